What follows belongs to an exercise in optimizing a design on an open flow for small area; a production flow would make more cautious choices. Where RTL was checked, it was by simulation tests only, not by an equivalence proof against the original. Runs are listed by start time; runs that overlapped did not see each other's results, and the first one shown may already differ from the original design. Not every run is shown, and edits may drop behaviour that the tests do not exercise. The RTL of runs 6, 9 and 14 to 17 was laid out without a check of its function. No activity file was given, so power comes from the tool's default toggle rates. The clock port is modelled as an ideal driver; clocking choices that lean on that would not hold on a real chip.

[flow/design.v]
package calc_pkg;
	typedef enum logic [2:0] {
		OP_WRITE       = 3'd0,
		OP_READ        = 3'd1,
		OP_READ2       = 3'd2,
		OP_WRITE_READ  = 3'd3,
		OP_WRITE_READ2 = 3'd4,
		OP_LESS        = 3'd5,
		OP_XOR         = 3'd6,
		OP_SHIFT       = 3'd7
	} calc_op_e;
	typedef logic [16-1:0] calc_word_t;
	typedef logic [5-1:0] calc_addr_t;
	typedef union packed {
		logic [16*8-1:0]     flat;
		logic [0:16-1][7:0] chars;
	} lcd_line_u;
endpackage
`timescale 1ns/1ns
module operand_entry (
	input  logic                     PB1,
	input  logic                     reset,
	input  logic                     cmd_load,
	input  logic                     step,
	input  logic                     hold,
	input  logic [4-1:0] nibble,
	output logic [2:0]                 op,
	output calc_pkg::calc_addr_t               rd_addr_a,
	output calc_pkg::calc_addr_t               rd_addr_b,
	output calc_pkg::calc_addr_t               wr_addr,
	output calc_pkg::calc_word_t               entry_data,
	output logic [4-1:0] shift_amt,
	output logic                     wr_en,
	output logic                     show
);
	localparam logic [3:0] ACT_NONE  = 4'd0;
	localparam logic [3:0] ACT_A_HI  = 4'd1;
	localparam logic [3:0] ACT_A_LO  = 4'd2;
	localparam logic [3:0] ACT_B_HI  = 4'd3;
	localparam logic [3:0] ACT_B_LO  = 4'd4;
	localparam logic [3:0] ACT_W_HI  = 4'd5;
	localparam logic [3:0] ACT_W_LO  = 4'd6;
	localparam logic [3:0] ACT_DATA  = 4'd7;
	localparam logic [3:0] ACT_SHAMT = 4'd8;
	localparam logic [3:0] ACT_WRITE = 4'd9;
	localparam logic [3:0] ACT_SHOW  = 4'd10;
	logic [3:0] count;     
	logic       step_q;
	logic       step_evt;
	logic [3:0] act;
	assign step_evt = step & ~step_q & ~hold & ~cmd_load;
	always_comb begin
		act = ACT_NONE;
		case (op)
			calc_pkg::OP_WRITE: begin
				case (count)
					4'd1:                   act = ACT_W_HI;
					4'd2:                   act = ACT_W_LO;
					4'd3, 4'd4, 4'd5, 4'd6: act = ACT_DATA;
					4'd7:                   act = ACT_WRITE;
					4'd8:                   act = ACT_SHOW;
					default:                act = ACT_NONE;
				endcase
			end
			calc_pkg::OP_READ: begin
				case (count)
					4'd1:    act = ACT_A_HI;
					4'd2:    act = ACT_A_LO;
					4'd3:    act = ACT_SHOW;
					default: act = ACT_NONE;
				endcase
			end
			calc_pkg::OP_READ2: begin
				case (count)
					4'd1:    act = ACT_A_HI;
					4'd2:    act = ACT_A_LO;
					4'd3:    act = ACT_B_HI;
					4'd4:    act = ACT_B_LO;
					4'd5:    act = ACT_SHOW;
					default: act = ACT_NONE;
				endcase
			end
			calc_pkg::OP_WRITE_READ: begin
				case (count)
					4'd1:                   act = ACT_A_HI;
					4'd2:                   act = ACT_A_LO;
					4'd3:                   act = ACT_W_HI;
					4'd4:                   act = ACT_W_LO;
					4'd5, 4'd6, 4'd7, 4'd8: act = ACT_DATA;
					4'd9:                   act = ACT_WRITE;
					4'd10:                  act = ACT_SHOW;
					default:                act = ACT_NONE;
				endcase
			end
			calc_pkg::OP_WRITE_READ2: begin
				case (count)
					4'd1:                    act = ACT_A_HI;
					4'd2:                    act = ACT_A_LO;
					4'd3:                    act = ACT_B_HI;
					4'd4:                    act = ACT_B_LO;
					4'd5:                    act = ACT_W_HI;
					4'd6:                    act = ACT_W_LO;
					4'd7, 4'd8, 4'd9, 4'd10: act = ACT_DATA;
					4'd11:                   act = ACT_WRITE;
					4'd12:                   act = ACT_SHOW;
					default:                 act = ACT_NONE;
				endcase
			end
			calc_pkg::OP_LESS, calc_pkg::OP_XOR: begin
				case (count)
					4'd1:    act = ACT_A_HI;
					4'd2:    act = ACT_A_LO;
					4'd3:    act = ACT_B_HI;
					4'd4:    act = ACT_B_LO;
					4'd5:    act = ACT_W_HI;
					4'd6:    act = ACT_W_LO;
					4'd7:    act = ACT_WRITE;
					4'd8:    act = ACT_SHOW;
					default: act = ACT_NONE;
				endcase
			end
			calc_pkg::OP_SHIFT: begin
				case (count)
					4'd1:    act = ACT_A_HI;
					4'd2:    act = ACT_A_LO;
					4'd3:    act = ACT_W_HI;
					4'd4:    act = ACT_W_LO;
					4'd5:    act = ACT_SHAMT;
					4'd6:    act = ACT_WRITE;
					4'd7:    act = ACT_SHOW;
					default: act = ACT_NONE;
				endcase
			end
			default: act = ACT_NONE;
		endcase
	end
	always_ff @(posedge PB1) begin
		if (reset) begin
			op     <= calc_pkg::OP_WRITE;
			count  <= '0;
			step_q <= 1'b0;
			wr_en  <= 1'b0;
			show   <= 1'b0;
		end else begin
			step_q <= step;
			wr_en  <= step_evt && (act == ACT_WRITE);
			show   <= step_evt && (act == ACT_SHOW);
			if (cmd_load) begin
				op    <= nibble[2:0];
				count <= '0;
			end else if (hold) begin
				count <= '0;  
			end else if (step_evt) begin
				count <= (act == ACT_SHOW) ? 4'd0 : count + 4'd1;
			end
		end
	end
	always_ff @(posedge PB1) begin
		if (step_evt) begin
			case (act)
				ACT_A_HI:  rd_addr_a[5-1:1] <= nibble;
				ACT_A_LO:  rd_addr_a[0] <= nibble[0];
				ACT_B_HI:  rd_addr_b[5-1:1] <= nibble;
				ACT_B_LO:  rd_addr_b[0] <= nibble[0];
				ACT_W_HI:  wr_addr[5-1:1] <= nibble;
				ACT_W_LO:  wr_addr[0] <= nibble[0];
				ACT_DATA:  entry_data <= {entry_data[16-4-1:0], nibble};
				ACT_SHAMT: shift_amt <= nibble;
				default:   ;
			endcase
		end
	end
endmodule
`timescale 1ns/1ns
module calc_datapath (
	input  logic                     PB1,
	input  logic                     reset,
	input  logic [2:0]                 op,
	input  calc_pkg::calc_addr_t               rd_addr_a,
	input  calc_pkg::calc_addr_t               rd_addr_b,
	input  calc_pkg::calc_addr_t               wr_addr,
	input  calc_pkg::calc_word_t               entry_data,
	input  logic [4-1:0] shift_amt,
	input  logic                     wr_en,
	output calc_pkg::calc_word_t               word_a,
	output calc_pkg::calc_word_t               word_b,
	output calc_pkg::calc_word_t               result
);
	calc_pkg::calc_word_t regs [0:32-1];
	logic       a_less_b;
	calc_pkg::calc_word_t xor_word;
	calc_pkg::calc_word_t shift_word;
	calc_pkg::calc_word_t wr_word;
	assign word_a = regs[rd_addr_a];
	assign word_b = regs[rd_addr_b];
	assign a_less_b   = $signed(word_a) < $signed(word_b);
	assign xor_word   = word_a ^ word_b;
	assign shift_word = word_a >> shift_amt;     
	always_comb begin
		case (op)
			calc_pkg::OP_LESS:  wr_word = calc_pkg::calc_word_t'(a_less_b);
			calc_pkg::OP_XOR:   wr_word = xor_word;
			calc_pkg::OP_SHIFT: wr_word = shift_word;
			default:  wr_word = entry_data;      
		endcase
	end
	always_ff @(posedge PB1) begin
		if (reset) begin
			for (int i = 0; i < 32; i++) begin
				regs[i] <= '0;
			end
			result <= '0;
		end else if (wr_en) begin
			regs[wr_addr] <= wr_word;
			result        <= wr_word;
		end
	end
endmodule
`timescale 1ns/1ns
module line_formatter (
	input  logic       PB1,
	input  logic       reset,
	input  logic [2:0]   op,
	input  logic       show,
	input  calc_pkg::calc_addr_t rd_addr_a,
	input  calc_pkg::calc_addr_t wr_addr,
	input  calc_pkg::calc_word_t word_a,
	input  calc_pkg::calc_word_t word_b,
	input  calc_pkg::calc_word_t result,
	output logic [16*8-1:0] line_top,
	output logic [16*8-1:0] line_bottom,
	output logic       line_valid
);
	localparam int         LINE_W     = 16*8;
	localparam logic [7:0] CHAR_ZERO  = 8'h30;
	localparam logic [7:0] CHAR_ONE   = 8'h31;
	localparam logic [7:0] CHAR_SPACE = 8'h20;
	logic [LINE_W-1:0] next_top;
	logic [LINE_W-1:0] next_bottom;
	function automatic logic [LINE_W-1:0] addr_line(input logic [5-1:0] addr);
		logic [LINE_W-1:0] l;
		l = {16{CHAR_SPACE}};
		for (int i = 0; i < 5; i++) begin
			l[LINE_W-1-8*i -: 8] = addr[5-1-i] ? CHAR_ONE : CHAR_ZERO;
		end
		addr_line = l;
	endfunction
	function automatic logic [LINE_W-1:0] word_line(input logic [16-1:0] word);
		logic [LINE_W-1:0] l;
		for (int i = 0; i < 16; i++) begin
			l[LINE_W-1-8*i -: 8] = word[16-1-i] ? CHAR_ONE : CHAR_ZERO;
		end
		word_line = l;
	endfunction
	always_comb begin
		case (op)
			calc_pkg::OP_READ, calc_pkg::OP_WRITE_READ: begin
				next_top    = addr_line(rd_addr_a);
				next_bottom = word_line(word_a);
			end
			calc_pkg::OP_READ2, calc_pkg::OP_WRITE_READ2: begin
				next_top    = word_line(word_a);
				next_bottom = word_line(word_b);
			end
			default: begin  
				next_top    = addr_line(wr_addr);
				next_bottom = word_line(result);
			end
		endcase
	end
	always_ff @(posedge PB1) begin
		if (reset) begin
			line_top    <= {16{CHAR_SPACE}};
			line_bottom <= {16{CHAR_SPACE}};
			line_valid       <= 1'b0;
		end else begin
			line_valid <= show;
			if (show) begin
				line_top    <= next_top;
				line_bottom <= next_bottom;
			end
		end
	end
endmodule
`timescale 1ns/1ns
module calc_top (
	input  logic                        PB1,
	input  logic                        reset,
	input  logic                        cmd_load,
	input  logic                        step,
	input  logic                        hold,
	input  logic [4-1:0]    nibble,
	output logic [16*8-1:0] line_top,
	output logic [16*8-1:0] line_bottom,
	output logic                        line_valid
);
	logic [2:0]                  op;
	calc_pkg::calc_addr_t                rd_addr_a;
	calc_pkg::calc_addr_t                rd_addr_b;
	calc_pkg::calc_addr_t                wr_addr;
	calc_pkg::calc_word_t                entry_data;
	logic [4-1:0] shift_amt;
	logic                      wr_en;
	logic                      show;
	calc_pkg::calc_word_t                word_a;
	calc_pkg::calc_word_t                word_b;
	calc_pkg::calc_word_t                result;
	logic [16*8-1:0] top_u;
	logic [16*8-1:0] bottom_u;
	operand_entry u_operand_entry (
		.PB1        (PB1),
		.reset      (reset),
		.cmd_load   (cmd_load),
		.step       (step),
		.hold       (hold),
		.nibble     (nibble),
		.op         (op),
		.rd_addr_a  (rd_addr_a),
		.rd_addr_b  (rd_addr_b),
		.wr_addr    (wr_addr),
		.entry_data (entry_data),
		.shift_amt  (shift_amt),
		.wr_en      (wr_en),
		.show       (show)
	);
	calc_datapath u_calc_datapath (
		.PB1        (PB1),
		.reset      (reset),
		.op         (op),
		.rd_addr_a  (rd_addr_a),
		.rd_addr_b  (rd_addr_b),
		.wr_addr    (wr_addr),
		.entry_data (entry_data),
		.shift_amt  (shift_amt),
		.wr_en      (wr_en),
		.word_a     (word_a),
		.word_b     (word_b),
		.result     (result)
	);
	line_formatter u_line_formatter (
		.PB1         (PB1),
		.reset       (reset),
		.op          (op),
		.show        (show),
		.rd_addr_a   (rd_addr_a),
		.wr_addr     (wr_addr),
		.word_a      (word_a),
		.word_b      (word_b),
		.result      (result),
		.line_top    (top_u),
		.line_bottom (bottom_u),
		.line_valid  (line_valid)
	);
	assign line_top    = top_u;
	assign line_bottom = bottom_u;
endmodule
[flow/run.sh]
#!/bin/bash
# synth_recipe.tcl (not shown) runs the flow's synth.tcl, then flattens the netlist and writes it again
# the make line also repeats each setting of config.mk as NAME=value (left out here)
make -C /OpenROAD-flow-scripts/flow DESIGN_CONFIG=/design/flow/config.mk WORK_HOME=/design/flow/orfs CLKGATE_MAP_FILE= SYNTH_SCRIPT=/design/flow/synth_recipe.tcl finish
[flow/config.mk]
export PLATFORM = sky130hd
export DESIGN_NAME = calc_top
export DESIGN_NICKNAME = calc_top
export VERILOG_FILES = /design/flow/design.v
export SDC_FILE = /design/flow/constraint.sdc
export NUM_CORES = 4
export LEC_CHECK = 0
export CAP_MARGIN = 20
export CORE_MARGIN = 2
export CORE_UTILIZATION = 40
export SLEW_MARGIN = 20
[flow/constraint.sdc]
create_clock -name core_clock -period 10.0 [get_ports {PB1}]
set_input_delay 2.0000 -clock core_clock [delete_from_list [all_inputs] [get_ports {PB1}]]
set_output_delay 2.0000 -clock core_clock [all_outputs]
set_load 0.01 [all_outputs]
==> summary.md, run 1 <==
| Metric | Value |
|---|---|
| Outcome | `complete, no violations` |
| Crit-path slowest cell | `edfxtp_1` |
| Chip Width | `297.1 um` |
| Initial antenna violation count | `6` |
| Critical path class | `reg -> reg` |
| Max-slew violations | `0` |
| Dpl hpwl | `80200 um` |
| Crit-path max FO | `26` |
| HP Class | `reg -> reg` |
| Final setup fails | `0` |
| Input/output buffers | `73` |
| YS warnings | `3` |
| Clk Latency, worst-skew pair | `0.63 ns` |
| Row cnt | `107` |
| Yosys cell types | `85` |
| Yosys top cell area share | `0.4781` |
| Routed WL | `121700 um` |
| WL per Instance | `30.60 um` |
| Fmax | `0.1549 GHz` |
| Hold Buf Count CTS | `0` |
| Gr ovfl total | `0` |
| Number of enable flip-flop cells after synthesis | `547` |
| H-tree Lvls | `3` |
| Remaining antenna violation count | `0` |
| RSZ-0062 raised after global routing | `false` |
| # nets final | `2815` |
| Final period util | `0.6457` |
| Buf+Inv Stages, Crit Path | `2` |
| Post-Syn Area per Cell | `12.31 um2` |
| Post-route cell area | `37530 um2` |
| Cell Area, Placed | `35390 um2` |
| Synth area leaders | `edfxtp_1, mux4_2, nor2_1, mux2i_1, buf_4` |
| Share of cells above drive strength 1 | `0.1706` |
| CTS resizes | `0` |
| Die H | `297.1 um` |
| Cell family with most CP delay | `compound AO/OA/AOI/OAI gates` |
| Minimum clock period | `6.457 ns` |
| Initial core utilization | `0.4035` |
| Leak | `13.61 nW` |
| Synth top cells by count | `nor2_1, edfxtp_1, buf_4, mux2i_1, mux4_2` |
| Mapped Cells | `2791` |
| Vias in the first global route | `23690` |
| Setup TNS | `0 ns` |
| Post-synthesis register bit count | `623` |
| Total CTS buffers | `70` |
| Global-route usage over all layers | `0.2698` |
| Worst path cell trace | `buf_4 -> and2_2 -> buf_4 -> a22o_1 -> nor3_1 -> a31oi_1 -> nand2_1 -> ha_1 -> a21o_1 -> a2111oi_0 -> a21oi_1 -> o21ai_0 -> a31oi_1 -> a2bb2oi_1 -> o21ai_0 -> o31ai_4 -> nor2_1` |
| Clk pin slew, worst setup/hold paths | `0.06 ns` |
| CP Capture Type | `flop` |
| Sink Count | `623` |
| Most used DFF post-synth | `edfxtp_1` |
| Ys async rst share | `0` |
| Crit-path max cell delay | `0.94 ns` |
| Fillers | `7790` |
| Fin. Hold Viols | `0` |
| Max-cap violations | `0` |
| Worst clock skew | `0.02857 ns` |
| Number of setup buffers added after CTS | `0` |
| Total vias in the final route | `24140` |
| Residual DRC | `0` |
| Largest net degree at the start of global routing | `129` |
| Die Footprint | `88260 um2` |
| Relative slew slack | `0.2263` |
| Vias per inst | `6.071` |
| P&R area growth vs syn | `9.235%` |
| First DRT Iteration DRCs | `3380` |
| GP Congestion | `1.005` |
| Count leader, synth | `nor2_1` |
| CTS tree | `built` |
| Critical path data required time | `10.34 ns` |
| Longest Clk Path Bufs | `3` |
| Sequential area share after synthesis | `0.5223` |
| VDD IR max | `0.0001041 V` |
| Worst endpoint data arrival time | `6.80 ns` |
| Setup crit start kind | `flop` |
| Mapped Area | `34360 um2` |
| First drt pass iteration count | `8` |
| CTS root buf | `clkbuf_16` |
| Post-synth top area cell | `edfxtp_1` |
| Tightest Pin Transition | `1.161 ns` |
| IO Count | `266` |
| First-pass GRT wire length | `172600 um` |
| Core area | `85150 um2` |
| Pwr per Cell Area | `153.3 nW/um2` |
-- placed cells by master, fill, tap and decap left out, types with 12 or more instances in the layout --
cell type | netlist | routed
a21oi_1 | 56 | 53
mux2i_1 | 198 | 198
o21ai_0 | 23 | 23
a221oi_1 | 18 | 18
a22oi_1 | 66 | 66
clkdlybuf4s50_1 | 0 | 72
edfxtp_1 | 547 | 547
mux4_2 | 185 | 185
inv_1 | 18 | 18
buf_4 | 233 | 98
nand3_1 | 22 | 22
nand2_1 | 107 | 107
o22ai_1 | 33 | 31
conb_1 | 2 | 192
mux4_1 | 14 | 14
nor2_1 | 592 | 589
clkbuf_16 | 0 | 70
nand2b_1 | 67 | 57
clkbuf_1 | 105 | 15
ha_1 | 25 | 25
and3_1 | 12 | 12
nor3_1 | 44 | 43
nor2_2 | 30 | 32
clkinv_1 | 1 | 17
dfxtp_1 | 76 | 76
-- worst register-to-register path, stage by stage, from the launching register on --
cell and delay [ns]:
edfxtp_1 0.94, buf_4 0.48, and2_2 0.58, buf_4 0.46, a22o_1 0.22, nor3_1 0.05, a31oi_1 0.39, nand2_1 0.31
ha_1 0.42, a21o_1 0.14, a2111oi_0 0.10, a21oi_1 0.21, o21ai_0 0.12, a31oi_1 0.17, a2bb2oi_1 0.25, o21ai_0 0.27
o31ai_4 0.94, nor2_1 0.11
-- final timing paths --
kind | cells after the start | endpoint | start | slack (ns)
hold reg to reg | 0 | u_operand_entry.entry_data[5] | u_operand_entry.entry_data[1] | 0.45
setup / recovery | 17 | u_calc_datapath.regs[9][0] | u_operand_entry.rd_addr_a[2] | 3.54
hold / removal | 0 | u_operand_entry.entry_data[5] | u_operand_entry.entry_data[1] | 0.45
setup reg to reg | 17 | u_calc_datapath.regs[9][0] | u_operand_entry.rd_addr_a[2] | 3.54
-- area by class of cell --
class                      instances  area [um2]  share of cell area
multi-input combinational       1889       14430              0.3843
inverter                          21       78.83            0.002100
tap                             1144        1431             0.03814
sequential                       623       17950              0.4782
clock buffer                      86        1822             0.04854
clock inverter                    36       261.5            0.006967
timing repair buffer             176        1564             0.04167
antenna                            1       2.502          0.00006667
-- state kept, by name, indices dropped and copies added, names as in the netlist, 3 cells and up, named ones only --
name / cells
u_operand_entry.shift_amt: 4
u_operand_entry.count: 4
u_calc_datapath.result: 16
u_operand_entry.entry_data: 16
u_operand_entry.rd_addr_b: 5
u_calc_datapath.regs: 512
u_operand_entry.rd_addr_a: 5
u_line_formatter.line_bottom: 17
u_operand_entry.wr_addr: 5
u_operand_entry.op: 3
u_line_formatter.line_top: 17
-- kinds of logic (layout without fill, tap and decap cells) --
kind of cell               Yosys count  count (layout)  synth area share
and+or+nand+nor                    933             933            0.1181
other                                2             193         0.0002186
adders and majority gates           25              25          0.009104
DFF                                623             623            0.5223
xor gates and xnor gates             5               5          0.001275
AOI/OAI and AO/OA                  317             317           0.06733
buffers and inverters              469             319           0.08423
muxes                              417             417            0.1974
-- through the flow --
step | instances | utilization | setup slack (ns) | power [W] | hold WS [ns]
after detailed placement | 3851 | 0.4157 | 3.819 | 0.003361 | 0.4300
after global placement | 3851 | 0.4157 | 3.904 | 0.003354 | 0.4311
final | 3976 | 0.4408 | 3.543 | 0.005752 | 0.4475
after CTS | 3973 | 0.4401 | 3.793 | 0.005750 | 0.4449
after floorplan | 2981 | - | 5.526 | 0.003259 | 0.4168
after global routing | 3975 | 0.4408 | 3.283 | 0.005875 | 0.4659
-- per-layer routing --
| layer | share of wire | global-route usage | up-vias |
|---|---|---|---|
| li1 | - | - | 9936 |
| met1 | 0.37 | 0.3471 | 12300 |
| met2 | 0.46 | 0.4236 | 1597 |
| met3 | 0.11 | 0.06800 | 305 |
| met4 | 0.056 | 0.1366 | 2 |
| met5 | 0.000099 | 0 | - |
-- report_power, final --
| part | leakage (nW) | total, W | switching (W) | internal [W] |
|---|---|---|---|---|
| Clock | 1.02 | 0.00243 | 0.00108 | 0.00135 |
| Sequential | 6.19 | 0.00294 | 0.0000457 | 0.00290 |
| Combinational | 6.41 | 0.000380 | 0.000266 | 0.000114 |
| Total | 13.6 | 0.00575 | 0.00139 | 0.00436 |
==> run 2: changes to the inputs <==
==> flow/design.v (replaced) <==
package calc_pkg;
	typedef enum logic [2:0] {
		OP_WRITE       = 3'd0,
		OP_READ        = 3'd1,
		OP_READ2       = 3'd2,
		OP_WRITE_READ  = 3'd3,
		OP_WRITE_READ2 = 3'd4,
		OP_LESS        = 3'd5,
		OP_XOR         = 3'd6,
		OP_SHIFT       = 3'd7
	} calc_op_e;
	typedef logic [16-1:0] calc_word_t;
	typedef logic [5-1:0] calc_addr_t;
	typedef union packed {
		logic [16*8-1:0]     flat;
		logic [0:16-1][7:0] chars;
	} lcd_line_u;
endpackage
`timescale 1ns/1ns
module calc_top (
	input  logic                        PB1,
	input  logic                        reset,
	input  logic                        cmd_load,
	input  logic                        step,
	input  logic                        hold,
	input  logic [4-1:0]    nibble,
	output logic [16*8-1:0] line_top,
	output logic [16*8-1:0] line_bottom,
	output logic                        line_valid
);
	localparam logic [3:0] ACT_NONE  = 4'd0;
	localparam logic [3:0] ACT_A_HI  = 4'd1;
	localparam logic [3:0] ACT_A_LO  = 4'd2;
	localparam logic [3:0] ACT_B_HI  = 4'd3;
	localparam logic [3:0] ACT_B_LO  = 4'd4;
	localparam logic [3:0] ACT_W_HI  = 4'd5;
	localparam logic [3:0] ACT_W_LO  = 4'd6;
	localparam logic [3:0] ACT_DATA  = 4'd7;
	localparam logic [3:0] ACT_SHAMT = 4'd8;
	localparam logic [3:0] ACT_WRITE = 4'd9;
	localparam logic [3:0] ACT_SHOW  = 4'd10;
	logic [2:0]  op;
	logic [3:0]  count;
	logic        step_q;
	logic        step_evt;
	logic [3:0]  act;
	logic        wr_en;
	logic        show;
	logic [4:0]  rd_addr_a;
	logic [4:0]  rd_addr_b;
	logic [4:0]  wr_addr;
	logic [15:0] entry_data;
	logic [3:0]  shift_amt;
	logic [4:0]  port_addr;
	logic [15:0] port;
	logic [15:0] wr_word;
	logic [15:0] top_bits;
	logic [15:0] bot_bits;
	logic        shown;
	logic        top_word;
	wire op_two  = (op == calc_pkg::OP_READ2) || (op == calc_pkg::OP_WRITE_READ2);
	wire op_one  = (op == calc_pkg::OP_READ) || (op == calc_pkg::OP_WRITE_READ);
	wire need_b  = op_two || (op == calc_pkg::OP_LESS) || (op == calc_pkg::OP_XOR);
	assign step_evt = step & ~step_q & ~hold & ~cmd_load;
	always_comb begin
		act = ACT_NONE;
		case (op)
			calc_pkg::OP_WRITE: begin
				case (count)
					4'd1:                   act = ACT_W_HI;
					4'd2:                   act = ACT_W_LO;
					4'd3, 4'd4, 4'd5, 4'd6: act = ACT_DATA;
					4'd7:                   act = ACT_WRITE;
					4'd8:                   act = ACT_SHOW;
					default:                act = ACT_NONE;
				endcase
			end
			calc_pkg::OP_READ: begin
				case (count)
					4'd1:    act = ACT_A_HI;
					4'd2:    act = ACT_A_LO;
					4'd3:    act = ACT_SHOW;
					default: act = ACT_NONE;
				endcase
			end
			calc_pkg::OP_READ2: begin
				case (count)
					4'd1:    act = ACT_A_HI;
					4'd2:    act = ACT_A_LO;
					4'd3:    act = ACT_B_HI;
					4'd4:    act = ACT_B_LO;
					4'd5:    act = ACT_SHOW;
					default: act = ACT_NONE;
				endcase
			end
			calc_pkg::OP_WRITE_READ: begin
				case (count)
					4'd1:                   act = ACT_A_HI;
					4'd2:                   act = ACT_A_LO;
					4'd3:                   act = ACT_W_HI;
					4'd4:                   act = ACT_W_LO;
					4'd5, 4'd6, 4'd7, 4'd8: act = ACT_DATA;
					4'd9:                   act = ACT_WRITE;
					4'd10:                  act = ACT_SHOW;
					default:                act = ACT_NONE;
				endcase
			end
			calc_pkg::OP_WRITE_READ2: begin
				case (count)
					4'd1:                    act = ACT_A_HI;
					4'd2:                    act = ACT_A_LO;
					4'd3:                    act = ACT_B_HI;
					4'd4:                    act = ACT_B_LO;
					4'd5:                    act = ACT_W_HI;
					4'd6:                    act = ACT_W_LO;
					4'd7, 4'd8, 4'd9, 4'd10: act = ACT_DATA;
					4'd11:                   act = ACT_WRITE;
					4'd12:                   act = ACT_SHOW;
					default:                 act = ACT_NONE;
				endcase
			end
			calc_pkg::OP_LESS, calc_pkg::OP_XOR: begin
				case (count)
					4'd1:    act = ACT_A_HI;
					4'd2:    act = ACT_A_LO;
					4'd3:    act = ACT_B_HI;
					4'd4:    act = ACT_B_LO;
					4'd5:    act = ACT_W_HI;
					4'd6:    act = ACT_W_LO;
					4'd7:    act = ACT_WRITE;
					4'd8:    act = ACT_SHOW;
					default: act = ACT_NONE;
				endcase
			end
			calc_pkg::OP_SHIFT: begin
				case (count)
					4'd1:    act = ACT_A_HI;
					4'd2:    act = ACT_A_LO;
					4'd3:    act = ACT_W_HI;
					4'd4:    act = ACT_W_LO;
					4'd5:    act = ACT_SHAMT;
					4'd6:    act = ACT_WRITE;
					4'd7:    act = ACT_SHOW;
					default: act = ACT_NONE;
				endcase
			end
			default: act = ACT_NONE;
		endcase
	end
	always_ff @(posedge PB1) begin
		if (reset) begin
			op     <= calc_pkg::OP_WRITE;
			count  <= '0;
			step_q <= 1'b0;
			wr_en  <= 1'b0;
			show   <= 1'b0;
		end else begin
			step_q <= step;
			wr_en  <= step_evt && (act == ACT_WRITE);
			show   <= step_evt && (act == ACT_SHOW);
			if (cmd_load) begin
				op    <= nibble[2:0];
				count <= '0;
			end else if (hold) begin
				count <= '0;
			end else if (step_evt) begin
				count <= (act == ACT_SHOW) ? 4'd0 : count + 4'd1;
			end
		end
	end
	logic [16*32-1:0] ring;
	logic [4:0]  rot;
	logic        clr;
	logic [2:0]  clr_n;
	logic        pend;
	logic [4:0]  pend_addr;
	logic [4:0]  pend_slot;
	logic        pend_on;
	logic        zero_fill;
	logic [15:0] ins_data;
	logic [3:0]  ins_sel;
	assign zero_fill = reset || clr;
	assign pend_on   = pend || wr_en;
	assign pend_slot = pend_addr - rot;
	assign ins_data  = zero_fill ? 16'd0 : entry_data;
	always_comb begin
		for (int k = 0; k < 4; k++)
			ins_sel[k] = zero_fill || (pend_on && pend_slot == 5'(8*k + 1));
	end
	always_ff @(posedge PB1) begin
		for (int s = 0; s < 32; s++) begin
			if (s % 8 == 0 && ins_sel[s/8])
				ring[16*s +: 16] <= ins_data;
			else
				ring[16*s +: 16] <= ring[16*((s+1) % 32) +: 16];
		end
	end
	always_ff @(posedge PB1) begin
		if (reset) begin
			rot   <= '0;
			clr   <= 1'b1;
			clr_n <= '0;
			pend  <= 1'b0;
		end else begin
			rot <= rot + 5'd1;
			if (clr) begin
				clr_n <= clr_n + 3'd1;
				if (clr_n == 3'd6) clr <= 1'b0;
			end
			pend <= pend_on && (ins_sel == 4'd0);
		end
	end
	logic        a_ok, b_ok;
	logic [15:0] a_word, b_word;
	logic [4:0]  look_addr;
	logic [4:0]  look_slot;
	logic        look_fwd;
	logic        tap_hit;
	logic [15:0] tap_word;
	logic        got;
	logic [15:0] got_word;
	wire         look_b = a_ok && need_b;
	assign look_addr = look_b ? rd_addr_b : rd_addr_a;
	assign look_slot = look_addr - rot;
	always_comb begin
		tap_hit  = 1'b0;
		tap_word = ring[15:0];
		for (int t = 0; t < 11; t++) begin
			if (look_slot == 5'(3*t)) begin
				tap_hit  = 1'b1;
				tap_word = ring[16*3*t +: 16];
			end
		end
	end
	assign look_fwd = pend_on && (pend_addr == look_addr);
	assign got      = clr || look_fwd || tap_hit;
	assign got_word = clr ? 16'd0 : (look_fwd ? entry_data : tap_word);
	wire a_step = step_evt && (act == ACT_A_HI || act == ACT_A_LO);
	wire b_step = step_evt && (act == ACT_B_HI || act == ACT_B_LO);
	always_ff @(posedge PB1) begin
		if (reset || a_step) begin
			a_ok <= 1'b0;
		end else if (!a_ok && got) begin
			a_ok   <= 1'b1;
			a_word <= got_word;
		end
		if (reset || b_step) begin
			b_ok <= 1'b0;
		end else if (look_b && !b_ok && got) begin
			b_ok   <= 1'b1;
			b_word <= got_word;
		end
	end
	always_comb begin
		case (op)
			calc_pkg::OP_LESS:  wr_word = {15'd0, $signed(a_word) < $signed(b_word)};
			calc_pkg::OP_XOR:   wr_word = a_word ^ b_word;
			default:            wr_word = a_word >> shift_amt;
		endcase
	end
	always_ff @(posedge PB1) begin
		if (step_evt) begin
			case (act)
				ACT_A_HI:  rd_addr_a[4:1] <= nibble;
				ACT_A_LO:  rd_addr_a[0] <= nibble[0];
				ACT_B_HI:  rd_addr_b[4:1] <= nibble;
				ACT_B_LO:  rd_addr_b[0] <= nibble[0];
				ACT_W_HI:  wr_addr[4:1] <= nibble;
				ACT_W_LO:  wr_addr[0] <= nibble[0];
				ACT_SHAMT: shift_amt <= nibble;
				default:   ;
			endcase
		end
		if (step_evt && act == ACT_DATA)
			entry_data <= {entry_data[11:0], nibble};
		else if (step_evt && act == ACT_WRITE && (op == calc_pkg::OP_LESS || op == calc_pkg::OP_XOR || op == calc_pkg::OP_SHIFT))
			entry_data <= wr_word;
		if (step_evt && act == ACT_WRITE)
			pend_addr <= wr_addr;
	end
	wire a_is_w = (rd_addr_a == wr_addr);
	wire b_is_w = (rd_addr_b == wr_addr);
	always_ff @(posedge PB1) begin
		if (reset) begin
			top_bits   <= '0;
			bot_bits   <= '0;
			shown      <= 1'b0;
			top_word   <= 1'b0;
			line_valid <= 1'b0;
		end else begin
			line_valid <= show;
			if (show) begin
				shown    <= 1'b1;
				top_word <= op_two;
				case (op)
					calc_pkg::OP_READ: begin
						top_bits <= {rd_addr_a, 11'd0};
						bot_bits <= a_ok ? a_word : got_word;
					end
					calc_pkg::OP_READ2: begin
						top_bits <= a_word;
						bot_bits <= b_ok ? b_word : got_word;
					end
					calc_pkg::OP_WRITE_READ: begin
						top_bits <= {rd_addr_a, 11'd0};
						bot_bits <= a_is_w ? entry_data : a_word;
					end
					calc_pkg::OP_WRITE_READ2: begin
						top_bits <= a_is_w ? entry_data : a_word;
						bot_bits <= b_is_w ? entry_data : b_word;
					end
					default: begin
						top_bits <= {wr_addr, 11'd0};
						bot_bits <= entry_data;
					end
				endcase
			end
		end
	end
	always_comb begin
		for (int i = 0; i < 16; i++) begin
			line_top[127-8*i -: 8]    = {3'b001, (i < 5) ? shown : top_word, 3'b000, top_bits[15-i]};
			line_bottom[127-8*i -: 8] = {3'b001, shown, 3'b000, bot_bits[15-i]};
		end
	end
endmodule
==> flow/flow/run.sh (new file) <==
#!/bin/bash
# Standard layout (standard.sh: standard synthesis and ORFS steps) with these changes:
#  - constant outputs share one tie cell per value instead of one tie cell per port
#  - CTS inserts no dummy loads, and uses smaller clock buffers in larger sink clusters
#  - port buffers are the smallest buffer
set -euo pipefail
export SKIP_REPAIR_TIE_FANOUT=1
export CTS_ARGS="-sink_clustering_enable -repair_clock_nets -dont_use_dummy_load -buf_list {sky130_fd_sc_hd__clkbuf_4 sky130_fd_sc_hd__clkbuf_8} -sink_clustering_size 18 -sink_clustering_max_diameter 80"
export BUFFER_PORTS_ARGS="-buffer_cell sky130_fd_sc_hd__buf_1"
bash standard.sh > flow_make.log 2>&1
==> flow/standard.sh (new file) <==
#!/bin/bash
# synth_recipe.tcl (not shown) runs the flow's synth.tcl, then flattens the netlist and writes it again
# the make line also repeats each setting of config.mk as NAME=value (left out here)
make -C /OpenROAD-flow-scripts/flow DESIGN_CONFIG=/design/flow/config.mk WORK_HOME=/design/flow/orfs CLKGATE_MAP_FILE= SYNTH_SCRIPT=/design/flow/synth_recipe.tcl "${@:-finish}"
removed: flow/run.sh
==> run 2 against run 1 <==
Compared with the run above: still clean on timing, DRC and antenna; cell area is 38% lower; global-route usage is 7.1 points lower; clock skew is 0.062 ns higher; routed wire length is 50% lower; clock power is 51% lower; cell count is 31% lower; fmax is 19% higher; synthesized area is 32% lower; clock-buffer cell count is 41 lower; non-clock buffer count is 81 lower.
==> summary.md, run 2 <==
| Metric | Value |
|---|---|
| Initial antenna violation count | `0` |
| Row cnt | `88` |
| # nets final | `2017` |
| Most frequent cells in the layout | `dfxtp_1, nor2_1, a21oi_1` |
| Combinational power share | `0.078` |
| Remaining antenna violation count | `0` |
| Vias in the first global route | `14460` |
| Relative slew slack | `0.2003` |
| First-pass GRT wire length | `91280 um` |
| Sequential power share | `0.638` |
| Setup crit end | `bot_bits[0]` |
| RSZ-0062 raised after global routing | `false` |
| Post-place setup slack | `4.455 ns` |
| Hold Buf Count CTS | `0` |
| Max-cap violations | `0` |
| VDD IR max | `0.00008990 V` |
| Post-synth top area cell | `dfxtp_1` |
| YS warnings | `1` |
| P&R area growth vs syn | `-0.3145%` |
| Outcome | `complete, no violations` |
| Global-route usage over all layers | `0.1986` |
| Sequential area share after synthesis | `0.5902` |
| HP Class | `reg -> reg` |
| Fin. Hold Viols | `0` |
| Worst reg2reg setup slack | `4.58 ns` |
| Residual DRC | `0` |
| Vias per inst | `5.398` |
| Core area | `57810 um2` |
| Cell Int Power | `0.003165 W` |
| Synth top cells by count | `dfxtp_1, buf_4, nor2_1, a21oi_1, nand2_1` |
| Chip Width | `246.2 um` |
| H-tree Lvls | `2` |
| Share of cells above drive strength 1 | `0.06199` |
| Largest net degree at the start of global routing | `161` |
| Tightest Pin Transition | `1.197 ns` |
| Final period util | `0.5419` |
| Clk Latency, worst-skew pair | `0.68 ns` |
| Largest register FFs | `512` |
| Most flop-heavy register | `ring` |
| Leak | `8.960 nW` |
| Worst endpoint data arrival time | `5.94 ns` |
| Input/output buffers | `73` |
| Gr ovfl total | `0` |
| Final setup fails | `0` |
| Pwr per Cell Area | `179.7 nW/um2` |
| Mapped Area | `23470 um2` |
| CP Capture Type | `flop` |
| Yosys top cell area share | `0.4981` |
| Setup TNS | `0 ns` |
| Number of setup buffers added after CTS | `0` |
| Worst R2R End | `bot_bits[0]` |
| Worst clock skew | `0.09060 ns` |
| WL per Instance | `22.13 um` |
| Mapped Cells | `2156` |
| Most used DFF post-synth | `dfxtp_1` |
| Dpl hpwl | `42020 um` |
| IO Count | `266` |
| Clk pin slew, worst setup/hold paths | `0.11 ns` |
| CTS resizes | `0` |
| Die Footprint | `60630 um2` |
| Worst setup margin | `4.581 ns` |
| P_sw | `0.001041 W` |
| Critical path data required time | `10.52 ns` |
| Fmax | `0.1845 GHz` |
| Number of enable flip-flop cells after synthesis | `72` |
| Clock Power Share | `0.283` |
| Critical Path Source | `op[0]` |
| Minimum clock period | `5.419 ns` |
| Count leader, synth | `dfxtp_1` |
| Total vias in the final route | `14750` |
| Sink Count | `656` |
| CTS root buf | `clkbuf_8` |
| Post-Syn Area per Cell | `10.89 um2` |
| Initial core utilization | `0.4061` |
| Routed WL | `60490 um` |
| Max-slew violations | `0` |
| Yosys cell types | `94` |
| Setup crit start kind | `flop` |
| Sw Share | `0.2475` |
| Critical path class | `reg -> reg` |
| Commonest non-fill, non-tap cell in the layout | `dfxtp_1` |
| GP Congestion | `0.8970` |
| Crit-path max FO | `23` |
| CTS tree | `built` |
| Synth area leaders | `dfxtp_1, edfxtp_1, buf_4, mux2i_1, a21oi_1` |
| Die H | `246.2 um` |
| Longest Clk Path Bufs | `3` |
| ANT cells | `0` |
| First drt pass iteration count | `8` |
| Post-synthesis register bit count | `656` |
| First DRT Iteration DRCs | `1045` |
| Register-to-Register Path Depth | `15` |
| Ys async rst share | `0` |
| Total CTS buffers | `45` |
| Crit Reg-Reg Startpoint | `op[0]` |
==> run 2: changes by cell type after synthesis, moves of 30 or more <==
cell,previous run,this run
clkbuf_1,105,65
nand2b_1,67,13
dfxtp_1,76,584
nor2_1,592,184
mux2i_1,198,93
inv_1,18,52
o21ai_0,23,91
a21oi_1,56,147
mux4_2,185,2
buf_2,69,24
edfxtp_1,547,72
a22oi_1,66,30
nor2_2,30,0
==> run 2: through the flow <==
| stage | util | power, W | std cells | cell area (um2) | hold slack (ns) |
|---|---|---|---|---|---|
| 5_1_grt | 0.4048 | 0.004369 | 2733 | 23400 | 0.2686 |
| 4_1_cts | 0.4046 | 0.004238 | 2733 | 23390 | 0.2770 |
| 3_5_place_dp | 0.3939 | 0.003066 | 2688 | 22770 | 0.3121 |
| 3_3_place_gp | 0.3939 | 0.003065 | 2688 | 22770 | 0.3097 |
| 2_1_floorplan | - | 0.003030 | 2156 | 23470 | 0.3096 |
| 6_report | 0.4048 | 0.004205 | 2733 | 23400 | 0.2676 |
==> run 2: logic make-up after synthesis <==
kind of cell               count (synthesis)  share of synthesized area
muxes                                    102                    0.04494
other                                      2                  0.0003199
DFF                                      656                     0.5902
AOI/OAI and AO/OA                        490                     0.1404
and+or+nand+nor                          454                    0.09137
xor gates and xnor gates                  33                    0.01290
buffers and inverters                    381                    0.09899
adders and majority gates                 38                    0.02090
==> run 2: how the worst min path moves through the flow <==
stage               depth (start not counted)       from         to  slack, ns
finish                                      0   ring[60]   ring[44]       0.27
global route                                0   ring[60]   ring[44]       0.27
CTS                                         0  ring[460]  ring[444]       0.28
detailed placement                          0  ring[179]  ring[163]       0.31
global placement                            0  ring[121]  ring[105]       0.31
floorplan                                   0  ring[116]  ring[100]       0.31
==> run 2: critical path, stage by stage (launching register included) <==
cell and delay [ns]:
dfxtp_1 0.83, and2_4 0.34, nor2_8 0.07, mux2i_1 0.16
ha_1 0.20, inv_1 0.07, fa_1 0.51, buf_4 0.31
nand2_1 0.17, a211oi_2 1.01, o21ai_2 0.24, and3_1 0.46
o211ai_1 0.21, a21oi_1 0.07, o21a_1 0.30, a221o_1 0.34
==> run 2: power groups by stage <==
stage	registers (W)	clock network (W)	logic (W)
5_1_grt	0.00269	0.00133	0.000356
4_1_cts	0.00268	0.00123	0.000322
3_3_place_gp	0.00274	0	0.000321
3_5_place_dp	0.00274	0	0.000321
6_report	0.00269	0.00119	0.000328
2_1_floorplan	0.00273	0	0.000296
==> run 2: area by class of cell <==
type	instances	area, um2
sequential	656	13850
tap	765	957.2
fill	5588	34410
clock buffer	45	619.3
inverter	53	198.9
multi-input combinational	1119	7328
timing repair buffer	95	440.4
==> run 2: metal layers <==
metal,share of wire,GRT usage
met5,0,0
met4,0.025,0.06043
met3,0.060,0.03083
met2,0.47,0.3313
met1,0.45,0.2646
==> run 3: changes to the inputs <==
==> flow/flow/run.sh (replaced) <==
#!/bin/bash
# Standard layout (standard.sh: standard synthesis and ORFS steps) with these changes:
#  - constant output ports share tie cells in groups of up to 8 (flow/split_ties.tcl)
#    instead of one tie cell per port
#  - CTS inserts no dummy loads, and uses smaller clock buffers in larger sink clusters
#  - port buffers are the smallest buffer
set -euo pipefail
export SKIP_REPAIR_TIE_FANOUT=1
export POST_FLOORPLAN_TCL="$PWD/flow/split_ties.tcl"
export CTS_ARGS="-sink_clustering_enable -repair_clock_nets -dont_use_dummy_load -buf_list {sky130_fd_sc_hd__clkbuf_4 sky130_fd_sc_hd__clkbuf_8} -sink_clustering_size 16 -sink_clustering_max_diameter 80"
export BUFFER_PORTS_ARGS="-buffer_cell sky130_fd_sc_hd__buf_1"
bash standard.sh > flow_make.log 2>&1
==> flow/flow/split_ties.tcl (new file) <==
# Run after floorplan (POST_FLOORPLAN_TCL). Synthesis leaves one tie cell per constant value;
# give every group of up to 8 constant output ports its own tie cell, so that no tie net is
# long, while not spending a tie cell on every port.
set group_size 8
set block [ord::get_db_block]
set made 0
foreach inst [$block getInsts] {
  set master [$inst getMaster]
  if {[$master getName] ne "sky130_fd_sc_hd__conb_1"} { continue }
  foreach iterm [$inst getITerms] {
    set pin [[$iterm getMTerm] getName]
    if {$pin ne "HI" && $pin ne "LO"} { continue }
    set net [$iterm getNet]
    if {$net eq "NULL"} { continue }
    set ports {}
    foreach bterm [$net getBTerms] { lappend ports [list [$bterm getName] $bterm] }
    # keep the first group on the existing tie, together with any cell loads
    set ports [lsort -dictionary -index 0 $ports]
    set n [llength $ports]
    for {set i $group_size} {$i < $n} {incr i $group_size} {
      set name "tie_split_${made}"
      set tie [odb::dbInst_create $block $master $name]
      set tnet [odb::dbNet_create $block "${name}_net"]
      [$tie findITerm $pin] connect $tnet
      foreach p [lrange $ports $i [expr {$i + $group_size - 1}]] {
        set bterm [lindex $p 1]
        $bterm disconnect
        $bterm connect $tnet
      }
      incr made
    }
  }
}
puts "split_ties: added $made tie cells"
==> run 3 against run 2 <==
Compared with the run above: worst setup slack worse by 0.012 ns; via count is 0.52% higher; sequential power hardly changed; fmax decreased by 0.22%; critical endpoint is now a_word[14].
==> summary.md, run 3 <==
| Metric | Value |
|---|---|
| Outcome | `complete, no violations` |
| Largest register FFs | `512` |
| Worst endpoint data arrival time | `5.89 ns` |
| Dpl hpwl | `42020 um` |
| Routed WL | `60560 um` |
| Critical path data required time | `10.46 ns` |
| HP Class | `reg -> reg` |
| Final setup fails | `0` |
| Leak | `8.981 nW` |
| Pwr per Cell Area | `180.5 nW/um2` |
| Synth area leaders | `dfxtp_1, edfxtp_1, buf_4, mux2i_1, a21oi_1` |
| Fmax | `0.1841 GHz` |
| Setup TNS | `0 ns` |
| Most used DFF post-synth | `dfxtp_1` |
| Most frequent cells in the layout | `dfxtp_1, nor2_1, a21oi_1` |
| CTS tree | `built` |
| Setup crit start kind | `flop` |
| Placed Cells incl. Taps | `2688` |
| Relative slew slack | `0.2110` |
| Chip Width | `246.2 um` |
| Worst setup margin | `4.569 ns` |
| Hold Buf Count CTS | `0` |
| Clk pin slew, worst setup/hold paths | `0.11 ns` |
| Most flop-heavy register | `ring` |
| Total CTS buffers | `48` |
| Final Util | `0.4055` |
| Sink Count | `656` |
| Synth top cells by count | `dfxtp_1, buf_4, nor2_1, a21oi_1, nand2_1` |
| Initial core utilization | `0.4061` |
| Number of enable flip-flop cells after synthesis | `72` |
| Ys async rst share | `0` |
| GP Congestion | `0.8970` |
| Max-cap violations | `0` |
| Share of cells above drive strength 1 | `0.06342` |
| Row cnt | `88` |
| Sequential area share after synthesis | `0.5902` |
| # nets final | `2020` |
| Yosys top cell area share | `0.4981` |
| Post-synthesis compound-gate area fraction | `0.1404` |
| Fin. Hold Viols | `0` |
| Mapped Area | `23470 um2` |
| YS warnings | `1` |
| RSZ-0062 raised after global routing | `false` |
| Worst clock skew | `0.07907 ns` |
| Initial antenna violation count | `0` |
| Post-place setup slack | `4.455 ns` |
| Global-route usage over all layers | `0.1985` |
| Number of setup buffers added after CTS | `0` |
| CP Capture Type | `flop` |
| Hold Slack | `0.2633 ns` |
| P&R area growth vs syn | `-0.1385%` |
| Largest net degree at the start of global routing | `161` |
| Gr ovfl total | `0` |
| CTS resizes | `0` |
| Max-slew violations | `0` |
| ANT cells | `0` |
| Final cell count without fillers | `2736` |
| Crit-path max FO | `23` |
| Vias in the first global route | `14480` |
| Main combinational cell family by area after synthesis | `compound AO/OA/AOI/OAI gates` |
| Fillers | `5582` |
| Die Footprint | `60630 um2` |
| Post-synthesis mux area share | `0.04494` |
| Longest Clk Path Bufs | `3` |
| IO Count | `266` |
| VDD IR max | `0.00009086 V` |
| Remaining antenna violation count | `0` |
| Total vias in the final route | `14830` |
| H-tree Lvls | `2` |
| Post-Syn Area per Cell | `10.89 um2` |
| Critical path class | `reg -> reg` |
| Tightest Pin Transition | `1.181 ns` |
| Simple-gate area share of the yosys netlist | `0.09136` |
| First-pass GRT wire length | `91290 um` |
| Core area | `57810 um2` |
| CTS root buf | `clkbuf_8` |
| Clk Latency, worst-skew pair | `0.69 ns` |
| Vias per inst | `5.420` |
| Die H | `246.2 um` |
| Minimum clock period | `5.431 ns` |
| Post-synthesis adder-cell area fraction | `0.02090` |
| First drt pass iteration count | `7` |
| Mapped Cells | `2156` |
| Xor/xnor cell area share of the yosys netlist | `0.01290` |
| Count leader, synth | `dfxtp_1` |
| Post-synth top area cell | `dfxtp_1` |
| Residual DRC | `0` |
| Yosys cell types | `94` |
| Input/output buffers | `73` |
| Final period util | `0.5431` |
| First DRT Iteration DRCs | `1090` |
| Post-synthesis register bit count | `656` |
| WL per Instance | `22.14 um` |
| Commonest non-fill, non-tap cell in the layout | `dfxtp_1` |
==> run 3: changes by cell type in the layout (fill, tap and decap cells not counted) <==
| cell | before | now |
|---|---|---|
| clkbuf_8 | 45 | 48 |
==> run 3: worst paths after layout <==
check / start / endpoint / slack (ns) / cells past startpoint
max: op[0] / a_word[14] / 4.57 / 14
min: ring[460] / ring[444] / 0.26 / 0
max reg2reg: op[0] / a_word[14] / 4.57 / 14
min reg2reg: ring[460] / ring[444] / 0.26 / 0
==> run 3: metrics by stage <==
stage / instance area [um2] / power [W]
2_1_floorplan: 23470 / 0.003030
3_3_place_gp: 22770 / 0.003065
3_5_place_dp: 22770 / 0.003066
4_1_cts: 23430 / 0.004272
5_1_grt: 23440 / 0.004400
6_report: 23440 / 0.004232
==> run 3: cell families after synthesis <==
logic type | count (synthesis)
buffers and inverters | 381
XOR/XNOR | 33
other | 2
AND/OR/NAND/NOR | 454
flip-flops | 656
multiplexers | 102
AO/OA/AOI/OAI | 490
adder cells (fa/ha/maj) | 38
==> run 3: worst max-delay path, stage by stage, from the launching register on <==
cell       delay [ns]
dfxtp_1          0.83
and2_4           0.35
nor2_8           0.07
mux2i_1          0.17
ha_1             0.20
inv_1            0.07
fa_1             0.45
xor2_1           0.32
nor3_1           0.39
nand4b_1         0.81
o21ai_0          0.57
a2111oi_0        0.12
a2111oi_0        0.67
nor2_1           0.09
nor2_1           0.15
==> run 3: layout make-up <==
type / count / area (um2) / share of cell area
flip-flops and latches: 656 / 13850 / 0.5911
multi-input cells: 1119 / 7328 / 0.3126
well taps: 765 / 957.2 / 0.04083
clock buffers: 48 / 660.6 / 0.02818
repair buffers: 95 / 440.4 / 0.01879
inverters: 53 / 198.9 / 0.008487
==> run 3: where the power goes <==
group / switching, W / total (W) / leakage [nW] / internal [W]
combinational: 0.000234 / 0.000328 / 3.27 / 0.0000939
sequential: 0.0000198 / 0.00268 / 5.36 / 0.00266
clock: 0.000789 / 0.00122 / 0.345 / 0.000430
==> run 3: per-layer routing <==
layer | wire (um) | track usage | vias to the layer above
met2 | 28090 | 0.3277 | 578
met1 | 26900 | 0.2653 | 7229
met3 | 3668 | 0.02680 | 122
li1 | - | - | 6901
met5 | 0 | 0 | -
met4 | 1909 | 0.07237 | 0
==> run 4: changes to the inputs <==
==> flow/flow/split_ties.tcl (replaced) <==
# Run after floorplan (POST_FLOORPLAN_TCL). Synthesis leaves one tie cell per constant value;
# give every group of up to 8 loads of a tie net its own tie cell, so that no tie net is long,
# while not spending a tie cell on every constant output port.
set group_size 8
set block [ord::get_db_block]
set made 0
set ties {}
foreach inst [$block getInsts] {
  if {[[$inst getMaster] getName] eq "sky130_fd_sc_hd__conb_1"} { lappend ties $inst }
}
foreach inst $ties {
  set master [$inst getMaster]
  foreach iterm [$inst getITerms] {
    set pin [[$iterm getMTerm] getName]
    if {$pin ne "HI" && $pin ne "LO"} { continue }
    set net [$iterm getNet]
    if {$net eq "NULL"} { continue }
    set loads {}
    foreach it [$net getITerms] {
      if {[$it getInst] eq $inst} { continue }
      lappend loads [list "[[$it getInst] getName]/[[$it getMTerm] getName]" i $it]
    }
    foreach bt [$net getBTerms] { lappend loads [list [$bt getName] b $bt] }
    set loads [lsort -dictionary -index 0 $loads]
    set n [llength $loads]
    # the first group stays on the existing tie
    for {set i $group_size} {$i < $n} {incr i $group_size} {
      set name "tie_split_${made}"
      set tie [odb::dbInst_create $block $master $name]
      set tnet [odb::dbNet_create $block "${name}_net"]
      [$tie findITerm $pin] connect $tnet
      foreach l [lrange $loads $i [expr {$i + $group_size - 1}]] {
        set obj [lindex $l 2]
        $obj disconnect
        $obj connect $tnet
      }
      incr made
    }
  }
}
puts "split_ties: added $made tie cells"
==> run 4 against run 3 <==
Compared with the run above: still clean on timing, DRC and antenna; synthesized area unchanged; die area unchanged; flip-flop and latch count unchanged; critical path depth down 1; cell area up 0.38%; utilization up 0.15 points; clock skew down 0.021 ns; non-clock buffer count up 2; critical path type unchanged; critical endpoint is now b_word[14]; highest routed layer unchanged.
==> summary.md, run 4 <==
| Metric | Value |
|---|---|
| Final setup fails | `0` |
| Routed WL | `60800 um` |
| CP Capture Type | `flop` |
| Fmax | `0.1784 GHz` |
| Post-synthesis register bit count | `656` |
| Clk pin slew, worst setup/hold paths | `0.10 ns` |
| Cell Area, Placed | `22870 um2` |
| First DRT Iteration DRCs | `1246` |
| Commonest non-fill, non-tap cell in the layout | `dfxtp_1` |
| Total CTS buffers | `48` |
| First drt pass iteration count | `5` |
| Worst endpoint data arrival time | `6.09 ns` |
| Fin. Hold Viols | `0` |
| Tightest Pin Transition | `1.116 ns` |
| Met3 Wirelength | `3440 um` |
| Setup crit start kind | `flop` |
| Share of cells above drive strength 1 | `0.06366` |
| Number of setup buffers added after CTS | `0` |
| Remaining antenna violation count | `0` |
| Minimum clock period | `5.604 ns` |
| WL per Instance | `22.03 um` |
| Gr ovfl total | `0` |
| Hold Buf Count CTS | `0` |
| Number of enable flip-flop cells after synthesis | `72` |
| Relative slew slack | `0.2534` |
| Synth top cells by count | `dfxtp_1, buf_4, nor2_1, a21oi_1, nand2_1` |
| Uppermost layer routed | `met4` |
| Largest net degree at the start of global routing | `66` |
| Synth area leaders | `dfxtp_1, edfxtp_1, buf_4, mux2i_1, a21oi_1` |
| Most frequent cells in the layout | `dfxtp_1, nor2_1, a21oi_1` |
| Input/output buffers | `73` |
| GP Congestion | `0.9023` |
| Critical path class | `reg -> reg` |
| IO Count | `266` |
| Most flop-heavy register | `ring` |
| First-pass GRT wire length | `91300 um` |
| Max-cap violations | `0` |
| Final period util | `0.5604` |
| RSZ-0062 raised after global routing | `false` |
| Worst clock skew | `0.05828 ns` |
| Vias per inst | `5.383` |
| Met1 wire length | `27870 um` |
| Most used DFF post-synth | `dfxtp_1` |
| # nets final | `2044` |
| Initial antenna violation count | `2` |
| YS warnings | `1` |
| Leak | `9.058 nW` |
| Setup TNS | `0 ns` |
| Global-route usage over all layers | `0.1987` |
| Clk Latency, worst-skew pair | `0.68 ns` |
| Met2 wire length | `27680 um` |
| Residual DRC | `0` |
| Die Footprint | `60630 um2` |
| Initial core utilization | `0.4061` |
| Mapped Cells | `2156` |
| Outcome | `complete, no violations` |
| CTS resizes | `0` |
| Core area | `57810 um2` |
| Post-route cell area | `23530 um2` |
| Count leader, synth | `dfxtp_1` |
| Post-Syn Area per Cell | `10.89 um2` |
| Sink Count | `656` |
| HP Class | `reg -> reg` |
| Longest Clk Path Bufs | `3` |
| Critical path data required time | `10.48 ns` |
| VDD IR max | `0.0001130 V` |
| H-tree Lvls | `2` |
| Sequential area share after synthesis | `0.5902` |
| Largest register FFs | `512` |
| Yosys cell types | `94` |
| Row cnt | `88` |
| P&R area growth vs syn | `0.2398%` |
| Chip Width | `246.2 um` |
| Post-synth top area cell | `dfxtp_1` |
| CTS root buf | `clkbuf_8` |
| Crit-path max FO | `22` |
| Ys async rst share | `0` |
| Dpl hpwl | `42870 um` |
| Total vias in the final route | `14860` |
| Vias in the first global route | `14330` |
| Yosys top cell area share | `0.4981` |
| ANT cells | `0` |
| CTS tree | `built` |
| Power consumption | `0.004233 W` |
| Mapped Area | `23470 um2` |
| Die H | `246.2 um` |
| Max-slew violations | `0` |
| Pwr per Cell Area | `179.9 nW/um2` |
## run 4: changes by cell type in the layout (fill, tap and decap cells not counted), sizes merged
cell / delta
buf: +2
conb: +22
## run 4: per-layer routing
layer	track usage	vias up
li1	-	6922
met1	0.2769	7233
met2	0.3187	586
met3	0.02484	115
met4	0.06631	0
met5	0	-
## run 4: path summary, 6_finish.rpt
| path | start | end | slack [ns] | cells after the start |
|---|---|---|---|---|
| hold reg to reg | ring[214] | ring[198] | 0.28 | 0 |
| setup reg to reg | op[1] | b_word[14] | 4.40 | 13 |
| setup / recovery | op[1] | b_word[14] | 4.40 | 13 |
| hold / removal | ring[214] | ring[198] | 0.28 | 0 |
## run 4: where the power goes
part | switching [W] | internal, W
Sequential | 0.0000162 | 0.00266
Clock | 0.000789 | 0.000430
Combinational | 0.000238 | 0.0000942
Total | 0.00104 | 0.00319
## run 4: cells by family (layout without fill, tap and decap cells)
group | Yosys count | in the layout | synth area share
fa+ha+maj | 38 | 38 | 0.02090
mux | 102 | 102 | 0.04494
flops | 656 | 656 | 0.5902
simple gates | 454 | 454 | 0.09137
xor+xnor | 33 | 33 | 0.01290
compound gates | 490 | 490 | 0.1404
other cells | 2 | 24 | 0.0003199
buf+inv | 381 | 198 | 0.09899
## run 4: final cells by class
| type | count | area, um2 |
|---|---|---|
| fillers | 5589 | 34280 |
| repair buffers | 97 | 455.4 |
| clock buffers | 48 | 660.6 |
| multi-input cells | 1141 | 7403 |
| flip-flops and latches | 656 | 13850 |
| well taps | 765 | 957.2 |
| inverters | 53 | 198.9 |
## run 4: critical path, stage by stage, from the launching register on
cell and delay, ns:
dfxtp_1 0.77, o21ai_4 0.17, nor2_8 0.18, mux2i_1 0.21
ha_1 0.19, inv_1 0.06, fa_1 1.17, nand2_1 0.23
a211oi_2 0.91, and3_1 0.49, a2111oi_0 0.12, a2111oi_0 0.72
nor2_1 0.09, nor2_1 0.14
## run 4: metrics by stage
stage / instances / setup slack, ns / util / hold slack (ns)
finish: 2760 / 4.396 / 0.4070 / 0.2782
global route: 2760 / 4.062 / 0.4070 / 0.2819
CTS: 2760 / 4.501 / 0.4070 / 0.2844
floorplan: 2156 / 3.803 / - / 0.3096
global placement: 2712 / 4.535 / 0.3956 / 0.3096
detailed placement: 2712 / 4.514 / 0.3956 / 0.3121
==> run 5: changes to the inputs <==
--- a/flow/config.mk
+++ b/flow/config.mk
@@ -9,3 +9,3 @@
 export CORE_MARGIN = 2
-export CORE_UTILIZATION = 40
+export CORE_UTILIZATION = 65
 export SLEW_MARGIN = 20
==> run 5 against run 4 <==
Compared with the run above: cell count shrank 11%; synthesized cell count stayed put; combinational power is 1% lower; non-clock buffer count down 1; critical endpoint unchanged.
==> summary.md, run 5 <==
| Metric | Value |
|---|---|
| CTS root buf | `clkbuf_8` |
| Number of setup buffers added after CTS | `0` |
| ANT cells | `0` |
| Setup crit start kind | `flop` |
| Most used DFF post-synth | `dfxtp_1` |
| Placed Cells incl. Taps | `2407` |
| Hold Buf Count CTS | `0` |
| HP Class | `reg -> reg` |
| Residual DRC | `0` |
| Register-to-Register Path Depth | `13` |
| VDD IR max | `0.0001781 V` |
| H-tree Lvls | `2` |
| GP Congestion | `0.9172` |
| Worst clock skew | `0.06083 ns` |
| Commonest non-fill, non-tap cell in the layout | `dfxtp_1` |
| Critical Path Source | `op[0]` |
| Worst endpoint data arrival time | `6.38 ns` |
| Input/output buffers | `73` |
| CP Capture Type | `flop` |
| Post-synthesis register bit count | `656` |
| WL per Instance | `23.45 um` |
| Post-synth top area cell | `dfxtp_1` |
| Chip Width | `194.0 um` |
| Initial antenna violation count | `1` |
| YS warnings | `1` |
| Sink Count | `656` |
| IO Count | `266` |
| Core area | `35570 um2` |
| Vias in the first global route | `14610` |
| Fmax | `0.1697 GHz` |
| Yosys top cell area share | `0.4981` |
| Clk pin slew, worst setup/hold paths | `0.11 ns` |
| Longest Clk Path Bufs | `3` |
| Crit-path max FO | `23` |
| Global-route usage over all layers | `0.3044` |
| Post-Syn Area per Cell | `10.89 um2` |
| Largest register FFs | `512` |
| Number of enable flip-flop cells after synthesis | `72` |
| Pwr per Cell Area | `182.0 nW/um2` |
| First-pass GRT wire length | `88410 um` |
| Dpl hpwl | `40110 um` |
| Max-cap violations | `0` |
| Row cnt | `69` |
| Critical path class | `reg -> reg` |
| First drt pass iteration count | `6` |
| Synth area leaders | `dfxtp_1, edfxtp_1, buf_4, mux2i_1, a21oi_1` |
| CTS tree | `built` |
| RSZ-0062 raised after global routing | `false` |
| Worst R2R End | `b_word[14]` |
| Tightest Pin Transition | `1.145 ns` |
| Leak | `9.056 nW` |
| Worst reg2reg setup slack | `4.11 ns` |
| Final cell count without fillers | `2455` |
| Max-slew violations | `0` |
| Total vias in the final route | `15040` |
| Mapped Area | `23470 um2` |
| Sequential area share after synthesis | `0.5902` |
| Total CTS buffers | `48` |
| Remaining antenna violation count | `0` |
| CTS resizes | `0` |
| Cell Area, Placed | `22480 um2` |
| Final period util | `0.5891` |
| Share of cells above drive strength 1 | `0.06319` |
| Relative slew slack | `0.2365` |
| Routed WL | `57580 um` |
| Post-route cell area | `23150 um2` |
| Setup crit end | `b_word[14]` |
| Critical path data required time | `10.48 ns` |
| Vias per inst | `6.125` |
| Die H | `194.0 um` |
| Most frequent cells in the layout | `dfxtp_1, nor2_1, a21oi_1` |
| Largest net degree at the start of global routing | `66` |
| # nets final | `2043` |
| Clk Latency, worst-skew pair | `0.64 ns` |
| P&R area growth vs syn | `-1.380%` |
| Minimum clock period | `5.891 ns` |
| Gr ovfl total | `0` |
| Count leader, synth | `dfxtp_1` |
| Setup TNS | `0 ns` |
| Final setup fails | `0` |
| Final Util | `0.6508` |
| Yosys cell types | `94` |
| Outcome | `complete, no violations` |
| First DRT Iteration DRCs | `1320` |
| Die Footprint | `37650 um2` |
| Most flop-heavy register | `ring` |
| Crit Reg-Reg Startpoint | `op[0]` |
| Synth top cells by count | `dfxtp_1, buf_4, nor2_1, a21oi_1, nand2_1` |
| Fin. Hold Viols | `0` |
| Mapped Cells | `2156` |
| Ys async rst share | `0` |
| Initial core utilization | `0.6599` |
## run 5: area by class of cell
| class | count | area, um2 |
|---|---|---|
| Timing Repair Buffer | 96 | 447.9 |
| Multi-Input combinational cell | 1141 | 7411 |
| Tap cell | 461 | 576.8 |
| Clock buffer | 48 | 660.6 |
| Fill cell | 2795 | 12420 |
| Sequential cell | 656 | 13850 |
| Inverter | 53 | 198.9 |
## run 5: stage by stage
step / setup WS, ns / total power [W] / hold WS, ns
4_1_cts: 4.223 / 0.004223 / 0.2697
3_3_place_gp: 4.435 / 0.003056 / 0.3095
5_1_grt: 3.806 / 0.004354 / 0.2632
2_1_floorplan: 3.803 / 0.003030 / 0.3096
6_report: 4.109 / 0.004212 / 0.2660
3_5_place_dp: 4.269 / 0.003060 / 0.3121
## run 5: worst min path at each step
stage                           end  cells past startpoint      start
after detailed placement  ring[203]                      0  ring[219]
after global routing      ring[347]                      0  ring[363]
after global placement    ring[145]                      0  ring[161]
final                     ring[347]                      0  ring[363]
after CTS                 ring[347]                      0  ring[363]
after floorplan           ring[100]                      0  ring[116]
## run 5: kinds of logic (layout without fill, tap and decap cells)
| logic type | after synthesis | in the layout | share of synthesized area |
|---|---|---|---|
| compound gates | 490 | 490 | 0.1404 |
| buf+inv | 381 | 197 | 0.09899 |
| xor+xnor | 33 | 33 | 0.01290 |
| simple gates | 454 | 454 | 0.09137 |
| flops | 656 | 656 | 0.5902 |
| fa+ha+maj | 38 | 38 | 0.02090 |
| other cells | 2 | 24 | 0.0003199 |
| mux | 102 | 102 | 0.04494 |
## run 5: report_power, final
group	internal (W)	leakage (nW)	switching [W]
registers	0.00266	5.36	0.0000167
logic	0.0000941	3.35	0.000234
clock network	0.000430	0.345	0.000772
total	0.00319	9.06	0.00102
## run 5: per-layer routing
layer,up-vias,wire length [um],track usage
li1,6930,-,-
met1,7267,24710,0.4174
met2,686,26540,0.4908
met3,153,4189,0.04627
met4,0,2142,0.1150
met5,-,0,0
## run 5: critical path, stage by stage (launching register included)
cell       delay [ns]
dfxtp_1          0.85
and2_4           0.34
nor2_8           0.07
mux2i_1          0.16
ha_1             0.19
inv_1            0.06
fa_1             1.22
nand2_1          0.24
a211oi_2         0.92
and3_1           0.49
a2111oi_0        0.13
a2111oi_0        0.81
nor2_1           0.09
nor2_1           0.16
==> run 6: changes to the inputs <==
--- a/flow/design.v
+++ b/flow/design.v
@@ -30,13 +30,2 @@
 );
-	localparam logic [3:0] ACT_NONE  = 4'd0;
-	localparam logic [3:0] ACT_A_HI  = 4'd1;
-	localparam logic [3:0] ACT_A_LO  = 4'd2;
-	localparam logic [3:0] ACT_B_HI  = 4'd3;
-	localparam logic [3:0] ACT_B_LO  = 4'd4;
-	localparam logic [3:0] ACT_W_HI  = 4'd5;
-	localparam logic [3:0] ACT_W_LO  = 4'd6;
-	localparam logic [3:0] ACT_DATA  = 4'd7;
-	localparam logic [3:0] ACT_SHAMT = 4'd8;
-	localparam logic [3:0] ACT_WRITE = 4'd9;
-	localparam logic [3:0] ACT_SHOW  = 4'd10;
 	logic [2:0]  op;
@@ -45,3 +34,2 @@
 	logic        step_evt;
-	logic [3:0]  act;
 	logic        wr_en;
@@ -64,87 +52,27 @@
 	assign step_evt = step & ~step_q & ~hold & ~cmd_load;
-	always_comb begin
-		act = ACT_NONE;
-		case (op)
-			calc_pkg::OP_WRITE: begin
-				case (count)
-					4'd1:                   act = ACT_W_HI;
-					4'd2:                   act = ACT_W_LO;
-					4'd3, 4'd4, 4'd5, 4'd6: act = ACT_DATA;
-					4'd7:                   act = ACT_WRITE;
-					4'd8:                   act = ACT_SHOW;
-					default:                act = ACT_NONE;
-				endcase
-			end
-			calc_pkg::OP_READ: begin
-				case (count)
-					4'd1:    act = ACT_A_HI;
-					4'd2:    act = ACT_A_LO;
-					4'd3:    act = ACT_SHOW;
-					default: act = ACT_NONE;
-				endcase
-			end
-			calc_pkg::OP_READ2: begin
-				case (count)
-					4'd1:    act = ACT_A_HI;
-					4'd2:    act = ACT_A_LO;
-					4'd3:    act = ACT_B_HI;
-					4'd4:    act = ACT_B_LO;
-					4'd5:    act = ACT_SHOW;
-					default: act = ACT_NONE;
-				endcase
-			end
-			calc_pkg::OP_WRITE_READ: begin
-				case (count)
-					4'd1:                   act = ACT_A_HI;
-					4'd2:                   act = ACT_A_LO;
-					4'd3:                   act = ACT_W_HI;
-					4'd4:                   act = ACT_W_LO;
-					4'd5, 4'd6, 4'd7, 4'd8: act = ACT_DATA;
-					4'd9:                   act = ACT_WRITE;
-					4'd10:                  act = ACT_SHOW;
-					default:                act = ACT_NONE;
-				endcase
-			end
-			calc_pkg::OP_WRITE_READ2: begin
-				case (count)
-					4'd1:                    act = ACT_A_HI;
-					4'd2:                    act = ACT_A_LO;
-					4'd3:                    act = ACT_B_HI;
-					4'd4:                    act = ACT_B_LO;
-					4'd5:                    act = ACT_W_HI;
-					4'd6:                    act = ACT_W_LO;
-					4'd7, 4'd8, 4'd9, 4'd10: act = ACT_DATA;
-					4'd11:                   act = ACT_WRITE;
-					4'd12:                   act = ACT_SHOW;
-					default:                 act = ACT_NONE;
-				endcase
-			end
-			calc_pkg::OP_LESS, calc_pkg::OP_XOR: begin
-				case (count)
-					4'd1:    act = ACT_A_HI;
-					4'd2:    act = ACT_A_LO;
-					4'd3:    act = ACT_B_HI;
-					4'd4:    act = ACT_B_LO;
-					4'd5:    act = ACT_W_HI;
-					4'd6:    act = ACT_W_LO;
-					4'd7:    act = ACT_WRITE;
-					4'd8:    act = ACT_SHOW;
-					default: act = ACT_NONE;
-				endcase
-			end
-			calc_pkg::OP_SHIFT: begin
-				case (count)
-					4'd1:    act = ACT_A_HI;
-					4'd2:    act = ACT_A_LO;
-					4'd3:    act = ACT_W_HI;
-					4'd4:    act = ACT_W_LO;
-					4'd5:    act = ACT_SHAMT;
-					4'd6:    act = ACT_WRITE;
-					4'd7:    act = ACT_SHOW;
-					default: act = ACT_NONE;
-				endcase
-			end
-			default: act = ACT_NONE;
-		endcase
-	end
+	wire op_w   = (op == calc_pkg::OP_WRITE);
+	wire op_r   = (op == calc_pkg::OP_READ);
+	wire op_r2  = (op == calc_pkg::OP_READ2);
+	wire op_wr  = (op == calc_pkg::OP_WRITE_READ);
+	wire op_wr2 = (op == calc_pkg::OP_WRITE_READ2);
+	wire op_lx  = (op == calc_pkg::OP_LESS) || (op == calc_pkg::OP_XOR);
+	wire op_sh  = (op == calc_pkg::OP_SHIFT);
+	wire has_b  = op_r2 || op_wr2 || op_lx;
+	wire do_a_hi  = !op_w && count == 4'd1;
+	wire do_a_lo  = !op_w && count == 4'd2;
+	wire do_b_hi  = has_b && count == 4'd3;
+	wire do_b_lo  = has_b && count == 4'd4;
+	wire do_w_hi  = (op_w && count == 4'd1) || ((op_wr || op_sh) && count == 4'd3) ||
+	                ((op_wr2 || op_lx) && count == 4'd5);
+	wire do_w_lo  = (op_w && count == 4'd2) || ((op_wr || op_sh) && count == 4'd4) ||
+	                ((op_wr2 || op_lx) && count == 4'd6);
+	wire do_data  = (op_w && count >= 4'd3 && count <= 4'd6) ||
+	                (op_wr && count >= 4'd5 && count <= 4'd8) ||
+	                (op_wr2 && count >= 4'd7 && count <= 4'd10);
+	wire do_shamt = op_sh && count == 4'd5;
+	wire do_write = ((op_w || op_lx) && count == 4'd7) || (op_wr && count == 4'd9) ||
+	                (op_wr2 && count == 4'd11) || (op_sh && count == 4'd6);
+	wire do_show  = ((op_w || op_lx) && count == 4'd8) || (op_r && count == 4'd3) ||
+	                (op_r2 && count == 4'd5) || (op_wr && count == 4'd10) ||
+	                (op_wr2 && count == 4'd12) || (op_sh && count == 4'd7);
 	always_ff @(posedge PB1) begin
@@ -158,4 +86,4 @@
 			step_q <= step;
-			wr_en  <= step_evt && (act == ACT_WRITE);
-			show   <= step_evt && (act == ACT_SHOW);
+			wr_en  <= step_evt && (do_write);
+			show   <= step_evt && (do_show);
 			if (cmd_load) begin
@@ -166,3 +94,3 @@
 			end else if (step_evt) begin
-				count <= (act == ACT_SHOW) ? 4'd0 : count + 4'd1;
+				count <= (do_show) ? 4'd0 : count + 4'd1;
 			end
@@ -237,4 +165,4 @@
 	assign got_word = clr ? 16'd0 : (look_fwd ? entry_data : tap_word);
-	wire a_step = step_evt && (act == ACT_A_HI || act == ACT_A_LO);
-	wire b_step = step_evt && (act == ACT_B_HI || act == ACT_B_LO);
+	wire a_step = step_evt && (do_a_hi || do_a_lo);
+	wire b_step = step_evt && (do_b_hi || do_b_lo);
 	always_ff @(posedge PB1) begin
@@ -262,18 +190,15 @@
 		if (step_evt) begin
-			case (act)
-				ACT_A_HI:  rd_addr_a[4:1] <= nibble;
-				ACT_A_LO:  rd_addr_a[0] <= nibble[0];
-				ACT_B_HI:  rd_addr_b[4:1] <= nibble;
-				ACT_B_LO:  rd_addr_b[0] <= nibble[0];
-				ACT_W_HI:  wr_addr[4:1] <= nibble;
-				ACT_W_LO:  wr_addr[0] <= nibble[0];
-				ACT_SHAMT: shift_amt <= nibble;
-				default:   ;
-			endcase
-		end
-		if (step_evt && act == ACT_DATA)
+			if (do_a_hi)  rd_addr_a[4:1] <= nibble;
+			if (do_a_lo)  rd_addr_a[0] <= nibble[0];
+			if (do_b_hi)  rd_addr_b[4:1] <= nibble;
+			if (do_b_lo)  rd_addr_b[0] <= nibble[0];
+			if (do_w_hi)  wr_addr[4:1] <= nibble;
+			if (do_w_lo)  wr_addr[0] <= nibble[0];
+			if (do_shamt) shift_amt <= nibble;
+		end
+		if (step_evt && do_data)
 			entry_data <= {entry_data[11:0], nibble};
-		else if (step_evt && act == ACT_WRITE && (op == calc_pkg::OP_LESS || op == calc_pkg::OP_XOR || op == calc_pkg::OP_SHIFT))
+		else if (step_evt && do_write && (op == calc_pkg::OP_LESS || op == calc_pkg::OP_XOR || op == calc_pkg::OP_SHIFT))
 			entry_data <= wr_word;
-		if (step_evt && act == ACT_WRITE)
+		if (step_evt && do_write)
 			pend_addr <= wr_addr;
--- a/flow/config.mk
+++ b/flow/config.mk
@@ -9,3 +9,3 @@
 export CORE_MARGIN = 2
-export CORE_UTILIZATION = 65
+export CORE_UTILIZATION = 40
 export SLEW_MARGIN = 20
==> run 6 against run 5 <==
Compared with the run above: die area is 59% higher; cell count is 12% higher; largest cell class unchanged; largest power group unchanged; worst setup slack got worse by 0.14 ns; synthesized cell count increased by 0.23%; synthesized area decreased by 1.1%; highest routed layer is now met5; combinational power fell by 3%; still clean on timing, DRC and antenna.
==> summary.md, run 6 <==
| Metric | Value |
|---|---|
| Outcome | `complete, no violations` |
| Dpl hpwl | `41210 um` |
| Row cnt | `88` |
| Commonest non-fill, non-tap cell in the layout | `dfxtp_1` |
| Clk pin slew, worst setup/hold paths | `0.10 ns` |
| Global-route usage over all layers | `0.1883` |
| IO Count | `266` |
| Yosys cell types | `80` |
| Mapped Cells | `2161` |
| RSZ-0062 raised after global routing | `false` |
| Ys async rst share | `0` |
| P_sw | `0.0009932 W` |
| Relative slew slack | `0.2466` |
| P&R area growth vs syn | `0.08606%` |
| CTS root buf | `clkbuf_8` |
| CP Capture Type | `flop` |
| H-tree Lvls | `2` |
| Routed WL | `57170 um` |
| GP Congestion | `0.8811` |
| HP Class | `reg -> reg` |
| Fillers | `5490` |
| Remaining antenna violation count | `0` |
| Sequential power share | `0.637` |
| Fin. Hold Viols | `0` |
| Tightest Pin Transition | `1.124 ns` |
| Share of cells above drive strength 1 | `0.05891` |
| Sw Share | `0.2415` |
| VDD IR max | `0.00007487 V` |
| Post-synth top area cell | `dfxtp_1` |
| Worst clock skew | `0.06885 ns` |
| Xor/xnor cell area share of the yosys netlist | `0.01283` |
| Cell Int Power | `0.003120 W` |
| Most flop-heavy register | `ring` |
| Sequential area share after synthesis | `0.5837` |
| Final setup fails | `0` |
| Post-synthesis adder-cell area fraction | `0.01897` |
| Crit-path max FO | `29` |
| Main combinational cell family by area after synthesis | `compound AO/OA/AOI/OAI gates` |
| Chip Width | `244.9 um` |
| Setup TNS | `0 ns` |
| Vias in the first global route | `14140` |
| Count leader, synth | `dfxtp_1` |
| Initial antenna violation count | `3` |
| First drt pass iteration count | `7` |
| Post-Syn Area per Cell | `10.74 um2` |
| First-pass GRT wire length | `87040 um` |
| Combinational power share | `0.077` |
| Setup crit start kind | `flop` |
| CTS tree | `built` |
| Clock Power Share | `0.286` |
| Number of enable flip-flop cells after synthesis | `72` |
| Number of setup buffers added after CTS | `0` |
| Final period util | `0.6033` |
| Yosys top cell area share | `0.4906` |
| Die H | `244.9 um` |
| Total vias in the final route | `14530` |
| Hold depth | `0` |
| Pwr per Cell Area | `177.0 nW/um2` |
| First DRT Iteration DRCs | `1077` |
| Gr ovfl total | `0` |
| Residual DRC | `0` |
| Initial core utilization | `0.4032` |
| Synth top cells by count | `dfxtp_1, buf_4, nor2_1, nand2_1, mux2i_1` |
| # nets final | `2031` |
| Most frequent cells in the layout | `dfxtp_1, nor2_1, nand2_1` |
| Critical path data required time | `10.40 ns` |
| Worst reg2reg setup slack | `3.97 ns` |
| Die Footprint | `59990 um2` |
| Post-synthesis mux area share | `0.05691` |
| Leak | `8.819 nW` |
| Largest register FFs | `512` |
| Hold Buf Count CTS | `0` |
| Worst path cell trace | `or2_2 -> nand3_2 -> mux2i_1 -> ha_1 -> inv_1 -> fa_1 -> nor2b_1 -> nand2_1 -> a21o_1 -> nor3_4 -> mux2_2 -> o31ai_1 -> o2111a_1 -> nor4_1` |
| Max-slew violations | `0` |
| Power consumption | `0.004113 W` |
| Register-to-Register Path Depth | `14` |
| Crit-path max cell delay | `0.85 ns` |
| Critical path class | `reg -> reg` |
| Mapped Area | `23220 um2` |
| WL per Instance | `20.77 um` |
| Post-synthesis compound-gate area fraction | `0.1237` |
| Post-synthesis register bit count | `641` |
| Max-cap violations | `0` |
| Cell family with most CP delay | `simple AND/OR/NAND/NOR gates` |
| Largest net degree at the start of global routing | `66` |
| Crit-path slowest cell | `dfxtp_1` |
| Cell depth of the worst setup path | `14` |
| CTS resizes | `0` |
| YS warnings | `1` |
| Synth area leaders | `dfxtp_1, edfxtp_1, buf_4, mux2i_1, nor2_1` |
| Longest Clk Path Bufs | `3` |
| Total CTS buffers | `47` |
| Input/output buffers | `73` |
| Minimum clock period | `6.033 ns` |
| Sink Count | `641` |
| Buf+Inv Stages, Crit Path | `1` |
| Core area | `57590 um2` |
| Worst endpoint data arrival time | `6.44 ns` |
| Most used DFF post-synth | `dfxtp_1` |
| Vias per inst | `5.279` |
| Fmax | `0.1657 GHz` |
| Clk Latency, worst-skew pair | `0.66 ns` |
| Simple-gate area share of the yosys netlist | `0.1003` |
[run 6: power by group through the flow]
stage / clock (W) / combinational [W] / sequential (W)
global placement: 0 / 0.000306 / 0.00268
CTS: 0.00122 / 0.000310 / 0.00262
floorplan: 0 / 0.000291 / 0.00267
detailed placement: 0 / 0.000308 / 0.00268
finish: 0.00118 / 0.000318 / 0.00262
global route: 0.00131 / 0.000347 / 0.00262
[run 6: path summary, 6_finish.rpt]
check                               start         to
worst max-delay path                op[2]  a_word[5]
worst min-delay path            ring[353]  ring[337]
worst max register to register      op[2]  a_word[5]
worst min register to register  ring[353]  ring[337]
[run 6: kinds of logic after synthesis]
family          after synthesis
mux                         128
simple gates                492
other cells                   2
buf+inv                     408
xor+xnor                     34
fa+ha+maj                    34
flops                       641
compound gates              422
[run 6: cell type report]
class	instances	area, um2	share of cell area
sequential	641	13550	0.5832
tap	765	957.2	0.04119
timing repair buffer	94	432.9	0.01863
multi-input combinational	1134	7383	0.3177
clock buffer	47	646.9	0.02784
inverter	70	262.8	0.01131
antenna	1	2.502	0.0001077
[run 6: routing by layer]
layer / vias up / track usage / share of wire
li1: 6858 / - / -
met1: 6965 / 0.2585 / 0.46
met2: 587 / 0.3035 / 0.45
met3: 115 / 0.03083 / 0.063
met4: 2 / 0.05882 / 0.029
met5: - / 0 / 0.00023
[run 6: through the flow]
step | util | setup slack, ns | area (um2) | hold slack [ns] | std cells
after global placement | 0.3921 | 4.226 | 22580 | 0.3098 | 2704
final | 0.4036 | 3.967 | 23240 | 0.2992 | 2752
after detailed placement | 0.3922 | 4.014 | 22590 | 0.3121 | 2704
after CTS | 0.4035 | 4.023 | 23230 | 0.2841 | 2751
after global routing | 0.4036 | 3.415 | 23240 | 0.2937 | 2752
after floorplan | - | 4.732 | 23220 | 0.3096 | 2161
==> run 7: changes to the inputs <==
--- a/flow/design.v
+++ b/flow/design.v
@@ -144,3 +144,2 @@
 	logic [4:0]  look_slot;
-	logic        look_fwd;
 	logic        tap_hit;
@@ -162,20 +161,17 @@
 	end
-	assign look_fwd = pend_on && (pend_addr == look_addr);
-	assign got      = clr || look_fwd || tap_hit;
-	assign got_word = clr ? 16'd0 : (look_fwd ? entry_data : tap_word);
+	assign got      = clr || tap_hit;
+	assign got_word = clr ? 16'd0 : tap_word;
 	wire a_step = step_evt && (do_a_hi || do_a_lo);
 	wire b_step = step_evt && (do_b_hi || do_b_lo);
-	always_ff @(posedge PB1) begin
-		if (reset || a_step) begin
-			a_ok <= 1'b0;
-		end else if (!a_ok && got) begin
-			a_ok   <= 1'b1;
-			a_word <= got_word;
-		end
-		if (reset || b_step) begin
-			b_ok <= 1'b0;
-		end else if (look_b && !b_ok && got) begin
-			b_ok   <= 1'b1;
-			b_word <= got_word;
-		end
+	wire         b_hold = b_ok || !look_b;
+	wire [15:0]  a_next = a_ok ? a_word : got_word;
+	wire [15:0]  b_next = b_hold ? b_word : got_word;
+	wire upd   = wr_en || (pend && ins_sel != 4'd0);
+	wire a_upd = upd && (rd_addr_a == pend_addr);
+	wire b_upd = upd && (rd_addr_b == pend_addr);
+	always_ff @(posedge PB1) begin
+		a_word <= a_upd ? entry_data : a_next;
+		b_word <= b_upd ? entry_data : b_next;
+		a_ok   <= !(reset || a_step) && (a_ok || got);
+		b_ok   <= !(reset || b_step) && (b_ok || (look_b && got));
 	end
@@ -205,4 +201,2 @@
 	end
-	wire a_is_w = (rd_addr_a == wr_addr);
-	wire b_is_w = (rd_addr_b == wr_addr);
 	always_ff @(posedge PB1) begin
@@ -219,24 +213,8 @@
 				top_word <= op_two;
-				case (op)
-					calc_pkg::OP_READ: begin
-						top_bits <= {rd_addr_a, 11'd0};
-						bot_bits <= a_ok ? a_word : got_word;
-					end
-					calc_pkg::OP_READ2: begin
-						top_bits <= a_word;
-						bot_bits <= b_ok ? b_word : got_word;
-					end
-					calc_pkg::OP_WRITE_READ: begin
-						top_bits <= {rd_addr_a, 11'd0};
-						bot_bits <= a_is_w ? entry_data : a_word;
-					end
-					calc_pkg::OP_WRITE_READ2: begin
-						top_bits <= a_is_w ? entry_data : a_word;
-						bot_bits <= b_is_w ? entry_data : b_word;
-					end
-					default: begin
-						top_bits <= {wr_addr, 11'd0};
-						bot_bits <= entry_data;
-					end
-				endcase
+				if (op_two)      top_bits <= a_word;
+				else if (op_one) top_bits <= {rd_addr_a, 11'd0};
+				else             top_bits <= {wr_addr, 11'd0};
+				if (op_two)      bot_bits <= b_next;
+				else if (op_one) bot_bits <= a_next;
+				else             bot_bits <= entry_data;
 			end
==> run 7 against run 6 <==
Compared with the run above: still clean on timing, DRC and antenna; utilization grew 0.19 points; synthesized area is 2.1% lower; clock skew down 0.0098 ns; fmax is 1.6% lower; cell count shrank 2.8%; combinational power shrank 16%; sequential share of layout area shrank 0.33 points; clock power about the same; cell area is 1.8% lower; critical path depth is 1 higher; routed wire length up 1.9%; largest power group unchanged; highest routed layer is now met4.
==> summary.md, run 7 <==
| Metric | Value |
|---|---|
| Outcome | `complete, no violations` |
| CP Capture Type | `flop` |
| Worst endpoint data arrival time | `6.68 ns` |
| Post-synth top area cell | `dfxtp_1` |
| First DRT Iteration DRCs | `1243` |
| VDD IR max | `0.00007654 V` |
| Register Area | `13230 um2` |
| Vias in the first global route | `14140` |
| Crit-path max FO | `25` |
| Sequential area share after synthesis | `0.5819` |
| Clk Latency, worst-skew pair | `0.66 ns` |
| Die H | `242.4 um` |
| # nets final | `1964` |
| Cell Int Power | `0.003073 W` |
| Relative slew slack | `0.2027` |
| Most frequent cells in the layout | `dfxtp_1, nor2_1, mux2i_1` |
| Placed Cells incl. Taps | `2628` |
| ANT cells | `0` |
| Tightest Pin Transition | `1.188 ns` |
| Longest Clk Path Bufs | `3` |
| H-tree Lvls | `2` |
| Fmax | `0.1631 GHz` |
| IO Count | `266` |
| P_sw | `0.0009781 W` |
| Worst path cell trace | `and2_4 -> nor2_1 -> nand2_1 -> mux2i_1 -> ha_1 -> inv_1 -> fa_1 -> nand2b_1 -> nor4_2 -> nand3_1 -> o221a_2 -> o21ai_0 -> o21ai_1 -> a22oi_1 -> o21ai_1` |
| RSZ-0062 raised after global routing | `false` |
| Leak | `8.731 nW` |
| First drt pass iteration count | `8` |
| Synth top cells by count | `dfxtp_1, buf_4, nor2_1, mux2i_1, nand2_1` |
| Routed WL | `58250 um` |
| Critical path data required time | `10.55 ns` |
| Critical path class | `reg -> reg` |
| Crit-path slowest cell | `nor4_2` |
| Sw Share | `0.2415` |
| Mapped Area | `22740 um2` |
| Combinational power share | `0.066` |
| GP Congestion | `0.9169` |
| Fin. Hold Viols | `0` |
| Largest net degree at the start of global routing | `66` |
| Sequential power share | `0.638` |
| Die Footprint | `58780 um2` |
| Clock Power Share | `0.296` |
| Share of cells above drive strength 1 | `0.07712` |
| Initial core utilization | `0.4041` |
| Number of enable flip-flop cells after synthesis | `40` |
| Mapped Cells | `2079` |
| Post-synthesis register bit count | `641` |
| Hold depth | `0` |
| Global-route usage over all layers | `0.1937` |
| HP Class | `reg -> reg` |
| Ys async rst share | `0` |
| Uppermost layer routed | `met4` |
| Gr ovfl total | `0` |
| Met2 wire length | `26550 um` |
| Worst clock skew | `0.05909 ns` |
| Core area | `56280 um2` |
| Pwr per Cell Area | `177.5 nW/um2` |
| Yosys cell types | `86` |
| Chip Width | `242.4 um` |
| Power consumption | `0.004051 W` |
| Register-to-Register Path Depth | `15` |
| Clk pin slew, worst setup/hold paths | `0.10 ns` |
| Setup crit start kind | `flop` |
| First-pass GRT wire length | `87660 um` |
| Sink Count | `641` |
| Crit-path max cell delay | `0.99 ns` |
| YS warnings | `1` |
| Met3 Wirelength | `3778 um` |
| Input/output buffers | `73` |
| Max-cap violations | `0` |
| Most used DFF post-synth | `dfxtp_1` |
| Initial antenna violation count | `0` |
| Row cnt | `87` |
| Met1 wire length | `26240 um` |
| Largest register FFs | `512` |
| Multi-input gate area | `7303 um2` |
| Remaining antenna violation count | `0` |
| Max-slew violations | `0` |
| Number of setup buffers added after CTS | `0` |
| Final setup fails | `0` |
| Final cell count without fillers | `2675` |
| Setup TNS | `0 ns` |
| Total vias in the final route | `14430` |
| Total CTS buffers | `47` |
| WL per Instance | `21.78 um` |
| Hold Buf Count CTS | `0` |
| Most flop-heavy register | `ring` |
| CTS tree | `built` |
| Post-place setup slack | `3.952 ns` |
| Fillers | `5361` |
| Worst setup margin | `3.868 ns` |
| Final period util | `0.6132` |
| CTS root buf | `clkbuf_8` |
| Final Util | `0.4054` |
| Vias per inst | `5.393` |
| Count leader, synth | `dfxtp_1` |
| P&R area growth vs syn | `0.3302%` |
| Minimum clock period | `6.132 ns` |
| Dpl hpwl | `40660 um` |
| Synth area leaders | `dfxtp_1, buf_4, edfxtp_1, mux2i_1, nor2_1` |
| Residual DRC | `0` |
| Commonest non-fill, non-tap cell in the layout | `dfxtp_1` |
| Post-Syn Area per Cell | `10.94 um2` |
| CP most frequent cell | `o21ai_1` |
| CTS resizes | `0` |
| Yosys top cell area share | `0.5290` |
==> run 7: changes by cell type after synthesis, sizes merged, moves of 16 or more <==
| cell | delta |
|---|---|
| a21oi | -52 |
| inv | -22 |
| a32oi | +16 |
| a31oi | +23 |
| o21ai | -28 |
| nand3 | +19 |
| and3 | +20 |
| dfxtp | +32 |
| edfxtp | -32 |
| nor2 | -19 |
| or4 | -23 |
| o31ai | -37 |
==> run 7: critical path, delay by kind of cell, from the launching register on <==
kind | cells | cell delay (ns)
buffers and inverters | 1 | 0.05
multiplexers | 1 | 0.23
AND/OR/NAND/NOR | 6 | 2.76
adder cells (fa/ha/maj) | 2 | 1.02
AO/OA/AOI/OAI | 5 | 1.11
flip-flops | 1 | 0.87
==> run 7: final cells by class <==
cell class	count	area share
sequential	641	0.5800
inverter	48	0.007896
timing repair buffer	104	0.02226
multi-input combinational	1079	0.3201
clock buffer	47	0.02835
tap	756	0.04146
==> run 7: final timing paths <==
check,startpoint,endpoint,slack [ns]
setup / recovery,op[0],b_word[10],3.87
hold / removal,ring[332],ring[316],0.30
setup reg to reg,op[0],b_word[10],3.87
hold reg to reg,ring[332],ring[316],0.30
==> run 7: cells by family after synthesis <==
family | synth area share
buffers and inverters | 0.1015
muxes | 0.05590
xor gates and xnor gates | 0.01150
DFF | 0.5819
other | 0.0003302
adders and majority gates | 0.01937
and+or+nand+nor | 0.1050
AOI/OAI and AO/OA | 0.1245
==> run 7: power by group through the flow <==
stage / logic (W) / clock network (W) / registers, W
after floorplan: 0.000248 / 0 / 0.00264
after global placement: 0.000259 / 0 / 0.00264
after detailed placement: 0.000261 / 0 / 0.00265
after CTS: 0.000262 / 0.00123 / 0.00259
after global routing: 0.000289 / 0.00132 / 0.00259
final: 0.000268 / 0.00120 / 0.00259
==> run 7: metrics by stage <==
stage / hold slack [ns] / instance area [um2]
2_1_floorplan: 0.3096 / 22740
3_3_place_gp: 0.3096 / 22170
3_5_place_dp: 0.3121 / 22170
4_1_cts: 0.3088 / 22810
5_1_grt: 0.3075 / 22820
6_report: 0.2979 / 22820
==> run 7: per-layer routing <==
| layer | up-vias | GRT usage |
|---|---|---|
| met2 | 565 | 0.3148 |
| met4 | 0 | 0.06754 |
| met3 | 99 | 0.03334 |
| met1 | 7053 | 0.2600 |
| met5 | - | 0 |
| li1 | 6709 | - |
==> run 8: changes to the inputs <==
--- a/flow/config.mk
+++ b/flow/config.mk
@@ -7,2 +7,3 @@
 export LEC_CHECK = 0
+export ABC_AREA = 1
 export CAP_MARGIN = 20
==> run 8 against run 7 <==
Compared with the run above: worst setup slack better by 1.3 ns; cell area shrank 1.9%; global-route usage shrank 1.8 points; non-clock buffer count decreased by 12; die area decreased by 1.9%; clock skew is 0.0057 ns lower; critical endpoint is now b_ok; flip-flop and latch count is the same.
==> summary.md, run 8 <==
| Metric | Value |
|---|---|
| Row cnt | `86` |
| Post-synth top area cell | `dfxtp_1` |
| Clk pin slew, worst setup/hold paths | `0.10 ns` |
| Register-to-Register Path Depth | `19` |
| Setup crit start kind | `flop` |
| Initial core utilization | `0.4049` |
| Cell family with most CP delay | `simple AND/OR/NAND/NOR gates` |
| Crit-path max cell delay | `0.76 ns` |
| First drt pass iteration count | `5` |
| Crit-path max FO | `18` |
| Routed WL | `50420 um` |
| Tightest Pin Transition | `0.9850 ns` |
| Post-Syn Area per Cell | `8.958 um2` |
| Vias in the first global route | `14110` |
| Pwr per Cell Area | `181.2 nW/um2` |
| Cell depth of the worst setup path | `19` |
| Total vias in the final route | `14560` |
| HP Class | `reg -> reg` |
| Yosys cell types | `53` |
| Max-slew violations | `0` |
| Input/output buffers | `73` |
| Longest Clk Path Bufs | `3` |
| Number of enable flip-flop cells after synthesis | `40` |
| RSZ-0062 raised after global routing | `false` |
| Total CTS buffers | `47` |
| Chip Width | `240.2 um` |
| CP most frequent cell | `nand2_1` |
| Yosys top cell area share | `0.5394` |
| Most flop-heavy register | `ring` |
| GP Congestion | `0.8928` |
| First DRT Iteration DRCs | `1055` |
| Largest net degree at the start of global routing | `37` |
| Crit-path slowest cell | `nor4_1` |
| Ys async rst share | `0` |
| Worst endpoint data arrival time | `5.38 ns` |
| Post-synthesis register bit count | `641` |
| Share of cells above drive strength 1 | `0.04638` |
| Die Footprint | `57670 um2` |
| Fin. Hold Viols | `0` |
| Dpl hpwl | `34640 um` |
| Minimum clock period | `4.868 ns` |
| Mapped Cells | `2490` |
| WL per Instance | `16.28 um` |
| Residual DRC | `0` |
| Max-cap violations | `0` |
| Sink Count | `641` |
| Buf+Inv Stages, Crit Path | `2` |
| Die H | `240.2 um` |
| Commonest non-fill, non-tap cell in the layout | `nand2_1` |
| Final setup fails | `0` |
| Final period util | `0.4868` |
| Critical path data required time | `10.52 ns` |
| Fillers | `5538` |
| CTS tree | `built` |
| Final cell count without fillers | `3098` |
| Hold Buf Count CTS | `0` |
| Global-route usage over all layers | `0.1756` |
| Mapped Area | `22310 um2` |
| Synth top cells by count | `nand2_1, dfxtp_1, buf_4, inv_1, o21ai_0` |
| # nets final | `2395` |
| Worst setup margin | `5.132 ns` |
| Clk Latency, worst-skew pair | `0.66 ns` |
| VDD IR max | `0.0001208 V` |
| Worst path cell trace | `inv_2 -> nand2_2 -> nand3_2 -> o21ai_0 -> ha_1 -> inv_1 -> fa_1 -> nand3_1 -> nand2_1 -> nand2_1 -> nand2_1 -> nand2_4 -> nand2_8 -> nand2_1 -> nand2_1 -> nor4_1 -> nor2_1 -> nor2_1 -> nor4_1` |
| Leak | `9.506 nW` |
| Remaining antenna violation count | `0` |
| Largest register FFs | `512` |
| Most frequent cells in the layout | `nand2_1, dfxtp_1, inv_1` |
| Post-place setup slack | `4.796 ns` |
| Hold Slack | `0.3060 ns` |
| H-tree Lvls | `2` |
| Fmax | `0.2054 GHz` |
| Worst clock skew | `0.05336 ns` |
| Placed Cells incl. Taps | `3051` |
| Vias per inst | `4.700` |
| ANT cells | `0` |
| Count leader, synth | `nand2_1` |
| CP Capture Type | `flop` |
| Gr ovfl total | `0` |
| Power consumption | `0.004057 W` |
| IO Count | `266` |
| Sequential area share after synthesis | `0.5932` |
| Number of setup buffers added after CTS | `0` |
| P&R area growth vs syn | `0.3479%` |
| Critical path class | `reg -> reg` |
| Synth area leaders | `dfxtp_1, nand2_1, buf_4, edfxtp_1, inv_1` |
| Outcome | `complete, no violations` |
| Relative slew slack | `0.3393` |
| Hold depth | `0` |
| CTS resizes | `0` |
| Setup TNS | `0 ns` |
| Most used DFF post-synth | `dfxtp_1` |
| CTS root buf | `clkbuf_8` |
| Initial antenna violation count | `0` |
| YS warnings | `1` |
| Core area | `55090 um2` |
| First-pass GRT wire length | `78380 um` |
## run 8: cell types whose count changed after synthesis, sizes merged, moves of 23 or more
cell    change
inv       +192
nor2       -49
o21ai     +111
and3       -23
mux2i      -91
clkbuf     -30
nand2     +563
a22oi      -24
nand3      +79
## run 8: stage by stage
| step | util | area [um2] |
|---|---|---|
| after CTS | 0.4062 | 22380 |
| after global placement | 0.3943 | 21720 |
| after floorplan | - | 22310 |
| after detailed placement | 0.3945 | 21730 |
| after global routing | 0.4063 | 22380 |
| final | 0.4063 | 22380 |
## run 8: layer usage
metal,wire (um),global-route usage,share of wire,up-vias
met5,0,0,0,-
met4,1382,0.05364,0.027,0
met3,3320,0.04340,0.066,79
met2,21860,0.2697,0.43,335
met1,23870,0.2432,0.47,6880
li1,-,-,-,7268
## run 8: final timing paths
kind                   from        end  slack (ns)
setup / recovery      op[2]       b_ok        5.13
setup reg to reg      op[2]       b_ok        5.13
hold / removal    ring[139]  ring[123]        0.31
hold reg to reg   ring[139]  ring[123]        0.31
## run 8: area by class of cell
cell class	instances	area, um2	share of cell area
Sequential cell	641	13230	0.5912
Multi-Input combinational cell	1327	6233	0.2785
Tap cell	748	935.9	0.04181
Inverter	243	914.6	0.04086
Clock buffer	47	646.9	0.02890
Timing Repair Buffer	92	420.4	0.01878
## run 8: kinds of logic after synthesis
group,after synthesis,share of synthesized area
fa+ha+maj,34,0.01974
simple gates,961,0.1764
mux,9,0.004039
flops,641,0.5932
compound gates,289,0.07084
xor+xnor,10,0.003926
other cells,2,0.0003367
buf+inv,544,0.1315
## run 8: where the power goes
group / total, W / internal, W / switching (W)
Sequential: 0.00260 / 0.00259 / 0.00000902
Combinational: 0.000273 / 0.0000675 / 0.000205
Clock: 0.00119 / 0.000422 / 0.000764
## run 8: worst register-to-register path, delay by kind of cell, from the launching register on
| kind | cells | cell delay, ns |
|---|---|---|
| AND/OR/NAND/NOR | 14 | 3.30 |
| flip-flops | 1 | 0.49 |
| AO/OA/AOI/OAI | 1 | 0.22 |
| buffers and inverters | 2 | 0.18 |
| adder cells (fa/ha/maj) | 2 | 0.57 |
==> run 9: changes to the inputs <==
--- a/flow/design.v
+++ b/flow/design.v
@@ -101,3 +101,2 @@
 	logic        clr;
-	logic [2:0]  clr_n;
 	logic        pend;
@@ -129,3 +128,2 @@
 			clr   <= 1'b1;
-			clr_n <= '0;
 			pend  <= 1'b0;
@@ -133,6 +131,3 @@
 			rot <= rot + 5'd1;
-			if (clr) begin
-				clr_n <= clr_n + 3'd1;
-				if (clr_n == 3'd6) clr <= 1'b0;
-			end
+			if (rot == 5'd6) clr <= 1'b0;
 			pend <= pend_on && (ins_sel == 4'd0);
@@ -177,5 +172,12 @@
 	end
+	logic a_lt_b;
+	always_comb begin
+		a_lt_b = 1'b0;
+		for (int i = 0; i < 15; i++)
+			a_lt_b = (a_word[i] == b_word[i]) ? a_lt_b : b_word[i];
+		a_lt_b = (a_word[15] == b_word[15]) ? a_lt_b : a_word[15];
+	end
 	always_comb begin
 		case (op)
-			calc_pkg::OP_LESS:  wr_word = {15'd0, $signed(a_word) < $signed(b_word)};
+			calc_pkg::OP_LESS:  wr_word = {15'd0, a_lt_b};
 			calc_pkg::OP_XOR:   wr_word = a_word ^ b_word;
==> run 9 against run 8 <==
Compared with the run above: total power shrank 0.34%; clock-buffer cell count is the same; synthesized area shrank 0.34%; register-to-register slack is essentially flat; cell area shrank 0.45%; utilization shrank 0.10 points; critical path depth grew 9; clock skew grew 0.043 ns; non-clock buffer count shrank 7; worst hold slack lost 0.019 ns.
==> summary.md, run 9 <==
| Metric | Value |
|---|---|
| Outcome | `complete, no violations` |
| First-pass GRT wire length | `81530 um` |
| Max-cap violations | `0` |
| Input/output buffers | `73` |
| Worst reg2reg setup slack | `5.12 ns` |
| Register-to-Register Path Depth | `28` |
| Post-synthesis register bit count | `638` |
| Largest net degree at the start of global routing | `34` |
| # nets final | `2382` |
| Global-route usage over all layers | `0.1843` |
| Crit-path slowest cell | `nand3_2` |
| Leak | `9.562 nW` |
| Vias per inst | `4.726` |
| Clk Latency, worst-skew pair | `0.66 ns` |
| Largest register FFs | `512` |
| Synth area leaders | `dfxtp_1, nand2_1, buf_4, edfxtp_1, o21ai_0` |
| P&R area growth vs syn | `0.2363%` |
| Vias in the first global route | `14280` |
| Tightest Pin Transition | `1.042 ns` |
| Critical path class | `reg -> reg` |
| Number of setup buffers added after CTS | `0` |
| Cell family with most CP delay | `simple AND/OR/NAND/NOR gates` |
| GP Congestion | `0.8787` |
| Fillers | `5475` |
| Crit Reg-Reg Startpoint | `op[2]` |
| Sw Share | `0.2431` |
| Total CTS buffers | `47` |
| Cell Int Power | `0.003060 W` |
| Sink Count | `638` |
| End of the worst hold path | `ring[435]` |
| Combinational power share | `0.068` |
| CTS root buf | `clkbuf_8` |
| Final period util | `0.4880` |
| Total vias in the final route | `14660` |
| Core area | `54990 um2` |
| Yosys cell types | `49` |
| Clock Power Share | `0.292` |
| CTS resizes | `0` |
| Mapped Area | `22230 um2` |
| First DRT Iteration DRCs | `1107` |
| Dpl hpwl | `35970 um` |
| Fmax | `0.2049 GHz` |
| Count leader, synth | `nand2_1` |
| Setup TNS | `0 ns` |
| Pwr per Cell Area | `181.4 nW/um2` |
| Placed Cells incl. Taps | `3053` |
| Sequential power share | `0.639` |
| Post-place setup slack | `5.170 ns` |
| IO Count | `266` |
| Worst endpoint data arrival time | `5.34 ns` |
| Most frequent cells in the layout | `nand2_1, dfxtp_1, inv_1` |
| Critical path data required time | `10.46 ns` |
| First drt pass iteration count | `5` |
| RSZ-0062 raised after global routing | `false` |
| Mapped Cells | `2498` |
| Die H | `239.7 um` |
| Worst clock skew | `0.09622 ns` |
| Yosys top cell area share | `0.5385` |
| YS warnings | `1` |
| Hold Slack | `0.2866 ns` |
| Minimum clock period | `4.880 ns` |
| Residual DRC | `0` |
| Final cell count without fillers | `3101` |
| WL per Instance | `16.96 um` |
| Number of enable flip-flop cells after synthesis | `40` |
| Chip Width | `239.7 um` |
| Synth top cells by count | `nand2_1, dfxtp_1, buf_4, inv_1, o21ai_0` |
| Commonest non-fill, non-tap cell in the layout | `nand2_1` |
| Worst R2R End | `bot_bits[6]` |
| Gr ovfl total | `0` |
| Hold Buf Count CTS | `0` |
| Clk pin slew, worst setup/hold paths | `0.10 ns` |
| Sequential area share after synthesis | `0.5926` |
| Routed WL | `52580 um` |
| Max-slew violations | `0` |
| CP Capture Type | `flop` |
| Worst setup margin | `5.120 ns` |
| Most flop-heavy register | `ring` |
| Remaining antenna violation count | `0` |
| Most used DFF post-synth | `dfxtp_1` |
| H-tree Lvls | `2` |
| Hold depth | `0` |
| Setup crit start kind | `flop` |
| Ys async rst share | `0` |
| Die Footprint | `57480 um2` |
| Relative slew slack | `0.3036` |
| Share of cells above drive strength 1 | `0.05227` |
| CP most frequent cell | `nand2_1` |
| Longest Clk Path Bufs | `3` |
| ANT cells | `0` |
| Crit-path max FO | `17` |
| Buf+Inv Stages, Crit Path | `4` |
| Final setup fails | `0` |
| Row cnt | `86` |
| Initial antenna violation count | `0` |
| VDD IR max | `0.00009294 V` |
| Min-Delay Startpoint | `ring[451]` |
| CTS tree | `built` |
| Initial core utilization | `0.4043` |
| HP Class | `reg -> reg` |
| Fin. Hold Viols | `0` |
| Crit-path max cell delay | `0.59 ns` |
| P_sw | `0.0009829 W` |
| Post-synth top area cell | `dfxtp_1` |
| Post-Syn Area per Cell | `8.899 um2` |
[run 9: changes by cell type after synthesis, sizes merged, moves of 6 or more]
cell | previous run | this run
o211ai | 1 | 16
xor2 | 6 | 16
nor2 | 150 | 144
ha | 32 | 16
o21ai | 173 | 162
inv | 240 | 216
nand2 | 661 | 731
a21oi | 62 | 52
nor3 | 7 | 15
[run 9: area by class of cell]
cell class                 count  area, um2  area share
sequential                   638      13170      0.5912
timing repair buffer          85      379.1     0.01701
clock buffer                  47      646.9     0.02903
multi-input combinational   1365       6325      0.2838
tap                          748      935.9     0.04200
inverter                     218      823.3     0.03695
[run 9: cells by family after synthesis]
family                   synth area share
buffers and inverters              0.1278
AO/OA/AOI/OAI                     0.06642
AND/OR/NAND/NOR                    0.1907
multiplexers                     0.002702
flip-flops                         0.5926
XOR/XNOR                         0.008668
other                           0.0003378
adder cells (fa/ha/maj)           0.01081
[run 9: how the worst max path moves through the flow]
stage | slack, ns | from | cells past startpoint | end
floorplan | 5.50 | step | 6 | entry_data[0]
global placement | 5.27 | op[2] | 27 | bot_bits[14]
detailed placement | 5.17 | reset | 9 | b_word[0]
CTS | 5.16 | op[2] | 28 | bot_bits[6]
global route | 4.76 | op[2] | 27 | bot_bits[14]
finish | 5.12 | op[2] | 28 | bot_bits[6]
[run 9: metrics by stage]
step | util | power, W | instance area (um2)
floorplan | - | 0.002899 | 22230
global placement | 0.3927 | 0.002916 | 21590
detailed placement | 0.3930 | 0.002919 | 21610
CTS | 0.4048 | 0.004090 | 22260
global route | 0.4052 | 0.004216 | 22280
finish | 0.4052 | 0.004043 | 22280
[run 9: power groups by stage]
stage / Sequential (W) / Combinational [W] / Clock (W)
floorplan: 0.00264 / 0.000259 / 0
global placement: 0.00264 / 0.000273 / 0
detailed placement: 0.00264 / 0.000276 / 0
CTS: 0.00258 / 0.000276 / 0.00123
global route: 0.00259 / 0.000312 / 0.00132
finish: 0.00258 / 0.000277 / 0.00118
[run 9: layer usage]
layer | vias up | global-route usage | wire (um)
li1 | 7265 | - | -
met2 | 419 | 0.3006 | 23810
met5 | - | 0 | 0
met3 | 84 | 0.02731 | 3019
met4 | 0 | 0.05909 | 1336
met1 | 6888 | 0.2510 | 24420
==> run 10: changes to the inputs <==
--- a/flow/design.v
+++ b/flow/design.v
@@ -137,4 +137,2 @@
 	logic [15:0] a_word, b_word;
-	logic [4:0]  look_addr;
-	logic [4:0]  look_slot;
 	logic        tap_hit;
@@ -144,14 +142,29 @@
 	wire         look_b = a_ok && need_b;
-	assign look_addr = look_b ? rd_addr_b : rd_addr_a;
-	assign look_slot = look_addr - rot;
-	always_comb begin
-		tap_hit  = 1'b0;
-		tap_word = ring[15:0];
-		for (int t = 0; t < 11; t++) begin
-			if (look_slot == 5'(3*t)) begin
-				tap_hit  = 1'b1;
-				tap_word = ring[16*3*t +: 16];
-			end
-		end
-	end
+	logic [10:0] tap_sel;
+	logic [2:0]  op_nx;
+	logic [4:0]  a_nx, b_nx, look_nx, slot_nx;
+	logic        a_ok_nx;
+	always_comb begin
+		op_nx = reset ? calc_pkg::OP_WRITE : (cmd_load ? nibble[2:0] : op);
+		a_nx  = rd_addr_a;
+		b_nx  = rd_addr_b;
+		if (step_evt && do_a_hi) a_nx[4:1] = nibble;
+		if (step_evt && do_a_lo) a_nx[0]   = nibble[0];
+		if (step_evt && do_b_hi) b_nx[4:1] = nibble;
+		if (step_evt && do_b_lo) b_nx[0]   = nibble[0];
+		a_ok_nx = !(reset || a_step) && (a_ok || got);
+		look_nx = (a_ok_nx && (op_nx == calc_pkg::OP_READ2 || op_nx == calc_pkg::OP_WRITE_READ2 ||
+		           op_nx == calc_pkg::OP_LESS || op_nx == calc_pkg::OP_XOR)) ? b_nx : a_nx;
+		slot_nx = look_nx - (reset ? 5'd0 : rot + 5'd1);
+	end
+	always_ff @(posedge PB1) begin
+		for (int t = 0; t < 11; t++)
+			tap_sel[t] <= (slot_nx == 5'(3*t));
+	end
+	always_comb begin
+		tap_word = '0;
+		for (int t = 0; t < 11; t++)
+			tap_word = tap_word | ({16{tap_sel[t]}} & ring[16*3*t +: 16]);
+	end
+	assign tap_hit = |tap_sel;
 	assign got      = clr || tap_hit;
@@ -169,3 +182,3 @@
 		b_word <= b_upd ? entry_data : b_next;
-		a_ok   <= !(reset || a_step) && (a_ok || got);
+		a_ok   <= a_ok_nx;
 		b_ok   <= !(reset || b_step) && (b_ok || (look_b && got));
--- a/flow/config.mk
+++ b/flow/config.mk
@@ -7,3 +7,2 @@
 export LEC_CHECK = 0
-export ABC_AREA = 1
 export CAP_MARGIN = 20
==> run 10 against run 9 <==
Compared with the run above: still clean on timing, DRC and antenna; clock skew shrank 0.053 ns; routed wire length shrank 11%; critical path depth shrank 14; largest cell class unchanged; highest routed layer unchanged.
==> summary.md, run 10 <==
| Metric | Value |
|---|---|
| Outcome | `complete, no violations` |
| Minimum clock period | `5.213 ns` |
| Ys async rst share | `0` |
| Mapped Cells | `1820` |
| Worst clock skew | `0.04351 ns` |
| Yosys top cell area share | `0.5674` |
| Total CTS buffers | `46` |
| Remaining antenna violation count | `0` |
| Post-synthesis register bit count | `649` |
| ANT cells | `0` |
| Global-route usage over all layers | `0.1653` |
| Cell Area, Placed | `20870 um2` |
| GP Congestion | `0.8712` |
| Commonest non-fill, non-tap cell in the layout | `dfxtp_1` |
| Final setup fails | `0` |
| Clk pin slew, worst setup/hold paths | `0.10 ns` |
| H-tree Lvls | `2` |
| Tightest Pin Transition | `1.109 ns` |
| Dpl hpwl | `29960 um` |
| Count leader, synth | `dfxtp_1` |
| IO Count | `266` |
| Total vias in the final route | `11930` |
| Largest register FFs | `512` |
| Crit-path max cell delay | `0.53 ns` |
| Vias per inst | `5.056` |
| VDD IR max | `0.00009171 V` |
| Post-synth top area cell | `dfxtp_1` |
| Fmax | `0.1918 GHz` |
| First-pass GRT wire length | `70820 um` |
| Most flop-heavy register | `ring` |
| Most used DFF post-synth | `dfxtp_1` |
| Buf+Inv Stages, Crit Path | `2` |
| Cell family with most CP delay | `simple AND/OR/NAND/NOR gates` |
| Cell depth of the worst setup path | `14` |
| Pwr per Cell Area | `182.2 nW/um2` |
| Simple-gate area share of the yosys netlist | `0.06679` |
| Input/output buffers | `73` |
| Initial core utilization | `0.4064` |
| Final period util | `0.5213` |
| Crit-path slowest cell | `clkbuf_2` |
| Main combinational cell family by area after synthesis | `buffers and inverters` |
| Row cnt | `84` |
| CTS resizes | `0` |
| Setup crit start kind | `primary input` |
| Relative slew slack | `0.2597` |
| Register-to-Register Path Depth | `14` |
| Chip Width | `235.8 um` |
| Crit-path max FO | `31` |
| Vias in the first global route | `11760` |
| First DRT Iteration DRCs | `794` |
| Post-Syn Area per Cell | `11.81 um2` |
| Synth area leaders | `dfxtp_1, buf_4, mux2i_1, edfxtp_1, nor2_1` |
| Fin. Hold Viols | `0` |
| Sink Count | `649` |
| Critical Path Source | `reset` |
| First drt pass iteration count | `7` |
| Leak | `8.109 nW` |
| WL per Instance | `19.85 um` |
| CP Capture Type | `flop` |
| Setup TNS | `0 ns` |
| Initial antenna violation count | `1` |
| Post-route cell area | `21500 um2` |
| CTS tree | `built` |
| RSZ-0062 raised after global routing | `false` |
| Max-slew violations | `0` |
| Hold depth | `0` |
| Mapped Area | `21490 um2` |
| Post-synthesis adder-cell area fraction | `0.01351` |
| P&R area growth vs syn | `0.07584%` |
| Gr ovfl total | `0` |
| Number of setup buffers added after CTS | `0` |
| Max-cap violations | `0` |
| Core area | `52870 um2` |
| HP Class | `reg -> reg` |
| Min-Delay Startpoint | `ring[463]` |
| Clk Latency, worst-skew pair | `0.62 ns` |
| Crit Reg-Reg Startpoint | `op[2]` |
| Largest net degree at the start of global routing | `65` |
| Final cell count without fillers | `2360` |
| Placed Cells incl. Taps | `2314` |
| Share of cells above drive strength 1 | `0.07656` |
| Number of enable flip-flop cells after synthesis | `40` |
| Worst path cell trace | `clkbuf_2 -> nor2_1 -> a21boi_0 -> nand2_2 -> or3_1 -> o211ai_1 -> ha_1 -> fa_1 -> inv_1 -> a21o_1 -> a21oi_1 -> xnor2_1 -> xor2_1 -> nor4b_1` |
| Routed WL | `46850 um` |
| Worst endpoint data arrival time | `5.73 ns` |
| Critical path data required time | `10.51 ns` |
| Longest Clk Path Bufs | `3` |
| Post-synthesis compound-gate area fraction | `0.09055` |
| Most frequent cells in the layout | `dfxtp_1, mux2i_1, nor2_1` |
| Residual DRC | `0` |
| Die Footprint | `55580 um2` |
| Post-synthesis mux area share | `0.08368` |
| YS warnings | `1` |
| Die H | `235.8 um` |
| Xor/xnor cell area share of the yosys netlist | `0.01794` |
| # nets final | `1701` |
| Hold Buf Count CTS | `0` |
| CTS root buf | `clkbuf_8` |
| Synth top cells by count | `dfxtp_1, buf_4, mux2i_1, nor2_1, clkbuf_1` |
| Critical path class | `in -> reg` |
| Sequential area share after synthesis | `0.6233` |
| Yosys cell types | `65` |
-- run 10: cell types whose count changed after synthesis, sizes merged, moves of 26 or more --
cell	change
nand2	-686
inv	-168
o21ai	-124
o22ai	+28
mux2	+27
clkbuf	+26
a22oi	+47
nand3	-83
mux2i	+132
-- run 10: final cells by class --
| cell class | instances | area [um2] |
|---|---|---|
| timing repair buffer | 98 | 462.9 |
| inverter | 48 | 180.2 |
| multi-input combinational | 831 | 5972 |
| fill | 4985 | 31360 |
| clock buffer | 46 | 633.1 |
| tap | 688 | 860.8 |
| sequential | 649 | 13390 |
-- run 10: final timing paths --
check	endpoint	slack [ns]
max	tap_sel[0]	4.79
min	ring[447]	0.31
max reg2reg	tap_sel[0]	5.65
min reg2reg	ring[447]	0.31
-- run 10: power by group --
group	total [W]	switching [W]	leakage [nW]	internal (W)
logic	0.000135	0.000105	2.51	0.0000300
clock network	0.00116	0.000749	0.331	0.000414
registers	0.00262	0.00000861	5.27	0.00261
total	0.00392	0.000863	8.11	0.00305
-- run 10: per-layer routing --
metal	GRT usage	part of all wire	wire length, um
met1	0.2265	0.46	21450
met2	0.2699	0.46	21550
met3	0.02955	0.060	2831
met4	0.04227	0.022	1018
met5	0	0	0
-- run 10: kinds of logic after synthesis --
kind of cell	after synthesis
flops	649
compound gates	277
fa+ha+maj	23
other cells	2
buf+inv	362
simple gates	293
xor+xnor	44
mux	170
-- run 10: worst reg2reg max path, cell delays in order (launching register included) --
cell and delay (ns):
dfxtp_1 0.84, mux2i_1 0.20, a21oi_1 0.18, a21boi_0 0.48, nand2_2 0.17, or3_1 0.39
o211ai_1 0.10, ha_1 0.23, fa_1 0.27, inv_1 0.06, a21o_1 0.17, a21oi_1 0.19
xnor2_1 0.15, xor2_1 0.52, nor4b_1 0.30
-- run 10: through the flow --
step                utilization  setup WS (ns)  hold WS, ns  power, W
floorplan                     -          4.896       0.3096  0.002833
global placement         0.3948          4.290       0.3098  0.002813
detailed placement       0.3948          4.162       0.3121  0.002815
CTS                      0.4067          4.840       0.3133  0.003963
global route             0.4067          4.431       0.3009  0.004067
finish                   0.4067          4.787       0.3091  0.003917
==> run 11: changes to the inputs <==
--- a/flow/config.mk
+++ b/flow/config.mk
@@ -7,2 +7,3 @@
 export LEC_CHECK = 0
+export ABC_AREA = 1
 export CAP_MARGIN = 20
==> run 11 against run 10 <==
Compared with the run above: first-iteration DRC count increased by 49%; clock-buffer cell count unchanged; via count grew 12%; clock power hardly changed; total power is 1.9% higher; critical endpoint is now tap_sel[4]; highest routed layer unchanged.
==> summary.md, run 11 <==
| Metric | Value |
|---|---|
| Outcome | `complete, no violations` |
| Number of enable flip-flop cells after synthesis | `40` |
| Worst clock skew | `0.03740 ns` |
| WL per Instance | `18.03 um` |
| Final setup fails | `0` |
| Dpl hpwl | `33480 um` |
| IO Count | `266` |
| Global-route usage over all layers | `0.1763` |
| ANT cells | `0` |
| Max-cap violations | `0` |
| Power consumption | `0.003992 W` |
| Initial core utilization | `0.4059` |
| Total vias in the final route | `13350` |
| Setup crit start kind | `primary input` |
| Critical path data required time | `10.56 ns` |
| Die Footprint | `55400 um2` |
| P&R area growth vs syn | `0.05260%` |
| Pwr per Cell Area | `186.3 nW/um2` |
| Row cnt | `84` |
| Post-synthesis register bit count | `649` |
| H-tree Lvls | `2` |
| Yosys cell types | `55` |
| Fmax | `0.1967 GHz` |
| RSZ-0062 raised after global routing | `false` |
| Routed WL | `49790 um` |
| Largest register FFs | `512` |
| Fillers | `5240` |
| Mapped Cells | `2207` |
| Most frequent cells in the layout | `dfxtp_1, nand2_1, o21ai_0` |
| Core area | `52760 um2` |
| First-pass GRT wire length | `76220 um` |
| CTS root buf | `clkbuf_8` |
| Combinational power share | `0.042` |
| # nets final | `2102` |
| Remaining antenna violation count | `0` |
| Most used DFF post-synth | `dfxtp_1` |
| Worst setup margin | `4.917 ns` |
| Hold Slack | `0.3014 ns` |
| YS warnings | `1` |
| Clock Power Share | `0.296` |
| Sequential area share after synthesis | `0.6255` |
| Vias in the first global route | `12820` |
| CTS resizes | `0` |
| Most flop-heavy register | `ring` |
| Final Util | `0.4061` |
| Residual DRC | `0` |
| Clk pin slew, worst setup/hold paths | `0.10 ns` |
| Post-synth top area cell | `dfxtp_1` |
| Yosys top cell area share | `0.5694` |
| Share of cells above drive strength 1 | `0.05596` |
| Relative slew slack | `0.3188` |
| Critical path class | `in -> reg` |
| Sw Share | `0.2293` |
| Post-place setup slack | `4.359 ns` |
| Crit-path max FO | `31` |
| Die H | `235.4 um` |
| Post-Syn Area per Cell | `9.702 um2` |
| Synth area leaders | `dfxtp_1, nand2_1, buf_4, edfxtp_1, o21ai_0` |
| VDD IR max | `0.00009015 V` |
| CTS tree | `built` |
| Final period util | `0.5083` |
| Ys async rst share | `0` |
| Commonest non-fill, non-tap cell in the layout | `dfxtp_1` |
| Number of setup buffers added after CTS | `0` |
| Count leader, synth | `dfxtp_1` |
| Chip Width | `235.4 um` |
| Max-slew violations | `0` |
| P_sw | `0.0009156 W` |
| Leak | `8.628 nW` |
| Initial antenna violation count | `0` |
| Vias per inst | `4.834` |
| Input/output buffers | `73` |
| CP Capture Type | `flop` |
| First drt pass iteration count | `5` |
| Fin. Hold Viols | `0` |
| First DRT Iteration DRCs | `1180` |
| Setup TNS | `0 ns` |
| Sink Count | `649` |
| Clk Latency, worst-skew pair | `0.63 ns` |
| Tightest Pin Transition | `1.021 ns` |
| Sequential power share | `0.662` |
| Minimum clock period | `5.083 ns` |
| GP Congestion | `0.9455` |
| Cell Int Power | `0.003077 W` |
| Largest net degree at the start of global routing | `36` |
| Worst endpoint data arrival time | `5.64 ns` |
| HP Class | `reg -> reg` |
| Gr ovfl total | `0` |
| Synth top cells by count | `dfxtp_1, nand2_1, buf_4, o21ai_0, inv_1` |
| Hold Buf Count CTS | `0` |
| Longest Clk Path Bufs | `3` |
| Mapped Area | `21410 um2` |
| Total CTS buffers | `46` |
==> run 11: cell count changes after synthesis, moves of 16 or more <==
cell	previous run	this run
o21ai_0	38	130
a22oi_1	49	10
inv_1	47	123
a222oi_1	16	0
nor2b_1	16	0
clkbuf_1	77	51
a21oi_1	56	90
and3_1	18	0
o22ai_1	31	10
mux2i_1	138	7
mux2_2	27	0
nand4_1	2	19
xnor2_1	27	9
nand2_1	43	529
==> run 11: final timing paths <==
check	from	to	slack (ns)	depth (start not counted)
max	reset	tap_sel[4]	4.92	17
min	ring[503]	ring[487]	0.30	0
max reg2reg	step_q	tap_sel[4]	6.34	16
min reg2reg	ring[503]	ring[487]	0.30	0
==> run 11: final cells by class <==
class | instances | area, um2 | share of cell area
flip-flops and latches | 649 | 13390 | 0.6251
multi-input cells | 1147 | 5585 | 0.2607
well taps | 688 | 860.8 | 0.04018
clock buffers | 46 | 633.1 | 0.02955
inverters | 136 | 513.0 | 0.02394
repair buffers | 95 | 439.2 | 0.02050
==> run 11: cell families after synthesis <==
logic type / after synthesis / share of synthesized area
buffers and inverters: 433 / 0.1176
multiplexers: 7 / 0.003272
AND/OR/NAND/NOR: 745 / 0.1422
other: 2 / 0.0003507
XOR/XNOR: 22 / 0.008999
flip-flops: 649 / 0.6255
adder cells (fa/ha/maj): 18 / 0.01122
AO/OA/AOI/OAI: 331 / 0.09098
==> run 11: metal layers <==
metal | share of wire | up-vias | track usage
met2 | 0.44 | 359 | 0.2746
met4 | 0.017 | 0 | 0.03783
met5 | 0 | - | 0
met1 | 0.49 | 6391 | 0.2572
li1 | - | 6528 | -
met3 | 0.049 | 69 | 0.02849
==> run 11: worst max-delay path, cell delays in order <==
cell and delay (ns):
buf_1 0.07, buf_4 0.25, inv_1 0.68, o21ai_0 0.22
a21oi_1 0.22, or2_2 0.17, nand3_4 0.13, o211ai_1 0.11
o21ai_0 0.13, ha_1 0.26, fa_1 0.45, o21ai_0 0.27
xnor2_1 0.14, or2_4 0.27, nand2_4 0.09, inv_4 0.06
nor2_2 0.09
==> run 11: metrics by stage <==
stage / cells / cell area [um2]
floorplan: 2207 / 21410
detailed placement: 2715 / 20790
global route: 2761 / 21420
global placement: 2715 / 20790
CTS: 2761 / 21420
finish: 2761 / 21420
==> run 11: power groups by stage <==
stage	combinational (W)	sequential, W	clock, W
2_1_floorplan	0.000177	0.00270	0
3_3_place_gp	0.000163	0.00270	0
3_5_place_dp	0.000165	0.00270	0
4_1_cts	0.000166	0.00264	0.00122
5_1_grt	0.000185	0.00265	0.00130
6_report	0.000167	0.00264	0.00118
==> run 12: changes to the inputs <==
--- a/flow/flow/run.sh
+++ b/flow/flow/run.sh
@@ -9,3 +9,3 @@
 export POST_FLOORPLAN_TCL="$PWD/flow/split_ties.tcl"
-export CTS_ARGS="-sink_clustering_enable -repair_clock_nets -dont_use_dummy_load -buf_list {sky130_fd_sc_hd__clkbuf_4 sky130_fd_sc_hd__clkbuf_8} -sink_clustering_size 16 -sink_clustering_max_diameter 80"
+export CTS_ARGS="-sink_clustering_enable -repair_clock_nets -dont_use_dummy_load -buf_list {sky130_fd_sc_hd__clkbuf_16} -sink_clustering_size 30 -sink_clustering_max_diameter 100"
 export BUFFER_PORTS_ARGS="-buffer_cell sky130_fd_sc_hd__buf_1"
==> run 12 against run 11 <==
Compared with the run above: still clean; synthesized cell count unchanged; worst hold slack improved by 0.0044 ns; first-iteration DRC count rose by 2.6%; sequential share of layout area is essentially flat; clock-buffer cell count is 21 lower; fmax decreased by 0.88%; clock power about the same.
==> summary.md, run 12 <==
| Metric | Value |
|---|---|
| Outcome | `complete, no violations` |
| Gr ovfl total | `0` |
| Hold depth | `0` |
| Yosys top cell area share | `0.5694` |
| CTS tree | `built` |
| First-pass GRT wire length | `75330 um` |
| Die Footprint | `55400 um2` |
| Sink Count | `649` |
| Sequential area share after synthesis | `0.6255` |
| CTS root buf | `clkbuf_16` |
| Post-place setup slack | `4.359 ns` |
| Share of cells above drive strength 1 | `0.04630` |
| Tightest Pin Transition | `1.044 ns` |
| GP Congestion | `0.9455` |
| Minimum clock period | `5.129 ns` |
| Yosys cell types | `55` |
| Clk pin slew, worst setup/hold paths | `0.11 ns` |
| Placed Cells incl. Taps | `2715` |
| Crit-path slowest cell | `inv_1` |
| Relative slew slack | `0.3034` |
| Post-synth top area cell | `dfxtp_1` |
| P&R area growth vs syn | `0.01757%` |
| Clk Latency, worst-skew pair | `0.59 ns` |
| Input/output buffers | `73` |
| Pwr per Cell Area | `187.0 nW/um2` |
| CP most frequent cell | `o21ai_0` |
| Number of setup buffers added after CTS | `0` |
| Worst clock skew | `0.04941 ns` |
| Post-synthesis register bit count | `649` |
| Initial antenna violation count | `0` |
| IO Count | `266` |
| Initial core utilization | `0.4059` |
| Synth top cells by count | `dfxtp_1, nand2_1, buf_4, o21ai_0, inv_1` |
| Leak | `8.605 nW` |
| Met1 wire length | `24250 um` |
| Met2 wire length | `22060 um` |
| # nets final | `2081` |
| Most flop-heavy register | `ring` |
| Vias per inst | `4.838` |
| H-tree Lvls | `1` |
| Buf+Inv Stages, Crit Path | `4` |
| Mapped Cells | `2207` |
| Hold Buf Count CTS | `0` |
| VDD IR max | `0.0001248 V` |
| ANT cells | `0` |
| Setup TNS | `0 ns` |
| Crit Reg-Reg Startpoint | `step_q` |
| YS warnings | `1` |
| Final period util | `0.5129` |
| Fin. Hold Viols | `0` |
| Worst R2R End | `tap_sel[4]` |
| Chip Width | `235.4 um` |
| Number of enable flip-flop cells after synthesis | `40` |
| Largest register FFs | `512` |
| Final setup fails | `0` |
| Fmax | `0.1950 GHz` |
| Min-Delay Startpoint | `ring[316]` |
| Worst setup margin | `4.871 ns` |
| HP Class | `reg -> reg` |
| Cell Area, Placed | `20790 um2` |
| CTS resizes | `0` |
| Total CTS buffers | `25` |
| Setup crit start kind | `primary input` |
| Worst endpoint data arrival time | `5.64 ns` |
| Cell family with most CP delay | `buffers and inverters` |
| Remaining antenna violation count | `0` |
| Max-slew violations | `0` |
| Register-to-Register Path Depth | `16` |
| First DRT Iteration DRCs | `1211` |
| Vias in the first global route | `12630` |
| Cell depth of the worst setup path | `17` |
| Most frequent cells in the layout | `dfxtp_1, nand2_1, o21ai_0` |
| Count leader, synth | `dfxtp_1` |
| Dpl hpwl | `33480 um` |
| Row cnt | `84` |
| First drt pass iteration count | `5` |
| Critical path data required time | `10.51 ns` |
| Max-cap violations | `0` |
| Total vias in the final route | `13260` |
| Commonest non-fill, non-tap cell in the layout | `dfxtp_1` |
| Uppermost layer routed | `met4` |
| Met3 Wirelength | `2174 um` |
| Post-Syn Area per Cell | `9.702 um2` |
| Mapped Area | `21410 um2` |
| Most used DFF post-synth | `dfxtp_1` |
| Routed WL | `49290 um` |
| Crit-path max FO | `31` |
| Final cell count without fillers | `2740` |
| Critical path class | `in -> reg` |
| Crit-path max cell delay | `0.67 ns` |
| RSZ-0062 raised after global routing | `false` |
| End of the worst hold path | `ring[300]` |
| Synth area leaders | `dfxtp_1, nand2_1, buf_4, edfxtp_1, o21ai_0` |
| Longest Clk Path Bufs | `3` |
| Post-route cell area | `21420 um2` |
| Residual DRC | `0` |
| WL per Instance | `17.99 um` |
| Worst path cell trace | `buf_1 -> buf_4 -> inv_1 -> o21ai_0 -> a21oi_1 -> or2_2 -> nand3_4 -> o211ai_1 -> o21ai_0 -> ha_1 -> fa_1 -> o21ai_0 -> xnor2_1 -> or2_4 -> nand2_4 -> inv_4 -> nor2_2` |
| Worst reg2reg setup slack | `6.33 ns` |
| Largest net degree at the start of global routing | `36` |
| Die H | `235.4 um` |
| CP Capture Type | `flop` |
| Global-route usage over all layers | `0.1732` |
| Ys async rst share | `0` |
| Core area | `52760 um2` |
## run 12: cell counts after synthesis
No cell type changed its count.
## run 12: area by class of cell
type	count	area (um2)
Clock buffer	25	625.6
Fill cell	5215	31340
Inverter	136	513.0
Multi-Input combinational cell	1147	5585
Sequential cell	649	13390
Tap cell	688	860.8
Timing Repair Buffer	95	439.2
## run 12: worst register-to-register path, stage by stage (launching register included)
cell and delay, ns:
dfxtp_1 0.32, nor2_1 0.13, inv_1 0.06, nor2_2 0.36, inv_1 0.23, nor4_1 0.54, nand2_1 0.10, o21ai_0 0.10
o21ai_0 0.14, ha_1 0.26, fa_1 0.45, o21ai_0 0.27, xnor2_1 0.14, or2_4 0.27, nand2_4 0.09, inv_4 0.06
nor2_2 0.09
## run 12: routing by layer
metal,GRT usage,vias to the layer above
met2,0.2744,336
met1,0.2563,6375
met3,0.02017,54
met4,0.03108,0
met5,0,-
li1,-,6490
## run 12: logic make-up after synthesis
| family | share of synthesized area |
|---|---|
| AND/OR/NAND/NOR | 0.1422 |
| flip-flops | 0.6255 |
| buffers and inverters | 0.1176 |
| AO/OA/AOI/OAI | 0.09098 |
| XOR/XNOR | 0.008999 |
| adder cells (fa/ha/maj) | 0.01122 |
| multiplexers | 0.003272 |
| other | 0.0003507 |
## run 12: how the worst max path moves through the flow
stage | start | endpoint | slack (ns)
floorplan | step | tap_sel[0] | 5.35
global placement | reset | tap_sel[1] | 4.59
detailed placement | reset | tap_sel[4] | 4.36
CTS | reset | tap_sel[4] | 4.94
global route | reset | tap_sel[4] | 4.55
finish | reset | tap_sel[4] | 4.87
## run 12: power by group
part           switching [W]  internal (W)
logic               0.000130     0.0000363
registers          0.0000172       0.00263
clock network       0.000741      0.000452
## run 12: metrics by stage
stage	hold slack, ns	utilization	total power [W]
floorplan	0.3096	-	0.002872
global placement	0.3098	0.3941	0.002866
detailed placement	0.3121	0.3941	0.002869
CTS	0.3035	0.4059	0.004030
global route	0.3102	0.4059	0.004137
finish	0.3059	0.4059	0.004004
==> run 13: changes to the inputs <==
--- a/flow/design.v
+++ b/flow/design.v
@@ -118,4 +118,5 @@
 		for (int s = 0; s < 32; s++) begin
-			if (s % 8 == 0 && ins_sel[s/8])
-				ring[16*s +: 16] <= ins_data;
+			if (s % 8 == 0)
+				ring[16*s +: 16] <= (ring[16*(s+1) +: 16] & {16{!ins_sel[s/8]}}) |
+				                    (entry_data & {16{ins_sel[s/8] && !zero_fill}});
 			else
--- a/flow/flow/run.sh
+++ b/flow/flow/run.sh
@@ -9,3 +9,3 @@
 export POST_FLOORPLAN_TCL="$PWD/flow/split_ties.tcl"
-export CTS_ARGS="-sink_clustering_enable -repair_clock_nets -dont_use_dummy_load -buf_list {sky130_fd_sc_hd__clkbuf_16} -sink_clustering_size 30 -sink_clustering_max_diameter 100"
+export CTS_ARGS="-sink_clustering_enable -repair_clock_nets -dont_use_dummy_load -buf_list {sky130_fd_sc_hd__clkbuf_4 sky130_fd_sc_hd__clkbuf_8} -sink_clustering_size 16 -sink_clustering_max_diameter 80"
 export BUFFER_PORTS_ARGS="-buffer_cell sky130_fd_sc_hd__buf_1"
==> run 13 against run 12 <==
Compared with the run above: still clean on timing, DRC and antenna; die area shrank 0.60%; cell count fell by 0.84%; combinational power is 22% lower; synthesized cell count decreased by 2.2%; first-iteration DRC count shrank 24%; utilization barely moved; critical path type unchanged; highest routed layer unchanged.
==> summary.md, run 13 <==
| Metric | Value |
|---|---|
| CP Capture Type | `flop` |
| Final setup fails | `0` |
| WL per Instance | `18.17 um` |
| Ys async rst share | `0` |
| HP Class | `reg -> reg` |
| Minimum clock period | `4.575 ns` |
| Setup crit start kind | `primary input` |
| Yosys top cell area share | `0.5728` |
| CTS resizes | `0` |
| Vias per inst | `4.892` |
| Max-slew violations | `0` |
| Mapped Area | `21280 um2` |
| Final period util | `0.4575` |
| CTS tree | `built` |
| YS warnings | `1` |
| First drt pass iteration count | `5` |
| CTS root buf | `clkbuf_8` |
| RSZ-0062 raised after global routing | `false` |
| Clk Latency, worst-skew pair | `0.62 ns` |
| Gr ovfl total | `0` |
| Post-place setup slack | `4.819 ns` |
| Leak | `8.307 nW` |
| Number of setup buffers added after CTS | `0` |
| Worst endpoint data arrival time | `5.09 ns` |
| Post-synth top area cell | `dfxtp_1` |
| First-pass GRT wire length | `75880 um` |
| Fillers | `5173` |
| Post-synthesis register bit count | `649` |
| Core area | `52550 um2` |
| Pwr per Cell Area | `184.3 nW/um2` |
| Buf+Inv Stages, Crit Path | `4` |
| Hold Buf Count CTS | `0` |
| Commonest non-fill, non-tap cell in the layout | `dfxtp_1` |
| Sequential area share after synthesis | `0.6293` |
| Setup TNS | `0 ns` |
| Count leader, synth | `dfxtp_1` |
| Mapped Cells | `2159` |
| Cell Area, Placed | `20660 um2` |
| Residual DRC | `0` |
| Longest Clk Path Bufs | `3` |
| First DRT Iteration DRCs | `925` |
| Post-Syn Area per Cell | `9.858 um2` |
| Worst setup margin | `5.425 ns` |
| Sink Count | `649` |
| Dpl hpwl | `32800 um` |
| ANT cells | `0` |
| Post-route cell area | `21340 um2` |
| Fin. Hold Viols | `0` |
| Max-cap violations | `0` |
| Yosys cell types | `58` |
| Multi-input gate area | `5459 um2` |
| Number of enable flip-flop cells after synthesis | `40` |
| Initial antenna violation count | `2` |
| VDD IR max | `0.00008375 V` |
| Initial core utilization | `0.4050` |
| H-tree Lvls | `2` |
| Remaining antenna violation count | `0` |
| P&R area growth vs syn | `0.2527%` |
| Worst clock skew | `0.07031 ns` |
| Clk pin slew, worst setup/hold paths | `0.10 ns` |
| Chip Width | `234.7 um` |
| Die Footprint | `55070 um2` |
| Final cell count without fillers | `2717` |
| Worst path cell trace | `clkbuf_2 -> buf_4 -> inv_2 -> o21ai_1 -> a21oi_1 -> o21ai_0 -> inv_2 -> nand2_2 -> a31oi_1 -> ha_1 -> fa_1 -> o21ai_0 -> xnor2_1 -> nand3b_1 -> nand2_2 -> nand2_1 -> nor2_1` |
| Vias in the first global route | `13040` |
| Total CTS buffers | `47` |
| GP Congestion | `0.9526` |
| Fmax | `0.2186 GHz` |
| Crit-path max cell delay | `0.40 ns` |
| Most used DFF post-synth | `dfxtp_1` |
| Crit-path slowest cell | `buf_4` |
| Register Area | `13390 um2` |
| Row cnt | `84` |
| Outcome | `complete, no violations` |
| Tightest Pin Transition | `1.121 ns` |
| Global-route usage over all layers | `0.1755` |
| Total vias in the final route | `13290` |
| Largest net degree at the start of global routing | `36` |
| Critical path class | `in -> reg` |
| Largest register FFs | `512` |
| Synth area leaders | `dfxtp_1, buf_4, nand2_1, edfxtp_1, o21ai_0` |
| Synth top cells by count | `dfxtp_1, nand2_1, buf_4, o21ai_0, inv_1` |
| Critical path data required time | `10.52 ns` |
| Placed Cells incl. Taps | `2669` |
| Worst reg2reg setup slack | `6.42 ns` |
| Crit-path max FO | `33` |
| # nets final | `2058` |
| Share of cells above drive strength 1 | `0.05274` |
| Most frequent cells in the layout | `dfxtp_1, nand2_1, o21ai_0` |
| Input/output buffers | `73` |
| IO Count | `266` |
| Cell family with most CP delay | `buffers and inverters` |
| Die H | `234.7 um` |
| Routed WL | `49360 um` |
| Most flop-heavy register | `ring` |
| Relative slew slack | `0.2517` |
## run 13: changes by cell type in the layout (fill, tap and decap cells not counted), sizes merged, moves of 7 or more
cell    delta
nand2     -81
a22o       -7
a221oi     -9
a21oi     -26
nor2      -24
clkbuf    +23
o21ai     +75
inv       +11
## run 13: layer usage
layer	vias up	routed length [um]	share of wire	global-route usage
li1	6450	-	-	-
met1	6344	23080	0.47	0.2426
met2	406	21950	0.44	0.2800
met3	91	2772	0.056	0.02867
met4	0	1562	0.032	0.05773
met5	-	0	0	0
## run 13: where the power goes
part	leakage [nW]	switching, W	internal, W
logic	2.71	0.000106	0.0000246
registers	5.26	0.0000100	0.00261
clock network	0.338	0.000759	0.000422
## run 13: kinds of logic after synthesis
kind of cell             after synthesis  share of synthesized area
buffers and inverters                435                     0.1181
multiplexers                           8                   0.003821
flip-flops                           649                     0.6293
other                                  2                  0.0003529
AO/OA/AOI/OAI                        376                     0.1005
adder cells (fa/ha/maj)               18                    0.01129
XOR/XNOR                              22                   0.009406
AND/OR/NAND/NOR                      649                     0.1272
## run 13: stage by stage
| stage | power [W] | hold WS, ns | util |
|---|---|---|---|
| finish | 0.003933 | 0.2810 | 0.4060 |
| global route | 0.004082 | 0.2903 | 0.4060 |
| CTS | 0.003971 | 0.2742 | 0.4055 |
| detailed placement | 0.002810 | 0.3121 | 0.3932 |
| global placement | 0.002808 | 0.3098 | 0.3932 |
| floorplan | 0.002827 | 0.3096 | - |
## run 13: worst register-to-register path, stage by stage, from the launching register on
cell,delay (ns)
dfxtp_1,1.07
nor4_1,0.11
nand3_1,0.21
nor2_1,0.09
nor4_4,0.21
nand2_2,0.18
nor2_1,0.12
a31oi_1,0.06
ha_1,0.22
fa_1,0.40
o21ai_0,0.22
xnor2_1,0.11
nand3b_1,0.19
nand2_2,0.16
nand2_1,0.09
nor2_1,0.09
## run 13: layout make-up
| cell class | count | area share |
|---|---|---|
| tap | 688 | 0.04034 |
| sequential | 649 | 0.6277 |
| clock buffer | 47 | 0.03032 |
| multi-input combinational | 1097 | 0.2558 |
| timing repair buffer | 91 | 0.02017 |
| inverter | 145 | 0.02563 |
## run 13: path summary, 6_finish.rpt
path,from,endpoint,cells past startpoint
worst min-delay path,ring[325],ring[309],0
worst max-delay path,reset,tap_sel[0],17
worst min register to register,ring[325],ring[309],0
worst max register to register,tap_sel[2],tap_sel[0],15
==> run 14: changes to the inputs <==
--- a/flow/design.v
+++ b/flow/design.v
@@ -118,5 +118,4 @@
 		for (int s = 0; s < 32; s++) begin
-			if (s % 8 == 0)
-				ring[16*s +: 16] <= (ring[16*(s+1) +: 16] & {16{!ins_sel[s/8]}}) |
-				                    (entry_data & {16{ins_sel[s/8] && !zero_fill}});
+			if (s % 8 == 0 && ins_sel[s/8])
+				ring[16*s +: 16] <= ins_data;
 			else
@@ -174,5 +173,5 @@
 	wire b_step = step_evt && (do_b_hi || do_b_lo);
-	wire         b_hold = b_ok || !look_b;
-	wire [15:0]  a_next = a_ok ? a_word : got_word;
-	wire [15:0]  b_next = b_hold ? b_word : got_word;
+	wire [15:0]  cur_word = look_b ? b_word : a_word;
+	wire         cur_ok   = look_b ? b_ok : a_ok;
+	wire [15:0]  cap      = cur_ok ? cur_word : got_word;
 	wire upd   = wr_en || (pend && ins_sel != 4'd0);
@@ -181,4 +180,4 @@
 	always_ff @(posedge PB1) begin
-		a_word <= a_upd ? entry_data : a_next;
-		b_word <= b_upd ? entry_data : b_next;
+		a_word <= a_upd ? entry_data : (look_b ? a_word : cap);
+		b_word <= b_upd ? entry_data : (look_b ? cap : b_word);
 		a_ok   <= a_ok_nx;
@@ -232,5 +231,4 @@
 				else             top_bits <= {wr_addr, 11'd0};
-				if (op_two)      bot_bits <= b_next;
-				else if (op_one) bot_bits <= a_next;
-				else             bot_bits <= entry_data;
+				if (op_two || op_one) bot_bits <= cap;
+				else                  bot_bits <= entry_data;
 			end
==> run 14 against run 13 <==
Compared with the run above: still clean; clock skew is 0.00051 ns higher; worst setup slack got worse by 0.22 ns; register-to-register slack got worse by 0.04 ns; critical path depth decreased by 1; critical path type unchanged; critical endpoint is now tap_sel[8].
==> summary.md, run 14 <==
| Metric | Value |
|---|---|
| Largest net degree at the start of global routing | `46` |
| Mapped Cells | `2167` |
| Most used DFF post-synth | `dfxtp_1` |
| Row cnt | `84` |
| CTS tree | `built` |
| Initial antenna violation count | `0` |
| Die H | `235.9 um` |
| Post-route cell area | `21580 um2` |
| Max-cap violations | `0` |
| Crit-path slowest cell | `fa_1` |
| Residual DRC | `0` |
| Outcome | `complete, no violations` |
| Crit-path max cell delay | `0.45 ns` |
| YS warnings | `1` |
| Number of setup buffers added after CTS | `0` |
| Sequential area share after synthesis | `0.6375` |
| Cell Area, Placed | `20930 um2` |
| Gr ovfl total | `0` |
| Input/output buffers | `73` |
| Clk pin slew, worst setup/hold paths | `0.10 ns` |
| Post-Syn Area per Cell | `9.926 um2` |
| GP Congestion | `0.8844` |
| Sink Count | `649` |
| CP Capture Type | `flop` |
| Mapped Area | `21510 um2` |
| Vias per inst | `4.913` |
| Setup crit start kind | `primary input` |
| Worst clock skew | `0.07082 ns` |
| # nets final | `2063` |
| Routed WL | `49420 um` |
| HP Class | `reg -> reg` |
| Global-route usage over all layers | `0.1758` |
| WL per Instance | `18.15 um` |
| RSZ-0062 raised after global routing | `false` |
| Vias in the first global route | `13070` |
| Relative slew slack | `0.3720` |
| P&R area growth vs syn | `0.3139%` |
| Worst path cell trace | `clkbuf_2 -> buf_4 -> inv_1 -> o21ai_0 -> a21oi_1 -> or2_2 -> nand3_4 -> mux2i_1 -> inv_1 -> fa_1 -> o21ai_0 -> xnor2_1 -> or2_4 -> nand2_4 -> nand2_2 -> nor2_1` |
| Fin. Hold Viols | `0` |
| Core area | `52870 um2` |
| Dpl hpwl | `33220 um` |
| Fmax | `0.2086 GHz` |
| Total CTS buffers | `47` |
| Total vias in the final route | `13370` |
| Cell family with most CP delay | `simple AND/OR/NAND/NOR gates` |
| Worst endpoint data arrival time | `5.36 ns` |
| Synth top cells by count | `dfxtp_1, nand2_1, buf_4, o21ai_0, inv_1` |
| First DRT Iteration DRCs | `932` |
| Yosys top cell area share | `0.5370` |
| Worst reg2reg setup slack | `6.38 ns` |
| Count leader, synth | `dfxtp_1` |
| CTS root buf | `clkbuf_8` |
| Chip Width | `235.9 um` |
| Minimum clock period | `4.794 ns` |
| Setup TNS | `0 ns` |
| Worst setup margin | `5.206 ns` |
| Buf+Inv Stages, Crit Path | `4` |
| Post-synthesis register bit count | `649` |
| Yosys cell types | `53` |
| H-tree Lvls | `2` |
| ANT cells | `0` |
| Commonest non-fill, non-tap cell in the layout | `dfxtp_1` |
| Critical path class | `in -> reg` |
| Critical path data required time | `10.56 ns` |
| Most frequent cells in the layout | `dfxtp_1, nand2_1, o21ai_0` |
| VDD IR max | `0.00009335 V` |
| Initial core utilization | `0.4069` |
| Synth area leaders | `dfxtp_1, edfxtp_1, nand2_1, buf_4, o21ai_0` |
| IO Count | `266` |
| First drt pass iteration count | `5` |
| Hold Buf Count CTS | `0` |
| CTS resizes | `0` |
| Die Footprint | `55640 um2` |
| Power consumption | `0.004085 W` |
| Tightest Pin Transition | `0.9420 ns` |
| Final Util | `0.4081` |
| Most flop-heavy register | `ring` |
| Post-synth top area cell | `dfxtp_1` |
| Max-slew violations | `0` |
| Pwr per Cell Area | `189.3 nW/um2` |
| Longest Clk Path Bufs | `3` |
| Final setup fails | `0` |
| Number of enable flip-flop cells after synthesis | `72` |
| Crit-path max FO | `40` |
| First-pass GRT wire length | `75730 um` |
| Largest register FFs | `512` |
| Post-place setup slack | `4.599 ns` |
| Remaining antenna violation count | `0` |
| Final period util | `0.4794` |
| Clk Latency, worst-skew pair | `0.66 ns` |
| Share of cells above drive strength 1 | `0.05556` |
| Ys async rst share | `0` |
| Leak | `8.689 nW` |
run 14: changes by cell type after synthesis, sizes merged, moves of 8 or more:
cell,before,now
a22oi,10,1
nand3,31,43
edfxtp,40,72
o21ai,220,165
dfxtp,609,577
nand4,25,33
inv,145,132
buf,232,240
o22ai,13,5
a21oi,64,87
nand2,452,506
run 14: kinds of logic (layout without fill, tap and decap cells):
family | after synthesis | after routing | synth area share
buffers and inverters | 430 | 275 | 0.1154
DFF | 649 | 649 | 0.6375
AOI/OAI and AO/OA | 320 | 320 | 0.08400
other | 2 | 24 | 0.0003492
xor gates and xnor gates | 22 | 22 | 0.008958
adders and majority gates | 18 | 18 | 0.01117
and+or+nand+nor | 717 | 717 | 0.1384
muxes | 9 | 9 | 0.004188
run 14: path summary, 6_finish.rpt:
path                 from         end  depth (start not counted)
max                 reset  tap_sel[8]                         16
min             ring[428]   ring[412]                          0
max reg2reg  pend_addr[0]   a_word[3]                         11
min reg2reg     ring[428]   ring[412]                          0
run 14: layout make-up:
type,count,area (um2)
fillers,5117,31290
flip-flops and latches,649,13710
multi-input cells,1110,5416
well taps,688,860.8
clock buffers,47,646.9
inverters,133,499.2
repair buffers,95,440.4
run 14: worst register-to-register path, delay by kind of cell, from the launching register on:
| family | cells | cell delay [ns] |
|---|---|---|
| and+or+nand+nor | 7 | 1.94 |
| adders and majority gates | 2 | 0.63 |
| DFF | 1 | 0.39 |
| xor gates and xnor gates | 1 | 0.15 |
| buffers and inverters | 1 | 0.09 |
run 14: report_power, final:
group | switching [W] | leakage (nW) | internal (W)
clock | 0.000759 | 0.338 | 0.000422
combinational | 0.000172 | 3.01 | 0.0000543
sequential | 0.0000227 | 5.34 | 0.00266
run 14: routing by layer:
metal	vias to the layer above	wire length, um	GRT usage
met1	6380	22000	0.2285
li1	6456	-	-
met4	0	1376	0.05539
met5	-	0	0
met2	439	22870	0.2915
met3	97	3166	0.03839
run 14: stage by stage:
stage,hold slack (ns),cells
global route,0.3033,2722
finish,0.3075,2722
CTS,0.2925,2722
global placement,0.3097,2675
floorplan,0.3096,2167
detailed placement,0.3121,2675
==> run 15: changes to the inputs <==
--- a/flow/design.v
+++ b/flow/design.v
@@ -118,4 +118,5 @@
 		for (int s = 0; s < 32; s++) begin
-			if (s % 8 == 0 && ins_sel[s/8])
-				ring[16*s +: 16] <= ins_data;
+			if (s % 8 == 0)
+				ring[16*s +: 16] <= (ring[16*(s+1) +: 16] & {16{!ins_sel[s/8]}}) |
+				                    (entry_data & {16{ins_sel[s/8] && !zero_fill}});
 			else
@@ -142,6 +143,13 @@
 	wire         look_b = a_ok && need_b;
-	logic [10:0] tap_sel;
+	wire a_hi_evt = step_evt && do_a_hi;
+	wire a_lo_evt = step_evt && do_a_lo;
+	wire b_hi_evt = step_evt && do_b_hi;
+	wire b_lo_evt = step_evt && do_b_lo;
+	wire a_wait   = !op_w && count == 4'd2;
+	wire b_wait   = has_b && count == 4'd4;
+	logic [7:0]  tap_sel;
+	logic        tap_odd;
 	logic [2:0]  op_nx;
 	logic [4:0]  a_nx, b_nx, look_nx, slot_nx;
-	logic        a_ok_nx;
+	logic        a_ok_nx, b_ok_nx;
 	always_comb begin
@@ -150,14 +158,20 @@
 		b_nx  = rd_addr_b;
-		if (step_evt && do_a_hi) a_nx[4:1] = nibble;
-		if (step_evt && do_a_lo) a_nx[0]   = nibble[0];
-		if (step_evt && do_b_hi) b_nx[4:1] = nibble;
-		if (step_evt && do_b_lo) b_nx[0]   = nibble[0];
-		a_ok_nx = !(reset || a_step) && (a_ok || got);
+		if (a_hi_evt) a_nx[4:1] = nibble;
+		if (a_lo_evt) a_nx[0]   = nibble[0];
+		if (b_hi_evt) b_nx[4:1] = nibble;
+		if (b_lo_evt) b_nx[0]   = nibble[0];
+		if (reset || a_hi_evt) a_ok_nx = 1'b0;
+		else if (a_lo_evt)     a_ok_nx = got;
+		else                   a_ok_nx = a_ok || (got && !a_wait);
+		if (reset || b_hi_evt) b_ok_nx = 1'b0;
+		else if (b_lo_evt)     b_ok_nx = look_b && got;
+		else                   b_ok_nx = b_ok || (look_b && got && !b_wait);
 		look_nx = (a_ok_nx && (op_nx == calc_pkg::OP_READ2 || op_nx == calc_pkg::OP_WRITE_READ2 ||
 		           op_nx == calc_pkg::OP_LESS || op_nx == calc_pkg::OP_XOR)) ? b_nx : a_nx;
-		slot_nx = look_nx - (reset ? 5'd0 : rot + 5'd1);
-	end
-	always_ff @(posedge PB1) begin
-		for (int t = 0; t < 11; t++)
-			tap_sel[t] <= (slot_nx == 5'(3*t));
+		slot_nx = {look_nx[4:1], 1'b0} - (reset ? 5'd0 : rot + 5'd1);
+	end
+	always_ff @(posedge PB1) begin
+		for (int t = 0; t < 8; t++)
+			tap_sel[t] <= (slot_nx == 5'(4*t)) || (slot_nx == 5'(4*t - 1));
+		tap_odd <= (slot_nx[1:0] == 2'd3);
 	end
@@ -165,21 +179,21 @@
 		tap_word = '0;
-		for (int t = 0; t < 11; t++)
-			tap_word = tap_word | ({16{tap_sel[t]}} & ring[16*3*t +: 16]);
-	end
-	assign tap_hit = |tap_sel;
+		for (int t = 0; t < 8; t++)
+			tap_word = tap_word | ({16{tap_sel[t]}} & ring[16*4*t +: 16]);
+	end
+	wire look_lo = look_b ? (b_lo_evt ? nibble[0] : rd_addr_b[0]) :
+	                        (a_lo_evt ? nibble[0] : rd_addr_a[0]);
+	assign tap_hit = (|tap_sel) && (tap_odd == look_lo);
 	assign got      = clr || tap_hit;
 	assign got_word = clr ? 16'd0 : tap_word;
-	wire a_step = step_evt && (do_a_hi || do_a_lo);
-	wire b_step = step_evt && (do_b_hi || do_b_lo);
-	wire [15:0]  cur_word = look_b ? b_word : a_word;
-	wire         cur_ok   = look_b ? b_ok : a_ok;
-	wire [15:0]  cap      = cur_ok ? cur_word : got_word;
+	wire         b_hold = b_ok || !look_b;
+	wire [15:0]  a_next = a_ok ? a_word : got_word;
+	wire [15:0]  b_next = b_hold ? b_word : got_word;
 	wire upd   = wr_en || (pend && ins_sel != 4'd0);
-	wire a_upd = upd && (rd_addr_a == pend_addr);
-	wire b_upd = upd && (rd_addr_b == pend_addr);
-	always_ff @(posedge PB1) begin
-		a_word <= a_upd ? entry_data : (look_b ? a_word : cap);
-		b_word <= b_upd ? entry_data : (look_b ? cap : b_word);
+	wire a_upd = upd && (a_nx == pend_addr);
+	wire b_upd = upd && (b_nx == pend_addr);
+	always_ff @(posedge PB1) begin
+		a_word <= a_upd ? entry_data : a_next;
+		b_word <= b_upd ? entry_data : b_next;
 		a_ok   <= a_ok_nx;
-		b_ok   <= !(reset || b_step) && (b_ok || (look_b && got));
+		b_ok   <= b_ok_nx;
 	end
@@ -231,4 +245,5 @@
 				else             top_bits <= {wr_addr, 11'd0};
-				if (op_two || op_one) bot_bits <= cap;
-				else                  bot_bits <= entry_data;
+				if (op_two)      bot_bits <= b_next;
+				else if (op_one) bot_bits <= a_next;
+				else             bot_bits <= entry_data;
 			end
==> run 15 against run 14 <==
Compared with the run above: still clean; synthesized cell count fell by 1.2%; global-route usage fell by 0.22 points; via count fell by 2.2%; non-clock buffer count fell by 9; flip-flop and latch count fell by 2; synthesized area fell by 0.82%; critical path depth rose by 4; combinational power rose by 7%; utilization fell by 0.41 points; sequential share of layout area fell by 0.80 points; routed wire length fell by 1.5%; cell area fell by 1.4%; critical endpoint is now tap_sel[3]; highest routed layer unchanged.
==> summary.md, run 15 <==
| Metric | Value |
|---|---|
| Synth top cells by count | `dfxtp_1, nand2_1, buf_4, o21ai_0, inv_1` |
| Remaining antenna violation count | `0` |
| Largest net degree at the start of global routing | `70` |
| Mapped Cells | `2142` |
| Gr ovfl total | `0` |
| Longest Clk Path Bufs | `3` |
| Post-place setup slack | `3.817 ns` |
| Yosys cell types | `56` |
| Yosys top cell area share | `0.5696` |
| Dpl hpwl | `32140 um` |
| Sink Count | `647` |
| Share of cells above drive strength 1 | `0.06563` |
| Critical path data required time | `10.56 ns` |
| First drt pass iteration count | `5` |
| Post-synthesis register bit count | `647` |
| First-pass GRT wire length | `74460 um` |
| Input/output buffers | `73` |
| P&R area growth vs syn | `-0.2637%` |
| Pwr per Cell Area | `191.4 nW/um2` |
| Outcome | `complete, no violations` |
| CP Capture Type | `flop` |
| Row cnt | `84` |
| Synth area leaders | `dfxtp_1, buf_4, nand2_1, edfxtp_1, o21ai_0` |
| Worst endpoint data arrival time | `6.16 ns` |
| RSZ-0062 raised after global routing | `false` |
| Post-Syn Area per Cell | `9.959 um2` |
| Fin. Hold Viols | `0` |
| Residual DRC | `0` |
| Die Footprint | `55200 um2` |
| Vias in the first global route | `12830` |
| Count leader, synth | `dfxtp_1` |
| Ys async rst share | `0` |
| Power consumption | `0.004073 W` |
| CTS root buf | `clkbuf_8` |
| Total vias in the final route | `13080` |
| IO Count | `266` |
| Die H | `234.9 um` |
| # nets final | `2022` |
| Vias per inst | `4.874` |
| Commonest non-fill, non-tap cell in the layout | `dfxtp_1` |
| Final period util | `0.5591` |
| Most flop-heavy register | `ring` |
| Critical path class | `in -> reg` |
| Max-cap violations | `0` |
| Worst setup margin | `4.409 ns` |
| Relative slew slack | `0.2649` |
| WL per Instance | `18.14 um` |
| Global-route usage over all layers | `0.1736` |
| Placed Cells incl. Taps | `2638` |
| Clk pin slew, worst setup/hold paths | `0.10 ns` |
| Leak | `8.318 nW` |
| Final cell count without fillers | `2684` |
| Crit-path max FO | `30` |
| Initial antenna violation count | `0` |
| Minimum clock period | `5.591 ns` |
| YS warnings | `1` |
| H-tree Lvls | `2` |
| CTS resizes | `0` |
| ANT cells | `0` |
| Most frequent cells in the layout | `dfxtp_1, nand2_1, o21ai_0` |
| Sequential area share after synthesis | `0.6259` |
| GP Congestion | `0.9199` |
| VDD IR max | `0.00009875 V` |
| Setup TNS | `0 ns` |
| Number of enable flip-flop cells after synthesis | `40` |
| Max-slew violations | `0` |
| Initial core utilization | `0.4051` |
| Hold Buf Count CTS | `0` |
| Worst clock skew | `0.02469 ns` |
| Largest register FFs | `512` |
| First DRT Iteration DRCs | `986` |
| HP Class | `reg -> reg` |
| Number of setup buffers added after CTS | `0` |
| Setup crit start kind | `primary input` |
| Chip Width | `234.9 um` |
| Post-route cell area | `21280 um2` |
| Clk Latency, worst-skew pair | `0.63 ns` |
| Fmax | `0.1789 GHz` |
| Most used DFF post-synth | `dfxtp_1` |
| Mapped Area | `21330 um2` |
| Cell Area, Placed | `20640 um2` |
| Core area | `52660 um2` |
| Routed WL | `48700 um` |
| Tightest Pin Transition | `1.100 ns` |
| Final setup fails | `0` |
| Total CTS buffers | `46` |
| Post-synth top area cell | `dfxtp_1` |
| CTS tree | `built` |
run 15: changes by cell type in the layout (fill, tap and decap cells not counted), sizes merged, moves of 28 or more:
cell	change
nand2	-101
nand3	+82
o21ai	+72
a21oi	-50
edfxtp	-32
dfxtp	+30
nor2	-28
run 15: final cells by class:
class	count	area, um2
inverter	147	554.3
timing repair buffer	86	372.9
multi-input combinational	1070	5503
sequential	647	13350
fill	5164	31380
tap	688	860.8
clock buffer	46	633.1
run 15: critical path, stage by stage:
cell and delay [ns]:
clkbuf_2 0.42, inv_1 0.86, o21ai_0 0.23, a21oi_1 0.29
o21a_1 0.23, nand3_2 0.15, nand2_1 0.08, o21ai_0 0.09
ha_1 0.30, o21ai_0 0.15, inv_1 0.16, nor2_1 0.07
o21bai_1 0.22, xor2_1 0.29, inv_1 0.12, nor2_1 0.15
nand2_1 0.07, o31ai_1 0.06, inv_1 0.10, nor2_1 0.10
run 15: per-stage QoR:
step,hold slack (ns),util
6_report,0.3015,0.4041
5_1_grt,0.3069,0.4041
4_1_cts,0.3100,0.4041
3_5_place_dp,0.3121,0.3920
3_3_place_gp,0.3100,0.3920
2_1_floorplan,0.3096,-
run 15: cell families (layout without fill, tap and decap cells):
kind of cell | after synthesis | count (layout) | synth area share
other | 2 | 24 | 0.0003520
flip-flops | 647 | 647 | 0.6259
AO/OA/AOI/OAI | 345 | 345 | 0.09378
multiplexers | 7 | 7 | 0.003402
XOR/XNOR | 21 | 21 | 0.008621
AND/OR/NAND/NOR | 658 | 658 | 0.1381
adder cells (fa/ha/maj) | 15 | 15 | 0.009150
buffers and inverters | 447 | 279 | 0.1207
run 15: final timing paths:
| check | start | end | slack (ns) | cells past startpoint |
|---|---|---|---|---|
| worst min-delay path | ring[486] | ring[470] | 0.30 | 0 |
| worst max-delay path | reset | tap_sel[3] | 4.41 | 20 |
| worst max register to register | pend_addr[0] | a_word[10] | 5.95 | 14 |
| worst min register to register | ring[486] | ring[470] | 0.30 | 0 |
run 15: per-layer routing:
layer / up-vias / GRT usage / part of all wire
met2: 334 / 0.2805 / 0.46
met1: 6258 / 0.2382 / 0.47
met5: - / 0 / 0
met3: 87 / 0.02890 / 0.047
li1: 6403 / - / -
met4: 0 / 0.05274 / 0.025
run 15: power by group:
part	switching (W)	internal, W	total [W]
Clock	0.000765	0.000414	0.00118
Combinational	0.000180	0.0000634	0.000243
Sequential	0.0000281	0.00262	0.00265
Total	0.000972	0.00310	0.00407
==> run 16: changes to the inputs <==
--- a/flow/flow/run.sh
+++ b/flow/flow/run.sh
@@ -9,3 +9,3 @@
 export POST_FLOORPLAN_TCL="$PWD/flow/split_ties.tcl"
-export CTS_ARGS="-sink_clustering_enable -repair_clock_nets -dont_use_dummy_load -buf_list {sky130_fd_sc_hd__clkbuf_4 sky130_fd_sc_hd__clkbuf_8} -sink_clustering_size 16 -sink_clustering_max_diameter 80"
+export CTS_ARGS="-sink_clustering_enable -repair_clock_nets -dont_use_dummy_load -buf_list {sky130_fd_sc_hd__clkbuf_4 sky130_fd_sc_hd__clkbuf_8} -sink_clustering_size 20 -sink_clustering_max_diameter 60"
 export BUFFER_PORTS_ARGS="-buffer_cell sky130_fd_sc_hd__buf_1"
--- a/flow/config.mk
+++ b/flow/config.mk
@@ -7,6 +7,5 @@
 export LEC_CHECK = 0
-export ABC_AREA = 1
 export CAP_MARGIN = 20
 export CORE_MARGIN = 2
-export CORE_UTILIZATION = 40
+export CORE_UTILIZATION = 60
 export SLEW_MARGIN = 20
==> run 16 against run 15 <==
Compared with the run above: flip-flop and latch count is the same; global-route usage grew 8.2 points; utilization grew 19 points; critical endpoint is now tap_sel[4].
==> summary.md, run 16 <==
| Metric | Value |
|---|---|
| First-pass GRT wire length | `73000 um` |
| Fin. Hold Viols | `0` |
| Total CTS buffers | `42` |
| Gr ovfl total | `0` |
| WL per Instance | `22.50 um` |
| CP Capture Type | `flop` |
| Largest net degree at the start of global routing | `41` |
| Remaining antenna violation count | `0` |
| Min-Delay Startpoint | `ring[107]` |
| Pwr per Cell Area | `184.7 nW/um2` |
| Fmax | `0.1569 GHz` |
| Max-slew violations | `0` |
| H-tree Lvls | `2` |
| Setup crit start kind | `primary input` |
| HP Class | `reg -> reg` |
| Row cnt | `69` |
| Sequential area share after synthesis | `0.6216` |
| Mapped Area | `21480 um2` |
| Synth area leaders | `dfxtp_1, buf_4, edfxtp_1, mux2i_1, a22oi_1` |
| CTS resizes | `0` |
| Longest Clk Path Bufs | `3` |
| Crit Reg-Reg Startpoint | `op[0]` |
| Hold Buf Count CTS | `0` |
| Core area | `35400 um2` |
| Dpl hpwl | `31340 um` |
| Residual DRC | `0` |
| Tightest Pin Transition | `1.067 ns` |
| Total vias in the final route | `12170` |
| Initial core utilization | `0.6069` |
| VDD IR max | `0.0001759 V` |
| GP Congestion | `0.9445` |
| Count leader, synth | `dfxtp_1` |
| Number of setup buffers added after CTS | `0` |
| Max-cap violations | `0` |
| Share of cells above drive strength 1 | `0.07892` |
| Most used DFF post-synth | `dfxtp_1` |
| Input/output buffers | `73` |
| CTS root buf | `clkbuf_8` |
| Global-route usage over all layers | `0.2559` |
| Number of enable flip-flop cells after synthesis | `40` |
| Setup TNS | `0 ns` |
| Most flop-heavy register | `ring` |
| Clk Latency, worst-skew pair | `0.63 ns` |
| Vias per inst | `5.637` |
| Post-synth top area cell | `dfxtp_1` |
| # nets final | `1724` |
| Yosys cell types | `82` |
| Clk pin slew, worst setup/hold paths | `0.11 ns` |
| First drt pass iteration count | `5` |
| Post-Syn Area per Cell | `11.66 um2` |
| Most frequent cells in the layout | `dfxtp_1, nor2_1, mux2i_1` |
| Yosys top cell area share | `0.5657` |
| IO Count | `266` |
| Chip Width | `193.2 um` |
| Commonest non-fill, non-tap cell in the layout | `dfxtp_1` |
| Minimum clock period | `6.373 ns` |
| Relative slew slack | `0.2818` |
| Post-route cell area | `21170 um2` |
| YS warnings | `1` |
| Register-to-Register Path Depth | `17` |
| Initial antenna violation count | `0` |
| Hold depth | `0` |
| Largest register FFs | `512` |
| Vias in the first global route | `12000` |
| First DRT Iteration DRCs | `929` |
| Post-synthesis register bit count | `647` |
| Ys async rst share | `0` |
| Critical path data required time | `10.46 ns` |
| Routed WL | `48580 um` |
| Cell Area, Placed | `20580 um2` |
| Final setup fails | `0` |
| Die Footprint | `37330 um2` |
| Critical path class | `in -> reg` |
| P&R area growth vs syn | `-1.468%` |
| Worst reg2reg setup slack | `4.46 ns` |
| Sink Count | `647` |
| Worst R2R End | `tap_sel[4]` |
| RSZ-0062 raised after global routing | `false` |
| Worst endpoint data arrival time | `6.84 ns` |
| CTS tree | `built` |
| Crit-path max FO | `11` |
| Worst clock skew | `0.07002 ns` |
| ANT cells | `0` |
| Synth top cells by count | `dfxtp_1, buf_4, nor2_1, mux2i_1, a22oi_1` |
| Final period util | `0.6373` |
| Die H | `193.2 um` |
| Leak | `8.157 nW` |
| Outcome | `complete, no violations` |
| Mapped Cells | `1842` |
| End of the worst hold path | `ring[91]` |
[run 16: changes by cell type in the layout (fill, tap and decap cells not counted), moves of 23 or more]
cell	change
inv_1	-82
nand2_1	-321
o21ai_0	-151
mux2_2	+30
nand3_1	-95
o21ai_1	-23
mux2i_1	+90
a22oi_1	+79
nor2_1	+56
a22o_1	+26
[run 16: metrics by stage]
step / hold slack (ns) / worst slack [ns] / utilization / total power (W) / cells
final: 0.2980 / 3.627 / 0.5980 / 0.003910 / 2159
after global routing: 0.2933 / 3.048 / 0.5980 / 0.004037 / 2159
after CTS: 0.3008 / 3.742 / 0.5978 / 0.003933 / 2159
after detailed placement: 0.3121 / 3.107 / 0.5815 / 0.002841 / 2117
after global placement: 0.3098 / 3.341 / 0.5815 / 0.002838 / 2117
after floorplan: 0.3096 / 4.129 / - / 0.002846 / 1842
[run 16: layout make-up]
type,count,area [um2]
timing repair buffer,98,462.9
multi-input combinational,854,5981
fill,2924,14230
inverter,57,214.0
tap,461,576.8
clock buffer,42,578.1
sequential,647,13350
[run 16: per-layer routing]
metal / routed length (um) / GRT usage / up-vias
li1: - / - / 5790
met1: 22660 / 0.3580 / 5969
met2: 22080 / 0.4089 / 342
met3: 2753 / 0.04603 / 69
met4: 1084 / 0.07407 / 0
met5: 0 / 0 / -
[run 16: worst max path at each step]
stage	from	to	slack (ns)	cells past startpoint
6_report	cmd_load	tap_sel[4]	3.63	19
4_1_cts	cmd_load	tap_sel[4]	3.74	19
3_3_place_gp	cmd_load	tap_sel[0]	3.34	19
3_5_place_dp	cmd_load	tap_sel[4]	3.11	19
5_1_grt	cmd_load	tap_sel[0]	3.05	19
2_1_floorplan	cmd_load	tap_sel[0]	4.13	19
[run 16: cells by family (layout without fill, tap and decap cells)]
group | Yosys count | count (layout) | share of synthesized area
other | 2 | 24 | 0.0003496
multiplexers | 141 | 141 | 0.07007
AO/OA/AOI/OAI | 333 | 333 | 0.1082
adder cells (fa/ha/maj) | 18 | 18 | 0.01048
flip-flops | 647 | 647 | 0.6216
XOR/XNOR | 36 | 36 | 0.01468
buffers and inverters | 363 | 197 | 0.1059
AND/OR/NAND/NOR | 302 | 302 | 0.06867
[run 16: where the power goes]
| part | internal, W | leakage (nW) | switching (W) |
|---|---|---|---|
| logic | 0.0000396 | 2.61 | 0.000130 |
| clock network | 0.000380 | 0.302 | 0.000743 |
| registers | 0.00261 | 5.25 | 0.0000113 |
| total | 0.00303 | 8.16 | 0.000885 |
[run 16: worst max-delay path, stage by stage]
cell,delay [ns]
buf_1,0.19
nor4b_4,0.69
nand4_1,0.27
inv_2,0.15
nand3_1,0.11
nand4_1,0.24
nand4b_4,0.18
a21oi_4,0.31
nor2_1,0.12
a222oi_1,0.37
ha_1,0.35
o21a_1,0.16
o21ai_0,0.14
a21boi_0,0.16
o21a_1,0.24
nor2_1,0.43
nor2_1,0.11
a2111oi_0,0.50
nand2_1,0.10
==> run 17: changes to the inputs <==
--- a/flow/config.mk
+++ b/flow/config.mk
@@ -7,2 +7,3 @@
 export LEC_CHECK = 0
+export ABC_AREA = 1
 export CAP_MARGIN = 20
==> run 17 against run 16 <==
Compared with the run above: still clean on timing, DRC and antenna; critical path type unchanged; worst setup slack better by 1.0 ns; sequential power hardly changed; synthesized area is 0.69% lower; total power is 3.2% higher; die area is 0.68% lower; cell count is 14% higher; flip-flop and latch count stayed put; sequential share of layout area is 0.54 points higher; combinational power is 45% higher.
==> summary.md, run 17 <==
| Metric | Value |
|---|---|
| Met1 wire length | `21620 um` |
| HP Class | `reg -> reg` |
| Longest Clk Path Bufs | `3` |
| Critical path data required time | `10.54 ns` |
| Largest register FFs | `512` |
| Count leader, synth | `dfxtp_1` |
| Synth area leaders | `dfxtp_1, buf_4, nand2_1, edfxtp_1, o21ai_0` |
| Clk Latency, worst-skew pair | `0.64 ns` |
| Setup crit start kind | `primary input` |
| Post-synthesis mux area share | `0.003402` |
| Hold Buf Count CTS | `0` |
| Register Area | `13350 um2` |
| Final period util | `0.5346` |
| P&R area growth vs syn | `-1.636%` |
| Cell Int Power | `0.003085 W` |
| Post-synthesis register bit count | `647` |
| RSZ-0062 raised after global routing | `false` |
| Combinational power share | `0.061` |
| P_sw | `0.0009501 W` |
| Placed Cells incl. Taps | `2413` |
| Global-route usage over all layers | `0.2606` |
| Yosys cell types | `56` |
| Initial antenna violation count | `0` |
| Worst setup margin | `4.654 ns` |
| Most flop-heavy register | `ring` |
| Final Util | `0.5943` |
| Final setup fails | `0` |
| Number of setup buffers added after CTS | `0` |
| Pwr per Cell Area | `192.3 nW/um2` |
| Gr ovfl total | `0` |
| Uppermost layer routed | `met4` |
| Vias per inst | `5.301` |
| WL per Instance | `19.29 um` |
| Relative slew slack | `0.2346` |
| Chip Width | `192.6 um` |
| Yosys top cell area share | `0.5696` |
| Setup TNS | `0 ns` |
| CP Capture Type | `flop` |
| First drt pass iteration count | `5` |
| ANT cells | `0` |
| VDD IR max | `0.0001559 V` |
| Met2 wire length | `21610 um` |
| Critical path class | `in -> reg` |
| Total CTS buffers | `44` |
| Post-synthesis compound-gate area fraction | `0.09378` |
| Initial core utilization | `0.6042` |
| Sequential area share after synthesis | `0.6259` |
| Fin. Hold Viols | `0` |
| Worst clock skew | `0.08820 ns` |
| Most used DFF post-synth | `dfxtp_1` |
| Power consumption | `0.004035 W` |
| Final cell count without fillers | `2457` |
| Tightest Pin Transition | `1.145 ns` |
| Core area | `35310 um2` |
| Mapped Cells | `2142` |
| Synth top cells by count | `dfxtp_1, nand2_1, buf_4, o21ai_0, inv_1` |
| Met3 Wirelength | `2670 um` |
| Max-cap violations | `0` |
| Worst endpoint data arrival time | `5.88 ns` |
| Post-synth top area cell | `dfxtp_1` |
| Row cnt | `69` |
| Residual DRC | `0` |
| # nets final | `2022` |
| Sequential power share | `0.657` |
| Die H | `192.6 um` |
| Largest net degree at the start of global routing | `70` |
| Minimum clock period | `5.346 ns` |
| Fmax | `0.1871 GHz` |
| YS warnings | `1` |
| Number of enable flip-flop cells after synthesis | `40` |
| Multi-input gate area | `5508 um2` |
| Routed WL | `47400 um` |
| Mapped Area | `21330 um2` |
| IO Count | `266` |
| GP Congestion | `0.9762` |
| Most frequent cells in the layout | `dfxtp_1, nand2_1, o21ai_0` |
| Simple-gate area share of the yosys netlist | `0.1381` |
| Xor/xnor cell area share of the yosys netlist | `0.008622` |
| Share of cells above drive strength 1 | `0.06563` |
| CTS resizes | `0` |
| Remaining antenna violation count | `0` |
| Outcome | `complete, no violations` |
| CTS tree | `built` |
| First-pass GRT wire length | `71990 um` |
| Post-Syn Area per Cell | `9.959 um2` |
| Total vias in the final route | `13030` |
| Post-synthesis adder-cell area fraction | `0.009150` |
| Clock Power Share | `0.282` |
| Post-place setup slack | `4.115 ns` |
| Commonest non-fill, non-tap cell in the layout | `dfxtp_1` |
| Crit-path max FO | `30` |
| Fillers | `3150` |
| Max-slew violations | `0` |
| First DRT Iteration DRCs | `856` |
| Ys async rst share | `0` |
| Sink Count | `647` |
| Vias in the first global route | `12420` |
| Clk pin slew, worst setup/hold paths | `0.11 ns` |
| Die Footprint | `37080 um2` |
| CTS root buf | `clkbuf_8` |
| Sw Share | `0.2355` |
| Input/output buffers | `73` |
| Leak | `8.311 nW` |
| Main combinational cell family by area after synthesis | `simple AND/OR/NAND/NOR gates` |
| H-tree Lvls | `2` |
| Dpl hpwl | `31590 um` |
==> run 17: cell types whose count changed in the layout (fill, tap and decap cells not counted), sizes merged, moves of 24 or more <==
cell,before,now
mux2,42,2
a22o,32,6
mux2i,98,5
inv,56,143
o21ai,47,237
a21oi,61,37
a22oi,81,2
nor2,131,81
nand2,66,405
nand3,19,125
==> run 17: worst max-delay path, stage by stage <==
cell and delay [ns]:
buf_1 0.07, buf_4 0.24, inv_1 0.73, o21ai_0 0.24, a21oi_1 0.26, o21a_1 0.22
nand3_2 0.14, o21ai_0 0.21, ha_1 0.27, o21ai_0 0.16, inv_1 0.12, nor2_1 0.18
o21bai_1 0.11, xor2_1 0.31, inv_1 0.13, nor2_1 0.17, a22o_1 0.16, inv_1 0.06
nor2_1 0.08
==> run 17: power groups by stage <==
| stage | sequential (W) | combinational (W) | clock (W) |
|---|---|---|---|
| finish | 0.00265 | 0.000246 | 0.00114 |
| global route | 0.00265 | 0.000275 | 0.00126 |
| CTS | 0.00265 | 0.000243 | 0.00117 |
| detailed placement | 0.00271 | 0.000242 | 0 |
| global placement | 0.00271 | 0.000239 | 0 |
| floorplan | 0.00270 | 0.000234 | 0 |
==> run 17: path summary, 6_finish.rpt <==
path | start | end | slack [ns] | cells past startpoint
setup reg to reg | rot[0] | a_word[5] | 5.96 | 13
setup / recovery | reset | tap_sel[2] | 4.65 | 19
hold / removal | ring[99] | ring[83] | 0.31 | 0
hold reg to reg | ring[99] | ring[83] | 0.31 | 0
==> run 17: final cells by class <==
class                   count  share of cell area
well taps                 461             0.02749
clock buffers              44             0.02886
inverters                 147             0.02641
repair buffers             88             0.01842
flip-flops and latches    647              0.6363
multi-input cells        1070              0.2625
==> run 17: per-layer routing <==
layer / global-route usage / vias to the layer above
met3: 0.03873 / 91
met1: 0.3642 / 6180
met2: 0.4117 / 361
met5: 0 / -
li1: - / 6393
met4: 0.09689 / 0
==> run 17: logic make-up after synthesis <==
group,Yosys count
compound gates,345
xor+xnor,21
fa+ha+maj,15
buf+inv,447
flops,647
mux,7
other cells,2
simple gates,658
==> run 17: per-stage QoR <==
step,hold slack (ns),area [um2]
floorplan,0.3096,21330
finish,0.3096,20980
global route,0.2973,20980
global placement,0.3097,20370
detailed placement,0.3121,20370
CTS,0.2983,20980
==> run 18: changes to the inputs <==
==> flow/design.v: back to that of run 13 <==
==> run 18 against run 17 <==
Compared with the run above: still clean; via count grew 2.0%; sequential share of layout area grew 0.19 points; global-route usage grew 0.29 points; cell count grew 0.98%; clock power is essentially flat; flip-flop and latch count grew 2; routed wire length grew 2.4%; worst setup slack gained 0.78 ns; fmax grew 17%; largest cell class unchanged.
==> summary.md, run 18 <==
| Metric | Value |
|---|---|
| Setup crit start kind | `primary input` |
| Worst endpoint data arrival time | `5.11 ns` |
| Fmax | `0.2189 GHz` |
| VDD IR max | `0.0001577 V` |
| Max-cap violations | `0` |
| Setup TNS | `0 ns` |
| Minimum clock period | `4.568 ns` |
| Post-place setup slack | `4.827 ns` |
| Residual DRC | `0` |
| CTS resizes | `0` |
| Final setup fails | `0` |
| Ys async rst share | `0` |
| Placed Cells incl. Taps | `2437` |
| Initial antenna violation count | `1` |
| Register Area | `13390 um2` |
| Synth area leaders | `dfxtp_1, buf_4, nand2_1, edfxtp_1, o21ai_0` |
| Leak | `8.276 nW` |
| Most frequent cells in the layout | `dfxtp_1, nand2_1, o21ai_0` |
| Crit Reg-Reg Startpoint | `tap_sel[0]` |
| CTS root buf | `clkbuf_8` |
| Total vias in the final route | `13290` |
| Sequential area share after synthesis | `0.6293` |
| Most used DFF post-synth | `dfxtp_1` |
| Total CTS buffers | `43` |
| Crit-path max FO | `33` |
| Input/output buffers | `73` |
| Largest register FFs | `512` |
| Row cnt | `68` |
| Max-slew violations | `0` |
| Share of cells above drive strength 1 | `0.05133` |
| P&R area growth vs syn | `-1.399%` |
| Synth top cells by count | `dfxtp_1, nand2_1, buf_4, o21ai_0, inv_1` |
| Clk Latency, worst-skew pair | `0.65 ns` |
| Remaining antenna violation count | `0` |
| Routed WL | `48550 um` |
| First drt pass iteration count | `5` |
| RSZ-0062 raised after global routing | `false` |
| Core area | `34710 um2` |
| Post-synthesis register bit count | `649` |
| Yosys cell types | `58` |
| Dpl hpwl | `31820 um` |
| Hold Buf Count CTS | `0` |
| Chip Width | `192.3 um` |
| Clock Power Share | `0.293` |
| GP Congestion | `0.9248` |
| Critical path data required time | `10.54 ns` |
| Combinational power share | `0.034` |
| Worst reg2reg setup slack | `6.37 ns` |
| Sink Count | `649` |
| H-tree Lvls | `2` |
| Final period util | `0.4568` |
| Vias in the first global route | `12630` |
| Critical Path Source | `reset` |
| Outcome | `complete, no violations` |
| Clk pin slew, worst setup/hold paths | `0.11 ns` |
| Met3 Wirelength | `2788 um` |
| Most flop-heavy register | `ring` |
| Mapped Area | `21280 um2` |
| Commonest non-fill, non-tap cell in the layout | `dfxtp_1` |
| P_sw | `0.0008686 W` |
| Die H | `192.3 um` |
| Uppermost layer routed | `met4` |
| Worst clock skew | `0.08031 ns` |
| Relative slew slack | `0.2153` |
| Worst R2R End | `tap_sel[0]` |
| CP Capture Type | `flop` |
| Vias per inst | `5.356` |
| Largest net degree at the start of global routing | `36` |
| Pwr per Cell Area | `185.5 nW/um2` |
| Fin. Hold Viols | `0` |
| Final cell count without fillers | `2481` |
| Number of setup buffers added after CTS | `0` |
| Met2 wire length | `22060 um` |
| Sequential power share | `0.673` |
| Sw Share | `0.2231` |
| Mapped Cells | `2159` |
| Met1 wire length | `22740 um` |
| # nets final | `2055` |
| Count leader, synth | `dfxtp_1` |
| Gr ovfl total | `0` |
| Worst setup margin | `5.432 ns` |
| Tightest Pin Transition | `1.175 ns` |
| IO Count | `266` |
| Critical path class | `in -> reg` |
| Yosys top cell area share | `0.5728` |
| Power consumption | `0.003894 W` |
| Number of enable flip-flop cells after synthesis | `40` |
| ANT cells | `0` |
| Fillers | `3041` |
| Cell Int Power | `0.003025 W` |
| Register-to-Register Path Depth | `15` |
| First DRT Iteration DRCs | `965` |
| Setup crit end | `tap_sel[0]` |
| Initial core utilization | `0.6131` |
| WL per Instance | `19.57 um` |
| Post-synth top area cell | `dfxtp_1` |
| Multi-input gate area | `5459 um2` |
| YS warnings | `1` |
| HP Class | `reg -> reg` |
| CTS tree | `built` |
| Global-route usage over all layers | `0.2635` |
| Die Footprint | `36990 um2` |
| Longest Clk Path Bufs | `3` |
| Post-Syn Area per Cell | `9.858 um2` |
| First-pass GRT wire length | `73350 um` |
run 18: changes by cell type after synthesis, sizes merged, moves of 7 or more:
cell,delta
a21oi,+27
a221oi,-7
a22oi,+8
nand2,+47
nand3,-94
nor2,+30
o21a,+8
o21ai,-17
run 18: cell families (layout without fill, tap and decap cells):
| kind of cell | after synthesis | in the layout | share of synthesized area |
|---|---|---|---|
| DFF | 649 | 649 | 0.6293 |
| adders and majority gates | 18 | 18 | 0.01129 |
| xor gates and xnor gates | 22 | 22 | 0.009406 |
| other | 2 | 24 | 0.0003529 |
| muxes | 8 | 8 | 0.003821 |
| buffers and inverters | 435 | 280 | 0.1181 |
| and+or+nand+nor | 649 | 649 | 0.1272 |
| AOI/OAI and AO/OA | 376 | 376 | 0.1005 |
run 18: area by class of cell:
type                       count  share of cell area
clock buffer                  43             0.02820
timing repair buffer          92             0.02027
multi-input combinational   1097              0.2601
tap                          455             0.02713
sequential                   649              0.6382
inverter                     145             0.02606
run 18: worst min path at each step:
stage / start / endpoint / slack, ns / depth (start not counted)
2_1_floorplan: ring[116] / ring[100] / 0.31 / 0
3_3_place_gp: ring[230] / ring[214] / 0.31 / 0
3_5_place_dp: ring[214] / ring[198] / 0.31 / 0
4_1_cts: ring[218] / ring[202] / 0.28 / 0
5_1_grt: ring[218] / ring[202] / 0.28 / 0
6_report: ring[218] / ring[202] / 0.27 / 0
run 18: per-layer routing:
layer | global-route usage | up-vias
li1 | - | 6454
met4 | 0.06312 | 0
met1 | 0.3752 | 6378
met2 | 0.4263 | 384
met3 | 0.03673 | 71
met5 | 0 | -
run 18: worst max-delay path: stages:
cell      delay (ns)
clkbuf_2        0.08
buf_4           0.26
inv_2           0.40
o21ai_1         0.12
a21oi_1         0.22
o21ai_0         0.14
inv_2           0.08
nand2_2         0.12
nor2_1          0.12
a31oi_1         0.05
ha_1            0.22
fa_1            0.41
o21ai_0         0.22
xnor2_1         0.11
nand3b_1        0.20
nand2_2         0.16
nand2_1         0.08
nor2_1          0.09
run 18: power groups by stage:
stage / Combinational, W / Sequential, W / Clock (W)
after CTS: 0.000132 / 0.00262 / 0.00117
after floorplan: 0.000152 / 0.00267 / 0
after global placement: 0.000131 / 0.00268 / 0
after global routing: 0.000148 / 0.00262 / 0.00126
after detailed placement: 0.000132 / 0.00268 / 0
final: 0.000133 / 0.00262 / 0.00114
run 18: metrics by stage:
step | hold WS, ns | instance area, um2 | util
final | 0.2720 | 20990 | 0.6045
after global routing | 0.2847 | 20990 | 0.6045
after CTS | 0.2775 | 20970 | 0.6041
after global placement | 0.3097 | 20380 | 0.5870
after floorplan | 0.3096 | 21280 | -
after detailed placement | 0.3121 | 20380 | 0.5870
==> run 19: changes to the inputs <==
--- a/flow/config.mk
+++ b/flow/config.mk
@@ -8,5 +8,5 @@
 export ABC_AREA = 1
-export CAP_MARGIN = 20
+export CAP_MARGIN = 0
 export CORE_MARGIN = 2
 export CORE_UTILIZATION = 60
-export SLEW_MARGIN = 20
+export SLEW_MARGIN = 0
==> run 19 against run 18 <==
Compared with the run above: critical path depth is the same; routed wire length is essentially flat; synthesized area is the same; global-route usage is the same; sequential share of layout area is essentially flat; highest routed layer unchanged; via count shrank 0.47%; total power is essentially flat.
==> summary.md, run 19 <==
| Metric | Value |
|---|---|
| Max-slew violations | `0` |
| Die Footprint | `36990 um2` |
| Leak | `8.269 nW` |
| Gr ovfl total | `0` |
| WL per Instance | `19.56 um` |
| Die H | `192.3 um` |
| Total vias in the final route | `13230` |
| Most frequent cells in the layout | `dfxtp_1, nand2_1, o21ai_0` |
| First-pass GRT wire length | `73350 um` |
| Global-route usage over all layers | `0.2635` |
| Row cnt | `68` |
| P&R area growth vs syn | `-1.470%` |
| Max-cap violations | `0` |
| Routed WL | `48520 um` |
| Hold Buf Count CTS | `0` |
| Post-Syn Area per Cell | `9.858 um2` |
| Largest net degree at the start of global routing | `36` |
| Initial core utilization | `0.6131` |
| Clk pin slew, worst setup/hold paths | `0.11 ns` |
| Synth top cells by count | `dfxtp_1, nand2_1, buf_4, o21ai_0, inv_1` |
| Pwr per Cell Area | `185.8 nW/um2` |
| YS warnings | `1` |
| Share of cells above drive strength 1 | `0.05086` |
| Final period util | `0.4567` |
| Relative slew slack | `0.2210` |
| Sink Count | `649` |
| Chip Width | `192.3 um` |
| Final Util | `0.6041` |
| CP Capture Type | `flop` |
| Worst endpoint data arrival time | `5.11 ns` |
| Residual DRC | `0` |
| CTS tree | `built` |
| IO Count | `266` |
| Final setup fails | `0` |
| Longest Clk Path Bufs | `3` |
| Yosys top cell area share | `0.5728` |
| Commonest non-fill, non-tap cell in the layout | `dfxtp_1` |
| Met3 Wirelength | `2831 um` |
| Critical path class | `in -> reg` |
| # nets final | `2054` |
| Setup TNS | `0 ns` |
| Buf+Inv Stages, Crit Path | `4` |
| RSZ-0062 raised after global routing | `false` |
| Uppermost layer routed | `met4` |
| Met1 wire length | `22750 um` |
| Yosys cell types | `58` |
| Most used DFF post-synth | `dfxtp_1` |
| Hold depth | `0` |
| Total CTS buffers | `43` |
| Outcome | `complete, no violations` |
| Fmax | `0.2190 GHz` |
| Met2 wire length | `22000 um` |
| Vias in the first global route | `12630` |
| Worst path cell trace | `clkbuf_2 -> buf_4 -> inv_2 -> o21ai_1 -> a21oi_1 -> o21ai_0 -> inv_2 -> nand2_2 -> nor2_1 -> a31oi_1 -> ha_1 -> fa_1 -> o21ai_0 -> xnor2_1 -> nand3b_1 -> nand2_2 -> nand2_1 -> nor2_1` |
| Dpl hpwl | `31820 um` |
| Mapped Area | `21280 um2` |
| Input/output buffers | `73` |
| Post-synth top area cell | `dfxtp_1` |
| Fillers | `3043` |
| Synth area leaders | `dfxtp_1, buf_4, nand2_1, edfxtp_1, o21ai_0` |
| ANT cells | `0` |
| Hold Slack | `0.2767 ns` |
| Count leader, synth | `dfxtp_1` |
| Cell family with most CP delay | `buffers and inverters` |
| Clk Latency, worst-skew pair | `0.65 ns` |
| Sequential area share after synthesis | `0.6293` |
| CTS root buf | `clkbuf_8` |
| Crit-path max FO | `33` |
| Crit Reg-Reg Startpoint | `tap_sel[0]` |
| Remaining antenna violation count | `0` |
| Register-to-Register Path Depth | `15` |
| Core area | `34710 um2` |
| Fin. Hold Viols | `0` |
| Most flop-heavy register | `ring` |
| Initial antenna violation count | `1` |
| Mapped Cells | `2159` |
| Largest register FFs | `512` |
| CTS resizes | `0` |
| Post-synthesis register bit count | `649` |
| Number of enable flip-flop cells after synthesis | `40` |
| Cell depth of the worst setup path | `18` |
| Worst clock skew | `0.07656 ns` |
| H-tree Lvls | `2` |
| Power consumption | `0.003896 W` |
| Crit-path max cell delay | `0.41 ns` |
| Critical path data required time | `10.54 ns` |
| Cell Area, Placed | `20380 um2` |
| HP Class | `reg -> reg` |
| Min-Delay Startpoint | `ring[218]` |
| GP Congestion | `0.9248` |
| Vias per inst | `5.333` |
| Setup crit start kind | `primary input` |
| Minimum clock period | `4.567 ns` |
| Tightest Pin Transition | `1.167 ns` |
| VDD IR max | `0.0001577 V` |
| Post-route cell area | `20970 um2` |
| First DRT Iteration DRCs | `923` |
| Number of setup buffers added after CTS | `0` |
| Ys async rst share | `0` |
| Critical Path Source | `reset` |
| First drt pass iteration count | `5` |
| Crit-path slowest cell | `fa_1` |
==> run 19: cell types whose count changed in the layout (fill, tap and decap cells not counted) <==
cell and delta:
buf_8 -1
==> run 19: kinds of logic after synthesis <==
family,count (synthesis),share of synthesized area
multiplexers,8,0.003821
other,2,0.0003529
flip-flops,649,0.6293
AO/OA/AOI/OAI,376,0.1005
adder cells (fa/ha/maj),18,0.01129
buffers and inverters,435,0.1181
XOR/XNOR,22,0.009406
AND/OR/NAND/NOR,649,0.1272
==> run 19: metal layers <==
layer  up-vias  GRT usage
met4         0    0.06312
met1      6313     0.3752
met3        73    0.03673
met2       397     0.4263
met5         -          0
li1       6442          -
==> run 19: final timing paths <==
kind	endpoint	slack, ns
worst max-delay path	tap_sel[0]	5.43
worst min-delay path	ring[202]	0.28
worst max register to register	tap_sel[0]	6.38
worst min register to register	ring[202]	0.28
==> run 19: final cells by class <==
cell class	instances	area, um2	share of cell area
tap	455	569.3	0.02715
inverter	145	546.8	0.02607
timing repair buffer	91	410.4	0.01957
sequential	649	13390	0.6387
clock buffer	43	591.8	0.02822
multi-input combinational	1097	5459	0.2603
==> run 19: stage by stage <==
step	setup slack, ns	cells
after floorplan	5.467	2159
after detailed placement	4.827	2437
after global placement	4.887	2437
after CTS	5.477	2480
final	5.433	2480
after global routing	5.184	2480
==> run 19: worst reg2reg max path: stages (launching register included) <==
cell and delay (ns):
dfxtp_1 1.10, nor4_1 0.13, nand3_1 0.20, nor2_1 0.09
nor4_4 0.20, nand2_2 0.17, nor2_1 0.12, a31oi_1 0.05
ha_1 0.22, fa_1 0.41, o21ai_0 0.22, xnor2_1 0.11
nand3b_1 0.20, nand2_2 0.16, nand2_1 0.09, nor2_1 0.09
==> run 19: power breakdown <==
group | switching (W) | internal [W]
clock | 0.000755 | 0.000388
combinational | 0.000108 | 0.0000248
sequential | 0.00000797 | 0.00261
total | 0.000870 | 0.00303

==> separate check: timing with driven ports <==
In the flow no input, the clock included, has a driving cell. The finished layouts below were timed again as built, in two steps.
Step 1 (the two cells are an assumption about what drives the block):
set clk [get_ports {PB1}]
set_driving_cell -lib_cell sky130_fd_sc_hd__clkbuf_16 $clk
set_driving_cell -lib_cell sky130_fd_sc_hd__buf_2 [delete_from_list [all_inputs] $clk]
Step 2 also shifts input and output timing later by t, the mid clock arrival at the registers, as if the neighbouring blocks saw the same clock.
Slacks: ideal ports / drivers / drivers and shift; pairs: ideal ports / drivers.
run	t (ns)	slack for setup (ns)	latest minus earliest clock arrival (ns)
run 1	0.690	3.543 / 3.543 / 3.543	0.029 / 0.029
run 2	0.691	4.581 / 4.581 / 4.581	0.095 / 0.095
run 3	0.695	4.569 / 4.569 / 4.569	0.095 / 0.096
run 4	0.701	4.396 / 4.396 / 4.396	0.062 / 0.061
run 5	0.664	4.109 / 4.109 / 4.109	0.065 / 0.065
run 6	0.682	3.967 / 3.967 / 3.967	0.070 / 0.070
run 7	0.684	3.868 / 3.868 / 3.868	0.060 / 0.060
run 8	0.686	5.132 / 5.132 / 5.132	0.054 / 0.054
run 9	0.669	5.120 / 5.120 / 5.120	0.097 / 0.097
run 10	0.653	4.787 / 4.808 / 4.155	0.053 / 0.053
run 11	0.663	4.917 / 4.946 / 4.282	0.051 / 0.051
run 12	0.621	4.871 / 4.905 / 4.284	0.051 / 0.051
run 13	0.635	5.425 / 5.450 / 4.816	0.074 / 0.073
run 14	0.677	5.206 / 5.228 / 4.551	0.077 / 0.078
run 15	0.662	4.409 / 4.437 / 3.775	0.046 / 0.046
run 16	0.643	3.627 / 3.650 / 3.007	0.073 / 0.073
run 17	0.650	4.654 / 4.681 / 4.031	0.102 / 0.102
run 18	0.635	5.432 / 5.454 / 4.819	0.113 / 0.113
run 19	0.634	5.433 / 5.454 / 4.819	0.109 / 0.109
After both steps setup and hold are still met in every run listed. For run 14, which loses most, drivers alone change the setup slack by +0.022 ns; drivers and shift together by -0.655 ns.
